This design comes from an exercise in tuning for small area, a short achievable clock period and few clock cycles per item on the open sky130 flow, not from production work. RTL that was checked went through simulation tests only; none was proved equivalent to the original. Order is by start time. A run may have started before the one above it ended, and the first run may already hold edits. Not every run is shown, and edits may drop behaviour that the tests do not exercise. Function not checked in runs 4, 5, 7, 10 to 15, 17 and 18: the RTL went through the layout flow alone.

## design/flow/run.sh

```bash
#!/bin/bash
# synth_recipe.tcl (not shown) runs the flow's synth.tcl, then flattens the netlist and writes it again
# the make line also repeats each setting of config.mk as NAME=value (left out here)
make -C /OpenROAD-flow-scripts/flow DESIGN_CONFIG=/design/flow/config.mk WORK_HOME=/design/flow/orfs CLKGATE_MAP_FILE= SYNTH_SCRIPT=/design/flow/synth_recipe.tcl finish
```

## design/flow/config.mk

```make
export PLATFORM = sky130hd
export DESIGN_NAME = ex_stage_mdu
export DESIGN_NICKNAME = ex_stage_mdu
export VERILOG_FILES = /design/flow/design.v
export SDC_FILE = /design/flow/constraint.sdc
export NUM_CORES = 4
export LEC_CHECK = 0
export CAP_MARGIN = 20
export CORE_MARGIN = 2
export CORE_UTILIZATION = 30
export SLEW_MARGIN = 40
```

## design/flow/constraint.sdc

```tcl
create_clock -name core_clock -period 16.0 [get_ports {clock}]
set_input_delay 3.2000 -clock core_clock [delete_from_list [all_inputs] [get_ports {clock}]]
set_output_delay 3.2000 -clock core_clock [all_outputs]
set_load 0.01 [all_outputs]
```

## design/flow/design.v

```verilog
module ex_stage_mdu #(
    parameter int XLEN          = 32,
    parameter int REG_ADDR_W    = 5,
    parameter int DIV_EARLY_OUT = 1
) (
    input  logic                  clock,
    input  logic                  reset,
    input  logic                  in_valid,
    output logic                  in_ready,
    input  logic [4:0]            op,
    input  logic [XLEN-1:0]       operand_a,
    input  logic [XLEN-1:0]       operand_b,
    input  logic [1:0]            fwd_sel_a,
    input  logic [1:0]            fwd_sel_b,
    input  logic [XLEN-1:0]       wb_data,
    input  logic                  is_jump,
    input  logic [XLEN-1:0]       pt_wdata_in,
    input  logic [REG_ADDR_W-1:0] pt_rd_in,
    input  logic [XLEN-1:0]       pt_pc_in,
    input  logic                  mem_stall,
    input  logic                  flush,
    output logic                  out_valid,
    output logic [XLEN-1:0]       res_out,
    output logic [XLEN-1:0]       pt_wdata_out,
    output logic [REG_ADDR_W-1:0] pt_rd_out,
    output logic [XLEN-1:0]       pt_pc_out,
    output logic                  redirect_valid,
    output logic [XLEN-1:0]       redirect_addr,
    output logic                  busy
);
    localparam int SH_W  = $clog2(XLEN);
    localparam int CNT_W = $clog2(XLEN) + 1;
    localparam logic [4:0] OP_ADD = 5'd0,  OP_SUB = 5'd1,  OP_AND = 5'd2,  OP_OR = 5'd3;
    localparam logic [4:0] OP_XOR = 5'd4,  OP_SLL = 5'd5,  OP_SRL = 5'd6,  OP_SRA = 5'd7;
    localparam logic [4:0] OP_SLT = 5'd8,  OP_SLTU = 5'd9, OP_MUL = 5'd10, OP_MULH = 5'd11;
    localparam logic [4:0] OP_MULHSU = 5'd12, OP_MULHU = 5'd13, OP_DIV = 5'd14, OP_DIVU = 5'd15;
    localparam logic [4:0] OP_REM = 5'd16, OP_REMU = 5'd17;
    typedef enum logic [1:0] {S_IDLE, S_DIV, S_DONE} state_t;
    state_t                state;
    logic [CNT_W-1:0]      cnt;
    logic [XLEN-1:0]       op_a, op_b, alu_res;
    logic [2*XLEN-1:0]     a_ext, b_ext, prod;
    logic [SH_W-1:0]       shamt;
    logic                  is_div_op, is_single, fire;
    logic [XLEN-1:0]       quo, rem, dvs, dvd_raw;
    logic                  neg_q, neg_r, d_rem, d_zero, d_ovf;
    logic [XLEN-1:0]       d_wdata, d_pc;
    logic [REG_ADDR_W-1:0] d_rd;
    always_comb begin
        case (fwd_sel_a)
            2'd1:    op_a = res_out;
            2'd2:    op_a = wb_data;
            default: op_a = operand_a;
        endcase
        case (fwd_sel_b)
            2'd1:    op_b = res_out;
            2'd2:    op_b = wb_data;
            default: op_b = operand_b;
        endcase
    end
    assign is_div_op = (op >= OP_DIV) && (op <= OP_REMU);
    assign is_single = (op <= OP_MULHU);
    assign in_ready  = reset && (state == S_IDLE) && !mem_stall;
    assign fire      = in_valid && in_ready;
    assign shamt     = op_b[SH_W-1:0];
    assign a_ext = {{XLEN{op_a[XLEN-1] && (op == OP_MULH || op == OP_MULHSU)}}, op_a};
    assign b_ext = {{XLEN{op_b[XLEN-1] && (op == OP_MULH)}}, op_b};
    assign prod  = a_ext * b_ext;
    always_comb begin
        case (op)
            OP_ADD:    alu_res = op_a + op_b;
            OP_SUB:    alu_res = op_a - op_b;
            OP_AND:    alu_res = op_a & op_b;
            OP_OR:     alu_res = op_a | op_b;
            OP_XOR:    alu_res = op_a ^ op_b;
            OP_SLL:    alu_res = op_a << shamt;
            OP_SRL:    alu_res = op_a >> shamt;
            OP_SRA:    alu_res = $signed(op_a) >>> shamt;
            OP_SLT:    alu_res = {{(XLEN-1){1'b0}}, $signed(op_a) < $signed(op_b)};
            OP_SLTU:   alu_res = {{(XLEN-1){1'b0}}, op_a < op_b};
            OP_MUL:    alu_res = prod[XLEN-1:0];
            OP_MULH, OP_MULHSU, OP_MULHU: alu_res = prod[2*XLEN-1:XLEN];
            default:   alu_res = '0;
        endcase
    end
    assign redirect_valid = fire && is_jump && is_single;
    assign redirect_addr  = redirect_valid ? {alu_res[XLEN-1:1], 1'b0} : '0;
    logic            cap_signed, a_neg, b_neg;
    logic [XLEN-1:0] abs_a, abs_b;
    assign cap_signed = (op == OP_DIV) || (op == OP_REM);
    assign a_neg      = cap_signed && op_a[XLEN-1];
    assign b_neg      = cap_signed && op_b[XLEN-1];
    assign abs_a      = a_neg ? -op_a : op_a;
    assign abs_b      = b_neg ? -op_b : op_b;
    logic [XLEN:0]   shifted, diff;
    logic            ge;
    logic [XLEN-1:0] rem_next, quo_next;
    assign shifted  = {rem, quo[XLEN-1]};
    assign diff     = shifted - {1'b0, dvs};
    assign ge       = !diff[XLEN];
    assign rem_next = ge ? diff[XLEN-1:0] : shifted[XLEN-1:0];
    assign quo_next = {quo[XLEN-2:0], ge};
    logic [XLEN-1:0] q_fix, r_fix, div_res;
    always_comb begin
        q_fix = neg_q ? -quo : quo;
        r_fix = neg_r ? -rem : rem;
        if (d_zero) begin
            q_fix = '1;
            r_fix = dvd_raw;
        end else if (d_ovf) begin
            q_fix = dvd_raw;
            r_fix = '0;
        end
        div_res = d_rem ? r_fix : q_fix;
    end
    always_ff @(posedge clock or negedge reset) begin
        if (!reset) begin
            state        <= S_IDLE;
            cnt          <= '0;
            busy         <= 1'b0;
            out_valid    <= 1'b0;
            res_out      <= '0;
            pt_wdata_out <= '0;
            pt_rd_out    <= '0;
            pt_pc_out    <= '0;
            quo          <= '0;
            rem          <= '0;
            dvs          <= '0;
            dvd_raw      <= '0;
            neg_q        <= 1'b0;
            neg_r        <= 1'b0;
            d_rem        <= 1'b0;
            d_zero       <= 1'b0;
            d_ovf        <= 1'b0;
            d_wdata      <= '0;
            d_rd         <= '0;
            d_pc         <= '0;
        end else if (flush) begin
            out_valid <= 1'b0;
            state     <= S_IDLE;
            busy      <= 1'b0;
            cnt       <= '0;
        end else begin
            case (state)
                S_IDLE: begin
                    if (fire && is_div_op) begin
                        state   <= S_DIV;
                        busy    <= 1'b1;
                        cnt     <= '0;
                        quo     <= abs_a;
                        rem     <= '0;
                        dvs     <= abs_b;
                        dvd_raw <= op_a;
                        neg_q   <= a_neg ^ b_neg;
                        neg_r   <= a_neg;
                        d_rem   <= (op == OP_REM) || (op == OP_REMU);
                        d_zero  <= (op_b == '0);
                        d_ovf   <= cap_signed && (op_a == {1'b1, {(XLEN-1){1'b0}}}) && (op_b == '1);
                        d_wdata <= pt_wdata_in;
                        d_rd    <= pt_rd_in;
                        d_pc    <= pt_pc_in;
                    end
                end
                S_DIV: begin
                    rem <= rem_next;
                    quo <= quo_next;
                    cnt <= cnt + 1'b1;
                    if (cnt == CNT_W'(XLEN-1) || ((DIV_EARLY_OUT != 0) && (d_zero || d_ovf)))
                        state <= S_DONE;
                end
                S_DONE: begin
                    if (!mem_stall) begin
                        state <= S_IDLE;
                        busy  <= 1'b0;
                    end
                end
                default: state <= S_IDLE;
            endcase
            if (!mem_stall) begin
                out_valid <= 1'b0;
                if (fire && !is_div_op) begin
                    res_out      <= alu_res;
                    pt_wdata_out <= pt_wdata_in;
                    pt_rd_out    <= pt_rd_in;
                    pt_pc_out    <= pt_pc_in;
                    out_valid    <= 1'b1;
                end else if (state == S_DONE) begin
                    res_out      <= div_res;
                    pt_wdata_out <= d_wdata;
                    pt_rd_out    <= d_rd;
                    pt_pc_out    <= d_pc;
                    out_valid    <= 1'b1;
                end
            end
        end
    end
endmodule
```

==> results of run 1 <==
[final timing paths]
check                                             start                        to  cells after the start
worst max register to register  res_out[31]$_DFFE_PN0P_   res_out[17]$_DFFE_PN0P_                     39
worst min-delay path                dvs[29]$_DFFE_PN0P_       dvs[29]$_DFFE_PN0P_                      2
worst max-delay path                       fwd_sel_a[1]         redirect_addr[17]                     43
max in group asynchronous                         reset  pt_pc_out[5]$_DFFE_PN0P_                      4
worst min register to register      dvs[29]$_DFFE_PN0P_       dvs[29]$_DFFE_PN0P_                      2
min in group asynchronous                         reset    dvd_raw[5]$_DFFE_PN0P_                      1
[kinds of logic (layout without fill, tap and decap cells)]
family | after synthesis | after routing | share of synthesized area, %
fa+ha+maj | 1479 | 1479 | 40.6
mux | 205 | 205 | 3.49
compound gates | 1517 | 1517 | 15.2
simple gates | 2428 | 2428 | 15.5
flops | 313 | 313 | 11.8
xor+xnor | 218 | 218 | 2.88
other cells | 1 | 9 | 0.00565
buf+inv | 1806 | 2901 | 10.5
[synthesized netlist by cell type, types with 16 or more instances]
library cell	instances	area (um^2)
buf_1	74	278
a22oi_1	54	405
a221oi_1	52	455
o22ai_1	54	338
o21bai_1	27	203
a21oi_1	310	1550
a222oi_1	16	160
clkbuf_1	360	1350
xor2_1	75	657
a221o_1	20	200
inv_1	1268	4760
nand2_1	1171	4400
a211oi_1	79	593
mux2_2	86	968
nor3_1	92	460
nand4_1	44	275
o221ai_1	27	236
buf_2	53	265
mux2i_1	106	1060
nor4_1	42	263
nand3_1	75	375
o211ai_1	45	338
fa_1	1128	22600
o21a_1	19	143
o2111ai_1	19	166
clkinv_1	16	60.1
and3_1	19	119
nand2b_1	52	325
or3_1	30	188
nor2b_1	56	350
xnor2_1	143	1250
ha_1	351	4390
o21ai_1	42	210
a21o_1	83	623
o31ai_1	45	338
a31oi_1	124	776
and2_1	19	119
o21ai_0	334	1670
dfrtp_1	313	7830
buf_4	16	120
nor2_1	752	2820
[sequential cells by signal, indices dropped and copies added, names as in the netlist, 2 cells and up]
| name | count |
|---|---|
| pt_pc_out | 32 |
| dvs | 32 |
| d_wdata | 32 |
| rem | 32 |
| pt_rd_out | 5 |
| state | 2 |
| d_pc | 32 |
| dvd_raw | 32 |
| cnt | 6 |
| quo | 32 |
| res_out | 32 |
| pt_wdata_out | 32 |
| d_rd | 5 |
[per-stage QoR]
step	cells	area (um^2)	setup TNS (ns)
final	12000	84900	0
after floorplan	7967	66400	0
after global placement	11900	81800	-25.98
after global routing	12000	84900	-0.594
after detailed placement	11900	81900	-25.25
after CTS	12000	84300	0
[routing by layer]
metal  wire length [um]  up-vias
li1                   -    27900
met1             142000    33400
met2             159000     3454
met3              31500      830
met4              30600        6
met5                 41        -
[final cells by class]
| type | instances | share of cell area, % |
|---|---|---|
| Tap cell | 2958 | 4.36 |
| Clock buffer | 40 | 1.00 |
| Sequential cell | 313 | 9.23 |
| Timing Repair Buffer | 1552 | 16.5 |
| Antenna cell | 8 | 0.0236 |
| Multi-Input combinational cell | 5848 | 62.8 |
| Inverter | 1297 | 5.81 |
| Clock inverter | 12 | 0.252 |
[critical path, delay by kind of cell]
family | cells | cell delay, ns
AOI/OAI and AO/OA | 9 | 1.74
adders and majority gates | 10 | 4.54
buffers and inverters | 21 | 2.97
and+or+nand+nor | 3 | 0.19
[placed cells by master, fill, tap and decap left out, drive strengths merged, types with 50 or more instances in the layout]
cell type,instances
a211oi,82
a21o,83
a21oi,310
a221oi,61
a22oi,56
a31oi,124
buf,1243
clkdlybuf4s50,281
dfrtp,313
fa,1128
ha,351
inv,1274
mux2,86
mux2i,107
nand2,1171
nand2b,52
nand3,75
nor2,759
nor2b,56
nor3,95
nor4,50
o21ai,379
o22ai,54
xnor2,143
xor2,75
[timing repair]
action,CTS,global route
hold endpoints to repair,0,0
setup buffers,38,23
endpoints found under the setup margin,31,30
resized for setup,240,101
cloned,0,0
pin swaps,60,41
==> run notes, run 1 <==
- FF+latch area: 0.00784 mm^2
- Clock Pin Slew Worst Setup and Hold Paths: 0.06 ns
- Via density: 5.45
- Max-slew headroom: 33.0%
- Clock skew: 0.0299 ns
- Critical Path Source Type: input port
- Fill cell count: around 22000
- Final Critical Period: 15.86 ns
- Share of cells above drive strength 1: 19.5%
- Number of synthesized flops with an enable pin: 0
- Die H: 474 um
- CP most frequent cell: buf_4
- Core Box Area: between 0.2 and 0.25 mm^2
- Grt ovf: 0
- Global routing's busiest layer: met2
- Part of the cycle the worst path needs: 99.1%
- Ys async rst share: 100%
- Hold-fix buffers, CTS: 0
- First-pass GRT wire length: 515 mm
- Slew Limit Fails: 0
- Worst hold path class: register to register
- Dpl hpwl: 309 mm
- Sequential-to-total area share from yosys stat: between 10% and 20%
- Max_cap viols: 0
- Place WS: -1.22 ns
- Fmax: 63.1 MHz
- Mapped Area: between 0.06 and 0.07 mm^2
- Finished Core Util: 38.6%
- GRT Total Usage: 32.1%
- Largest net degree at the start of global routing: 83
- DR pass1 iterations: 8
- Htree depth: 1
- Met1 usage: 40.8%
- Final Hold Vio Count: 0
- Routability cong.: 1.09
- Final setup fails: 0
- Global Route met3 Usage: approximately 5.9%
- Yosys warnings: 1
- Library cells used by synthesis: 103
- Synth Area per Inst: 8.33 um^2
- # rows: 172
- Top fanout value on the critical path: 6
- Clock tree sinks: 313
- Worst-Margin Slew: 0.994 ns
- Later-pin clock latency in the skew report: 0.62 ns
- Final hold slack: 0.484 ns
- Status: finished clean
- Synthesis-stage register bit count: 313
- DRT iter0 DRCs: 6971
- DRT Wirelength: 363 mm
- Ys flop type: dfrtp_1
- Area Overhead vs Synth: 27.9%
- CP endpoint kind: primary output
- CP Class: input port to primary output
- DR DRC count: 0
- Root buf cell: clkbuf_16
- Routed len/inst: 30.2 um
- Cells after Synth: 7967
- Initial antenna violation count: 20
- Count of input and output buffers: between 300 and 400
- Initial core utilization: 30.2%
- Die area: about 0.23 mm^2
- Clock tree from TritonCTS: done
- I/O pin total: 317
- CP max stage delay: between 0.5 and 0.6 ns
- Max clock buf depth: 3
- Vias in the first global route: 67500
- Die X: between 400 and 500 um
- TritonCTS Buffers: 31
- WP data arrival: 12.66 ns
- Critical-path top delay cell: fa_1
- Post-route ant nets: 0
- RSZ-0062 raised after global routing: true
- Layout Nets: around 11000
- Multi-input gate area: ~0.053 mm^2
- CP required: 12.80 ns
- Met2 Resource Use GR: 49.8%
- R2r setup slk: between 6 and 7 ns
- Vias: approximately 66000
- Fin worst setup slack: 0.142 ns
Testbench counts, summed over its fixed seeds: cycles 438,807, instrs 160,000.
Power of run 1 is not shown: default switching activity piles up to over one toggle a cycle in this logic, so the estimate is an artifact.
--- run 2: outline of the changes from run 1 ---
design/flow/design.v: 197 -> 2430 lines; modules unchanged: 0
  ex_stage_mdu: edited, 197 -> 190 lines
  mdu_mul33: new, 2240 lines, shown in part
==> module ex_stage_mdu as of run 2 <==
module ex_stage_mdu (
    input  logic        clock,
    input  logic        reset,
    input  logic        in_valid,
    output logic        in_ready,
    input  logic [4:0]  op,
    input  logic [31:0] operand_a,
    input  logic [31:0] operand_b,
    input  logic [1:0]  fwd_sel_a,
    input  logic [1:0]  fwd_sel_b,
    input  logic [31:0] wb_data,
    input  logic        is_jump,
    input  logic [31:0] pt_wdata_in,
    input  logic [4:0]  pt_rd_in,
    input  logic [31:0] pt_pc_in,
    input  logic        mem_stall,
    input  logic        flush,
    output logic        out_valid,
    output logic [31:0] res_out,
    output logic [31:0] pt_wdata_out,
    output logic [4:0]  pt_rd_out,
    output logic [31:0] pt_pc_out,
    output logic        redirect_valid,
    output logic [31:0] redirect_addr,
    output logic        busy
);
    localparam int K = 4;
    localparam int CW = 3;             
    logic [31:0] op_a, op_b;
    always_comb begin
        case (fwd_sel_a)
            2'd1:    op_a = res_out;
            2'd2:    op_a = wb_data;
            default: op_a = operand_a;
        endcase
        case (fwd_sel_b)
            2'd1:    op_b = res_out;
            2'd2:    op_b = wb_data;
            default: op_b = operand_b;
        endcase
    end
    logic is_div, is_single, is_mul, is_mulh, fire;
    assign is_div    = (op == 5'd14) || (op == 5'd15) || (op == 5'd16) || (op == 5'd17);
    assign is_single = (op <= 5'd13);
    assign is_mul    = (op >= 5'd10) && (op <= 5'd13);
    assign is_mulh   = (op >= 5'd11) && (op <= 5'd13);
    assign in_ready  = reset && !busy && !mem_stall;
    assign fire      = in_valid && in_ready;
    logic [32:0] ma, mb;
    logic [63:0] prod;
    assign ma = {op_a[31] && ((op == 5'd11) || (op == 5'd12)), op_a};
    assign mb = {op_b[31] && (op == 5'd11), op_b};
    mdu_mul33 u_mul (.a(ma), .b(mb), .p(prod));
    logic        sub;
    logic [32:0] sum;
    logic        lt_s, lt_u;
    assign sub  = (op != 5'd0);
    assign sum  = {1'b0, op_a} + {1'b0, op_b ^ {32{sub}}} + {32'd0, sub};
    assign lt_u = !sum[32];
    assign lt_s = (op_a[31] == op_b[31]) ? sum[31] : op_a[31];
    logic [4:0]  shamt;
    logic [31:0] sh_in, sh_rev, sh_out, sh_res;
    logic        sh_left, sh_fill;
    assign shamt   = op_b[4:0];
    assign sh_left = (op == 5'd5);
    assign sh_fill = (op == 5'd7) && op_a[31];
    always_comb begin
        for (int i = 0; i < 32; i++) sh_rev[i] = op_a[31-i];
    end
    assign sh_in  = sh_left ? sh_rev : op_a;
    assign sh_out = 32'($signed({sh_fill, sh_in}) >>> shamt);
    always_comb begin
        for (int i = 0; i < 32; i++) sh_res[i] = sh_left ? sh_out[31-i] : sh_out[i];
    end
    logic [31:0] alu_misc, alu_res;
    always_comb begin
        case (op)
            5'd0, 5'd1: alu_misc = sum[31:0];
            5'd2:       alu_misc = op_a & op_b;
            5'd3:       alu_misc = op_a | op_b;
            5'd4:       alu_misc = op_a ^ op_b;
            5'd5, 5'd6, 5'd7: alu_misc = sh_res;
            5'd8:       alu_misc = {31'd0, lt_s};
            5'd9:       alu_misc = {31'd0, lt_u};
            default:    alu_misc = 32'd0;
        endcase
    end
    assign alu_res = !is_mul ? alu_misc : (is_mulh ? prod[63:32] : prod[31:0]);
    assign redirect_valid = fire && is_jump && is_single;
    assign redirect_addr  = redirect_valid ? {alu_res[31:1], 1'b0} : 32'd0;
    logic        d_signed, d_remop, a_neg, b_neg, b_zero, d_fast;
    logic [31:0] abs_a, abs_b;
    assign d_signed = (op == 5'd14) || (op == 5'd16);
    assign d_remop  = (op == 5'd16) || (op == 5'd17);
    assign a_neg    = d_signed && op_a[31];
    assign b_neg    = d_signed && op_b[31];
    assign abs_a    = a_neg ? (~op_a + 32'd1) : op_a;
    assign abs_b    = b_neg ? (~op_b + 32'd1) : op_b;
    assign b_zero   = (op_b == 32'd0);
    assign d_fast   = b_zero || (abs_a < abs_b);
    logic [31:0] fast_res;
    assign fast_res = d_remop ? op_a : {32{b_zero}};
    function automatic logic [5:0] clz32(input logic [31:0] x);
        logic [5:0] n;
        n = 6'd32;
        for (int i = 0; i < 32; i++) if (x[i]) n = 31 - i;
        clz32 = n;
    endfunction
    logic [5:0] clz_a, clz_b, pdiff;
    logic [2:0] m1;
    assign clz_a = clz32(abs_a);
    assign clz_b = clz32(abs_b);
    assign pdiff = clz_b - clz_a;            
    assign m1    = pdiff[4:2];               
    logic [63:0] norm;
    assign norm = {4'd0, abs_a, 28'd0} >> {m1, 2'b00};
    logic [31:0] rem, quo, dvs;
    logic [CW-1:0] cnt;
    logic        q_neg, r_sel;
    logic [31:0] d_wdata, d_pc;
    logic [4:0]  d_rd;
    logic [31:0] rem_s [0:K];
    logic [31:0] quo_s [0:K];
    logic [32:0] diff_s [0:K-1];
    always_comb begin
        rem_s[0] = rem;
        quo_s[0] = quo;
        for (int s = 0; s < K; s++) begin
            diff_s[s]  = {rem_s[s], quo_s[s][31]} - {1'b0, dvs};
            rem_s[s+1] = diff_s[s][32] ? {rem_s[s][30:0], quo_s[s][31]} : diff_s[s][31:0];
            quo_s[s+1] = {quo_s[s][30:0], !diff_s[s][32]};
        end
    end
    logic [31:0] d_pick, div_res;
    assign d_pick  = r_sel ? rem_s[K] : quo_s[K];
    assign div_res = q_neg ? (~d_pick + 32'd1) : d_pick;
    logic wr_single, wr_fast, start_div, wr_div, step;
    assign wr_single = fire && !flush && !is_div;
    assign wr_fast   = fire && !flush && is_div && d_fast;
    assign start_div = fire && !flush && is_div && !d_fast;
    assign wr_div    = busy && !flush && !mem_stall && (cnt == '0);
    assign step      = busy && ((cnt != '0) || !mem_stall);
    always_ff @(posedge clock) begin
        if (start_div) begin
            rem     <= norm[63:32];
            quo     <= norm[31:0];
            dvs     <= abs_b;
            cnt     <= m1;
            q_neg   <= d_remop ? a_neg : (a_neg ^ b_neg);
            r_sel   <= d_remop;
            d_wdata <= pt_wdata_in;
            d_rd    <= pt_rd_in;
            d_pc    <= pt_pc_in;
        end else if (step) begin
            rem <= rem_s[K];
            quo <= quo_s[K];
            cnt <= cnt - 1'b1;
        end
    end
    always_ff @(posedge clock or negedge reset) begin
        if (!reset) begin
            busy         <= 1'b0;
            out_valid    <= 1'b0;
            res_out      <= '0;
            pt_wdata_out <= '0;
            pt_rd_out    <= '0;
            pt_pc_out    <= '0;
        end else begin
            if (flush) begin
                busy      <= 1'b0;
                out_valid <= 1'b0;
            end else begin
                if (start_div) busy <= 1'b1;
                else if (wr_div) busy <= 1'b0;
                if (!mem_stall) out_valid <= wr_single || wr_fast || wr_div;
            end
            if (wr_single || wr_fast) begin
                res_out      <= wr_single ? alu_res : fast_res;
                pt_wdata_out <= pt_wdata_in;
                pt_rd_out    <= pt_rd_in;
                pt_pc_out    <= pt_pc_in;
            end else if (wr_div) begin
                res_out      <= div_res;
                pt_wdata_out <= d_wdata;
                pt_rd_out    <= d_rd;
                pt_pc_out    <= d_pc;
            end
        end
    end
endmodule
==> module mdu_mul33 as of run 2, first 37 of 2240 lines <==
module mdu_mul33 (
    input  logic [32:0] a,
    input  logic [32:0] b,
    output logic [63:0] p
);
    logic [33:0] bx;
    assign bx = {b[32], b};
    logic [16:0] bneg, bone, btwo;
    assign bneg[0] = bx[1] & ~(bx[0] & 1'b0);
    assign bone[0] = bx[0] ^ 1'b0;
    assign btwo[0] = (bx[1] & ~bx[0] & ~1'b0) | (~bx[1] & bx[0] & 1'b0);
    assign bneg[1] = bx[3] & ~(bx[2] & bx[1]);
    assign bone[1] = bx[2] ^ bx[1];
    assign btwo[1] = (bx[3] & ~bx[2] & ~bx[1]) | (~bx[3] & bx[2] & bx[1]);
    assign bneg[2] = bx[5] & ~(bx[4] & bx[3]);
    assign bone[2] = bx[4] ^ bx[3];
    assign btwo[2] = (bx[5] & ~bx[4] & ~bx[3]) | (~bx[5] & bx[4] & bx[3]);
    assign bneg[3] = bx[7] & ~(bx[6] & bx[5]);
    assign bone[3] = bx[6] ^ bx[5];
    assign btwo[3] = (bx[7] & ~bx[6] & ~bx[5]) | (~bx[7] & bx[6] & bx[5]);
    assign bneg[4] = bx[9] & ~(bx[8] & bx[7]);
    assign bone[4] = bx[8] ^ bx[7];
    assign btwo[4] = (bx[9] & ~bx[8] & ~bx[7]) | (~bx[9] & bx[8] & bx[7]);
    assign bneg[5] = bx[11] & ~(bx[10] & bx[9]);
    assign bone[5] = bx[10] ^ bx[9];
    assign btwo[5] = (bx[11] & ~bx[10] & ~bx[9]) | (~bx[11] & bx[10] & bx[9]);
    assign bneg[6] = bx[13] & ~(bx[12] & bx[11]);
    assign bone[6] = bx[12] ^ bx[11];
    assign btwo[6] = (bx[13] & ~bx[12] & ~bx[11]) | (~bx[13] & bx[12] & bx[11]);
    assign bneg[7] = bx[15] & ~(bx[14] & bx[13]);
    assign bone[7] = bx[14] ^ bx[13];
    assign btwo[7] = (bx[15] & ~bx[14] & ~bx[13]) | (~bx[15] & bx[14] & bx[13]);
    assign bneg[8] = bx[17] & ~(bx[16] & bx[15]);
    assign bone[8] = bx[16] ^ bx[15];
    assign btwo[8] = (bx[17] & ~bx[16] & ~bx[15]) | (~bx[17] & bx[16] & bx[15]);
    assign bneg[9] = bx[19] & ~(bx[18] & bx[17]);
    assign bone[9] = bx[18] ^ bx[17];
==> run 2 against run 1 <==
Fmax is 0.29% higher. Utilization down 1.3 points. Still clean on timing, DRC and antenna. Critical endpoint is now redirect_addr[31]. Via count is 6.7% lower. Cell area fell by 14%.
==> run notes, run 2 <==
- Sequential-to-total area share from yosys stat: 13.1% (+1.3 points)
- Area Overhead vs Synth: 23.6%
- Part of the cycle the worst path needs: 98.8% (-0.28 points)
- Fmax: 63.2 MHz (+0.29%)
- Ys async rst share: 37.7% (-62 points)
- Routed len/inst: 28.4 um (-6.0%)
- Clock tree from TritonCTS: done
- Max-slew headroom: 32.8% (-0.26 points)
- Library cells used by synthesis: 116 (+13%)
- DP Area: 0.0709 mm^2 (-14%)
- Dpl hpwl: 247 mm (-20%)
- Max layer used: met5
- Post-route ant nets: 0 (unchanged)
- Post-route met1 wirelength: 116 mm (-18%)
- Initial core utilization: 30.2% (-0.033 points)
- Count of input and output buffers: 315 (unchanged)
- Critical Path Source Type: input port
- Htree depth: 2 (+1)
- Top cells by count, synth: xnor2_1 (738), inv_1 (695), nand2_1 (573), nor2_1 (481), fa_1 (474)
- CP top delay family: adder cells
- FF-to-FF End: res_out[16]$_DFFE_PN0N_
- Critical-path top delay cell: clkdlybuf4s50_1
- # rows: 162 (-5.8%)
- Area fraction in and, or, nand and nor cells after synthesis: 12.4% (-3.1 points)
- Synthesis-stage register bit count: 273 (-13%)
- Layout Nets: 8948 (-16%)
- CP max stage delay: 0.60 ns (+0.05 ns)
- Final Cell Area: 0.0727 mm^2 (-14%)
- Fin worst setup slack: 0.188 ns (+0.0454 ns)
- TritonCTS Buffers: 34 (+9.7%)
- CP endpoint kind: primary output
- Grt ovf: 0 (unchanged)
- Clock skew: 0.0441 ns (+0.0142 ns)
- Root buf cell: clkbuf_16
- Most common cell in the synthesized netlist: xnor2_1
- Die X: 447 um (-5.8%)
- Crit path buf inv count: 12 (-43%)
- Largest net degree at the start of global routing: 78 (-6.0%)
- Hold_sp: d_wdata[26]$_DFFE_PP_
- Vias in the first global route: 59900 (-11%)
- Die H: 447 um (-5.8%)
- Synth Area per Inst: 8.20 um^2 (-1.6%)
- CP required: 12.80 ns (about the same)
- Final Critical Period: 15.81 ns (-0.0454 ns)
- Routability cong.: 1.09 (about the same)
- Top-area cell type share of the netlist area: 16.1% (-18 points)
- Ranking of synthesized cells by area: fa_1 (16%), xnor2_1 (11%), ha_1 (8.8%), edfxtp_1 (8.7%), a22o_1 (5.1%)
- Routed wl met3: 25.2 mm (-20%)
- Hold depth: 2 (unchanged)
- DRT Wirelength: 299 mm (-18%)
- Vias: 61200 (-6.7%)
- I/O pin total: 317 (unchanged)
- FF-to-FF Start: quo[31]$_DFFE_PP_
- Ys flop type: edfxtp_1
- CP Class: input port to primary output
- Clock Pin Slew Worst Setup and Hold Paths: 0.07 ns (about the same)
- Initial antenna violation count: 17 (-15%)
- Slew Limit Fails: 0 (unchanged)
- Most frequent cells in the layout: buf_4 (750), xnor2_1 (729), inv_1 (690)
- DR DRC count: 0 (unchanged)
- Final setup fails: 0 (unchanged)
- Hold-fix buffers, CTS: 0 (unchanged)
- DR pass1 iterations: 6 (-2)
- Share of cells above drive strength 1: 14.5% (-5.0 points)
- R2R cell count: 60 (+54%)
- Cells after Synth: 7169 (-10%)
- R2r setup slk: 0.51 ns (-5.62 ns)
- Via density: 5.80 (+6.4%)
- Status: finished clean
- Yosys top cell by area: fa_1
- Worst Hold Path EP: pt_wdata_out[26]$_DFFE_PN0N_
- Adder-Cell Fraction of Synth Area: 24.9% (-16 points)
- Final Hold Vio Count: 0 (unchanged)
- Worst hold path class: register to register
- WP data arrival: 12.61 ns (-0.05 ns)
- Mux contribution to synthesized area: 2.65% (-0.84 points)
- Number of synthesized flops with an enable pin: 170 (+170)
- Clock tree sinks: 273 (-13%)
- Place WS: -0.399 ns (+0.826 ns)
- Later-pin clock latency in the skew report: 0.59 ns (-0.03 ns)
- Largest family of logic cells by synthesized area: compound AO/OA/AOI/OAI gates
- Max_cap viols: 0 (unchanged)
- Worst-Margin Slew: 1.01 ns (+0.0144 ns)
- Commonest non-fill, non-tap cell in the layout: buf_4
- First-pass GRT wire length: 426 mm (-17%)
- Post-synthesis compound-gate area fraction: 26.8% (+12 points)
- Core Box Area: 0.195 mm^2 (-11%)
- Die area: 0.199 mm^2 (-11%)
- Yosys warnings: 4 (+3)
- GRT Total Usage: 29.2% (-3.0 points)
- DRT iter0 DRCs: 7171 (+2.9%)
- Max clock buf depth: 3 (unchanged)
- XOR/XNOR Fraction of Synth Area: 12.3% (+9.4 points)
- Mapped Area: 0.0588 mm^2 (-11%)
- Top fanout value on the critical path: 22 (+16)
- CP most frequent cell: fa_1
- Metal2 WL: 133 mm (-16%)
run 2: cell count changes after synthesis, moves of 62 or more:
cell | previous run | this run
a22o_1 | 6 | 342
edfxtp_1 | 0 | 170
nor2_1 | 752 | 481
a21oi_1 | 310 | 437
inv_1 | 1268 | 695
xnor2_1 | 143 | 738
a22oi_1 | 54 | 317
ha_1 | 351 | 413
nand2_1 | 1171 | 573
fa_1 | 1128 | 474
dfrtp_1 | 313 | 103
run 2: how the worst max path moves through the flow:
stage	cells after the start	endpoint	startpoint
2_1_floorplan	37	redirect_addr[30]	fwd_sel_b[0]
3_3_place_gp	40	redirect_addr[22]	fwd_sel_b[1]
3_5_place_dp	40	redirect_addr[19]	fwd_sel_b[1]
4_1_cts	38	redirect_addr[19]	fwd_sel_b[1]
5_1_grt	61	res_out[16]$_DFFE_PN0N_	quo[31]$_DFFE_PP_
6_report	39	redirect_addr[31]	fwd_sel_a[0]
run 2: per-layer routing:
metal | track usage (%) | vias up
li1 | - | 26800
met1 | 36.1 | 30300
met2 | 46.1 | 3272
met3 | 5.10 | 791
met4 | 20.1 | 4
met5 | 0 | -
run 2: cells by family (layout without fill, tap and decap cells):
family,Yosys count,after routing
compound gates,2244,2244
other cells,2,17
flops,273,273
buf+inv,1195,1933
xor+xnor,827,827
simple gates,1590,1590
fa+ha+maj,887,887
mux,151,151
run 2: repair_timing:
| item | CTS | global route |
|---|---|---|
| setup buffers | 3 | 14 |
| pin swaps | 2 | 12 |
| setup endpoints to repair | 18 | 55 |
| gates resized for setup | 33 | 71 |
run 2: stage by stage:
stage               std cells  hold WS, ns  utilization [%]  setup TNS [ns]
finish                  10500        0.455             37.3               0
global route            10500        0.482             37.3         -0.0362
CTS                     10500        0.454             37.0         -0.0209
detailed placement      10500        0.446             36.4           -3.56
global placement        10400        0.442             36.3           -2.38
floorplan                7169        0.438                -               0
run 2: cell type report:
cell class                 count  area (um^2)
sequential                   273         7680
antenna                       15         37.5
multi-input combinational   5701        47300
fill                       19900       122000
clock inverter                16          229
tap                         2624         3280
inverter                     714         2700
clock buffer                  46          937
timing repair buffer        1157        10500
run 2: worst min-delay path, delay by kind of cell, from the launching register on:
| kind | cells | cell delay, ns |
|---|---|---|
| AND/OR/NAND/NOR | 1 | 0.06 |
| flip-flops | 1 | 0.32 |
| AO/OA/AOI/OAI | 1 | 0.06 |
Testbench counts for the RTL of run 2, summed over its fixed seeds: cycles 170,793, instrs 160,000.
Power of run 2 is left out for the same reason.
==> run 3, diff against run 2 <==
--- a/design/flow/design.v
+++ b/design/flow/design.v
@@ -131,21 +131,25 @@
             quo_s[s+1] = {quo_s[s][30:0], !diff_s[s][32]};
         end
     end
-    logic [31:0] d_pick, div_res;
+    logic [31:0] d_pick, d_held, div_res;
+    logic        fix;
     assign d_pick  = r_sel ? rem_s[K] : quo_s[K];
-    assign div_res = q_neg ? (~d_pick + 32'd1) : d_pick;
-    logic wr_single, wr_fast, start_div, wr_div, step;
+    assign d_held  = r_sel ? rem : quo;
+    assign div_res = fix ? (~d_held + 32'd1) : d_pick;
+    logic wr_single, wr_fast, start_div, wr_div, step, last;
     assign wr_single = fire && !flush && !is_div;
     assign wr_fast   = fire && !flush && is_div && d_fast;
     assign start_div = fire && !flush && is_div && !d_fast;
-    assign wr_div    = busy && !flush && !mem_stall && (cnt == '0);
-    assign step      = busy && ((cnt != '0) || !mem_stall);
+    assign last      = (cnt == '0);
+    assign wr_div    = busy && !flush && !mem_stall && (fix || (last && !q_neg));
+    assign step      = busy && !fix && (!last || q_neg || !mem_stall);
     always_ff @(posedge clock) begin
         if (start_div) begin
             rem     <= norm[63:32];
             quo     <= norm[31:0];
             dvs     <= abs_b;
             cnt     <= m1;
+            fix     <= 1'b0;
             q_neg   <= d_remop ? a_neg : (a_neg ^ b_neg);
             r_sel   <= d_remop;
             d_wdata <= pt_wdata_in;
@@ -155,6 +159,7 @@
             rem <= rem_s[K];
             quo <= quo_s[K];
             cnt <= cnt - 1'b1;
+            if (last) fix <= 1'b1;
         end
     end
     always_ff @(posedge clock or negedge reset) begin
==> design/flow/flow/run.sh (new file) <==
#!/bin/bash
# Standard ORFS layout; ports are buffered with a regular buffer instead of
# the delay cell buffer_ports picks by default.
set -euo pipefail
bash standard.sh "BUFFER_PORTS_ARGS=-buffer_cell sky130_fd_sc_hd__buf_4" finish > orfs_make.log 2>&1
==> design/flow/standard.sh (new file) <==
#!/bin/bash
# synth_recipe.tcl (not shown) runs the flow's synth.tcl, then flattens the netlist and writes it again
# the make line also repeats each setting of config.mk as NAME=value (left out here)
make -C /OpenROAD-flow-scripts/flow DESIGN_CONFIG=/design/flow/config.mk WORK_HOME=/design/flow/orfs CLKGATE_MAP_FILE= SYNTH_SCRIPT=/design/flow/synth_recipe.tcl "${@:-finish}"
--- a/design/flow/config.mk
+++ b/design/flow/config.mk
@@ -8,4 +8,5 @@
 export CAP_MARGIN = 20
 export CORE_MARGIN = 2
 export CORE_UTILIZATION = 30
+export SETUP_SLACK_MARGIN = 0.15
 export SLEW_MARGIN = 40
removed: design/flow/run.sh
==> run 3 against run 2 <==
Still clean. Synthesized cell count is the same. Die area rose by 1.6%. Utilization decreased by 2.3 points. Area after synthesis increased by 1.6%. Flip-flop and latch count rose by 1. Via count is 2.3% lower. Clock-buffer cell count is 8 lower. Critical endpoint is now redirect_addr[18]. Highest routed layer unchanged.
==> run notes, run 3 <==
- Status: finished clean
- DRT iter0 DRCs: 6734 (-6.1%)
- Dpl hpwl: 251 mm (+1.5%)
- Final Critical Period: 15.70 ns (-0.114 ns)
- R2R cell count: 54 (-10%)
- RSZ-0062 raised after global routing: false
- Clock tree from TritonCTS: done
- Sequential-to-total area share from yosys stat: 12.9% (-0.17 points)
- Largest net degree at the start of global routing: 97 (+24%)
- Yosys top cell by area: fa_1
- Cells after Synth: 7169 (unchanged)
- Share of cells above drive strength 1: 15.0% (+0.54 points)
- Library cells used by synthesis: 121 (+4.3%)
- Core Box Area: 0.198 mm^2 (+1.5%)
- Worst hold path class: register to register
- CP max stage delay: 0.54 ns (-0.06 ns)
- CP endpoint kind: primary output
- Critical-path top delay cell: fa_1
- Yosys warnings: 4 (unchanged)
- Layout Nets: 8598 (-3.9%)
- Initial antenna violation count: 15 (-2)
- Synthesis-stage register bit count: 274 (+0.37%)
- Vias in the first global route: 58700 (-2.0%)
- Part of the cycle the worst path needs: 98.1% (-0.71 points)
- Top fanout value on the critical path: 14 (-36%)
- Number of synthesized flops with an enable pin: 170 (unchanged)
- Slew Limit Fails: 0 (unchanged)
- Die H: 450 um (+0.78%)
- DR pass1 iterations: 8 (+2)
- Ys async rst share: 37.6% (-0.14 points)
- Root buf cell: clkbuf_16
- Metal2 WL: 140 mm (+5.6%)
- DR DRC count: 0 (unchanged)
- DRT Wirelength: 307 mm (+2.4%)
- Initial core utilization: 30.2% (+0.038 points)
- Synth Area per Inst: 8.33 um^2 (+1.6%)
- I/O pin total: 317 (unchanged)
- GRT Total Usage: 29.2% (+0.055 points)
- Top cells by count, synth: xnor2_1 (746), inv_1 (697), fa_1 (474), nand2_1 (462), nor2_1 (439)
- Htree depth: 1 (-1)
- Clock Pin Slew Worst Setup and Hold Paths: 0.06 ns (about the same)
- CP required: 12.80 ns (about the same)
- First-pass GRT wire length: 433 mm (+1.8%)
- DP Area: 0.0679 mm^2 (-4.1%)
- Routed wl met3: 23.6 mm (-6.5%)
- Via density: 5.86 (+1.0%)
- Die area: 0.203 mm^2 (+1.6%)
- Final Hold Vio Count: 0 (unchanged)
- Most frequent cells in the layout: buf_4 (778), xnor2_1 (737), inv_1 (696)
- CP most frequent cell: fa_1
- Max clock buf depth: 3 (unchanged)
- Clock tree sinks: 274 (+0.37%)
- Worst-Margin Slew: 0.960 ns (-0.0482 ns)
- Critical Path Source Type: input port
- Most common cell in the synthesized netlist: xnor2_1
- Fmax: 63.7 MHz (+0.73%)
- Max layer used: met5
- Max_cap viols: 0 (unchanged)
- Area Overhead vs Synth: 15.8%
- Vias: 59800 (-2.3%)
- Sum of negative setup slack: 0 ns (unchanged)
- Post-route met1 wirelength: 117 mm (+0.69%)
- Count of input and output buffers: 315 (unchanged)
- Final hold slack: 0.535 ns (+0.0795 ns)
- Post-route ant nets: 0 (unchanged)
- Routability cong.: 1.06 (-3.2%)
- TritonCTS Buffers: 29 (-15%)
- Final setup fails: 0 (unchanged)
- WP data arrival: 12.50 ns (-0.11 ns)
- Ys flop type: edfxtp_1
- Hold depth: 2 (unchanged)
- # rows: 163 (+0.62%)
- Max-slew headroom: 35.3% (+2.5 points)
- Grt ovf: 0 (unchanged)
- Mapped Area: 0.0597 mm^2 (+1.6%)
- Top-area cell type share of the netlist area: 15.9% (-0.25 points)
- CP Class: input port to primary output
- Die X: 450 um (+0.78%)
- Routed len/inst: 30.1 um (+5.9%)
- Clock skew: 0.0378 ns (-0.00631 ns)
- Commonest non-fill, non-tap cell in the layout: buf_4
- Ranking of synthesized cells by area: fa_1 (16%), xnor2_1 (11%), ha_1 (8.7%), edfxtp_1 (8.6%), a22o_1 (5.0%)
- Later-pin clock latency in the skew report: 0.62 ns (+0.03 ns)
- Hold-fix buffers, CTS: 0 (unchanged)
- Final Cell Area: 0.0692 mm^2 (-4.8%)
[run 3: cell count changes after synthesis, sizes merged, moves of 22 or more]
cell,before,now
buf,123,203
or3,19,43
a221oi,37,68
o21a,68,46
nor2,482,442
mux2i,115,215
o21ai,370,460
nand2,575,462
a22oi,319,225
clkbuf,358,283
o211ai,62,38
nor3,58,102
a21oi,441,408
mux2,36,69
[run 3: kinds of logic after synthesis]
| kind of cell | Yosys count | share of synthesized area (%) |
|---|---|---|
| muxes | 291 | 5.20 |
| xor gates and xnor gates | 832 | 12.3 |
| other | 2 | 0.0126 |
| adders and majority gates | 887 | 24.5 |
| AOI/OAI and AO/OA | 2166 | 25.2 |
| DFF | 274 | 12.9 |
| and+or+nand+nor | 1511 | 12.0 |
| buffers and inverters | 1206 | 7.88 |
[run 3: final timing paths]
| path | from | slack (ns) | end |
|---|---|---|---|
| hold reg to reg | out_valid$_DFFE_PN0P_ | 0.53 | out_valid$_DFFE_PN0P_ |
| setup reg to reg | dvs[1]$_DFFE_PP_ | 1.08 | res_out[30]$_DFFE_PN0N_ |
| setup / recovery | fwd_sel_a[0] | 0.30 | redirect_addr[18] |
| min in group asynchronous | reset | 2.64 | pt_wdata_out[31]$_DFFE_PN0N_ |
| max in group asynchronous | reset | 12.17 | pt_pc_out[11]$_DFFE_PN0N_ |
| hold / removal | out_valid$_DFFE_PN0P_ | 0.53 | out_valid$_DFFE_PN0P_ |
[run 3: cell type report]
type | count | area, um^2
Timing Repair Buffer | 817 | 6550
Clock inverter | 16 | 221
Antenna cell | 6 | 15.0
Tap cell | 2640 | 3300
Multi-Input combinational cell | 5689 | 47900
Inverter | 720 | 2720
Sequential cell | 274 | 7700
Fill cell | 20600 | 128000
Clock buffer | 38 | 781
[run 3: worst max-delay path, delay by kind of cell]
kind,cells,cell delay [ns]
xor gates and xnor gates,2,0.74
AOI/OAI and AO/OA,10,2.53
and+or+nand+nor,4,0.50
adders and majority gates,8,3.74
buffers and inverters,10,1.70
[run 3: per-layer routing]
layer,track usage (%),up-vias
met4,19.8,10
li1,-,26100
met2,47.7,3055
met1,35.7,29800
met5,0,-
met3,4.07,733
[run 3: metrics by stage]
step / util [%] / setup WS, ns / std cells
2_1_floorplan: - / 0.153 / 7169
3_3_place_gp: 34.3 / 0.0426 / 10100
3_5_place_dp: 34.4 / 0.0364 / 10100
4_1_cts: 34.9 / 0.156 / 10200
5_1_grt: 35.0 / 0.153 / 10200
6_report: 35.0 / 0.302 / 10200
[run 3: timing repair]
action / in CTS / in global routing
gates resized for setup: 2 / 15
endpoints found under the hold margin: 0 / 0
pin swaps: 0 / 4
endpoints found under the setup margin: 3 / 24
setup buffers: 0 / 10
gates cloned: 0 / 0
Testbench counts for the RTL of run 3, summed over its fixed seeds: cycles 171,617, instrs 160,000.
Power of run 3 is left out for the same reason.
==> run 4, diff against run 3 <==
--- a/design/flow/design.v
+++ b/design/flow/design.v
@@ -46,11 +46,38 @@
     assign is_mulh   = (op >= 5'd11) && (op <= 5'd13);
     assign in_ready  = reset && !busy && !mem_stall;
     assign fire      = in_valid && in_ready;
-    logic [32:0] ma, mb;
+    function automatic logic [50:0] booth_enc(input logic [31:0] x, input logic sx);
+        logic [33:0] bx;
+        logic [16:0] n, o, t;
+        logic        hi, mid, lo;
+        bx = {sx, sx, x};
+        for (int i = 0; i < 17; i++) begin
+            hi  = bx[2*i+1];
+            mid = bx[2*i];
+            lo  = (i == 0) ? 1'b0 : bx[2*i-1];
+            n[i] = hi & ~(mid & lo);
+            o[i] = mid ^ lo;
+            t[i] = (hi & ~mid & ~lo) | (~hi & mid & lo);
+        end
+        booth_enc = {n, o, t};
+    endfunction
+    logic        mulh_ss;
+    logic [50:0] enc_op, enc_res, enc_wb, enc_b;
+    assign mulh_ss = (op == 5'd11);
+    assign enc_op  = booth_enc(operand_b, operand_b[31] && mulh_ss);
+    assign enc_res = booth_enc(res_out, res_out[31] && mulh_ss);
+    assign enc_wb  = booth_enc(wb_data, wb_data[31] && mulh_ss);
+    always_comb begin
+        case (fwd_sel_b)
+            2'd1:    enc_b = enc_res;
+            2'd2:    enc_b = enc_wb;
+            default: enc_b = enc_op;
+        endcase
+    end
+    logic [32:0] ma;
     logic [63:0] prod;
     assign ma = {op_a[31] && ((op == 5'd11) || (op == 5'd12)), op_a};
-    assign mb = {op_b[31] && (op == 5'd11), op_b};
-    mdu_mul33 u_mul (.a(ma), .b(mb), .p(prod));
+    mdu_mul33 u_mul (.a(ma), .bneg(enc_b[50:34]), .bone(enc_b[33:17]), .btwo(enc_b[16:0]), .p(prod));
     logic        sub;
     logic [32:0] sum;
     logic        lt_s, lt_u;
@@ -195,63 +222,11 @@
 endmodule
 module mdu_mul33 (
     input  logic [32:0] a,
-    input  logic [32:0] b,
+    input  logic [16:0] bneg,
+    input  logic [16:0] bone,
+    input  logic [16:0] btwo,
     output logic [63:0] p
 );
-    logic [33:0] bx;
-    assign bx = {b[32], b};
-    logic [16:0] bneg, bone, btwo;
-    assign bneg[0] = bx[1] & ~(bx[0] & 1'b0);
-    assign bone[0] = bx[0] ^ 1'b0;
-    assign btwo[0] = (bx[1] & ~bx[0] & ~1'b0) | (~bx[1] & bx[0] & 1'b0);
-    assign bneg[1] = bx[3] & ~(bx[2] & bx[1]);
-    assign bone[1] = bx[2] ^ bx[1];
-    assign btwo[1] = (bx[3] & ~bx[2] & ~bx[1]) | (~bx[3] & bx[2] & bx[1]);
-    assign bneg[2] = bx[5] & ~(bx[4] & bx[3]);
-    assign bone[2] = bx[4] ^ bx[3];
-    assign btwo[2] = (bx[5] & ~bx[4] & ~bx[3]) | (~bx[5] & bx[4] & bx[3]);
-    assign bneg[3] = bx[7] & ~(bx[6] & bx[5]);
-    assign bone[3] = bx[6] ^ bx[5];
-    assign btwo[3] = (bx[7] & ~bx[6] & ~bx[5]) | (~bx[7] & bx[6] & bx[5]);
-    assign bneg[4] = bx[9] & ~(bx[8] & bx[7]);
-    assign bone[4] = bx[8] ^ bx[7];
-    assign btwo[4] = (bx[9] & ~bx[8] & ~bx[7]) | (~bx[9] & bx[8] & bx[7]);
-    assign bneg[5] = bx[11] & ~(bx[10] & bx[9]);
-    assign bone[5] = bx[10] ^ bx[9];
-    assign btwo[5] = (bx[11] & ~bx[10] & ~bx[9]) | (~bx[11] & bx[10] & bx[9]);
-    assign bneg[6] = bx[13] & ~(bx[12] & bx[11]);
-    assign bone[6] = bx[12] ^ bx[11];
-    assign btwo[6] = (bx[13] & ~bx[12] & ~bx[11]) | (~bx[13] & bx[12] & bx[11]);
-    assign bneg[7] = bx[15] & ~(bx[14] & bx[13]);
-    assign bone[7] = bx[14] ^ bx[13];
-    assign btwo[7] = (bx[15] & ~bx[14] & ~bx[13]) | (~bx[15] & bx[14] & bx[13]);
-    assign bneg[8] = bx[17] & ~(bx[16] & bx[15]);
-    assign bone[8] = bx[16] ^ bx[15];
-    assign btwo[8] = (bx[17] & ~bx[16] & ~bx[15]) | (~bx[17] & bx[16] & bx[15]);
-    assign bneg[9] = bx[19] & ~(bx[18] & bx[17]);
-    assign bone[9] = bx[18] ^ bx[17];
-    assign btwo[9] = (bx[19] & ~bx[18] & ~bx[17]) | (~bx[19] & bx[18] & bx[17]);
-    assign bneg[10] = bx[21] & ~(bx[20] & bx[19]);
-    assign bone[10] = bx[20] ^ bx[19];
-    assign btwo[10] = (bx[21] & ~bx[20] & ~bx[19]) | (~bx[21] & bx[20] & bx[19]);
-    assign bneg[11] = bx[23] & ~(bx[22] & bx[21]);
-    assign bone[11] = bx[22] ^ bx[21];
-    assign btwo[11] = (bx[23] & ~bx[22] & ~bx[21]) | (~bx[23] & bx[22] & bx[21]);
-    assign bneg[12] = bx[25] & ~(bx[24] & bx[23]);
-    assign bone[12] = bx[24] ^ bx[23];
-    assign btwo[12] = (bx[25] & ~bx[24] & ~bx[23]) | (~bx[25] & bx[24] & bx[23]);
-    assign bneg[13] = bx[27] & ~(bx[26] & bx[25]);
-    assign bone[13] = bx[26] ^ bx[25];
-    assign btwo[13] = (bx[27] & ~bx[26] & ~bx[25]) | (~bx[27] & bx[26] & bx[25]);
-    assign bneg[14] = bx[29] & ~(bx[28] & bx[27]);
-    assign bone[14] = bx[28] ^ bx[27];
-    assign btwo[14] = (bx[29] & ~bx[28] & ~bx[27]) | (~bx[29] & bx[28] & bx[27]);
-    assign bneg[15] = bx[31] & ~(bx[30] & bx[29]);
-    assign bone[15] = bx[30] ^ bx[29];
-    assign btwo[15] = (bx[31] & ~bx[30] & ~bx[29]) | (~bx[31] & bx[30] & bx[29]);
-    assign bneg[16] = bx[33] & ~(bx[32] & bx[31]);
-    assign bone[16] = bx[32] ^ bx[31];
-    assign btwo[16] = (bx[33] & ~bx[32] & ~bx[31]) | (~bx[33] & bx[32] & bx[31]);
     logic [33:0] pp0;
     assign pp0[0] = (bone[0] & (a[0] ^ bneg[0])) | (btwo[0] & (1'b0 ^ bneg[0]));
     assign pp0[1] = (bone[0] & (a[1] ^ bneg[0])) | (btwo[0] & (a[0] ^ bneg[0]));
==> run 4 against run 3 <==
Global-route usage grew 5.3 points. Clock-buffer cell count up 9. Synthesized cell count grew 11%. Largest cell class unchanged. Via count rose by 15%. Utilization grew 0.48 points. First-iteration DRC count increased by 24%. Sequential share of layout area down 0.76 points. Wire length up 25%. Fmax is 0.68% lower. Register-to-register slack got worse by 0.17 ns.
==> run notes, run 4 <==
- Root buf cell: clkbuf_16
- Area Overhead vs Synth: 17.7%
- DR DRC count: 0 (unchanged)
- Post-route ant nets: 0 (unchanged)
- Max-slew headroom: 34.7% (-0.59 points)
- Fill cell count: 22100 (+7.4%)
- Share of cells above drive strength 1: 17.0% (+2.0 points)
- RSZ-0062 raised after global routing: true
- DRT Wirelength: 384 mm (+25%)
- Hold_sp: d_wdata[6]$_DFFE_PP_
- Yosys top cell by area: fa_1
- Top-area cell type share of the netlist area: 15.0% (-0.85 points)
- Finished Core Util: 35.5% (+0.48 points)
- Ys flop type: edfxtp_1
- Vias: 69000 (+15%)
- FF-to-FF Start: quo[31]$_DFFE_PP_
- Final Critical Period: 15.81 ns (+0.107 ns)
- Yosys warnings: 4 (unchanged)
- FF-to-FF End: rem[2]$_DFFE_PP_
- TritonCTS Buffers: 35 (+21%)
- Critical Path Source Type: input port
- Dpl hpwl: 314 mm (+25%)
- Grt ovf: 0 (unchanged)
- I/O pin total: 317 (unchanged)
- Status: finished clean
- Cells after Synth: 7964 (+11%)
- Hold depth: 2 (unchanged)
- Clock tree sinks: 274 (unchanged)
- R2R cell count: 72 (+33%)
- Synth Area per Inst: 7.92 um^2 (-4.9%)
- DP Area: 0.0728 mm^2 (+7.2%)
- Later-pin clock latency in the skew report: 0.63 ns (about the same)
- Final setup fails: 0 (unchanged)
- Hold-fix buffers, CTS: 0 (unchanged)
- Ranking of synthesized cells by area: fa_1 (15%), xnor2_1 (8.5%), ha_1 (8.5%), edfxtp_1 (8.1%), inv_1 (4.2%)
- Clock tree from TritonCTS: done
- Fmax: 63.3 MHz (-0.68%)
- Die H: 462 um (+2.8%)
- Count of input and output buffers: 315 (unchanged)
- Initial antenna violation count: 22 (+7)
- Core Box Area: 0.209 mm^2 (+5.9%)
- Vias in the first global route: 67500 (+15%)
- Part of the cycle the worst path needs: 98.8% (+0.67 points)
- CP startpoint: fwd_sel_a[0]
- CP required: 12.80 ns (about the same)
- Top fanout value on the critical path: 43 (+29)
- Largest net degree at the start of global routing: 98 (+1.0%)
- Most common cell in the synthesized netlist: inv_1
- Ys async rst share: 37.6% (unchanged)
- Most frequent cells in the layout: buf_4 (1009), inv_1 (708), xnor2_1 (603)
- Clock skew: 0.0432 ns (+0.00540 ns)
- Final Hold Vio Count: 0 (unchanged)
- Commonest non-fill, non-tap cell in the layout: buf_4
- Top cells by count, synth: inv_1 (710), xnor2_1 (612), nand2_1 (585), nor2_1 (556), a21oi_1 (516)
- Sequential-to-total area share from yosys stat: 12.2% (-0.69 points)
- Mapped Area: 0.0631 mm^2 (+5.6%)
- Die X: 462 um (+2.8%)
- Max clock buf depth: 3 (unchanged)
- CP endpoint kind: primary output
- First-pass GRT wire length: 530 mm (+22%)
- Die area: 0.214 mm^2 (+5.6%)
- Placed insts: 11200 (+10%)
- WP data arrival: 12.61 ns (+0.11 ns)
- Routability cong.: 1.08 (+1.9%)
- FF+latch area: 0.00771 mm^2 (about the same)
- DRT iter0 DRCs: 8336 (+24%)
- Htree depth: 2 (+1)
- Slew Limit Fails: 0 (unchanged)
- Worst-Margin Slew: 0.972 ns (+0.0120 ns)
- CP max stage delay: 0.59 ns (+0.05 ns)
- GRT Total Usage: 34.5% (+5.3 points)
- R2r setup slk: 0.91 ns (-0.17 ns)
- Final Cell Area: 0.0743 mm^2 (+7.4%)
- Via density: 6.12 (+4.5%)
- Worst Hold Path EP: pt_wdata_out[6]$_DFFE_PN0N_
- Library cells used by synthesis: 113 (-6.6%)
- Multi-input gate area: 0.0510 mm^2 (+6.4%)
- DR pass1 iterations: 6 (-2)
- Clock Pin Slew Worst Setup and Hold Paths: 0.06 ns (about the same)
- Worst hold path class: register to register
- Initial core utilization: 30.1% (-0.088 points)
- CP Class: input port to primary output
- Non-Filler Instances: 11300 (+10%)
- Max_cap viols: 0 (unchanged)
- Critical-path top delay cell: a2111oi_2
- Routed len/inst: 34.1 um (+13%)
- Synthesis-stage register bit count: 274 (unchanged)
- Layout Nets: 9503 (+11%)
- Number of synthesized flops with an enable pin: 170 (unchanged)
- # rows: 168 (+3.1%)
## run 4: area by class of cell
class,instances,area share (%)
diodes,14,0.0472
clock buffers,47,1.29
clock inverters,17,0.231
inverters,735,3.72
multi-input cells,6337,68.6
flip-flops and latches,274,10.4
well taps,2805,4.73
repair buffers,1039,11.0
## run 4: critical path, delay by kind of cell
family / cells / cell delay [ns]
AO/OA/AOI/OAI: 5 / 1.51
adder cells (fa/ha/maj): 8 / 3.81
XOR/XNOR: 1 / 0.19
AND/OR/NAND/NOR: 8 / 1.34
multiplexers: 1 / 0.29
buffers and inverters: 10 / 2.18
## run 4: cells by family after synthesis
kind of cell	synth area share [%]
XOR/XNOR	9.64
flip-flops	12.2
AND/OR/NAND/NOR	13.9
buffers and inverters	8.35
adder cells (fa/ha/maj)	23.5
multiplexers	3.82
other	0.00595
AO/OA/AOI/OAI	28.6
## run 4: repair_timing
action | CTS | global route
setup buffers | 0 | 4
resized for setup | 2 | 26
endpoints found under the setup margin | 12 | 72
pin swaps | 0 | 0
cloned | 0 | 1
## run 4: how the worst max path moves through the flow
stage	to	slack (ns)	cells after the start
floorplan	redirect_addr[29]	0.88	39
global placement	redirect_addr[28]	-0.29	33
detailed placement	rem[2]$_DFFE_PP_	0.05	69
CTS	res_out[23]$_DFFE_PN0N_	0.09	70
global route	rem[2]$_DFFE_PP_	0.08	72
finish	redirect_addr[28]	0.19	33
## run 4: per-layer routing
layer	wire (um)	GRT usage [%]	up-vias
li1	-	-	29700
met1	141000	40.2	34100
met2	172000	55.2	3995
met3	32400	6.78	1134
met4	38400	27.7	20
met5	121	0	-
## run 4: metrics by stage
step,setup TNS (ns),hold WS (ns),worst slack (ns)
floorplan,0,0.503,0.878
global placement,-0.416,0.508,-0.295
detailed placement,0,0.516,0.0496
CTS,0,0.526,0.0864
global route,0,0.551,0.0790
finish,0,0.523,0.194
Power of run 4 is left out for the same reason.
## Run 5: large edit since run 4, in outline
design/flow/design.v: 2410 -> 1901 lines; modules unchanged: 0
  ex_stage_mdu: edited, 222 -> 802 lines, shown in part
  mdu_fin: new, 18 lines
  mdu_tree: new, 1062 lines, not shown
  mdu_fa: new, 10 lines
  mdu_ha: new, 9 lines
  removed: mdu_mul33
==> module ex_stage_mdu, changes in run 5, first 42 of 660 lines <==
@@ -46,38 +46,616 @@
     assign is_mulh   = (op >= 5'd11) && (op <= 5'd13);
     assign in_ready  = reset && !busy && !mem_stall;
     assign fire      = in_valid && in_ready;
-    function automatic logic [50:0] booth_enc(input logic [31:0] x, input logic sx);
-        logic [33:0] bx;
-        logic [16:0] n, o, t;
-        logic        hi, mid, lo;
-        bx = {sx, sx, x};
+    logic [32:0]  ma, mb;
+    logic [33:0]  bx;
+    logic [16:0]  bneg, bone, btwo;
+    logic [592:0] ppv;
+    logic [63:0]  row0, row1;
+    assign ma = {op_a[31] && ((op == 5'd11) || (op == 5'd12)), op_a};
+    assign mb = {op_b[31] && (op == 5'd11), op_b};
+    assign bx = {mb[32], mb};
+    always_comb begin
         for (int i = 0; i < 17; i++) begin
-            hi  = bx[2*i+1];
-            mid = bx[2*i];
-            lo  = (i == 0) ? 1'b0 : bx[2*i-1];
-            n[i] = hi & ~(mid & lo);
-            o[i] = mid ^ lo;
-            t[i] = (hi & ~mid & ~lo) | (~hi & mid & lo);
+            bneg[i] = bx[2*i+1] & ~(bx[2*i] & ((i == 0) ? 1'b0 : bx[2*i-1]));
+            bone[i] = bx[2*i] ^ ((i == 0) ? 1'b0 : bx[2*i-1]);
+            btwo[i] = (bx[2*i+1] & ~bx[2*i] & ~((i == 0) ? 1'b0 : bx[2*i-1]))
+                    | (~bx[2*i+1] & bx[2*i] & ((i == 0) ? 1'b0 : bx[2*i-1]));
         end
-        booth_enc = {n, o, t};
-    endfunction
-    logic        mulh_ss;
-    logic [50:0] enc_op, enc_res, enc_wb, enc_b;
-    assign mulh_ss = (op == 5'd11);
-    assign enc_op  = booth_enc(operand_b, operand_b[31] && mulh_ss);
-    assign enc_res = booth_enc(res_out, res_out[31] && mulh_ss);
-    assign enc_wb  = booth_enc(wb_data, wb_data[31] && mulh_ss);
-    always_comb begin
-        case (fwd_sel_b)
-            2'd1:    enc_b = enc_res;
-            2'd2:    enc_b = enc_wb;
==> module mdu_fin as of run 5 <==
module mdu_fin (
    input  logic        sel_lo,
    input  logic        sel_hi,
    input  logic        sel_misc,
    input  logic        rv,
    input  logic [63:0] row0,
    input  logic [63:0] row1,
    input  logic [31:0] misc,
    output logic [31:0] res,
    output logic [31:0] redirect_addr
);
    logic [63:0] prod;
    assign prod = row0 + row1;
    assign res = ({32{sel_lo}} & prod[31:0]) | ({32{sel_hi}} & prod[63:32]) | ({32{sel_misc}} & misc);
    assign redirect_addr = ({32{rv && sel_lo}} & {prod[31:1], 1'b0})
                         | ({32{rv && sel_hi}} & {prod[63:33], 1'b0})
                         | ({32{rv && sel_misc}} & {misc[31:1], 1'b0});
endmodule
==> module mdu_fa as of run 5 <==
module mdu_fa (
    input  logic x,
    input  logic y,
    input  logic z,
    output logic s,
    output logic c
);
    assign s = x ^ y ^ z;
    assign c = (x & y) | (x & z) | (y & z);
endmodule
==> module mdu_ha as of run 5 <==
module mdu_ha (
    input  logic x,
    input  logic y,
    output logic s,
    output logic c
);
    assign s = x ^ y;
    assign c = x & y;
endmodule
--- a/design/flow/config.mk
+++ b/design/flow/config.mk
@@ -10,3 +10,5 @@
 export CORE_UTILIZATION = 30
 export SETUP_SLACK_MARGIN = 0.15
 export SLEW_MARGIN = 40
+export SYNTH_HIERARCHICAL = 1
+export SYNTH_MINIMUM_KEEP_SIZE = 0
==> run 5 against run 4 <==
Utilization decreased by 1.3 points. Non-clock buffer count shrank 276. Sequential share of layout area grew 1.2 points. Still clean. Highest routed layer unchanged. Via count shrank 16%. Largest cell class unchanged. Critical path depth shrank 4. Worst setup slack better by 0.037 ns. Clock-buffer cell count down 4. Wire length down 19%. Flip-flop and latch count is the same. Cell area decreased by 10%. Register-to-register slack worse by 0.39 ns. Hold slack got worse by 0.051 ns.
==> run notes, run 5 <==
- Status: finished clean
- Later-pin clock latency in the skew report: 0.64 ns (about the same)
- Number of synthesized flops with an enable pin: 170 (unchanged)
- Share of cells above drive strength 1: 14.9% (-2.1 points)
- Largest family of logic cells by synthesized area: compound AO/OA/AOI/OAI gates
- Grt ovf: 0 (unchanged)
- DR pass1 iterations: 8 (+2)
- Hold_sp: d_wdata[22]$_DFFE_PP_
- Worst hold path class: register to register
- Root buf cell: clkbuf_16
- Library cells used by synthesis: 116 (+2.7%)
- Final Cell Area: 0.0665 mm^2 (-10%)
- Most frequent cells in the layout: buf_4 (731), xnor2_1 (724), nand2_1 (527)
- Synthesis-stage register bit count: 274 (unchanged)
- RSZ-0062 raised after global routing: false
- Top-area cell type share of the netlist area: 16.6% (+1.6 points)
- Critical Path Source Type: input port
- Clock tree sinks: 274 (unchanged)
- Clock tree from TritonCTS: done
- Vias: 58200 (-16%)
- Final Critical Period: 15.77 ns (-0.0373 ns)
- DRT iter0 DRCs: 7984 (-4.2%)
- Initial antenna violation count: 15 (-32%)
- DRT Wirelength: 311 mm (-19%)
- Worst-Margin Slew: 1.03 ns (+0.0608 ns)
- Clock Pin Slew Worst Setup and Hold Paths: 0.07 ns (about the same)
- First-pass GRT wire length: 432 mm (-18%)
- TritonCTS Buffers: 31 (-11%)
- Die H: 446 um (-3.6%)
- Top cells by count, synth: xnor2_1 (733), nand2_1 (532), a22o_1 (512), fa_1 (487), nor2_1 (409)
- Most common cell in the synthesized netlist: xnor2_1
- Top fanout value on the critical path: 22 (-49%)
- Ranking of synthesized cells by area: fa_1 (17%), xnor2_1 (11%), ha_1 (8.7%), edfxtp_1 (8.7%), a22o_1 (7.7%)
- Max clock buf depth: 3 (unchanged)
- Ys flop type: edfxtp_1
- CP required: 12.80 ns (about the same)
- Fmax: 63.4 MHz (+0.24%)
- CP startpoint: fwd_sel_b[0]
- Routed len/inst: 32.6 um (-4.4%)
- Max_cap viols: 0 (unchanged)
- Area Overhead vs Synth: 13.5%
- Routability cong.: 1.08 (+0.28%)
- Yosys top cell by area: fa_1
- Hold-fix buffers, CTS: 0 (unchanged)
- DR DRC count: 0 (unchanged)
- DP Area: 0.0653 mm^2 (-10%)
- Core Box Area: 0.195 mm^2 (-7.1%)
- Multi-input gate area: 0.0476 mm^2 (-6.5%)
- Yosys warnings: 10 (+6)
- Ys async rst share: 37.6% (unchanged)
- Via density: 6.11 (-0.18%)
- FF+latch area: 0.00770 mm^2 (about the same)
- WP data arrival: 12.57 ns (-0.04 ns)
- Largest net degree at the start of global routing: 93 (-5.1%)
- Dpl hpwl: 256 mm (-18%)
- Mapped Area: 0.0586 mm^2 (-7.1%)
- Adder-Cell Fraction of Synth Area: 25.4% (+1.8 points)
- GRT Total Usage: 30.1% (-4.4 points)
- Post-synthesis compound-gate area fraction: 26.7% (-1.9 points)
- CP endpoint kind: primary output
- Commonest non-fill, non-tap cell in the layout: buf_4
- Layout Nets: 8034 (-15%)
- Htree depth: 1 (-1)
- Slew Limit Fails: 0 (unchanged)
- Sequential-to-total area share from yosys stat: 13.1% (+0.93 points)
- Final Hold Vio Count: 0 (unchanged)
- Max-slew headroom: 30.4% (-4.3 points)
- Mux contribution to synthesized area: 3.58% (-0.24 points)
- Cells after Synth: 6768 (-15%)
- Fill cell count: 20200 (-8.3%)
- Synth Area per Inst: 8.66 um^2 (+9.3%)
- Final setup fails: 0 (unchanged)
- I/O pin total: 317 (unchanged)
- Vias in the first global route: 56000 (-17%)
- Die X: 446 um (-3.6%)
- Count of input and output buffers: 315 (unchanged)
- # rows: 162 (-3.6%)
- Clock skew: 0.0219 ns (-0.0213 ns)
- Post-route ant nets: 0 (unchanged)
- Initial core utilization: 30.1% (about the same)
- CP Class: input port to primary output
- CP max stage delay: 0.63 ns (+0.04 ns)
- Die area: 0.199 mm^2 (-7.0%)
- FF-to-FF Start: quo[31]$_DFFE_PP_
- Area fraction in and, or, nand and nor cells after synthesis: 11.9% (-2.0 points)
- XOR/XNOR Fraction of Synth Area: 12.7% (+3.1 points)
- Part of the cycle the worst path needs: 98.6% (-0.23 points)
- Critical-path top delay cell: fa_1
## run 5: repair_timing
action / in CTS / in global routing
setup buffers: 0 / 3
gates cloned: 0 / 0
pin swaps: 0 / 2
setup endpoints to repair: 50 / 71
hold endpoints to repair: 0 / 0
resized for setup: 5 / 14
## run 5: logic make-up (layout without fill, tap and decap cells)
kind of cell / count (synthesis) / after routing
AOI/OAI and AO/OA: 2195 / 2195
and+or+nand+nor: 1485 / 1485
adders and majority gates: 895 / 895
buffers and inverters: 866 / 1067
xor gates and xnor gates: 844 / 844
DFF: 274 / 274
muxes: 205 / 205
other: 4 / 24
## run 5: stage by stage
stage	setup WS [ns]	utilization, %	hold slack (ns)	instances	setup TNS (ns)
3_5_place_dp	-0.541	33.6	0.463	9463	-1.41
3_3_place_gp	-0.894	33.5	0.456	9457	-12.18
5_1_grt	0.156	34.2	0.497	9529	0
6_report	0.232	34.2	0.472	9531	0
2_1_floorplan	1.26	-	0.450	6783	0
4_1_cts	0.165	34.1	0.479	9521	0
## run 5: per-module statistics from Yosys, one instance, submodules excluded
module / copies in the design / cell area [um^2] / flip-flops and latches
mdu_fin: 1 / 4900 / 0
mdu_ha: 46 / 12.5 / 0
mdu_tree: 1 / 968 / 0
mdu_fa: 481 / 20.0 / 0
ex_stage_mdu: 1 / 42500 / 274
## run 5: metal layers
layer / global-route usage, % / share of wire [%] / vias up
li1: - / - / 24900
met1: 41.4 / 42 / 29200
met2: 43.4 / 41 / 3415
met3: 5.80 / 9.4 / 665
met4: 18.3 / 7.5 / 8
met5: 0 / 0.018 / -
## run 5: path summary, 6_finish.rpt
check	slack (ns)	end	cells after the start
min	0.47	pt_wdata_out[22]$_DFFE_PN0N_	2
max reg2reg	0.52	rem[8]$_DFFE_PP_	60
min reg2reg	0.47	pt_wdata_out[22]$_DFFE_PN0N_	2
min in group asynchronous	2.49	pt_wdata_out[12]$_DFFE_PN0N_	1
max in group asynchronous	12.38	res_out[5]$_DFFE_PN0N_	3
max	0.23	redirect_addr[30]	29
## run 5: worst max-delay path, delay by kind of cell
family                     cells  cell delay (ns)
buffers and inverters          7             1.35
AOI/OAI and AO/OA              5             1.39
xor gates and xnor gates       1             0.19
and+or+nand+nor                7             2.11
adders and majority gates      9             4.29
## run 5: area by class of cell
class	count	area share (%)
multi-input cells	5643	71.6
flip-flops and latches	274	11.6
repair buffers	763	9.06
well taps	2542	4.78
inverters	246	1.40
clock buffers	43	1.31
clock inverters	15	0.239
diodes	5	0.0188
Power of run 5 is left out for the same reason.
==> run 6, diff against run 5 <==
--- a/design/flow/design.v
+++ b/design/flow/design.v
@@ -24,8 +24,8 @@
     output logic [31:0] redirect_addr,
     output logic        busy
 );
-    localparam int K = 4;
-    localparam int CW = 3;             
+    localparam int K = 3;
+    localparam int CW = 4;             
     logic [31:0] op_a, op_b;
     always_comb begin
         case (fwd_sel_a)
@@ -714,34 +714,35 @@
         clz32 = n;
     endfunction
     logic [5:0] clz_a, clz_b, pdiff;
-    logic [2:0] m1;
+    logic [3:0] m1;
     assign clz_a = clz32(abs_a);
     assign clz_b = clz32(abs_b);
     assign pdiff = clz_b - clz_a;            
-    assign m1    = pdiff[4:2];               
-    logic [63:0] norm;
-    assign norm = {4'd0, abs_a, 28'd0} >> {m1, 2'b00};
-    logic [31:0] rem, quo, dvs;
+    assign m1    = 4'(pdiff[4:0] / 5'd3);    
+    logic [64:0] norm;
+    assign norm = {3'd0, abs_a, 30'd0} >> (m1 * 3);
+    logic [31:0] rem, dvs;
+    logic [32:0] quo;
     logic [CW-1:0] cnt;
     logic        q_neg, r_sel;
     logic [31:0] d_wdata, d_pc;
     logic [4:0]  d_rd;
     logic [31:0] rem_s [0:K];
-    logic [31:0] quo_s [0:K];
+    logic [32:0] quo_s [0:K];
     logic [32:0] diff_s [0:K-1];
     always_comb begin
         rem_s[0] = rem;
         quo_s[0] = quo;
         for (int s = 0; s < K; s++) begin
-            diff_s[s]  = {rem_s[s], quo_s[s][31]} - {1'b0, dvs};
-            rem_s[s+1] = diff_s[s][32] ? {rem_s[s][30:0], quo_s[s][31]} : diff_s[s][31:0];
-            quo_s[s+1] = {quo_s[s][30:0], !diff_s[s][32]};
+            diff_s[s]  = {rem_s[s], quo_s[s][32]} - {1'b0, dvs};
+            rem_s[s+1] = diff_s[s][32] ? {rem_s[s][30:0], quo_s[s][32]} : diff_s[s][31:0];
+            quo_s[s+1] = {quo_s[s][31:0], !diff_s[s][32]};
         end
     end
     logic [31:0] d_pick, d_held, div_res;
     logic        fix;
-    assign d_pick  = r_sel ? rem_s[K] : quo_s[K];
-    assign d_held  = r_sel ? rem : quo;
+    assign d_pick  = r_sel ? rem_s[K] : quo_s[K][31:0];
+    assign d_held  = r_sel ? rem : quo[31:0];
     assign div_res = fix ? (~d_held + 32'd1) : d_pick;
     logic wr_single, wr_fast, start_div, wr_div, step, last;
     assign wr_single = fire && !flush && !is_div;
@@ -752,8 +753,8 @@
     assign step      = busy && !fix && (!last || q_neg || !mem_stall);
     always_ff @(posedge clock) begin
         if (start_div) begin
-            rem     <= norm[63:32];
-            quo     <= norm[31:0];
+            rem     <= norm[64:33];
+            quo     <= norm[32:0];
             dvs     <= abs_b;
             cnt     <= m1;
             fix     <= 1'b0;
--- a/design/flow/config.mk
+++ b/design/flow/config.mk
@@ -8,7 +8,7 @@
 export CAP_MARGIN = 20
 export CORE_MARGIN = 2
 export CORE_UTILIZATION = 30
-export SETUP_SLACK_MARGIN = 0.15
+export SETUP_SLACK_MARGIN = 1.0
 export SLEW_MARGIN = 40
 export SYNTH_HIERARCHICAL = 1
 export SYNTH_MINIMUM_KEEP_SIZE = 0
==> run 6 against run 5 <==
Still clean on timing, DRC and antenna. Register-to-register slack gained 1.5 ns. Sequential share of layout area is 0.17 points lower. Clock skew up 0.026 ns. Synthesized cell count rose by 3.3%. Cell area rose by 2.3%. Non-clock buffer count is 5 lower. Utilization is 0.29 points higher. Area after synthesis increased by 1.7%. Fmax up 6.7%. Flip-flop and latch count increased by 2. Largest cell class unchanged.
==> run notes, run 6 <==
- I/O pin total: 317 (unchanged)
- TritonCTS Buffers: 36 (+16%)
- WP data arrival: 11.58 ns (-0.99 ns)
- # rows: 163 (+0.62%)
- CP most frequent cell: fa_1
- WP depth: 29 (unchanged)
- Mapped Area: 0.0596 mm^2 (+1.7%)
- Most frequent cells in the layout: buf_4 (718), xnor2_1 (704), a22o_1 (514)
- Commonest non-fill, non-tap cell in the layout: buf_4
- CP max stage delay: 0.58 ns (-0.05 ns)
- R2r setup slk: 1.99 ns (+1.47 ns)
- Place WS: 0.580 ns (+1.12 ns)
- Largest Register: quo
- CP Class: input port to primary output
- FF+latch area: 0.00776 mm^2 (+0.78%)
- Via density: 6.06 (-0.84%)
- CP endpoint kind: primary output
- Clock skew: 0.0480 ns (+0.0261 ns)
- DR DRC count: 0 (unchanged)
- Part of the cycle the worst path needs: 92.4% (-6.2 points)
- Routability cong.: 1.08 (about the same)
- Most common cell in the synthesized netlist: xnor2_1
- Htree depth: 2 (+1)
- CP startpoint: fwd_sel_b[0]
- Area Overhead vs Synth: 14.2%
- Share of cells above drive strength 1: 15.9% (+0.98 points)
- Final Critical Period: 14.78 ns (-0.986 ns)
- Vias in the first global route: 58500 (+4.5%)
- DRT Wirelength: 312 mm (+0.52%)
- Ys flop type: edfxtp_1
- Top-area cell type share of the netlist area: 16.4% (-0.24 points)
- Fmax: 67.6 MHz (+6.7%)
- R2R cell count: 56 (-6.7%)
- Cells after Synth: 6989 (+3.3%)
- Grt ovf: 0 (unchanged)
- Max-slew headroom: 31.0% (+0.59 points)
- Count of input and output buffers: 315 (unchanged)
- Final setup fails: 0 (unchanged)
- First-pass GRT wire length: 440 mm (+1.7%)
- FF-to-FF Start: dvs[0]$_DFFE_PP_
- Core Box Area: 0.197 mm^2 (+1.5%)
- Yosys warnings: 10 (unchanged)
- DRT iter0 DRCs: 6913 (-13%)
- Yosys top cell by area: fa_1
- Clock tree from TritonCTS: done
- Worst-Margin Slew: 1.02 ns (-0.00869 ns)
- Synthesis-stage register bit count: 276 (+0.73%)
- Hold-fix buffers, CTS: 0 (unchanged)
- Die X: 450 um (+0.84%)
- Max reg flops: 33
- Later-pin clock latency in the skew report: 0.59 ns (-0.05 ns)
- Largest net degree at the start of global routing: 85 (-8.6%)
- Worst hold path class: register to register
- Sum of negative setup slack: 0 ns (unchanged)
- Die area: 0.202 mm^2 (+1.7%)
- RSZ-0062 raised after global routing: true
- Max_cap viols: 0 (unchanged)
- Multi-input gate area: 0.0487 mm^2 (+2.1%)
- Max clock buf depth: 3 (unchanged)
- Slew Limit Fails: 0 (unchanged)
- CP required: 12.80 ns (about the same)
- Fin worst setup slack: 1.22 ns (+0.986 ns)
- CP top delay family: adder cells
- Top fanout value on the critical path: 18 (-18%)
- Crit path buf inv count: 6 (-1)
- Library cells used by synthesis: 121 (+4.3%)
- Initial core utilization: 30.2% (+0.071 points)
- Synth Area per Inst: 8.53 um^2 (-1.5%)
- Critical Path Source Type: input port
- Placed insts: 9695 (+2.5%)
- Number of synthesized flops with an enable pin: 172 (+1.2%)
- Status: finished clean
- Final Hold Vio Count: 0 (unchanged)
- Clock tree sinks: 276 (+0.73%)
- Hold_sp: d_wdata[6]$_DFFE_PP_
- Die H: 450 um (+0.84%)
- Root buf cell: clkbuf_16
- GRT Total Usage: 29.8% (-0.37 points)
- Clock Pin Slew Worst Setup and Hold Paths: 0.06 ns (about the same)
- Top cells by count, synth: xnor2_1 (722), nand2_1 (521), a22o_1 (514), fa_1 (488), nor2_1 (472)
- Initial antenna violation count: 9 (-6)
- Hold depth: 2 (unchanged)
- Critical-path top delay cell: fa_1
- Dpl hpwl: 257 mm (+0.23%)
- Vias: 59400 (+2.1%)
- Finished Core Util: 34.5% (+0.29 points)
- Non-Filler Instances: 9813 (+3.0%)
- Worst Hold Path EP: pt_wdata_out[6]$_DFFE_PN0N_
- Ranking of synthesized cells by area: fa_1 (16%), xnor2_1 (11%), edfxtp_1 (8.7%), ha_1 (7.8%), a22o_1 (7.6%)
- Routed len/inst: 31.8 um (-2.4%)
- Layout Nets: 8174 (+1.7%)
- Fill cell count: 20700 (+2.0%)
- Sequential-to-total area share from yosys stat: 13.0% (-0.12 points)
- Ys async rst share: 37.3% (-0.27 points)
- DR pass1 iterations: 6 (-2)
- Post-route ant nets: 0 (unchanged)
- FF-to-FF End: res_out[14]$_DFFE_PN0N_
[run 6: kinds of logic (layout without fill, tap and decap cells)]
group	count (synthesis)	after routing	share of synthesized area, %
AOI/OAI and AO/OA	2242	2242	26.8
and+or+nand+nor	1645	1645	12.9
buffers and inverters	921	1079	6.91
adders and majority gates	860	860	24.2
xor gates and xnor gates	816	816	12.0
DFF	276	276	13.0
muxes	225	225	4.16
other	4	30	0.0252
[run 6: what timing repair did]
action                                  CTS  global route
gates resized for setup                  25            73
endpoints found under the setup margin   70           126
endpoints found under the hold margin     0             0
setup buffers                            13            28
pin swaps                                 7            15
[run 6: worst reg2reg max path, delay by kind of cell, from the launching register on]
kind | cells | cell delay, ns
fa+ha+maj | 4 | 1.43
xor+xnor | 3 | 0.64
flops | 1 | 0.55
compound gates | 31 | 8.29
simple gates | 6 | 0.78
mux | 2 | 0.59
buf+inv | 10 | 1.59
[run 6: worst max-delay path by stage]
stage | endpoint | slack [ns]
2_1_floorplan | redirect_addr[31] | 1.13
3_3_place_gp | redirect_addr[29] | 0.36
6_report | redirect_addr[18] | 1.22
5_1_grt | res_out[14]$_DFFE_PN0N_ | 0.96
3_5_place_dp | res_out[14]$_DFFE_PN0N_ | 0.58
4_1_cts | redirect_addr[29] | 1.00
[run 6: modules after synthesis (local to each module, per instance)]
module | cells | cell area (um^2) | times used | flops+latches
ex_stage_mdu | 5580 | 43500 | 1 | 276
mdu_fin | 752 | 4900 | 1 | 0
mdu_tree | 130 | 968 | 1 | 0
mdu_fa | 1 | 20.0 | 481 | 0
mdu_ha | 1 | 12.5 | 46 | 0
[run 6: stage by stage]
stage	hold slack, ns	area, um^2
5_1_grt	0.484	68000
6_report	0.468	68100
3_5_place_dp	0.460	65800
3_3_place_gp	0.454	65600
2_1_floorplan	0.450	59700
4_1_cts	0.465	67400
[run 6: layer usage]
metal	track usage, %	part of all wire [%]
met1	37.2	39
met2	46.5	44
met3	5.13	8.1
met4	20.8	8.8
met5	0	0.0029
[run 6: cell type report]
class	count	share of cell area, %
Sequential cell	276	11.4
Clock inverter	22	0.458
Inverter	255	1.45
Clock buffer	44	1.43
Antenna cell	11	0.0404
Multi-Input combinational cell	5807	71.5
Timing Repair Buffer	758	8.88
Tap cell	2640	4.85
Testbench counts for the RTL of run 6, summed over its fixed seeds: cycles 174,192, instrs 160,000.
Power of run 6 is left out for the same reason.
==> run 7, diff against run 6 <==
==> design/flow/design.v: back to that of run 5 <==
--- a/design/flow/config.mk
+++ b/design/flow/config.mk
@@ -5,10 +5,11 @@
 export SDC_FILE = /design/flow/constraint.sdc
 export NUM_CORES = 4
 export LEC_CHECK = 0
+export ABC_AREA = 1
 export CAP_MARGIN = 20
 export CORE_MARGIN = 2
 export CORE_UTILIZATION = 30
-export SETUP_SLACK_MARGIN = 1.0
+export SETUP_SLACK_MARGIN = 0.15
 export SLEW_MARGIN = 40
 export SYNTH_HIERARCHICAL = 1
 export SYNTH_MINIMUM_KEEP_SIZE = 0
==> run 7 against run 6 <==
Still clean on timing, DRC and antenna. Synthesized cell count is 21% higher. Global-route usage is 0.34 points higher. Via count is 4.6% higher. Fmax is 4.5% lower. Critical path depth stayed put. Flip-flop and latch count is 2 lower. First-iteration DRC count is 5.3% lower. Clock skew is 0.0030 ns higher. Worst setup slack worse by 0.70 ns. Register-to-register slack better by 0.02 ns. Cell area is 1.8% lower. Area after synthesis hardly changed.
==> run notes, run 7 <==
- Status: finished clean
- Worst hold path class: register to register
- Clock tree from TritonCTS: done
- Final Cell Area: 0.0668 mm^2 (-1.8%)
- Hold-fix buffers, CTS: 0 (unchanged)
- Mapped Area: 0.0596 mm^2 (about the same)
- Worst setup path end: redirect_addr[2]
- TritonCTS Buffers: 31 (-14%)
- Yosys top cell by area: fa_1
- # rows: 163 (unchanged)
- Worst-Margin Slew: 0.926 ns (-0.0985 ns)
- Most frequent cells in the layout: nand2_1 (2179), inv_1 (893), xor2_1 (659)
- Largest net degree at the start of global routing: 114 (+34%)
- Routability cong.: 1.07 (-0.98%)
- Max_cap viols: 0 (unchanged)
- Die area: 0.202 mm^2 (about the same)
- WP data arrival: 12.28 ns (+0.70 ns)
- Ys async rst share: 37.6% (+0.27 points)
- Top-area cell type share of the netlist area: 16.4% (-0.037 points)
- Htree depth: 1 (-1)
- Place WS: 0.697 ns (+0.117 ns)
- Fill cell count: 21400 (+3.8%)
- Multi-input gate area: 0.0462 mm^2 (-5.1%)
- Most common cell in the synthesized netlist: nand2_1
- GRT Total Usage: 30.1% (+0.34 points)
- Core Box Area: 0.197 mm^2 (unchanged)
- FF-to-FF End: res_out[21]$_DFFE_PN0N_
- DR DRC count: 0 (unchanged)
- Layout Nets: 9653 (+18%)
- Sequential-to-total area share from yosys stat: 12.9% (-0.10 points)
- Final setup fails: 0 (unchanged)
- Slew Limit Fails: 0 (unchanged)
- I/O pin total: 317 (unchanged)
- CP max stage delay: 0.68 ns (+0.10 ns)
- DP Area: 0.0657 mm^2 (-0.18%)
- Later-pin clock latency in the skew report: 0.64 ns (+0.05 ns)
- Critical-path top delay cell: clkinv_1
- R2R cell count: 96 (+71%)
- Top cells by count, synth: nand2_1 (2182), inv_1 (899), xor2_1 (659), o22ai_1 (520), nand3_1 (502)
- DRT Wirelength: 315 mm (+1.0%)
- CP endpoint kind: primary output
- Commonest non-fill, non-tap cell in the layout: nand2_1
- Dpl hpwl: 264 mm (+2.6%)
- Max-slew headroom: 38.0% (+7.0 points)
- Vias in the first global route: 61800 (+5.6%)
- Ys flop type: edfxtp_1
- Library cells used by synthesis: 68 (-44%)
- Cells after Synth: 8475 (+21%)
- Clock tree sinks: 274 (-0.72%)
- Vias: 62200 (+4.6%)
- Count of input and output buffers: 315 (unchanged)
- Critical Path Source Type: input port
- Grt ovf: 0 (unchanged)
- CP Class: input port to primary output
- FF-to-FF Start: quo[31]$_DFFE_PP_
- Finished Core Util: 33.9% (-0.63 points)
- Yosys warnings: 10 (unchanged)
- Clock skew: 0.0510 ns (+0.00298 ns)
- Root buf cell: clkbuf_16
- First-pass GRT wire length: 446 mm (+1.4%)
- Fmax: 64.6 MHz (-4.5%)
- Synth Area per Inst: 7.03 um^2 (-18%)
- Max clock buf depth: 3 (unchanged)
- Initial antenna violation count: 18 (+9)
- R2r setup slk: 2.01 ns (+0.02 ns)
- Ranking of synthesized cells by area: fa_1 (16%), nand2_1 (14%), xor2_1 (9.7%), ha_1 (8.6%), edfxtp_1 (8.6%)
- Post-CTS setup repair buffer count: 0 (-13)
- Post-CTS Resized: 0 (-100%)
- FF+latch area: 0.00770 mm^2 (-0.77%)
- DR pass1 iterations: 9 (+3)
- Initial core utilization: 30.2% (about the same)
- Final Critical Period: 15.48 ns (+0.698 ns)
- Synthesis-stage register bit count: 274 (-0.72%)
- Part of the cycle the worst path needs: 96.7% (+4.4 points)
- Die H: 450 um (about the same)
- Top fanout value on the critical path: 33 (+15)
- Area Overhead vs Synth: 12.1%
- Share of cells above drive strength 1: 10.9% (-5.0 points)
- CP startpoint: fwd_sel_b[0]
- CP required: 12.80 ns (about the same)
- Via density: 5.52 (-8.8%)
- Number of synthesized flops with an enable pin: 170 (-1.2%)
- Routed len/inst: 28.0 um (-12%)
- RSZ-0062 raised after global routing: false
- CP most frequent cell: fa_1
- DRT iter0 DRCs: 6547 (-5.3%)
- Sum of negative setup slack: 0 ns (unchanged)
- Clock Pin Slew Worst Setup and Hold Paths: 0.06 ns (about the same)
- Hold_sp: d_pc[24]$_DFFE_PP_
- Final Hold Vio Count: 0 (unchanged)
- Die X: 450 um (about the same)
- Fin worst setup slack: 0.520 ns (-0.698 ns)
- Post-route ant nets: 0 (unchanged)
-- run 7: worst max-delay path: cells and delay by family --
family | cells | cell delay [ns]
adders and majority gates | 9 | 4.33
buffers and inverters | 8 | 2.15
and+or+nand+nor | 10 | 1.79
AOI/OAI and AO/OA | 2 | 0.75
-- run 7: routing by layer --
metal / routed length (um) / GRT usage [%] / vias to the layer above
met1: 120000 / 35.3 / 30300
met4: 26900 / 21.5 / 8
met2: 148000 / 50.5 / 3000
met3: 20700 / 4.00 / 748
li1: - / - / 28100
met5: 55 / 0 / -
-- run 7: worst min path at each step --
stage / to / slack, ns / depth (start not counted)
4_1_cts: pt_pc_out[24]$_DFFE_PN0N_ / 0.47 / 2
3_5_place_dp: pt_pc_out[24]$_DFFE_PN0N_ / 0.46 / 2
2_1_floorplan: pt_pc_out[26]$_DFFE_PN0N_ / 0.44 / 2
5_1_grt: pt_rd_out[4]$_DFFE_PN0N_ / 0.49 / 2
3_3_place_gp: pt_pc_out[31]$_DFFE_PN0N_ / 0.44 / 2
6_report: pt_pc_out[24]$_DFFE_PN0N_ / 0.46 / 2
-- run 7: cells by family after synthesis --
kind of cell / share of synthesized area [%]
AOI/OAI and AO/OA: 16.3
adders and majority gates: 24.9
DFF: 12.9
buffers and inverters: 10.8
other: 0.0252
and+or+nand+nor: 23.3
muxes: 0.638
xor gates and xnor gates: 11.1
-- run 7: Yosys stat by module (local to each module, per instance) --
module        cell area (um^2)  cells  flops+latches
mdu_tree                   968    130              0
mdu_ha                    12.5      1              0
mdu_fa                    20.0      1              0
ex_stage_mdu             41300   6236            274
mdu_fin                   7120   1582              0
-- run 7: through the flow --
stage,cells,hold slack [ns]
floorplan,8490,0.442
global placement,11200,0.445
detailed placement,11200,0.457
CTS,11200,0.471
global route,11200,0.485
finish,11300,0.465
-- run 7: area by class of cell --
class	count	area share (%)
diodes	14	0.0524
clock buffers	43	1.32
clock inverters	13	0.242
inverters	944	5.31
multi-input cells	6700	69.1
flip-flops and latches	274	11.5
well taps	2640	4.94
repair buffers	627	7.53
Power of run 7 is left out for the same reason.
==> run 8, diff against run 7 <==
==> design/flow/design.v: back to that of run 6 <==
--- a/design/flow/config.mk
+++ b/design/flow/config.mk
@@ -9,7 +9,7 @@
 export CAP_MARGIN = 20
 export CORE_MARGIN = 2
 export CORE_UTILIZATION = 30
-export SETUP_SLACK_MARGIN = 0.15
+export SETUP_SLACK_MARGIN = 3.0
 export SLEW_MARGIN = 40
 export SYNTH_HIERARCHICAL = 1
 export SYNTH_MINIMUM_KEEP_SIZE = 0
==> run 8 against run 7 <==
Still clean on timing, DRC and antenna. Critical path depth stayed put. Hold slack worse by 0.0042 ns. Synthesized cell count is 3.6% higher. Fmax is 14% higher. Clock-buffer cell count is 4 higher. Cell area is 14% higher. Via count is 9.2% higher. Worst setup slack better by 2.0 ns. Area after synthesis is 1.3% higher. Register-to-register slack better by 1.7 ns. First-iteration DRC count is 15% higher.
==> run notes, run 8 <==
- Synth Area per Inst: 6.87 um^2 (-2.3%)
- Most frequent cells in the layout: nand2_1 (2141), inv_1 (799), buf_4 (767)
- Layout Nets: 10200 (+6.0%)
- Count of input and output buffers: 315 (unchanged)
- Hold depth: 2 (unchanged)
- Fin worst setup slack: 2.47 ns (+1.95 ns)
- Fmax: 73.9 MHz (+14%)
- Final Hold Vio Count: 0 (unchanged)
- Mapped Area: 0.0604 mm^2 (+1.3%)
- DRT Wirelength: 352 mm (+12%)
- # rows: 164 (+0.61%)
- Worst Hold Path EP: pt_pc_out[30]$_DFFE_PN0N_
- Via density: 5.71 (+3.4%)
- Part of the cycle the worst path needs: 84.5% (-12 points)
- Worst hold path class: register to register
- Vias: 67900 (+9.2%)
- Share of cells above drive strength 1: 20.3% (+9.4 points)
- Ys async rst share: 37.3% (-0.27 points)
- R2r setup slk: 3.69 ns (+1.68 ns)
- Yosys warnings: 10 (unchanged)
- Dpl hpwl: 277 mm (+5.2%)
- Root buf cell: clkbuf_16
- Critical Path Source Type: input port
- CP Class: input port to primary output
- Worst-Margin Slew: 0.902 ns (-0.0241 ns)
- CP endpoint kind: primary output
- Post-route ant nets: 0 (unchanged)
- Later-pin clock latency in the skew report: 0.59 ns (-0.05 ns)
- Clock tree from TritonCTS: done
- Area Overhead vs Synth: 25.9%
- Library cells used by synthesis: 68 (unchanged)
- DRT iter0 DRCs: 7523 (+15%)
- Top cells by count, synth: nand2_1 (2279), inv_1 (874), nand3_1 (726), xor2_1 (604), o22ai_1 (515)
- Core Box Area: 0.200 mm^2 (+1.2%)
- Synthesis-stage register bit count: 276 (+0.73%)
- Max_cap viols: 0 (unchanged)
- Fill cell count: 21100 (-1.7%)
- TritonCTS Buffers: 34 (+9.7%)
- First-pass GRT wire length: 491 mm (+10%)
- Yosys top cell by area: fa_1
- Die H: 453 um (+0.62%)
- CP required: 12.80 ns (about the same)
- Status: finished clean
- Max-slew headroom: 39.2% (+1.2 points)
- Sequential-to-total area share from yosys stat: 12.9% (-0.061 points)
- Final setup fails: 0 (unchanged)
- Finished Core Util: 38.0% (+4.2 points)
- Top fanout value on the critical path: 32 (-3.0%)
- Most common cell in the synthesized netlist: nand2_1
- Final Critical Period: 13.53 ns (-1.95 ns)
- Clock tree sinks: 276 (+0.73%)
- Place WS: 0.609 ns (-0.0885 ns)
- FF-to-FF Start: dvs[0]$_DFFE_PP_
- Critical-path top delay cell: fa_2
- Ranking of synthesized cells by area: fa_1 (16%), nand2_1 (14%), xor2_1 (8.8%), edfxtp_1 (8.6%), ha_1 (7.7%)
- Slew Limit Fails: 0 (unchanged)
- DR pass1 iterations: 9 (unchanged)
- Largest net degree at the start of global routing: 106 (-7.0%)
- Number of synthesized flops with an enable pin: 172 (+1.2%)
- Routed len/inst: 29.6 um (+5.7%)
- Routability cong.: 1.08 (+0.54%)
- Initial core utilization: 30.2% (about the same)
- Clock skew: 0.0317 ns (-0.0193 ns)
- Hold_sp: d_pc[30]$_DFFE_PP_
- CP top delay family: adder cells
- Max reg flops: 33
- Die area: 0.205 mm^2 (+1.2%)
- Commonest non-fill, non-tap cell in the layout: nand2_1
- FF-to-FF End: res_out[29]$_DFFE_PN0N_
- CP most frequent cell: fa_1
- Die X: 453 um (+0.62%)
- DR DRC count: 0 (unchanged)
- Vias in the first global route: 66200 (+7.2%)
- CP max stage delay: 0.67 ns (about the same)
- Htree depth: 2 (+1)
- Grt ovf: 0 (unchanged)
- Initial antenna violation count: 25 (+7)
- GRT Total Usage: 33.2% (+3.1 points)
- Max clock buf depth: 3 (unchanged)
- I/O pin total: 317 (unchanged)
- Cells after Synth: 8781 (+3.6%)
- Ys flop type: edfxtp_1
- R2R cell count: 61 (-36%)
- Top-area cell type share of the netlist area: 16.2% (-0.17 points)
- Crit path buf inv count: 9 (+1)
- RSZ-0062 raised after global routing: true
- Sum of negative setup slack: 0 ns (unchanged)
- Clock Pin Slew Worst Setup and Hold Paths: 0.06 ns (about the same)
- WP data arrival: 10.33 ns (-1.95 ns)
- Largest Register: quo
[run 8: cell count changes after synthesis, moves of 20 or more]
cell,previous run,this run
inv_1,899,874
ha_1,408,372
nand3_1,502,726
nor2_1,417,475
o21ai_1,92,40
a21oi_1,367,344
nand2_1,2182,2279
nand4_1,38,99
or2_1,3,27
o21ai_0,430,450
buf_1,56,77
o211ai_1,33,68
a221o_1,35,0
xor2_1,659,604
[run 8: kinds of logic (layout without fill, tap and decap cells)]
logic type      after synthesis  count (layout)  share of synthesized area [%]
xor+xnor                    705             705                           10.2
flops                       276             276                           12.9
other cells                   4              32                         0.0249
buf+inv                    1512            1931                           10.5
compound gates             1602            1602                           15.6
fa+ha+maj                   860             860                           23.9
mux                          22              22                          0.365
simple gates               3800            3801                           26.6
[run 8: repair_timing]
item                                   CTS  global route
hold buffers                             0             0
endpoints found under the hold margin    0             0
setup endpoints to repair              125           128
cloned                                  20             2
pin swaps                              208           121
gates resized for setup                877           261
setup buffers                          316            44
[run 8: modules after synthesis (local to each module, per instance)]
| module | copies in the design | cells | area, um^2 |
|---|---|---|---|
| ex_stage_mdu | 1 | 6542 | 42100 |
| mdu_fin | 1 | 1582 | 7120 |
| mdu_tree | 1 | 130 | 968 |
| mdu_fa | 481 | 1 | 20.0 |
| mdu_ha | 46 | 1 | 12.5 |
[run 8: area by class of cell]
type / count / area (um^2) / share of cell area, %
Inverter: 910 / 3600 / 4.73
Clock buffer: 47 / 941 / 1.24
Timing Repair Buffer: 959 / 9120 / 12.0
Antenna cell: 13 / 32.5 / 0.0428
Clock inverter: 15 / 138 / 0.181
Multi-Input combinational cell: 7009 / 51100 / 67.2
Tap cell: 2656 / 3320 / 4.37
Sequential cell: 276 / 7760 / 10.2
[run 8: worst max path at each step]
stage | slack (ns) | from | end | cells past startpoint
3_3_place_gp | 0.48 | fwd_sel_b[0] | redirect_addr[16] | 31
4_1_cts | 2.58 | fwd_sel_b[0] | redirect_addr[24] | 35
6_report | 2.47 | fwd_sel_a[0] | redirect_addr[2] | 29
5_1_grt | 2.34 | fwd_sel_b[1] | redirect_addr[14] | 33
2_1_floorplan | 3.00 | fwd_sel_b[0] | redirect_addr[22] | 34
3_5_place_dp | 0.61 | fwd_sel_b[1] | redirect_addr[16] | 30
[run 8: per-stage QoR]
stage	hold WS [ns]	cells	instance area, um^2
finish	0.461	11900	76000
global route	0.480	11900	76000
CTS	0.461	11800	74200
detailed placement	0.449	11400	65800
global placement	0.444	11400	65700
floorplan	0.442	8796	60700
[run 8: metal layers]
metal / wire, um / vias up / GRT usage [%]
met5: 172 / - / 0
met4: 34000 / 8 / 25.7
met3: 31400 / 1084 / 6.81
met2: 155000 / 3874 / 52.0
met1: 132000 / 33200 / 39.9
li1: - / 29700 / -
[run 8: worst register-to-register path: cells and delay by family (launching register included)]
kind	cells	cell delay (ns)
AOI/OAI and AO/OA	24	6.11
and+or+nand+nor	23	2.70
buffers and inverters	9	1.34
adders and majority gates	4	1.27
DFF	1	0.67
xor gates and xnor gates	1	0.09
Testbench counts for the RTL of run 8, summed over its fixed seeds: cycles 174,192, instrs 160,000.
Power of run 8 is left out for the same reason.
==> run 9, diff against run 8 <==
--- a/design/flow/config.mk
+++ b/design/flow/config.mk
@@ -9,7 +9,7 @@
 export CAP_MARGIN = 20
 export CORE_MARGIN = 2
 export CORE_UTILIZATION = 30
-export SETUP_SLACK_MARGIN = 3.0
+export SETUP_SLACK_MARGIN = 2.0
 export SLEW_MARGIN = 40
 export SYNTH_HIERARCHICAL = 1
 export SYNTH_MINIMUM_KEEP_SIZE = 0
==> run 9 against run 8 <==
Worst setup slack got worse by 0.42 ns. Die area unchanged. Clock-buffer cell count grew 3. Critical endpoint is now redirect_addr[5]. Largest cell class unchanged.
==> run notes, run 9 <==
- CP required: 12.80 ns (about the same)
- Initial antenna violation count: 25 (unchanged)
- Metal2 WL: 149 mm (-3.7%)
- Count of input and output buffers: 315 (unchanged)
- Mapped Area: 0.0604 mm^2 (unchanged)
- Slew Limit Fails: 0 (unchanged)
- CP endpoint kind: primary output
- Top cells by count, synth: nand2_1 (2279), inv_1 (874), nand3_1 (726), xor2_1 (604), o22ai_1 (515)
- Root buf cell: clkbuf_16
- Via density: 5.63 (-1.5%)
- Most frequent cells in the layout: nand2_1 (2228), inv_1 (843), buf_4 (761)
- Library cells used by synthesis: 68 (unchanged)
- Finished Core Util: 35.6% (-2.4 points)
- Largest family of logic cells by synthesized area: simple AND/OR/NAND/NOR gates
- Status: finished clean
- CP Class: input port to primary output
- DP Area: 0.0670 mm^2 (+1.8%)
- Die H: 453 um (unchanged)
- Ys flop type: edfxtp_1
- Layout Nets: 10100 (-1.1%)
- Most common cell in the synthesized netlist: nand2_1
- Grt ovf: 0 (unchanged)
- Clock tree sinks: 276 (unchanged)
- Commonest non-fill, non-tap cell in the layout: nand2_1
- Max_cap viols: 0 (unchanged)
- Sequential-to-total area share from yosys stat: 12.9% (unchanged)
- Later-pin clock latency in the skew report: 0.57 ns (-0.02 ns)
- Die X: 453 um (unchanged)
- Final setup fails: 0 (unchanged)
- Initial core utilization: 30.2% (unchanged)
- XOR/XNOR Fraction of Synth Area: 10.2% (unchanged)
- Final Critical Period: 13.95 ns (+0.421 ns)
- Critical Path Source Type: input port
- Largest Register: quo
- DRT iter0 DRCs: 7493 (-0.40%)
- Max clock buf depth: 3 (unchanged)
- Area Overhead vs Synth: 17.9%
- Post-route ant nets: 0 (unchanged)
- Part of the cycle the worst path needs: 87.2% (+2.6 points)
- Final Hold Vio Count: 0 (unchanged)
- DR pass1 iterations: 8 (-1)
- Area fraction in and, or, nand and nor cells after synthesis: 26.6% (unchanged)
- Core Box Area: 0.200 mm^2 (unchanged)
- Fmax: 71.7 MHz (-3.0%)
- Routed wl met3: 27.4 mm (-13%)
- Max-slew headroom: 26.6% (-13 points)
- Routability cong.: 1.07 (-0.13%)
- Largest net degree at the start of global routing: 89 (-16%)
- Mux contribution to synthesized area: 0.365% (unchanged)
- Htree depth: 2 (unchanged)
- Number of synthesized flops with an enable pin: 172 (unchanged)
- I/O pin total: 317 (unchanged)
- Top-area cell type share of the netlist area: 16.2% (unchanged)
- Fill cell count: 21500 (+2.1%)
- Ranking of synthesized cells by area: fa_1 (16%), nand2_1 (14%), xor2_1 (8.8%), edfxtp_1 (8.6%), ha_1 (7.7%)
- Vias: 66200 (-2.4%)
- Dpl hpwl: 278 mm (+0.31%)
- Die area: 0.205 mm^2 (unchanged)
- # rows: 164 (unchanged)
- Routed len/inst: 28.9 um (-2.6%)
- DR DRC count: 0 (unchanged)
- Clock tree from TritonCTS: done
- RSZ-0062 raised after global routing: true
- Adder-Cell Fraction of Synth Area: 23.9% (unchanged)
- Worst hold path class: register to register
- Post-route met1 wirelength: 130 mm (-1.3%)
- Ys async rst share: 37.3% (unchanged)
- Top fanout value on the critical path: 21 (-34%)
- Yosys warnings: 10 (unchanged)
- Post-synthesis compound-gate area fraction: 15.6% (unchanged)
- Synth Area per Inst: 6.87 um^2 (unchanged)
- Vias in the first global route: 64400 (-2.7%)
- Cells after Synth: 8781 (unchanged)
- Clock skew: 0.0373 ns (+0.00560 ns)
- Max reg flops: 33 (unchanged)
- DRT Wirelength: 340 mm (-3.5%)
- Worst-Margin Slew: 1.10 ns (+0.195 ns)
- Max layer used: met5
- First-pass GRT wire length: 476 mm (-3.0%)
- Sum of negative setup slack: 0 ns (unchanged)
- Final Cell Area: 0.0712 mm^2 (-6.3%)
- TritonCTS Buffers: 34 (unchanged)
- Share of cells above drive strength 1: 15.0% (-5.3 points)
- WP data arrival: 10.75 ns (+0.42 ns)
- GRT Total Usage: 32.1% (-1.1 points)
- Final hold slack: 0.460 ns (-0.000475 ns)
- Synthesis-stage register bit count: 276 (unchanged)
- Clock Pin Slew Worst Setup and Hold Paths: 0.06 ns (about the same)
- Yosys top cell by area: fa_1
[run 9: cell counts after synthesis]
No cell type changed its count.
[run 9: cell type report]
| cell class | count | area, um^2 | share of cell area (%) |
|---|---|---|---|
| timing repair buffer | 842 | 7160 | 10.1 |
| clock inverter | 11 | 110 | 0.155 |
| clock buffer | 50 | 971 | 1.36 |
| multi-input combinational | 7008 | 48300 | 67.8 |
| antenna | 18 | 45.0 | 0.0633 |
| sequential | 276 | 7770 | 10.9 |
| timing repair inverter | 3 | 25.0 | 0.0352 |
| tap | 2656 | 3320 | 4.67 |
| inverter | 910 | 3510 | 4.93 |
[run 9: worst paths after layout]
check / slack, ns / to / cells after the start / start
worst min-delay path: 0.46 / pt_pc_out[26]$_DFFE_PN0N_ / 2 / d_pc[26]$_DFFE_PP_
worst max register to register: 2.99 / res_out[9]$_DFFE_PN0N_ / 65 / quo[32]$_DFFE_PP_
worst min register to register: 0.46 / pt_pc_out[26]$_DFFE_PN0N_ / 2 / d_pc[26]$_DFFE_PP_
min in group asynchronous: 2.76 / pt_wdata_out[6]$_DFFE_PN0N_ / 2 / reset
max in group asynchronous: 12.69 / pt_wdata_out[4]$_DFFE_PN0N_ / 2 / reset
worst max-delay path: 2.05 / redirect_addr[5] / 28 / fwd_sel_b[0]
[run 9: worst max-delay path, cell delays in order]
cell and delay (ns):
buf_4 0.10, inv_1 0.06, ha_4 0.40, clkinv_8 0.12
buf_6 0.18, or2_1 0.25, nand2_2 0.25, nor2_1 0.15
inv_1 0.56, buf_4 0.42, o22ai_1 0.17, fa_1 0.50
fa_1 0.53, fa_1 0.61, fa_1 0.49, fa_1 0.54
ha_1 0.45, nand2_1 0.15, nor2_2 0.22, nand2_1 0.23
nor2_1 0.14, nand2_1 0.12, nand3_2 0.20, nand2_1 0.09
nand3b_1 0.16, nand3_1 0.09, o21ai_1 0.14, buf_4 0.18
[run 9: cells by family after synthesis]
kind of cell / after synthesis
AND/OR/NAND/NOR: 3800
AO/OA/AOI/OAI: 1602
buffers and inverters: 1512
adder cells (fa/ha/maj): 860
XOR/XNOR: 705
flip-flops: 276
multiplexers: 22
other: 4
[run 9: through the flow]
step	setup slack, ns	cells
after floorplan	2.13	8796
after global placement	0.436	11600
after detailed placement	0.850	11600
after CTS	1.97	11700
after global routing	1.95	11800
final	2.05	11800
[run 9: per-module statistics from Yosys (local to each module, per instance)]
module	area, um^2	copies in the design
mdu_fa	20.0	481
mdu_tree	968	1
mdu_ha	12.5	46
ex_stage_mdu	42100	1
mdu_fin	7120	1
[run 9: routing by layer]
metal | vias up | global-route usage (%)
met2 | 3600 | 50.2
met1 | 32100 | 38.8
met4 | 6 | 25.1
li1 | 29500 | -
met3 | 1041 | 6.00
met5 | - | 0
[run 9: timing repair]
item                       CTS  global route
hold endpoints to repair     0             0
hold buffers                 0             0
cloned                       2             3
resized for setup          117           271
setup buffers               69            42
setup endpoints to repair   31            91
pin swaps                   22            72
Power of run 9 is left out for the same reason.
==> run 10, diff against run 9 <==
--- a/design/flow/design.v
+++ b/design/flow/design.v
@@ -718,9 +718,15 @@
     assign clz_a = clz32(abs_a);
     assign clz_b = clz32(abs_b);
     assign pdiff = clz_b - clz_a;            
-    assign m1    = 4'(pdiff[4:0] / 5'd3);    
-    logic [64:0] norm;
-    assign norm = {3'd0, abs_a, 30'd0} >> (m1 * 3);
+    always_comb begin                        
+        m1 = 4'd0;
+        for (int i = 1; i < 11; i++) if (pdiff[4:0] >= 5'(3 * i)) m1 = 4'(i);
+    end
+    logic [64:0] norm, nsh0, nsh1, nsh2;
+    assign nsh0 = m1[0] ? {3'd0, 3'd0, abs_a, 27'd0} : {3'd0, abs_a, 30'd0};
+    assign nsh1 = m1[1] ? {6'd0, nsh0[64:6]} : nsh0;
+    assign nsh2 = m1[2] ? {12'd0, nsh1[64:12]} : nsh1;
+    assign norm = m1[3] ? {24'd0, nsh2[64:24]} : nsh2;
     logic [31:0] rem, dvs;
     logic [32:0] quo;
     logic [CW-1:0] cnt;
==> run 10 against run 9 <==
Synthesized cell count is 3.6% lower. First-iteration DRC count fell by 9.3%. Die area shrank 2.3%. Critical endpoint is now redirect_addr[18]. Largest cell class unchanged.
==> run notes, run 10 <==
- CP max stage delay: 0.64 ns (+0.03 ns)
- Hold depth: 2 (unchanged)
- Core Box Area: 0.195 mm^2 (-2.3%)
- Mapped Area: 0.0590 mm^2 (-2.3%)
- CP most frequent cell: fa_1
- Library cells used by synthesis: 66 (-2.9%)
- DR pass1 iterations: 9 (+1)
- Grt ovf: 0 (unchanged)
- Place WS: 0.763 ns (-0.0866 ns)
- First-pass GRT wire length: 451 mm (-5.2%)
- Number of synthesized flops with an enable pin: 172 (unchanged)
- Clock skew: 0.0219 ns (-0.0154 ns)
- Hold_sp: d_wdata[4]$_DFFE_PP_
- Worst-Margin Slew: 0.958 ns (-0.139 ns)
- FF-to-FF End: res_out[24]$_DFFE_PN0N_
- Vias: 62600 (-5.5%)
- Critical Path Source Type: input port
- Top fanout value on the critical path: 17 (-19%)
- Largest Register: quo
- Most common cell in the synthesized netlist: nand2_1
- Vias in the first global route: 62100 (-3.6%)
- Slew Limit Fails: 0 (unchanged)
- Dpl hpwl: 261 mm (-6.3%)
- Die X: 447 um (-1.1%)
- Synthesis-stage register bit count: 276 (unchanged)
- Count of input and output buffers: 315 (unchanged)
- FF+latch area: 0.00776 mm^2 (about the same)
- Max-slew headroom: 36.1% (+9.6 points)
- Critical-path top delay cell: fa_1
- Later-pin clock latency in the skew report: 0.56 ns (about the same)
- Worst hold path class: register to register
- Die H: 447 um (-1.1%)
- Ranking of synthesized cells by area: fa_1 (17%), nand2_1 (14%), xor2_1 (8.8%), edfxtp_1 (8.8%), ha_1 (7.9%)
- Initial core utilization: 30.2% (about the same)
- Part of the cycle the worst path needs: 86.9% (-0.29 points)
- Routed len/inst: 28.6 um (-0.91%)
- WP data arrival: 10.70 ns (-0.05 ns)
- Via density: 5.55 (-1.4%)
- Root buf cell: clkbuf_16
- Ys async rst share: 37.3% (unchanged)
- CP startpoint: fwd_sel_b[0]
- Hold-fix buffers, CTS: 0 (unchanged)
- Area Overhead vs Synth: 15.0%
- DR DRC count: 0 (unchanged)
- Fin worst setup slack: 2.10 ns (+0.0463 ns)
- Sum of negative setup slack: 0 ns (unchanged)
- Synth Area per Inst: 6.97 um^2 (+1.4%)
- Top cells by count, synth: nand2_1 (2210), inv_1 (875), nand3_1 (626), xor2_1 (591), o22ai_1 (515)
- Most frequent cells in the layout: nand2_1 (2188), inv_1 (847), nand3_1 (622)
- Yosys warnings: 10 (unchanged)
- Final setup fails: 0 (unchanged)
- CP required: 12.80 ns (about the same)
- Post-route ant nets: 0 (unchanged)
- Final Critical Period: 13.90 ns (-0.0463 ns)
- Status: finished clean
- Largest net degree at the start of global routing: 83 (-6.7%)
- Layout Nets: 9677 (-4.3%)
- Routability cong.: 1.10 (+2.0%)
- Fmax: 71.9 MHz (+0.33%)
- Clock tree sinks: 276 (unchanged)
- Share of cells above drive strength 1: 13.2% (-1.7 points)
- Clock tree from TritonCTS: done
- Max reg flops: 33 (unchanged)
- Die area: 0.200 mm^2 (-2.3%)
- FF-to-FF Start: dvs[0]$_DFFE_PP_
- Htree depth: 2 (unchanged)
- Top-area cell type share of the netlist area: 16.5% (+0.34 points)
- DRT iter0 DRCs: 6798 (-9.3%)
- R2r setup slk: 3.13 ns (+0.14 ns)
- GRT Total Usage: 31.3% (-0.78 points)
- Yosys top cell by area: fa_1
- Commonest non-fill, non-tap cell in the layout: nand2_1
- Final Hold Vio Count: 0 (unchanged)
- Sequential-to-total area share from yosys stat: 13.2% (+0.30 points)
- CP Class: input port to primary output
- # rows: 162 (-1.2%)
- Fill cell count: 21000 (-2.4%)
- Initial antenna violation count: 17 (-32%)
- Clock Pin Slew Worst Setup and Hold Paths: 0.06 ns (about the same)
- R2R cell count: 55 (-15%)
- Multi-input gate area: 0.0465 mm^2 (-3.6%)
- TritonCTS Buffers: 34 (unchanged)
- Worst Hold Path EP: pt_wdata_out[4]$_DFFE_PN0N_
- Cells after Synth: 8465 (-3.6%)
- DRT Wirelength: 323 mm (-5.0%)
- I/O pin total: 317 (unchanged)
- CP endpoint kind: primary output
- RSZ-0062 raised after global routing: true
- Max_cap viols: 0 (unchanged)
- Max clock buf depth: 3 (unchanged)
- Ys flop type: edfxtp_1
==> run 10: cell types whose count changed after synthesis, moves of 28 or more <==
cell and change:
nand3_1 -100, nand2_1 -69, nand4_1 -67, clkbuf_1 -35, nor2_1 -28, o211ai_1 -28
==> run 10: cells by family (layout without fill, tap and decap cells) <==
kind of cell / Yosys count / after routing / share of synthesized area, %
adder cells (fa/ha/maj): 860 / 860 / 24.4
flip-flops: 276 / 276 / 13.2
multiplexers: 40 / 40 / 0.679
AND/OR/NAND/NOR: 3524 / 3524 / 24.9
buffers and inverters: 1483 / 1665 / 10.6
XOR/XNOR: 715 / 715 / 10.7
AO/OA/AOI/OAI: 1563 / 1563 / 15.5
other: 4 / 23 / 0.0254
==> run 10: how the worst max path moves through the flow <==
stage	to	slack, ns	depth (start not counted)
finish	redirect_addr[18]	2.10	32
detailed placement	redirect_addr[16]	0.76	28
global placement	redirect_addr[16]	0.67	28
CTS	redirect_addr[16]	1.98	30
floorplan	redirect_addr[30]	2.41	34
global route	redirect_addr[24]	1.92	33
==> run 10: critical path: cells and delay by family <==
| kind | cells | cell delay (ns) |
|---|---|---|
| AO/OA/AOI/OAI | 3 | 0.48 |
| adder cells (fa/ha/maj) | 9 | 4.05 |
| AND/OR/NAND/NOR | 10 | 1.50 |
| buffers and inverters | 9 | 1.16 |
| XOR/XNOR | 1 | 0.24 |
==> run 10: cell type report <==
| class | count | area share (%) |
|---|---|---|
| clock buffer | 43 | 1.35 |
| tap | 2624 | 4.84 |
| timing repair inverter | 6 | 0.0609 |
| clock inverter | 18 | 0.290 |
| sequential | 276 | 11.4 |
| inverter | 927 | 5.29 |
| multi-input combinational | 6721 | 68.5 |
| antenna | 4 | 0.0148 |
| timing repair buffer | 671 | 8.16 |
==> run 10: Yosys stat by module, one instance, submodules excluded <==
module        flops+latches  cell area (um^2)
mdu_ha                    0              12.5
mdu_fa                    0              20.0
ex_stage_mdu            276             40700
mdu_tree                  0               968
mdu_fin                   0              7120
==> run 10: metal layers <==
metal / GRT usage, % / routed length [um]
met1: 35.8 / 118000
met2: 50.2 / 145000
met3: 6.15 / 25600
met4: 26.8 / 33600
met5: 0 / 127
==> run 10: stage by stage <==
step | hold WS [ns] | utilization [%] | cell area (um^2) | std cells
finish | 0.460 | 34.8 | 67800 | 11300
global route | 0.480 | 34.8 | 67800 | 11300
CTS | 0.468 | 34.1 | 66600 | 11200
detailed placement | 0.452 | 32.9 | 64300 | 11100
global placement | 0.445 | 32.9 | 64200 | 11100
floorplan | 0.442 | - | 59000 | 8480
==> run 10: timing repair <==
action,4_1_cts,5_1_grt
setup endpoints to repair,31,31
cloned,6,2
pin swaps,22,35
resized for setup,111,152
setup buffers,69,43
Power of run 10 is left out for the same reason.
==> run 11: too many edits to list; what changed since run 10 <==
design/flow/design.v: 1908 -> 1916 lines; modules unchanged: 4
  ex_stage_mdu: edited, 809 -> 805 lines, shown in part
  mdu_benc: new, 12 lines
==> module ex_stage_mdu, changes in run 11, first 41 of 1238 lines <==
@@ -28,16 +28,10 @@
     localparam int CW = 4;             
     logic [31:0] op_a, op_b;
     always_comb begin
-        case (fwd_sel_a)
-            2'd1:    op_a = res_out;
-            2'd2:    op_a = wb_data;
-            default: op_a = operand_a;
-        endcase
-        case (fwd_sel_b)
-            2'd1:    op_b = res_out;
-            2'd2:    op_b = wb_data;
-            default: op_b = operand_b;
-        endcase
+        op_a = fwd_sel_a[0] ? (fwd_sel_a[1] ? operand_a : res_out)
+                            : (fwd_sel_a[1] ? wb_data : operand_a);
+        op_b = fwd_sel_b[0] ? (fwd_sel_b[1] ? operand_b : res_out)
+                            : (fwd_sel_b[1] ? wb_data : operand_b);
     end
     logic is_div, is_single, is_mul, is_mulh, fire;
     assign is_div    = (op == 5'd14) || (op == 5'd15) || (op == 5'd16) || (op == 5'd17);
@@ -48,613 +42,615 @@
     assign fire      = in_valid && in_ready;
     logic [32:0]  ma, mb;
     logic [33:0]  bx;
-    logic [16:0]  bneg, bone, btwo;
+    logic [16:0]  bneg_l, bone_l, btwo_l, bneg_h, bone_h, btwo_h;
     logic [592:0] ppv;
     logic [63:0]  row0, row1;
     assign ma = {op_a[31] && ((op == 5'd11) || (op == 5'd12)), op_a};
     assign mb = {op_b[31] && (op == 5'd11), op_b};
     assign bx = {mb[32], mb};
-    always_comb begin
-        for (int i = 0; i < 17; i++) begin
-            bneg[i] = bx[2*i+1] & ~(bx[2*i] & ((i == 0) ? 1'b0 : bx[2*i-1]));
-            bone[i] = bx[2*i] ^ ((i == 0) ? 1'b0 : bx[2*i-1]);
-            btwo[i] = (bx[2*i+1] & ~bx[2*i] & ~((i == 0) ? 1'b0 : bx[2*i-1]))
-                    | (~bx[2*i+1] & bx[2*i] & ((i == 0) ? 1'b0 : bx[2*i-1]));
-        end
+    for (genvar i = 0; i < 17; i++) begin : g_benc
+        mdu_benc u_lo (
==> module mdu_benc as of run 11 <==
module mdu_benc (
    input  logic hi,
    input  logic mid,
    input  logic lo,
    output logic neg,
    output logic one,
    output logic two
);
    assign neg = hi & ~(mid & lo);
    assign one = mid ^ lo;
    assign two = (hi & ~mid & ~lo) | (~hi & mid & lo);
endmodule
==> run 11 against run 10 <==
Still clean on timing, DRC and antenna. Flip-flop and latch count did not move. Register-to-register slack got worse by 0.08 ns. Highest routed layer unchanged. First-iteration DRC count rose by 32%. Utilization fell by 0.82 points. Clock-buffer cell count fell by 4. Wire length rose by 6.7%. Global-route usage rose by 0.45 points. Clock skew rose by 0.025 ns.
==> run notes, run 11 <==
- Status: finished clean
- Most common cell in the synthesized netlist: nand2_1
- Final Critical Period: 13.87 ns (-0.0329 ns)
- Commonest non-fill, non-tap cell in the layout: nand2_1
- Met1 usage: 44.9% (+9.0 points)
- Met2 Resource Use GR: 43.8% (-6.4 points)
- Yosys top cell by area: fa_1
- Count of input and output buffers: 315 (unchanged)
- Top cells by count, synth: nand2_1 (2488), inv_1 (1000), nand3_1 (748), xor2_1 (652), o22ai_1 (589)
- Part of the cycle the worst path needs: 86.7% (-0.21 points)
- Clock skew: 0.0464 ns (+0.0246 ns)
- Global routing's busiest layer: met1
- Die H: 456 um (+1.9%)
- Cells after Synth: 9063 (+7.1%)
- Hold_sp: d_pc[8]$_DFFE_PP_
- Root buf cell: clkbuf_16
- Number of synthesized flops with an enable pin: 172 (unchanged)
- Top-area cell type share of the netlist area: 15.9% (-0.61 points)
- CP endpoint kind: primary output
- Max_cap viols: 0 (unchanged)
- Later-pin clock latency in the skew report: 0.64 ns (+0.08 ns)
- Clock tree from TritonCTS: done
- Vias in the first global route: 61400 (-1.1%)
- Sequential-to-total area share from yosys stat: 12.7% (-0.48 points)
- I/O pin total: 317 (unchanged)
- CP max stage delay: 0.61 ns (-0.03 ns)
- DR pass1 iterations: 8 (-1)
- R2R cell count: 59 (+7.3%)
- R2r setup slk: 3.05 ns (-0.08 ns)
- Sum of negative setup slack: 0 ns (unchanged)
- CP Class: input port to primary output
- Worst-Margin Slew: 0.963 ns (+0.00485 ns)
- Hold depth: 2 (unchanged)
- Max reg flops: 33 (unchanged)
- First-pass GRT wire length: 475 mm (+5.4%)
- Ys async rst share: 37.3% (unchanged)
- Largest Register: quo
- Final Cell Area: 0.0687 mm^2 (+1.3%)
- Final Hold Vio Count: 0 (unchanged)
- Mapped Area: 0.0612 mm^2 (+3.8%)
- Worst Hold Path EP: pt_pc_out[8]$_DFFE_PN0N_
- Hold-fix buffers, CTS: 0 (unchanged)
- Clock tree sinks: 276 (unchanged)
- Die area: 0.208 mm^2 (+3.8%)
- Critical Path Source Type: input port
- CP most frequent cell: nand2_1
- Initial core utilization: 30.2% (about the same)
- Slew Limit Fails: 0 (unchanged)
- RSZ-0062 raised after global routing: true
- Final setup fails: 0 (unchanged)
- Ranking of synthesized cells by area: fa_1 (16%), nand2_1 (15%), xor2_1 (9.3%), edfxtp_1 (8.4%), ha_1 (7.7%)
- Routability cong.: 1.08 (-1.7%)
- Most frequent cells in the layout: nand2_1 (2447), inv_1 (967), nand3_1 (744)
- TritonCTS Buffers: 29 (-15%)
- Synthesis-stage register bit count: 276 (unchanged)
- Core Box Area: 0.203 mm^2 (+3.8%)
- Critical-path top delay cell: buf_4
- DP Area: 0.0659 mm^2 (+2.5%)
- Largest net degree at the start of global routing: 70 (-16%)
- Dpl hpwl: 289 mm (+11%)
- DRT iter0 DRCs: 8940 (+32%)
- DR DRC count: 0 (unchanged)
- Max-slew headroom: 34.2% (-2.0 points)
- Vias: 67100 (+7.1%)
- Worst hold path class: register to register
- Htree depth: 1 (-1)
- Library cells used by synthesis: 64 (-3.0%)
- Via density: 5.66 (+2.1%)
- Initial antenna violation count: 31 (+14)
- # rows: 165 (+1.9%)
- Global Route met3 Usage: 6.86% (+0.72 points)
- Clock Pin Slew Worst Setup and Hold Paths: 0.06 ns (about the same)
- Die X: 456 um (+1.9%)
- Fmax: 72.1 MHz (+0.24%)
- Area Overhead vs Synth: 12.2%
- Yosys warnings: 10 (unchanged)
- Max clock buf depth: 3 (unchanged)
- FF-to-FF Start: quo[32]$_DFFE_PP_
- Ys flop type: edfxtp_1
- WP data arrival: 10.67 ns (-0.03 ns)
- Post-route ant nets: 0 (unchanged)
- Share of cells above drive strength 1: 10.9% (-2.4 points)
- Top fanout value on the critical path: 44 (+27)
- FF-to-FF End: res_out[25]$_DFFE_PN0N_
- CP required: 12.80 ns (about the same)
- CP startpoint: fwd_sel_a[1]
- Synth Area per Inst: 6.76 um^2 (-3.0%)
- DRT Wirelength: 345 mm (+6.7%)
- Layout Nets: 10200 (+5.2%)
- Grt ovf: 0 (unchanged)
- GRT Total Usage: 31.8% (+0.45 points)
- Routed len/inst: 29.1 um (+1.7%)
## run 11: worst max path at each step
stage | depth (start not counted) | to
CTS | 29 | redirect_addr[27]
detailed placement | 31 | redirect_addr[28]
global placement | 29 | redirect_addr[28]
floorplan | 34 | redirect_addr[30]
finish | 26 | redirect_addr[8]
global route | 34 | redirect_addr[28]
## run 11: layer usage
metal  share of wire [%]  vias to the layer above
met5              0.0099                        -
met4                 7.5                        4
met3                  10                      588
met2                  39                     3886
met1                  43                    32800
li1                    -                    29800
## run 11: logic make-up (layout without fill, tap and decap cells)
kind of cell / Yosys count / after routing / share of synthesized area (%)
other cells: 4 / 41 / 0.0245
simple gates: 3953 / 3953 / 26.9
compound gates: 1614 / 1614 / 15.4
mux: 8 / 8 / 0.131
fa+ha+maj: 864 / 864 / 23.6
buf+inv: 1633 / 1711 / 11.1
flops: 276 / 276 / 12.7
xor+xnor: 711 / 711 / 10.2
## run 11: Yosys stat by module, one instance, submodules excluded
module        cell area (um^2)  copies in the design
ex_stage_mdu             41500                     1
mdu_fin                   7120                     1
mdu_tree                   968                     1
mdu_benc                  41.3                    34
mdu_fa                    20.0                   481
mdu_ha                    12.5                    46
## run 11: per-stage QoR
step	util (%)	worst slack, ns	hold WS (ns)	cells
finish	33.9	2.13	0.460	11900
global route	33.9	1.97	0.479	11800
detailed placement	32.5	0.905	0.448	11700
CTS	33.3	2.03	0.463	11800
global placement	32.5	0.838	0.444	11700
floorplan	-	2.75	0.442	9083
## run 11: timing repair
action                     4_1_cts  5_1_grt
setup buffers                   30       54
gates cloned                     0        1
resized for setup               98      143
hold endpoints to repair         0        0
setup endpoints to repair       31       30
pin swaps                        2       11
## run 11: final cells by class
type,count,area [um^2]
Clock buffer,39,785
Clock inverter,15,189
Inverter,1063,4180
Fill cell,21900,134000
Timing Repair Buffer,594,4850
Sequential cell,276,7760
Tap cell,2672,3340
Multi-Input combinational cell,7174,47600
Antenna cell,17,42.5
## run 11: critical path: cells and delay by family
family                     cells  cell delay [ns]
adders and majority gates      6             3.01
and+or+nand+nor               12             2.16
buffers and inverters          5             1.46
AOI/OAI and AO/OA              2             0.55
xor gates and xnor gates       1             0.18
Power of run 11 is left out for the same reason.
==> run 12, diff against run 11 <==
==> design/flow/design.v: back to that of run 5 <==
==> run 12 against run 11 <==
Largest cell class unchanged. Area after synthesis fell by 2.7%. Still clean. Sequential share of layout area decreased by 0.12 points. Critical path depth up 4. First-iteration DRC count shrank 25%. Clock-buffer cell count is 7 higher. Critical endpoint is now redirect_addr[17]. Utilization increased by 0.98 points. Synthesized cell count down 6.5%. Die area fell by 2.6%. Register-to-register slack improved by 0.14 ns. Fmax hardly changed.
==> run notes, run 12 <==
- Crit path buf inv count: 9 (+4)
- Clock tree sinks: 274 (-0.72%)
- Ys flop type: edfxtp_1
- Sequential-to-total area share from yosys stat: 12.9% (+0.25 points)
- Library cells used by synthesis: 68 (+6.3%)
- Synthesis-stage register bit count: 274 (-0.72%)
- Cells after Synth: 8475 (-6.5%)
- Worst-Margin Slew: 0.941 ns (-0.0215 ns)
- Max-slew headroom: 36.8% (+2.6 points)
- CP most frequent cell: fa_1
- Clock tree from TritonCTS: done
- Sum of negative setup slack: 0 ns (unchanged)
- Final setup fails: 0 (unchanged)
- CP top delay family: adder cells
- Via density: 5.59 (-1.3%)
- CP required: 12.80 ns (about the same)
- DR DRC count: 0 (unchanged)
- Slew Limit Fails: 0 (unchanged)
- Hold-fix buffers, CTS: 0 (unchanged)
- Mapped Area: 0.0596 mm^2 (-2.7%)
- Max_cap viols: 0 (unchanged)
- Most common cell in the synthesized netlist: nand2_1
- Ranking of synthesized cells by area: fa_1 (16%), nand2_1 (14%), xor2_1 (9.7%), ha_1 (8.6%), edfxtp_1 (8.6%)
- Yosys warnings: 10 (unchanged)
- Dpl hpwl: 255 mm (-12%)
- I/O pin total: 317 (unchanged)
- Core Box Area: 0.197 mm^2 (-2.5%)
- GRT Total Usage: 29.7% (-2.1 points)
- Die H: 450 um (-1.3%)
- Die X: 450 um (-1.3%)
- Largest net degree at the start of global routing: 129 (+84%)
- Critical-path top delay cell: fa_1
- Final Hold Vio Count: 0 (unchanged)
- Synth Area per Inst: 7.03 um^2 (+4.1%)
- Yosys top cell by area: fa_1
- Status: finished clean
- Count of input and output buffers: 315 (unchanged)
- Worst hold path class: register to register
- Critical Path Source Type: input port
- Top-area cell type share of the netlist area: 16.4% (+0.43 points)
- CP Class: input port to primary output
- Later-pin clock latency in the skew report: 0.57 ns (-0.07 ns)
- Clock skew: 0.0269 ns (-0.0195 ns)
- WP data arrival: 10.67 ns (about the same)
- Most frequent cells in the layout: nand2_1 (2170), inv_1 (865), xor2_1 (648)
- Final Critical Period: 13.87 ns (+0.00725 ns)
- Part of the cycle the worst path needs: 86.7% (about the same)
- Initial antenna violation count: 8 (-74%)
- Clock Pin Slew Worst Setup and Hold Paths: 0.06 ns (about the same)
- Vias: 63300 (-5.6%)
- # rows: 163 (-1.2%)
- Htree depth: 2 (+1)
- Post-route ant nets: 0 (unchanged)
- Routability cong.: 1.08 (+0.18%)
- Root buf cell: clkbuf_16
- Ys async rst share: 37.6% (+0.27 points)
- Fmax: 72.1 MHz (about the same)
- Commonest non-fill, non-tap cell in the layout: nand2_1
- Top fanout value on the critical path: 19 (-57%)
- Max clock buf depth: 3 (unchanged)
- CP max stage delay: 0.57 ns (-0.04 ns)
- Top cells by count, synth: nand2_1 (2182), inv_1 (899), xor2_1 (659), o22ai_1 (520), nand3_1 (502)
- Die area: 0.202 mm^2 (-2.6%)
- DR pass1 iterations: 14 (+6)
- Placed insts: 11100 (-4.9%)
- Routed len/inst: 27.5 um (-5.5%)
- Number of synthesized flops with an enable pin: 170 (-1.2%)
- Grt ovf: 0 (unchanged)
- DRT iter0 DRCs: 6745 (-25%)
- RSZ-0062 raised after global routing: true
- Vias in the first global route: 62800 (+2.4%)
- Layout Nets: 9734 (-4.4%)
- TritonCTS Buffers: 35 (+21%)
- CP endpoint kind: primary output
- Non-Filler Instances: 11300 (-4.4%)
- DRT Wirelength: 311 mm (-9.6%)
- Area Overhead vs Synth: 15.6%
- Initial core utilization: 30.2% (-0.043 points)
- Share of cells above drive strength 1: 13.7% (+2.8 points)
- First-pass GRT wire length: 443 mm (-6.9%)
-- run 12: what timing repair did --
item | 4_1_cts | 5_1_grt
setup buffers | 85 | 51
endpoints found under the setup margin | 93 | 96
resized for setup | 103 | 197
pin swaps | 27 | 26
gates cloned | 4 | 0
-- run 12: final timing paths --
kind                            cells past startpoint                           end               start  slack, ns
max in group asynchronous                           3        res_out[8]$_DFFE_PN0N_               reset      12.05
worst max register to register                     82       res_out[20]$_DFFE_PN0N_   quo[31]$_DFFE_PP_       3.19
worst min register to register                      2     pt_pc_out[31]$_DFFE_PN0N_  d_pc[31]$_DFFE_PP_       0.46
worst max-delay path                               30             redirect_addr[17]        fwd_sel_b[0]       2.13
min in group asynchronous                           1  pt_wdata_out[13]$_DFFE_PN0N_               reset       2.46
worst min-delay path                                2     pt_pc_out[31]$_DFFE_PN0N_  d_pc[31]$_DFFE_PP_       0.46
-- run 12: per-module statistics from Yosys (local to each module, per instance) --
module,area (um^2),cells inside,times used
ex_stage_mdu,41300,6236,1
mdu_fa,20.0,1,481
mdu_fin,7120,1582,1
mdu_ha,12.5,1,46
mdu_tree,968,130,1
-- run 12: cell families after synthesis --
| family | Yosys count | synth area share, % |
|---|---|---|
| other cells | 4 | 0.0252 |
| flops | 274 | 12.9 |
| mux | 38 | 0.638 |
| fa+ha+maj | 895 | 24.9 |
| buf+inv | 1516 | 10.8 |
| compound gates | 1653 | 16.3 |
| xor+xnor | 749 | 11.1 |
| simple gates | 3346 | 23.3 |
-- run 12: stage by stage --
| step | setup slack, ns | cell area (um^2) | utilization, % | hold WS [ns] |
|---|---|---|---|---|
| 2_1_floorplan | 2.05 | 59700 | - | 0.442 |
| 3_3_place_gp | 0.641 | 64900 | 32.9 | 0.448 |
| 3_5_place_dp | 0.811 | 65100 | 33.0 | 0.454 |
| 4_1_cts | 1.99 | 67600 | 34.2 | 0.467 |
| 5_1_grt | 1.91 | 68900 | 34.9 | 0.484 |
| 6_report | 2.13 | 68900 | 34.9 | 0.464 |
-- run 12: worst min-delay path: stages, from the launching register on --
cell	delay, ns
edfxtp_1	0.32
nand2_1	0.05
nand3_1	0.07
-- run 12: area by class of cell --
type / instances / area (um^2)
fillers: 21300 / 128000
flip-flops and latches: 274 / 7700
clock buffers: 46 / 958
repair buffers: 700 / 5960
clock inverters: 18 / 184
repair inverters: 4 / 30.0
inverters: 944 / 3640
multi-input cells: 6700 / 47100
diodes: 3 / 7.51
well taps: 2640 / 3300
-- run 12: per-layer routing --
layer / vias to the layer above / track usage [%] / part of all wire [%]
li1: 28200 / - / -
met1: 30700 / 34.3 / 37
met2: 3404 / 48.7 / 46
met3: 968 / 4.45 / 7.2
met4: 8 / 24.4 / 10
met5: - / 0 / 0.015
Power of run 12 is left out for the same reason.
==> run 13, diff against run 12 <==
==> design/flow/design.v: back to that of run 10 <==
--- a/design/flow/config.mk
+++ b/design/flow/config.mk
@@ -13,3 +13,4 @@
 export SLEW_MARGIN = 40
 export SYNTH_HIERARCHICAL = 1
 export SYNTH_MINIMUM_KEEP_SIZE = 0
+export TNS_END_PERCENT = 10
==> run 13 against run 12 <==
Area after synthesis shrank 1.0%. Register-to-register slack got worse by 0.11 ns. Still clean on timing, DRC and antenna. Worst setup slack lost 0.036 ns. Highest routed layer unchanged.
==> run notes, run 13 <==
- Status: finished clean
- Routability cong.: 1.10 (+1.5%)
- Htree depth: 2 (unchanged)
- Ys async rst share: 37.3% (-0.27 points)
- Layout Nets: 9683 (-0.52%)
- CP endpoint kind: primary output
- Adder-Cell Fraction of Synth Area: 24.4% (-0.48 points)
- Post-route ant nets: 0 (unchanged)
- Vias: 62900 (-0.66%)
- CP Class: input port to primary output
- Largest Register: quo
- Global routing's busiest layer: met2
- Mux contribution to synthesized area: 0.679% (+0.041 points)
- Top fanout value on the critical path: 27 (+8)
- Vias in the first global route: 62200 (-1.1%)
- Cells after Synth: 8465 (-0.12%)
- Most frequent cells in the layout: nand2_1 (2193), inv_1 (850), buf_4 (633)
- Yosys warnings: 10 (unchanged)
- Die H: 447 um (-0.52%)
- Sum of negative setup slack: 0 ns (unchanged)
- Final setup fails: 0 (unchanged)
- Routed len/inst: 28.5 um (+3.6%)
- Yosys top cell by area: fa_1
- Clock tree sinks: 276 (+0.73%)
- Area fraction in and, or, nand and nor cells after synthesis: 24.9% (+1.6 points)
- Count of input and output buffers: 315 (unchanged)
- GRT Total Usage: 31.3% (+1.6 points)
- DRT iter0 DRCs: 6565 (-2.7%)
- Share of cells above drive strength 1: 13.0% (-0.70 points)
- # rows: 162 (-0.61%)
- Synth Area per Inst: 6.97 um^2 (-0.93%)
- Fmax: 71.9 MHz (-0.26%)
- Critical-path top delay cell: fa_1
- I/O pin total: 317 (unchanged)
- Final hold slack: 0.458 ns (-0.00678 ns)
- First-pass GRT wire length: 451 mm (+1.8%)
- Critical Path Source Type: input port
- Max-slew headroom: 39.2% (+2.4 points)
- RSZ-0062 raised after global routing: true
- Hold-fix buffers, CTS: 0 (unchanged)
- Worst hold path class: register to register
- Final Hold Vio Count: 0 (unchanged)
- Fill cell count: 21000 (-1.1%)
- Initial antenna violation count: 14 (+6)
- Via density: 5.57 (-0.41%)
- Max clock buf depth: 3 (unchanged)
- Later-pin clock latency in the skew report: 0.56 ns (about the same)
- XOR/XNOR Fraction of Synth Area: 10.7% (-0.44 points)
- Global Route met3 Usage: 6.09% (+1.6 points)
- WP data arrival: 10.71 ns (+0.04 ns)
- Die area: 0.200 mm^2 (-1.0%)
- Part of the cycle the worst path needs: 86.9% (+0.23 points)
- Core Box Area: 0.195 mm^2 (-1.1%)
- Worst-Margin Slew: 0.903 ns (-0.0381 ns)
- CP required: 12.80 ns (about the same)
- Area Overhead vs Synth: 14.8%
- DR DRC count: 0 (unchanged)
- Most common cell in the synthesized netlist: nand2_1
- CP most frequent cell: nand2_1
- Clock tree from TritonCTS: done
- Met1 usage: 35.8% (+1.5 points)
- Clock skew: 0.0246 ns (-0.00239 ns)
- Final Critical Period: 13.91 ns (+0.0365 ns)
- TritonCTS Buffers: 34 (-2.9%)
- DR pass1 iterations: 8 (-6)
- Top-area cell type share of the netlist area: 16.5% (+0.17 points)
- Die X: 447 um (-0.52%)
- Commonest non-fill, non-tap cell in the layout: nand2_1
- Grt ovf: 0 (unchanged)
- Mapped Area: 0.0590 mm^2 (-1.0%)
- Number of synthesized flops with an enable pin: 172 (+1.2%)
- DRT Wirelength: 322 mm (+3.3%)
- Post-synthesis compound-gate area fraction: 15.5% (-0.81 points)
- Library cells used by synthesis: 66 (-2.9%)
- CP max stage delay: 0.57 ns (about the same)
- Top cells by count, synth: nand2_1 (2210), inv_1 (875), nand3_1 (626), xor2_1 (591), o22ai_1 (515)
- Met2 Resource Use GR: 50.1% (+1.4 points)
- Max_cap viols: 0 (unchanged)
- Synthesis-stage register bit count: 276 (+0.73%)
- Ranking of synthesized cells by area: fa_1 (17%), nand2_1 (14%), xor2_1 (8.8%), edfxtp_1 (8.8%), ha_1 (7.9%)
- Sequential-to-total area share from yosys stat: 13.2% (+0.24 points)
- Dpl hpwl: 261 mm (+2.4%)
- Largest family of logic cells by synthesized area: simple AND/OR/NAND/NOR gates
- Initial core utilization: 30.2% (about the same)
- Largest net degree at the start of global routing: 83 (-36%)
- Ys flop type: edfxtp_1
- Root buf cell: clkbuf_16
- Clock Pin Slew Worst Setup and Hold Paths: 0.06 ns (about the same)
- Slew Limit Fails: 0 (unchanged)
- Max reg flops: 33
## run 13: worst max-delay path: cells and delay by family
| kind | cells | cell delay [ns] |
|---|---|---|
| fa+ha+maj | 8 | 3.82 |
| simple gates | 15 | 1.97 |
| buf+inv | 8 | 1.38 |
| compound gates | 2 | 0.31 |
## run 13: per-module statistics from Yosys (local to each module, per instance)
module	flops+latches	area, um^2
ex_stage_mdu	276	40700
mdu_fin	0	7120
mdu_tree	0	968
mdu_fa	0	20.0
mdu_ha	0	12.5
## run 13: kinds of logic after synthesis
logic type / count (synthesis)
AO/OA/AOI/OAI: 1563
other: 4
buffers and inverters: 1483
AND/OR/NAND/NOR: 3524
flip-flops: 276
adder cells (fa/ha/maj): 860
multiplexers: 40
XOR/XNOR: 715
## run 13: path summary, 6_finish.rpt
kind                                       from                           end  slack (ns)  cells past startpoint
max                                fwd_sel_b[1]             redirect_addr[22]        2.09                     33
min                        d_wdata[4]$_DFFE_PP_   pt_wdata_out[4]$_DFFE_PN0N_        0.46                      2
max reg2reg                    dvs[0]$_DFFE_PP_       res_out[24]$_DFFE_PN0N_        3.08                     55
min reg2reg                d_wdata[4]$_DFFE_PP_   pt_wdata_out[4]$_DFFE_PN0N_        0.46                      2
max in group asynchronous                 reset       res_out[29]$_DFFE_PN0N_       12.39                      2
min in group asynchronous                 reset  pt_wdata_out[29]$_DFFE_PN0N_        2.60                      1
## run 13: layout make-up
type	count	area, um^2	share of cell area (%)
Timing Repair Buffer	678	5530	8.17
Timing Repair inverter	5	33.8	0.0499
Sequential cell	276	7760	11.5
Multi-Input combinational cell	6721	46400	68.5
Clock buffer	43	916	1.35
Antenna cell	9	22.5	0.0333
Tap cell	2624	3280	4.85
Clock inverter	18	196	0.290
Inverter	927	3580	5.29
## run 13: per-layer routing
layer | wire, um | vias up
met5 | 77 | -
li1 | - | 28100
met3 | 25100 | 1075
met4 | 32900 | 12
met2 | 146000 | 3379
met1 | 118000 | 30300
## run 13: what timing repair did
action,4_1_cts,5_1_grt
endpoints found under the hold margin,0,0
pin swaps,22,29
setup buffers,67,52
gates resized for setup,108,122
gates cloned,6,0
endpoints found under the setup margin,31,31
## run 13: metrics by stage
stage	instances	setup slack, ns	util [%]	area (um^2)
2_1_floorplan	8480	2.41	-	59000
4_1_cts	11200	1.98	34.1	66600
5_1_grt	11300	1.90	34.7	67700
6_report	11300	2.09	34.7	67700
3_5_place_dp	11100	0.763	32.9	64300
3_3_place_gp	11100	0.674	32.9	64200
Power of run 13 is left out for the same reason.
==> run 14, diff against run 13 <==
==> design/flow/flow/run.sh (replaced) <==
#!/bin/bash
# Standard ORFS layout; ports are buffered with a regular buffer instead of
# the delay cell buffer_ports picks by default.
set -euo pipefail
bash standard.sh "BUFFER_PORTS_ARGS=-buffer_cell sky130_fd_sc_hd__buf_2" finish > orfs_make.log 2>&1
--- a/design/flow/config.mk
+++ b/design/flow/config.mk
@@ -13,4 +13,3 @@
 export SLEW_MARGIN = 40
 export SYNTH_HIERARCHICAL = 1
 export SYNTH_MINIMUM_KEEP_SIZE = 0
-export TNS_END_PERCENT = 10
==> run 14 against run 13 <==
Sequential share of layout area grew 0.12 points. Clock-buffer cell count grew 3. Final cell count increased by 0.16%. Critical path depth shrank 2. Non-clock buffer count increased by 19. Die area is the same. Worst setup slack worse by 0.077 ns. Area after synthesis is the same. Cell area shrank 1.0%. First-iteration DRC count decreased by 1.1%. Register-to-register slack better by 0.78 ns. Via count down 0.17%.
==> run notes, run 14 <==
- Status: finished clean
- Via density: 5.55 (-0.33%)
- CP most frequent cell: fa_1
- Non-Filler Instances: 11300 (+0.16%)
- Worst-Margin Slew: 1.02 ns (+0.121 ns)
- Final Hold Vio Count: 0 (unchanged)
- Ranking of synthesized cells by area: fa_1 (17%), nand2_1 (14%), xor2_1 (8.8%), edfxtp_1 (8.8%), ha_1 (7.9%)
- Vias: 62800 (-0.17%)
- Max-slew headroom: 31.4% (-7.7 points)
- Final Critical Period: 13.99 ns (+0.0770 ns)
- WP data arrival: 10.79 ns (+0.08 ns)
- Largest Register: quo
- Slew Limit Fails: 0 (unchanged)
- Final hold slack: 0.461 ns (+0.00299 ns)
- Ys flop type: edfxtp_1
- Vias in the first global route: 61400 (-1.2%)
- Most frequent cells in the layout: nand2_1 (2194), inv_1 (845), nand3_1 (623)
- Part of the cycle the worst path needs: 87.4% (+0.48 points)
- CP max stage delay: 0.61 ns (+0.04 ns)
- Dpl hpwl: 259 mm (-0.63%)
- Final setup fails: 0 (unchanged)
- Later-pin clock latency in the skew report: 0.62 ns (+0.06 ns)
- CP endpoint kind: primary output
- Top fanout value on the critical path: 19 (-30%)
- Synthesis-stage register bit count: 276 (unchanged)
- DRT iter0 DRCs: 6492 (-1.1%)
- Critical Path Source Type: input port
- Yosys warnings: 10 (unchanged)
- Top cells by count, synth: nand2_1 (2210), inv_1 (875), nand3_1 (626), xor2_1 (591), o22ai_1 (515)
- Most common cell in the synthesized netlist: nand2_1
- Initial core utilization: 30.2% (unchanged)
- Max reg flops: 33 (unchanged)
- Routability cong.: 1.08 (-1.6%)
- Share of cells above drive strength 1: 13.1% (+0.096 points)
- Ys async rst share: 37.3% (unchanged)
- Initial antenna violation count: 13 (-1)
- Max_cap viols: 0 (unchanged)
- Area Overhead vs Synth: 13.6%
- TritonCTS Buffers: 31 (-8.8%)
- Number of synthesized flops with an enable pin: 172 (unchanged)
- Grt ovf: 0 (unchanged)
- Die X: 447 um (unchanged)
- Clock tree from TritonCTS: done
- Die area: 0.200 mm^2 (unchanged)
- Clock Pin Slew Worst Setup and Hold Paths: 0.06 ns (about the same)
- DR pass1 iterations: 6 (-2)
- Max clock buf depth: 3 (unchanged)
- GRT Total Usage: 30.7% (-0.63 points)
- Fmax: 71.5 MHz (-0.55%)
- Mapped Area: 0.0590 mm^2 (unchanged)
- Yosys top cell by area: fa_1
- CP startpoint: fwd_sel_b[0]
- Fill cell count: 21100 (+0.22%)
- Largest net degree at the start of global routing: 75 (-9.6%)
- First-pass GRT wire length: 443 mm (-1.7%)
- Cells after Synth: 8465 (unchanged)
- Count of input and output buffers: 315 (unchanged)
- Clock tree sinks: 276 (unchanged)
- Synth Area per Inst: 6.97 um^2 (unchanged)
- Core Box Area: 0.195 mm^2 (unchanged)
- Hold_sp: d_pc[31]$_DFFE_PP_
- DRT Wirelength: 318 mm (-1.2%)
- Clock skew: 0.0177 ns (-0.00682 ns)
- Placed insts: 11100 (-0.018%)
- # rows: 162 (unchanged)
- CP required: 12.80 ns (about the same)
- DR DRC count: 0 (unchanged)
- Critical-path top delay cell: ha_1
- Die H: 447 um (unchanged)
- RSZ-0062 raised after global routing: true
- Routed len/inst: 28.1 um (-1.3%)
- Root buf cell: clkbuf_16
- Post-route ant nets: 0 (unchanged)
- FF-to-FF Start: dvs[0]$_DFFE_PP_
- Sequential-to-total area share from yosys stat: 13.2% (unchanged)
- Commonest non-fill, non-tap cell in the layout: nand2_1
- CP Class: input port to primary output
- Worst hold path class: register to register
- Library cells used by synthesis: 66 (unchanged)
- Layout Nets: 9696 (+0.13%)
- Sum of negative setup slack: 0 ns (unchanged)
- I/O pin total: 317 (unchanged)
- Top-area cell type share of the netlist area: 16.5% (unchanged)
- Htree depth: 1 (-1)
## run 14: critical path: cells and delay by family
kind                     cells  cell delay, ns
AND/OR/NAND/NOR             11            1.58
AO/OA/AOI/OAI                2            0.79
adder cells (fa/ha/maj)      7            3.47
buffers and inverters       11            1.71
## run 14: worst paths after layout
check,to,slack (ns),cells after the start
worst min-delay path,pt_pc_out[31]$_DFFE_PN0N_,0.46,2
max in group asynchronous,res_out[30]$_DFFE_PN0N_,12.24,2
worst max register to register,res_out[24]$_DFFE_PN0N_,3.86,56
worst min register to register,pt_pc_out[31]$_DFFE_PN0N_,0.46,2
min in group asynchronous,pt_pc_out[17]$_DFFE_PN0N_,2.63,1
worst max-delay path,redirect_addr[28],2.01,31
## run 14: stage by stage
stage	utilization, %	setup WS, ns	area [um^2]
after global placement	32.5	0.854	63400
after CTS	33.6	2.00	65600
after floorplan	-	2.41	59000
after detailed placement	32.5	0.970	63500
after global routing	34.3	1.95	67000
final	34.3	2.01	67000
## run 14: layer usage
metal  vias up  GRT usage [%]  wire, um
li1      28200              -         -
met2      3248           50.0    145000
met5         -              0         0
met4         0           24.4     31300
met1     30500           36.1    120000
met3       883           4.38     22500
## run 14: what timing repair did
item                                    4_1_cts  5_1_grt
hold buffers                                  0        0
pin swaps                                    13       19
endpoints found under the setup margin       31       31
cloned                                        0        4
setup buffers                                71       74
gates resized for setup                      95      138
## run 14: cells by family after synthesis
| logic type | count (synthesis) | synth area share [%] |
|---|---|---|
| AND/OR/NAND/NOR | 3524 | 24.9 |
| other | 4 | 0.0254 |
| AO/OA/AOI/OAI | 1563 | 15.5 |
| flip-flops | 276 | 13.2 |
| adder cells (fa/ha/maj) | 860 | 24.4 |
| buffers and inverters | 1483 | 10.6 |
| XOR/XNOR | 715 | 10.7 |
| multiplexers | 40 | 0.679 |
## run 14: layout make-up
cell class,count,area (um^2),share of cell area (%)
antenna,14,35.0,0.0523
timing repair buffer,697,4960,7.41
inverter,927,3620,5.40
tap,2624,3280,4.90
timing repair inverter,2,18.8,0.0280
multi-input combinational,6721,46300,69.1
clock inverter,12,113,0.168
sequential,276,7760,11.6
clock buffer,46,882,1.32
## run 14: Yosys stat by module, one instance, submodules excluded
module	cells inside	flip-flops and latches	area [um^2]	times used
mdu_ha	1	0	12.5	46
mdu_fin	1582	0	7120	1
mdu_fa	1	0	20.0	481
mdu_tree	130	0	968	1
ex_stage_mdu	6226	276	40700	1
Power of run 14 is left out for the same reason.
==> run 15, diff against run 14 <==
--- a/design/flow/config.mk
+++ b/design/flow/config.mk
@@ -9,7 +9,7 @@
 export CAP_MARGIN = 20
 export CORE_MARGIN = 2
 export CORE_UTILIZATION = 30
-export SETUP_SLACK_MARGIN = 2.0
+export SETUP_SLACK_MARGIN = 2.5
 export SLEW_MARGIN = 40
 export SYNTH_HIERARCHICAL = 1
 export SYNTH_MINIMUM_KEEP_SIZE = 0
==> run 15 against run 14 <==
Still clean. Critical path depth up 4. Global-route usage up 1.5 points. Worst setup slack improved by 0.32 ns. Flip-flop and latch count is the same. Utilization rose by 0.70 points. First-iteration DRC count up 5.2%. Register-to-register slack got worse by 0.18 ns. Clock skew rose by 0.0054 ns. Clock-buffer cell count shrank 7.
==> run notes, run 15 <==
- Status: finished clean
- Max clock buf depth: 3 (unchanged)
- Final Hold Vio Count: 0 (unchanged)
- Adder-Cell Fraction of Synth Area: 24.4% (unchanged)
- Final Critical Period: 13.67 ns (-0.315 ns)
- Via density: 5.59 (+0.79%)
- GRT Total Usage: 32.2% (+1.5 points)
- TritonCTS Buffers: 34 (+9.7%)
- Worst-Margin Slew: 1.00 ns (-0.0200 ns)
- Library cells used by synthesis: 66 (unchanged)
- Layout Nets: 9734 (+0.39%)
- Clock tree sinks: 276 (unchanged)
- Root buf cell: clkbuf_16
- Die area: 0.200 mm^2 (unchanged)
- Number of synthesized flops with an enable pin: 172 (unchanged)
- Core Box Area: 0.195 mm^2 (unchanged)
- CP startpoint: fwd_sel_b[0]
- Most common cell in the synthesized netlist: nand2_1
- Metal2 WL: 147 mm (+1.7%)
- Synth Area per Inst: 6.97 um^2 (unchanged)
- CP endpoint kind: primary output
- Vias: 63500 (+1.1%)
- DR pass1 iterations: 7 (+1)
- Ys async rst share: 37.3% (unchanged)
- Initial core utilization: 30.2% (unchanged)
- WP data arrival: 10.47 ns (-0.32 ns)
- Synthesis-stage register bit count: 276 (unchanged)
- Die X: 447 um (unchanged)
- Dpl hpwl: 263 mm (+1.5%)
- Largest net degree at the start of global routing: 82 (+9.3%)
- XOR/XNOR Fraction of Synth Area: 10.7% (unchanged)
- Count of input and output buffers: 315 (unchanged)
- Yosys warnings: 10 (unchanged)
- Critical Path Source Type: input port
- Clock skew: 0.0231 ns (+0.00538 ns)
- CP max stage delay: 0.69 ns (+0.08 ns)
- Top cells by count, synth: nand2_1 (2210), inv_1 (875), nand3_1 (626), xor2_1 (591), o22ai_1 (515)
- Post-route met1 wirelength: 122 mm (+2.5%)
- Clock tree from TritonCTS: done
- Top fanout value on the critical path: 17 (-2)
- Max_cap viols: 0 (unchanged)
- Routed wl met3: 24.2 mm (+7.9%)
- DR DRC count: 0 (unchanged)
- R2r setup slk: 3.68 ns (-0.18 ns)
- Yosys top cell by area: fa_1
- Initial antenna violation count: 18 (+5)
- Sequential-to-total area share from yosys stat: 13.2% (unchanged)
- Cells after Synth: 8465 (unchanged)
- Mux contribution to synthesized area: 0.679% (unchanged)
- Max reg flops: 33 (unchanged)
- DRT iter0 DRCs: 6828 (+5.2%)
- Ranking of synthesized cells by area: fa_1 (17%), nand2_1 (14%), xor2_1 (8.8%), edfxtp_1 (8.8%), ha_1 (7.9%)
- CP most frequent cell: nand2_1
- Ys flop type: edfxtp_1
- Part of the cycle the worst path needs: 85.5% (-2.0 points)
- I/O pin total: 317 (unchanged)
- Largest family of logic cells by synthesized area: simple AND/OR/NAND/NOR gates
- Share of cells above drive strength 1: 14.8% (+1.7 points)
- RSZ-0062 raised after global routing: true
- Routability cong.: 1.09 (+1.3%)
- Area Overhead vs Synth: 15.9%
- FF-to-FF Start: dvs[0]$_DFFE_PP_
- Vias in the first global route: 62800 (+2.2%)
- Max layer used: met5
- Final setup fails: 0 (unchanged)
- DP Area: 0.0635 mm^2 (about the same)
- Critical-path top delay cell: fa_2
- Routed len/inst: 29.0 um (+3.3%)
- Fmax: 73.1 MHz (+2.3%)
- Final Cell Area: 0.0684 mm^2 (+2.0%)
- Largest Register: quo
- First-pass GRT wire length: 462 mm (+4.3%)
- Top-area cell type share of the netlist area: 16.5% (unchanged)
- Most frequent cells in the layout: nand2_1 (2171), inv_1 (839), nand3_1 (617)
- Later-pin clock latency in the skew report: 0.57 ns (-0.05 ns)
- Clock Pin Slew Worst Setup and Hold Paths: 0.06 ns (about the same)
- Grt ovf: 0 (unchanged)
- Post-route ant nets: 0 (unchanged)
- Sum of negative setup slack: 0 ns (unchanged)
- Area fraction in and, or, nand and nor cells after synthesis: 24.9% (unchanged)
- DRT Wirelength: 330 mm (+3.7%)
- Htree depth: 2 (+1)
- Slew Limit Fails: 0 (unchanged)
- Post-synthesis compound-gate area fraction: 15.5% (unchanged)
- Die H: 447 um (unchanged)
- # rows: 162 (unchanged)
- Max-slew headroom: 32.8% (+1.3 points)
- Hold_sp: d_wdata[9]$_DFFE_PP_
- CP Class: input port to primary output
- Mapped Area: 0.0590 mm^2 (unchanged)
- Commonest non-fill, non-tap cell in the layout: nand2_1
- CP required: 12.80 ns (about the same)
- Worst hold path class: register to register
run 15: layout make-up:
| cell class | instances | area (um^2) |
|---|---|---|
| fill | 21100 | 127000 |
| multi-input combinational | 6722 | 47000 |
| sequential | 276 | 7760 |
| timing repair buffer | 726 | 5400 |
| inverter | 927 | 3620 |
| tap | 2624 | 3280 |
| clock buffer | 39 | 901 |
| clock inverter | 23 | 289 |
| timing repair inverter | 7 | 53.8 |
| antenna | 12 | 30.0 |
run 15: stage by stage:
stage	worst slack [ns]	std cells	util, %	hold WS (ns)
2_1_floorplan	2.50	8480	-	0.442
3_3_place_gp	0.755	11100	32.5	0.445
3_5_place_dp	0.898	11100	32.5	0.449
4_1_cts	2.48	11300	34.7	0.464
5_1_grt	2.09	11300	35.0	0.479
6_report	2.33	11400	35.0	0.462
run 15: critical path: cells and delay by family:
family                   cells  cell delay [ns]
buffers and inverters       11             1.35
AO/OA/AOI/OAI                4             0.71
adder cells (fa/ha/maj)      8             3.75
AND/OR/NAND/NOR             12             1.42
run 15: cells by family (layout without fill, tap and decap cells):
| group | count (synthesis) | after routing |
|---|---|---|
| compound gates | 1563 | 1563 |
| mux | 40 | 40 |
| flops | 276 | 276 |
| other cells | 4 | 31 |
| fa+ha+maj | 860 | 860 |
| xor+xnor | 715 | 715 |
| buf+inv | 1483 | 1722 |
| simple gates | 3524 | 3525 |
run 15: worst paths after layout:
check                      cells after the start                            to
max                                           35             redirect_addr[28]
min                                            2   pt_wdata_out[9]$_DFFE_PN0N_
max reg2reg                                   58       res_out[24]$_DFFE_PN0N_
min reg2reg                                    2   pt_wdata_out[9]$_DFFE_PN0N_
max in group asynchronous                      2       res_out[10]$_DFFE_PN0N_
min in group asynchronous                      1  pt_wdata_out[13]$_DFFE_PN0N_
run 15: layer usage:
| layer | global-route usage, % | vias to the layer above |
|---|---|---|
| met2 | 51.0 | 3323 |
| met4 | 28.7 | 12 |
| met1 | 37.1 | 30900 |
| met3 | 5.99 | 1045 |
| li1 | - | 28200 |
| met5 | 0 | - |
run 15: timing repair:
action | CTS | global route
hold buffers | 0 | 0
gates cloned | 12 | 1
pin swaps | 71 | 3
setup buffers | 141 | 24
gates resized for setup | 359 | 40
setup endpoints to repair | 31 | 31
run 15: Yosys stat by module, one instance, submodules excluded:
module        copies in the design  flops+latches
mdu_ha                          46              0
mdu_fa                         481              0
mdu_fin                          1              0
ex_stage_mdu                     1            276
mdu_tree                         1              0
Power of run 15 is left out for the same reason.
==> run 16, diff against run 15 <==
--- a/design/flow/design.v
+++ b/design/flow/design.v
@@ -24,8 +24,8 @@
     output logic [31:0] redirect_addr,
     output logic        busy
 );
-    localparam int K = 3;
-    localparam int CW = 4;             
+    localparam int K = 4;
+    localparam int CW = 3;             
     logic [31:0] op_a, op_b;
     always_comb begin
         case (fwd_sel_a)
@@ -696,15 +696,20 @@
         .row0(row0), .row1(row1), .misc(alu_misc), .res(alu_res), .redirect_addr(redirect_addr)
     );
     logic        d_signed, d_remop, a_neg, b_neg, b_zero, d_fast;
-    logic [31:0] abs_a, abs_b;
+    logic [31:0] abs_a, b_mag1, dvx;
+    logic        dcin;
+    logic [32:0] a_minus_b;
     assign d_signed = (op == 5'd14) || (op == 5'd16);
     assign d_remop  = (op == 5'd16) || (op == 5'd17);
     assign a_neg    = d_signed && op_a[31];
     assign b_neg    = d_signed && op_b[31];
     assign abs_a    = a_neg ? (~op_a + 32'd1) : op_a;
-    assign abs_b    = b_neg ? (~op_b + 32'd1) : op_b;
+    assign dvx      = b_neg ? op_b : ~op_b;
+    assign dcin     = !b_neg;
+    assign b_mag1   = ~dvx;
+    assign a_minus_b = {1'b0, abs_a} + {1'b1, dvx} + {32'd0, dcin};
     assign b_zero   = (op_b == 32'd0);
-    assign d_fast   = b_zero || (abs_a < abs_b);
+    assign d_fast   = b_zero || a_minus_b[32];
     logic [31:0] fast_res;
     assign fast_res = d_remop ? op_a : {32{b_zero}};
     function automatic logic [5:0] clz32(input logic [31:0] x);
@@ -714,41 +719,35 @@
         clz32 = n;
     endfunction
     logic [5:0] clz_a, clz_b, pdiff;
-    logic [3:0] m1;
+    logic [2:0] m1;
     assign clz_a = clz32(abs_a);
-    assign clz_b = clz32(abs_b);
+    assign clz_b = clz32(b_mag1);            
     assign pdiff = clz_b - clz_a;            
-    always_comb begin                        
-        m1 = 4'd0;
-        for (int i = 1; i < 11; i++) if (pdiff[4:0] >= 5'(3 * i)) m1 = 4'(i);
-    end
-    logic [64:0] norm, nsh0, nsh1, nsh2;
-    assign nsh0 = m1[0] ? {3'd0, 3'd0, abs_a, 27'd0} : {3'd0, abs_a, 30'd0};
-    assign nsh1 = m1[1] ? {6'd0, nsh0[64:6]} : nsh0;
-    assign nsh2 = m1[2] ? {12'd0, nsh1[64:12]} : nsh1;
-    assign norm = m1[3] ? {24'd0, nsh2[64:24]} : nsh2;
-    logic [31:0] rem, dvs;
-    logic [32:0] quo;
+    assign m1    = pdiff[5] ? 3'd7 : pdiff[4:2];   
+    logic [63:0] norm;
+    assign norm = {4'd0, abs_a, 28'd0} >> {m1, 2'b00};
+    logic [31:0] rem, quo, dvs;
+    logic        dvc;
     logic [CW-1:0] cnt;
     logic        q_neg, r_sel;
     logic [31:0] d_wdata, d_pc;
     logic [4:0]  d_rd;
     logic [31:0] rem_s [0:K];
-    logic [32:0] quo_s [0:K];
+    logic [31:0] quo_s [0:K];
     logic [32:0] diff_s [0:K-1];
     always_comb begin
         rem_s[0] = rem;
         quo_s[0] = quo;
         for (int s = 0; s < K; s++) begin
-            diff_s[s]  = {rem_s[s], quo_s[s][32]} - {1'b0, dvs};
-            rem_s[s+1] = diff_s[s][32] ? {rem_s[s][30:0], quo_s[s][32]} : diff_s[s][31:0];
-            quo_s[s+1] = {quo_s[s][31:0], !diff_s[s][32]};
+            diff_s[s]  = {rem_s[s], quo_s[s][31]} + {1'b1, dvs} + {32'd0, dvc};
+            rem_s[s+1] = diff_s[s][32] ? {rem_s[s][30:0], quo_s[s][31]} : diff_s[s][31:0];
+            quo_s[s+1] = {quo_s[s][30:0], !diff_s[s][32]};
         end
     end
     logic [31:0] d_pick, d_held, div_res;
     logic        fix;
-    assign d_pick  = r_sel ? rem_s[K] : quo_s[K][31:0];
-    assign d_held  = r_sel ? rem : quo[31:0];
+    assign d_pick  = r_sel ? rem_s[K] : quo_s[K];
+    assign d_held  = r_sel ? rem : quo;
     assign div_res = fix ? (~d_held + 32'd1) : d_pick;
     logic wr_single, wr_fast, start_div, wr_div, step, last;
     assign wr_single = fire && !flush && !is_div;
@@ -759,9 +758,10 @@
     assign step      = busy && !fix && (!last || q_neg || !mem_stall);
     always_ff @(posedge clock) begin
         if (start_div) begin
-            rem     <= norm[64:33];
-            quo     <= norm[32:0];
-            dvs     <= abs_b;
+            rem     <= norm[63:32];
+            quo     <= norm[31:0];
+            dvs     <= dvx;
+            dvc     <= dcin;
             cnt     <= m1;
             fix     <= 1'b0;
             q_neg   <= d_remop ? a_neg : (a_neg ^ b_neg);
--- a/design/flow/config.mk
+++ b/design/flow/config.mk
@@ -9,7 +9,7 @@
 export CAP_MARGIN = 20
 export CORE_MARGIN = 2
 export CORE_UTILIZATION = 30
-export SETUP_SLACK_MARGIN = 2.5
+export SETUP_SLACK_MARGIN = 2.0
 export SLEW_MARGIN = 40
 export SYNTH_HIERARCHICAL = 1
 export SYNTH_MINIMUM_KEEP_SIZE = 0
==> run 16 against run 15 <==
Synthesized cell count decreased by 4.0%. Still clean on timing, DRC and antenna. Cell area is 1.2% lower. Hold slack worse by 0.0071 ns. Sequential share of layout area is 0.088 points higher. Die area down 1.5%. Via count is 2.3% lower. Area after synthesis is 1.5% lower. Critical path depth down 3. Fmax down 1.5%. Worst setup slack lost 0.21 ns. Non-clock buffer count rose by 36. First-iteration DRC count shrank 2.1%.
==> run notes, run 16 <==
- WP data arrival: 10.68 ns (+0.21 ns)
- I/O pin total: 317 (unchanged)
- Yosys top cell by area: fa_1
- Final hold slack: 0.455 ns (-0.00709 ns)
- Hold-fix buffers, CTS: 0 (unchanged)
- Sum of negative setup slack: 0 ns (unchanged)
- DR DRC count: 0 (unchanged)
- Top cells by count, synth: nand2_1 (2011), inv_1 (757), xor2_1 (679), nand3_1 (540), o22ai_1 (516)
- CP most frequent cell: fa_1
- FF+latch area: 0.00773 mm^2 (-0.39%)
- Post-route ant nets: 0 (unchanged)
- Library cells used by synthesis: 72 (+9.1%)
- Dpl hpwl: 258 mm (-1.9%)
- Htree depth: 1 (-1)
- Final Critical Period: 13.88 ns (+0.211 ns)
- Fill cell count: 20300 (-3.6%)
- Part of the cycle the worst path needs: 86.8% (+1.3 points)
- Routability cong.: 1.07 (-2.4%)
- Synth Area per Inst: 7.14 um^2 (+2.5%)
- Clock tree sinks: 275 (-0.36%)
- Cells after Synth: 8129 (-4.0%)
- GRT Total Usage: 30.8% (-1.4 points)
- Max-slew headroom: 30.8% (-2.0 points)
- Routed len/inst: 28.8 um (-0.65%)
- First-pass GRT wire length: 444 mm (-4.0%)
- Die X: 444 um (-0.77%)
- Number of synthesized flops with an enable pin: 171 (-0.58%)
- RSZ-0062 raised after global routing: true
- Mapped Area: 0.0581 mm^2 (-1.5%)
- Non-Filler Instances: 10900 (-3.6%)
- Worst hold path class: register to register
- Root buf cell: clkbuf_16
- Multi-input gate area: 0.0468 mm^2 (-0.57%)
- Placed insts: 10700 (-3.3%)
- DRT Wirelength: 316 mm (-4.2%)
- Sequential-to-total area share from yosys stat: 13.3% (+0.16 points)
- Top-area cell type share of the netlist area: 16.9% (+0.40 points)
- Layout Nets: 9440 (-3.0%)
- CP max stage delay: 0.62 ns (-0.07 ns)
- # rows: 161 (-0.62%)
- DRT iter0 DRCs: 6685 (-2.1%)
- Ranking of synthesized cells by area: fa_1 (17%), nand2_1 (13%), xor2_1 (10%), edfxtp_1 (8.8%), ha_1 (8.3%)
- Ys async rst share: 37.5% (+0.14 points)
- DR pass1 iterations: 6 (-1)
- Clock Pin Slew Worst Setup and Hold Paths: 0.07 ns (about the same)
- Status: finished clean
- CP required: 12.80 ns (about the same)
- Vias: 62000 (-2.3%)
- Slew Limit Fails: 0 (unchanged)
- Critical-path top delay cell: fa_1
- Ys flop type: edfxtp_1
- Most frequent cells in the layout: nand2_1 (1994), inv_1 (732), xor2_1 (633)
- TritonCTS Buffers: 29 (-15%)
- Critical Path Source Type: input port
- Largest net degree at the start of global routing: 80 (-2.4%)
- Synthesis-stage register bit count: 275 (-0.36%)
- CP Class: input port to primary output
- Later-pin clock latency in the skew report: 0.62 ns (+0.05 ns)
- Share of cells above drive strength 1: 15.3% (+0.49 points)
- Final setup fails: 0 (unchanged)
- Final Hold Vio Count: 0 (unchanged)
- Most common cell in the synthesized netlist: nand2_1
- Clock skew: 0.0337 ns (+0.0105 ns)
- Count of input and output buffers: 315 (unchanged)
- Max_cap viols: 0 (unchanged)
- Die area: 0.197 mm^2 (-1.5%)
- Vias in the first global route: 61600 (-1.9%)
- Core Box Area: 0.192 mm^2 (-1.4%)
- Fmax: 72.0 MHz (-1.5%)
- Via density: 5.66 (+1.3%)
- Initial core utilization: 30.2% (-0.032 points)
- Worst-Margin Slew: 1.03 ns (+0.0298 ns)
- Max clock buf depth: 3 (unchanged)
- Yosys warnings: 10 (unchanged)
- Die H: 444 um (-0.77%)
- CP endpoint kind: primary output
- Grt ovf: 0 (unchanged)
- Commonest non-fill, non-tap cell in the layout: nand2_1
- Area Overhead vs Synth: 16.4%
- Top fanout value on the critical path: 16 (-1)
- Clock tree from TritonCTS: done
- Initial antenna violation count: 15 (-3)
==> run 16: worst paths after layout <==
check / slack, ns / cells past startpoint / startpoint / end
worst min-delay path: 0.45 / 2 / d_pc[4]$_DFFE_PP_ / pt_pc_out[4]$_DFFE_PN0N_
worst max register to register: 2.93 / 98 / quo[31]$_DFFE_PP_ / res_out[31]$_DFFE_PN0N_
max in group asynchronous: 12.18 / 2 / reset / res_out[2]$_DFFE_PN0N_
worst min register to register: 0.45 / 2 / d_pc[4]$_DFFE_PP_ / pt_pc_out[4]$_DFFE_PN0N_
min in group asynchronous: 2.66 / 1 / reset / pt_wdata_out[1]$_DFFE_PN0N_
worst max-delay path: 2.12 / 32 / fwd_sel_b[0] / redirect_addr[13]
==> run 16: through the flow <==
stage / instance area, um^2 / utilization, % / worst slack [ns]
finish: 67600 / 35.1 / 2.12
global route: 67600 / 35.1 / 1.88
CTS: 65500 / 34.1 / 1.99
detailed placement: 63200 / 32.9 / 0.428
global placement: 62900 / 32.7 / -0.126
floorplan: 58100 / - / 2.07
==> run 16: cells by family after synthesis <==
| kind of cell | count (synthesis) | share of synthesized area [%] |
|---|---|---|
| other | 4 | 0.0258 |
| adders and majority gates | 878 | 25.3 |
| DFF | 275 | 13.3 |
| AOI/OAI and AO/OA | 1637 | 16.6 |
| muxes | 18 | 0.310 |
| buffers and inverters | 1358 | 9.88 |
| xor gates and xnor gates | 766 | 11.6 |
| and+or+nand+nor | 3193 | 23.0 |
==> run 16: area by class of cell <==
type,count,area share [%]
well taps,2526,4.68
inverters,801,4.58
diodes,14,0.0518
clock buffers,40,1.21
multi-input cells,6511,69.2
flip-flops and latches,275,11.4
clock inverters,14,0.204
repair buffers,762,8.62
repair inverters,2,0.0278
==> run 16: repair_timing <==
item	CTS	global route
gates cloned	1	4
resized for setup	132	260
pin swaps	26	53
hold endpoints to repair	0	0
setup buffers	70	65
endpoints found under the setup margin	75	96
==> run 16: per-layer routing <==
| layer | vias to the layer above | GRT usage [%] | share of wire (%) |
|---|---|---|---|
| met5 | - | 0 | 0.013 |
| met4 | 6 | 24.7 | 10 |
| met3 | 932 | 4.90 | 7.4 |
| met2 | 3259 | 49.9 | 45 |
| met1 | 30400 | 36.2 | 37 |
| li1 | 27400 | - | - |
==> run 16: modules after synthesis (local to each module, per instance) <==
module | cell area (um^2) | flip-flops and latches | cells | copies in the design
mdu_tree | 968 | 0 | 130 | 1
mdu_fin | 7120 | 0 | 1582 | 1
ex_stage_mdu | 39800 | 275 | 5890 | 1
mdu_fa | 20.0 | 0 | 1 | 481
mdu_ha | 12.5 | 0 | 1 | 46
==> run 16: critical path: cells and delay by family <==
kind                       cells  cell delay (ns)
adders and majority gates      9             4.15
buffers and inverters          9             1.19
AOI/OAI and AO/OA              3             0.41
xor gates and xnor gates       1             0.31
and+or+nand+nor               10             1.40
Testbench counts for the RTL of run 16, summed over its fixed seeds: cycles 171,619, instrs 160,000.
Power of run 16 is left out for the same reason.
==> run 17, diff against run 16 <==
--- a/design/flow/design.v
+++ b/design/flow/design.v
@@ -709,9 +709,6 @@
     assign b_mag1   = ~dvx;
     assign a_minus_b = {1'b0, abs_a} + {1'b1, dvx} + {32'd0, dcin};
     assign b_zero   = (op_b == 32'd0);
-    assign d_fast   = b_zero || a_minus_b[32];
-    logic [31:0] fast_res;
-    assign fast_res = d_remop ? op_a : {32{b_zero}};
     function automatic logic [5:0] clz32(input logic [31:0] x);
         logic [5:0] n;
         n = 6'd32;
@@ -724,6 +721,14 @@
     assign clz_b = clz32(b_mag1);            
     assign pdiff = clz_b - clz_a;            
     assign m1    = pdiff[5] ? 3'd7 : pdiff[4:2];   
+    logic d_one;
+    assign d_one    = !b_zero && (pdiff == 6'd0) && !a_minus_b[32] && !(d_remop && a_neg);
+    assign d_fast   = b_zero || a_minus_b[32] || d_one;
+    logic [31:0] fast_res;
+    always_comb begin
+        if (d_one) fast_res = d_remop ? a_minus_b[31:0] : {{31{a_neg ^ b_neg}}, 1'b1};
+        else       fast_res = d_remop ? op_a : {32{b_zero}};
+    end
     logic [63:0] norm;
     assign norm = {4'd0, abs_a, 28'd0} >> {m1, 2'b00};
     logic [31:0] rem, quo, dvs;
==> run 17 against run 16 <==
Still clean on timing, DRC and antenna. Fmax down 0.10%. Flip-flop and latch count is the same. Sequential share of layout area is 0.23 points lower. Final cell count grew 6.9%. Worst setup slack lost 0.014 ns. Synthesized cell count is 8.9% higher. Clock skew is 0.017 ns higher. Critical path depth decreased by 2. Non-clock buffer count is 92 lower. Utilization shrank 1.0 points. Die area up 4.9%. Critical endpoint is now redirect_addr[29].
==> run notes, run 17 <==
- Hold-fix buffers, CTS: 0 (unchanged)
- First-pass GRT wire length: 452 mm (+1.9%)
- Die X: 455 um (+2.4%)
- TritonCTS Buffers: 29 (unchanged)
- Final Critical Period: 13.90 ns (+0.0141 ns)
- Ys flop type: edfxtp_1
- Max clock buf depth: 3 (unchanged)
- Die area: 0.207 mm^2 (+4.9%)
- Worst hold path class: register to register
- Slew Limit Fails: 0 (unchanged)
- Fmax: 72.0 MHz (-0.10%)
- CP max stage delay: 0.74 ns (+0.12 ns)
- Cells after Synth: 8856 (+8.9%)
- Fill cell count: 21700 (+7.1%)
- Dpl hpwl: 259 mm (+0.59%)
- CP required: 12.80 ns (about the same)
- DR pass1 iterations: 7 (+1)
- Status: finished clean
- Count of input and output buffers: 315 (unchanged)
- Most common cell in the synthesized netlist: nand2_1
- Library cells used by synthesis: 68 (-5.6%)
- CP most frequent cell: nand2_1
- Critical Path Source Type: input port
- Number of synthesized flops with an enable pin: 171 (unchanged)
- Commonest non-fill, non-tap cell in the layout: nand2_1
- Mapped Area: 0.0609 mm^2 (+4.9%)
- Largest net degree at the start of global routing: 80 (unchanged)
- Synthesis-stage register bit count: 275 (unchanged)
- Synth Area per Inst: 6.88 um^2 (-3.7%)
- Area Overhead vs Synth: 13.2%
- CP Class: input port to primary output
- Top fanout value on the critical path: 50 (+34)
- Layout Nets: 10100 (+6.6%)
- DRT iter0 DRCs: 6798 (+1.7%)
- Routed len/inst: 27.4 um (-4.9%)
- Clock tree from TritonCTS: done
- Htree depth: 1 (unchanged)
- Via density: 5.59 (-1.3%)
- Initial antenna violation count: 12 (-3)
- WP data arrival: 10.70 ns (+0.02 ns)
- Ys async rst share: 37.5% (unchanged)
- Max-slew headroom: 35.4% (+4.5 points)
- Grt ovf: 0 (unchanged)
- I/O pin total: 317 (unchanged)
- CP endpoint kind: primary output
- RSZ-0062 raised after global routing: true
- Final setup fails: 0 (unchanged)
- Clock skew: 0.0508 ns (+0.0171 ns)
- Share of cells above drive strength 1: 12.1% (-3.1 points)
- # rows: 165 (+2.5%)
- Ranking of synthesized cells by area: fa_1 (16%), nand2_1 (15%), xor2_1 (8.8%), edfxtp_1 (8.4%), ha_1 (8.0%)
- Final Hold Vio Count: 0 (unchanged)
- Routability cong.: 1.08 (+1.0%)
- Max_cap viols: 0 (unchanged)
- Top cells by count, synth: nand2_1 (2436), inv_1 (867), xor2_1 (615), nor2_1 (524), o21ai_0 (508)
- Vias in the first global route: 63400 (+3.0%)
- DR DRC count: 0 (unchanged)
- Clock Pin Slew Worst Setup and Hold Paths: 0.07 ns (about the same)
- GRT Total Usage: 30.0% (-0.82 points)
- Part of the cycle the worst path needs: 86.9% (+0.088 points)
- Finished Core Util: 34.1% (-1.0 points)
- Most frequent cells in the layout: nand2_1 (2422), inv_1 (845), xor2_1 (597)
- Critical-path top delay cell: buf_4
- Core Box Area: 0.202 mm^2 (+5.1%)
- Later-pin clock latency in the skew report: 0.64 ns (+0.02 ns)
- Initial core utilization: 30.1% (-0.040 points)
- Clock tree sinks: 275 (unchanged)
- Post-route ant nets: 0 (unchanged)
- Root buf cell: clkbuf_16
- Worst-Margin Slew: 0.963 ns (-0.0711 ns)
- Top-area cell type share of the netlist area: 16.2% (-0.76 points)
- Vias: 65400 (+5.6%)
- Die H: 455 um (+2.4%)
- DRT Wirelength: 321 mm (+1.7%)
- Yosys top cell by area: fa_1
- Sequential-to-total area share from yosys stat: 12.7% (-0.62 points)
- Yosys warnings: 10 (unchanged)
==> run 17: changes by cell type in the layout (fill, tap and decap cells not counted), moves of 16 or more <==
cell,previous run,this run
a221o_1,43,23
buf_4,348,269
inv_1,732,845
mux2i_1,18,34
nand2_1,1994,2422
nand3_1,531,486
nor2_1,366,477
o211ai_1,29,47
o21ai_0,394,490
xnor2_1,82,136
xor2_1,633,597
xor2_2,46,19
==> run 17: final timing paths <==
kind	cells after the start	to	startpoint	slack (ns)
min in group asynchronous	1	pt_wdata_out[13]$_DFFE_PN0P_	reset	2.58
max	30	redirect_addr[29]	fwd_sel_b[0]	2.10
min	2	pt_pc_out[2]$_DFFE_PN0P_	d_pc[2]$_DFFE_PN_	0.46
min reg2reg	2	pt_pc_out[2]$_DFFE_PN0P_	d_pc[2]$_DFFE_PN_	0.46
max reg2reg	78	res_out[18]$_DFFE_PN0P_	quo[31]$_DFFE_PP_	2.89
max in group asynchronous	2	res_out[8]$_DFFE_PN0P_	reset	12.39
==> run 17: through the flow <==
step / instances / cell area, um^2 / worst slack [ns] / TNS [ns] / hold slack, ns
finish: 11700 / 69000 / 2.10 / 0 / 0.462
global route: 11700 / 69000 / 1.97 / 0 / 0.484
CTS: 11600 / 67800 / 1.96 / 0 / 0.468
detailed placement: 11500 / 65700 / 0.891 / 0 / 0.451
global placement: 11500 / 65400 / -0.324 / -3.02 / 0.444
floorplan: 8871 / 61000 / 2.28 / 0 / 0.442
==> run 17: worst max-delay path: cells and delay by family <==
kind / cells / cell delay [ns]
XOR/XNOR: 1 / 0.37
adder cells (fa/ha/maj): 8 / 3.74
buffers and inverters: 7 / 1.34
AO/OA/AOI/OAI: 2 / 0.42
AND/OR/NAND/NOR: 12 / 1.61
==> run 17: Yosys stat by module, one instance, submodules excluded <==
module | flip-flops and latches | cell area [um^2] | cells inside | times used
mdu_tree | 0 | 968 | 130 | 1
mdu_fin | 0 | 7120 | 1582 | 1
mdu_fa | 0 | 20.0 | 1 | 481
ex_stage_mdu | 275 | 42600 | 6617 | 1
mdu_ha | 0 | 12.5 | 1 | 46
==> run 17: kinds of logic (layout without fill, tap and decap cells) <==
| kind of cell | Yosys count | after routing | share of synthesized area, % |
|---|---|---|---|
| buf+inv | 1482 | 1635 | 10.3 |
| compound gates | 1722 | 1722 | 16.4 |
| fa+ha+maj | 881 | 881 | 24.2 |
| mux | 34 | 34 | 0.559 |
| flops | 275 | 275 | 12.7 |
| simple gates | 3699 | 3699 | 24.9 |
| xor+xnor | 759 | 759 | 10.9 |
| other cells | 4 | 26 | 0.0246 |
==> run 17: cell type report <==
type / instances / area, um^2 / share of cell area [%]
Timing Repair inverter: 3 / 25.0 / 0.0363
Antenna cell: 7 / 17.5 / 0.0254
Multi-Input combinational cell: 7114 / 48500 / 70.2
Clock buffer: 39 / 783 / 1.14
Tap cell: 2672 / 3340 / 4.85
Sequential cell: 275 / 7730 / 11.2
Timing Repair Buffer: 670 / 4920 / 7.13
Clock inverter: 15 / 165 / 0.239
Inverter: 908 / 3540 / 5.14
==> run 17: what timing repair did <==
item | 4_1_cts | 5_1_grt
gates resized for setup | 117 | 168
pin swaps | 15 | 17
endpoints found under the setup margin | 94 | 96
setup buffers | 60 | 45
cloned | 1 | 3
==> run 17: routing by layer <==
metal | up-vias | global-route usage, % | share of wire (%)
met5 | - | 0 | 0.0075
met2 | 3591 | 47.3 | 44
met4 | 4 | 23.6 | 9.6
met1 | 31600 | 35.6 | 37
li1 | 29300 | - | -
met3 | 923 | 6.08 | 8.8
Power of run 17 is left out for the same reason.
==> run 18, diff against run 17 <==
--- a/design/flow/config.mk
+++ b/design/flow/config.mk
@@ -9,6 +9,7 @@
 export CAP_MARGIN = 20
 export CORE_MARGIN = 2
 export CORE_UTILIZATION = 30
+export PLACE_DENSITY = 0.9
 export SETUP_SLACK_MARGIN = 2.0
 export SLEW_MARGIN = 40
 export SYNTH_HIERARCHICAL = 1
==> run 18 against run 17 <==
Global-route usage is 2.5 points lower. Clock-buffer cell count is 5 lower. Non-clock buffer count fell by 41. Highest routed layer unchanged. Largest cell class unchanged. Critical path depth is 2 higher. Final cell count is 0.38% lower. Wire length is 7.4% lower. Worst setup slack lost 0.11 ns. Via count grew 3.1%. Synthesized cell count did not move.
==> run notes, run 18 <==
- Top fanout value on the critical path: 27 (-46%)
- Top cells by count, synth: nand2_1 (2436), inv_1 (867), xor2_1 (615), nor2_1 (524), o21ai_0 (508)
- Final Critical Period: 14.01 ns (+0.108 ns)
- CP max stage delay: 0.62 ns (-0.12 ns)
- Commonest non-fill, non-tap cell in the layout: nand2_1
- Most frequent cells in the layout: nand2_1 (2412), inv_1 (852), xor2_1 (597)
- Global routing's busiest layer: met2
- Grt ovf: 0 (unchanged)
- Dpl hpwl: 234 mm (-9.6%)
- Later-pin clock latency in the skew report: 0.62 ns (-0.02 ns)
- WP data arrival: 10.81 ns (+0.11 ns)
- Slew Limit Fails: 0 (unchanged)
- Library cells used by synthesis: 68 (unchanged)
- Sequential-to-total area share from yosys stat: 12.7% (unchanged)
- Status: finished clean
- Hold-fix buffers, CTS: 0 (unchanged)
- FF-to-FF End: res_out[17]$_DFFE_PN0P_
- Initial antenna violation count: 16 (+4)
- Vias: 67500 (+3.1%)
- Worst-Margin Slew: 1.00 ns (+0.0399 ns)
- Met2 Resource Use GR: 41.6% (-5.7 points)
- Critical-path top delay cell: fa_1
- Hold_sp: d_wdata[9]$_DFFE_PN_
- Die area: 0.207 mm^2 (unchanged)
- Area Overhead vs Synth: 13.0%
- CP top delay family: adder cells
- Post-route ant nets: 0 (unchanged)
- Global Route met3 Usage: 7.74% (+1.7 points)
- Met1 usage: 32.0% (-3.7 points)
- Synth Area per Inst: 6.88 um^2 (unchanged)
- DR DRC count: 0 (unchanged)
- Worst hold path class: register to register
- Htree depth: 1 (unchanged)
- Vias in the first global route: 63500 (+0.15%)
- Die X: 455 um (unchanged)
- Final Hold Vio Count: 0 (unchanged)
- Fmax: 71.4 MHz (-0.77%)
- Layout Nets: 10000 (-0.44%)
- First-pass GRT wire length: 422 mm (-6.7%)
- Share of cells above drive strength 1: 11.9% (-0.22 points)
- Synthesis-stage register bit count: 275 (unchanged)
- Ys flop type: edfxtp_1
- GRT Total Usage: 27.5% (-2.5 points)
- Clock Pin Slew Worst Setup and Hold Paths: 0.07 ns (about the same)
- Mapped Area: 0.0609 mm^2 (unchanged)
- Number of synthesized flops with an enable pin: 171 (unchanged)
- Critical Path Source Type: input port
- Largest net degree at the start of global routing: 85 (+6.3%)
- Top-area cell type share of the netlist area: 16.2% (unchanged)
- Clock tree sinks: 275 (unchanged)
- Routed len/inst: 25.5 um (-7.1%)
- Ranking of synthesized cells by area: fa_1 (16%), nand2_1 (15%), xor2_1 (8.8%), edfxtp_1 (8.4%), ha_1 (8.0%)
- Core Box Area: 0.202 mm^2 (unchanged)
- Crit path buf inv count: 7 (unchanged)
- I/O pin total: 317 (unchanged)
- CP endpoint kind: primary output
- Ys async rst share: 37.5% (unchanged)
- Worst Hold Path EP: pt_wdata_out[9]$_DFFE_PN0P_
- Yosys warnings: 10 (unchanged)
- Final setup fails: 0 (unchanged)
- CP required: 12.80 ns (about the same)
- Part of the cycle the worst path needs: 87.5% (+0.68 points)
- Sum of negative setup slack: 0 ns (unchanged)
- Routability cong.: 1.09 (+1.0%)
- Count of input and output buffers: 315 (unchanged)
- Via density: 5.79 (+3.5%)
- Hold depth: 2 (unchanged)
- CP Class: input port to primary output
- Max clock buf depth: 3 (unchanged)
- Final hold slack: 0.463 ns (+0.000898 ns)
- R2r setup slk: 2.97 ns (+0.08 ns)
- Max_cap viols: 0 (unchanged)
- R2R cell count: 80 (+2.6%)
- Yosys top cell by area: fa_1
- Clock skew: 0.0685 ns (+0.0177 ns)
- Max-slew headroom: 32.7% (-2.7 points)
- Cells after Synth: 8856 (unchanged)
- FF-to-FF Start: quo[31]$_DFFE_PP_
- DR pass1 iterations: 11 (+4)
- # rows: 165 (unchanged)
- Root buf cell: clkbuf_16
- Most common cell in the synthesized netlist: nand2_1
- DRT iter0 DRCs: 9618 (+41%)
- DRT Wirelength: 297 mm (-7.4%)
- TritonCTS Buffers: 27 (-6.9%)
- RSZ-0062 raised after global routing: true
- Initial core utilization: 30.1% (unchanged)
- Clock tree from TritonCTS: done
- Die H: 455 um (unchanged)
[run 18: kinds of logic after synthesis]
group	after synthesis	synth area share [%]
AND/OR/NAND/NOR	3699	24.9
XOR/XNOR	759	10.9
multiplexers	34	0.559
adder cells (fa/ha/maj)	881	24.2
flip-flops	275	12.7
other	4	0.0246
buffers and inverters	1482	10.3
AO/OA/AOI/OAI	1722	16.4
[run 18: area by class of cell]
class                           count  area (um^2)
Fill cell                       21200       133000
Sequential cell                   275         7730
Timing Repair Buffer              629         4750
Antenna cell                       10         25.0
Tap cell                         2672         3340
Clock buffer                       34          722
Timing Repair inverter              2         20.0
Inverter                          908         3510
Multi-Input combinational cell   7114        48600
Clock inverter                     15          146
[run 18: worst max path at each step]
stage                       startpoint                 to  slack (ns)  cells past startpoint
after CTS                 fwd_sel_b[0]  redirect_addr[16]        1.95                     27
after global routing      fwd_sel_b[0]  redirect_addr[29]        1.95                     34
after detailed placement  fwd_sel_b[0]  redirect_addr[16]        0.72                     27
final                     fwd_sel_b[0]  redirect_addr[16]        1.99                     32
after global placement    fwd_sel_b[0]   redirect_addr[7]        0.02                     28
after floorplan           fwd_sel_b[0]  redirect_addr[30]        2.28                     35
[run 18: per-module statistics from Yosys (local to each module, per instance)]
module        cells  flops+latches
mdu_fa            1              0
mdu_fin        1582              0
ex_stage_mdu   6617            275
mdu_ha            1              0
mdu_tree        130              0
[run 18: metrics by stage]
stage	worst slack (ns)	utilization [%]	instance area, um^2	cells
after floorplan	2.28	-	61000	8871
after global placement	0.0223	32.2	65100	11500
after detailed placement	0.722	32.5	65700	11500
after CTS	1.95	33.4	67400	11600
after global routing	1.95	34.1	68800	11700
final	1.99	34.1	68900	11700
[run 18: metal layers]
layer / vias to the layer above / share of wire [%]
li1: 29300 / -
met1: 31300 / 35
met3: 1572 / 12
met4: 14 / 11
met5: - / 0.034
met2: 5351 / 42
[run 18: worst register-to-register path, delay by kind of cell (launching register included)]
| kind | cells | cell delay, ns |
|---|---|---|
| adder cells (fa/ha/maj) | 5 | 2.04 |
| AO/OA/AOI/OAI | 19 | 3.55 |
| buffers and inverters | 8 | 1.35 |
| flip-flops | 1 | 0.53 |
| AND/OR/NAND/NOR | 48 | 5.50 |
[run 18: timing repair]
item	in CTS	in global routing
hold endpoints to repair	0	0
resized for setup	93	230
setup buffers	54	28
setup endpoints to repair	46	96
cloned	0	3
pin swaps	16	29
Power of run 18 is left out for the same reason.
==> run 19, diff against run 18 <==
--- a/design/flow/design.v
+++ b/design/flow/design.v
@@ -709,6 +709,9 @@
     assign b_mag1   = ~dvx;
     assign a_minus_b = {1'b0, abs_a} + {1'b1, dvx} + {32'd0, dcin};
     assign b_zero   = (op_b == 32'd0);
+    assign d_fast   = b_zero || a_minus_b[32];
+    logic [31:0] fast_res;
+    assign fast_res = d_remop ? op_a : {32{b_zero}};
     function automatic logic [5:0] clz32(input logic [31:0] x);
         logic [5:0] n;
         n = 6'd32;
@@ -721,14 +724,6 @@
     assign clz_b = clz32(b_mag1);            
     assign pdiff = clz_b - clz_a;            
     assign m1    = pdiff[5] ? 3'd7 : pdiff[4:2];   
-    logic d_one;
-    assign d_one    = !b_zero && (pdiff == 6'd0) && !a_minus_b[32] && !(d_remop && a_neg);
-    assign d_fast   = b_zero || a_minus_b[32] || d_one;
-    logic [31:0] fast_res;
-    always_comb begin
-        if (d_one) fast_res = d_remop ? a_minus_b[31:0] : {{31{a_neg ^ b_neg}}, 1'b1};
-        else       fast_res = d_remop ? op_a : {32{b_zero}};
-    end
     logic [63:0] norm;
     assign norm = {4'd0, abs_a, 28'd0} >> {m1, 2'b00};
     logic [31:0] rem, quo, dvs;
==> run 19 against run 18 <==
First-iteration DRC count shrank 2.3%. Flip-flop and latch count is the same. Hold slack lost 0.0032 ns. Register-to-register slack lost 0.26 ns. Via count shrank 5.8%. Global-route usage grew 2.6 points. Non-clock buffer count grew 143. Cell area shrank 1.6%. Wire length grew 4.5%.
==> run notes, run 19 <==
- Status: finished clean
- DRT Wirelength: 311 mm (+4.5%)
- FF-to-FF End: res_out[9]$_DFFE_PN0N_
- Initial antenna violation count: 29 (+13)
- Most frequent cells in the layout: nand2_1 (1982), inv_1 (723), xor2_1 (624)
- Top-area cell type share of the netlist area: 16.9% (+0.76 points)
- Hold depth: 2 (unchanged)
- CP required: 12.80 ns (about the same)
- Placed insts: 10700 (-7.1%)
- Share of cells above drive strength 1: 15.7% (+3.8 points)
- Max clock buf depth: 3 (unchanged)
- Grt ovf: 0 (unchanged)
- Synth Area per Inst: 7.14 um^2 (+3.8%)
- Hold_sp: d_pc[4]$_DFFE_PP_
- DRT iter0 DRCs: 9397 (-2.3%)
- Initial core utilization: 30.2% (+0.040 points)
- RSZ-0062 raised after global routing: true
- Final Critical Period: 14.00 ns (-0.00332 ns)
- R2R cell count: 87 (+8.8%)
- Final Hold Vio Count: 0 (unchanged)
- Top fanout value on the critical path: 23 (-15%)
- Sequential-to-total area share from yosys stat: 13.3% (+0.62 points)
- Top cells by count, synth: nand2_1 (2011), inv_1 (757), xor2_1 (679), nand3_1 (540), o22ai_1 (516)
- Die area: 0.197 mm^2 (-4.6%)
- Clock Pin Slew Worst Setup and Hold Paths: 0.06 ns (about the same)
- First-pass GRT wire length: 433 mm (+2.6%)
- Final setup fails: 0 (unchanged)
- CP endpoint kind: primary output
- FF-to-FF Start: quo[31]$_DFFE_PP_
- Later-pin clock latency in the skew report: 0.60 ns (-0.02 ns)
- Mapped Area: 0.0581 mm^2 (-4.7%)
- Number of synthesized flops with an enable pin: 171 (unchanged)
- Layout Nets: 9455 (-5.6%)
- R2r setup slk: 2.71 ns (-0.26 ns)
- Worst Hold Path EP: pt_pc_out[4]$_DFFE_PN0N_
- Clock skew: 0.0437 ns (-0.0248 ns)
- Ys flop type: edfxtp_1
- Routability cong.: 1.08 (-0.57%)
- Htree depth: 1 (unchanged)
- DR pass1 iterations: 9 (-2)
- CP Class: input port to primary output
- Core Box Area: 0.192 mm^2 (-4.8%)
- Die H: 444 um (-2.4%)
- Vias: 63600 (-5.8%)
- Commonest non-fill, non-tap cell in the layout: nand2_1
- Post-route ant nets: 0 (unchanged)
- Critical-path top delay cell: fa_1
- Hold-fix buffers, CTS: 0 (unchanged)
- Most common cell in the synthesized netlist: nand2_1
- Yosys top cell by area: fa_1
- Part of the cycle the worst path needs: 87.5% (about the same)
- Via density: 5.80 (+0.16%)
- Clock tree from TritonCTS: done
- Max-slew headroom: 34.3% (+1.6 points)
- Ys async rst share: 37.5% (unchanged)
- Yosys warnings: 10 (unchanged)
- Routed len/inst: 28.3 um (+11%)
- Max_cap viols: 0 (unchanged)
- Non-Filler Instances: 11000 (-6.0%)
- Sum of negative setup slack: 0 ns (unchanged)
- # rows: 161 (-2.4%)
- Worst hold path class: register to register
- CP most frequent cell: nand2_1
- WP data arrival: 10.80 ns (about the same)
- Worst-Margin Slew: 0.981 ns (-0.0216 ns)
- Ranking of synthesized cells by area: fa_1 (17%), nand2_1 (13%), xor2_1 (10%), edfxtp_1 (8.8%), ha_1 (8.3%)
- Area Overhead vs Synth: 16.7%
- DR DRC count: 0 (unchanged)
- Root buf cell: clkbuf_16
- Vias in the first global route: 59400 (-6.5%)
- Dpl hpwl: 249 mm (+6.4%)
- Clock tree sinks: 275 (unchanged)
- Slew Limit Fails: 0 (unchanged)
- Die X: 444 um (-2.4%)
- Count of input and output buffers: 315 (unchanged)
- Critical Path Source Type: input port
- Synthesis-stage register bit count: 275 (unchanged)
- CP max stage delay: 0.60 ns (-0.02 ns)
- GRT Total Usage: 30.1% (+2.6 points)
- I/O pin total: 317 (unchanged)
- Library cells used by synthesis: 72 (+5.9%)
- Fmax: 71.4 MHz (about the same)
- TritonCTS Buffers: 31 (+15%)
- Largest net degree at the start of global routing: 90 (+5.9%)
- Cells after Synth: 8129 (-8.2%)
==> run 19: layer usage <==
metal | vias up | track usage (%) | wire, um
li1 | 27500 | - | -
met1 | 30000 | 36.4 | 111000
met2 | 4755 | 44.9 | 129000
met3 | 1234 | 7.56 | 36000
met4 | 26 | 25.4 | 34000
met5 | - | 0 | 160
==> run 19: how the worst max path moves through the flow <==
stage	startpoint	end	slack, ns	depth (start not counted)
2_1_floorplan	fwd_sel_b[0]	redirect_addr[20]	2.07	33
3_3_place_gp	fwd_sel_b[0]	redirect_addr[17]	0.89	30
3_5_place_dp	fwd_sel_b[0]	redirect_addr[18]	0.88	29
4_1_cts	fwd_sel_b[0]	redirect_addr[29]	2.01	32
5_1_grt	quo[31]$_DFFE_PP_	res_out[31]$_DFFE_PN0N_	1.79	92
6_report	fwd_sel_b[0]	redirect_addr[29]	2.00	34
==> run 19: modules after synthesis (local to each module, per instance) <==
module	area, um^2	cells inside
mdu_tree	968	130
mdu_fa	20.0	1
mdu_ha	12.5	1
ex_stage_mdu	39800	5890
mdu_fin	7120	1582
==> run 19: through the flow <==
step / utilization, % / cell area, um^2 / worst slack, ns / hold WS [ns]
floorplan: - / 58100 / 2.07 / 0.442
detailed placement: 32.7 / 62800 / 0.880 / 0.452
finish: 35.2 / 67800 / 2.00 / 0.459
CTS: 34.1 / 65500 / 2.01 / 0.464
global route: 35.2 / 67700 / 1.79 / 0.489
global placement: 32.5 / 62600 / 0.895 / 0.444
==> run 19: what timing repair did <==
item,CTS,global route
endpoints found under the setup margin,95,96
gates resized for setup,163,260
gates cloned,5,1
setup buffers,87,106
hold endpoints to repair,0,0
pin swaps,26,61
==> run 19: kinds of logic (layout without fill, tap and decap cells) <==
kind of cell             count (synthesis)  count (layout)  synth area share (%)
XOR/XNOR                               766             766                  11.6
AO/OA/AOI/OAI                         1637            1637                  16.6
multiplexers                            18              18                 0.310
flip-flops                             275             275                  13.3
adder cells (fa/ha/maj)                878             878                  25.3
AND/OR/NAND/NOR                       3193            3194                  23.0
buffers and inverters                 1358            1634                  9.88
other                                    4              34                0.0258
==> run 19: worst max-delay path, delay by kind of cell <==
| family | cells | cell delay [ns] |
|---|---|---|
| AOI/OAI and AO/OA | 4 | 0.79 |
| xor gates and xnor gates | 1 | 0.17 |
| adders and majority gates | 9 | 4.04 |
| buffers and inverters | 9 | 1.23 |
| and+or+nand+nor | 11 | 1.33 |
==> run 19: layout make-up <==
type                       instances  area [um^2]
antenna                           15         37.5
clock buffer                      33          783
clock inverter                    24          313
fill                           20000       125000
inverter                         801         3100
multi-input combinational       6512        46800
sequential                       275         7730
tap                             2526         3160
timing repair buffer             772         5820
timing repair inverter             4         28.8
Testbench counts for the RTL of run 19, summed over its fixed seeds: cycles 171,619, instrs 160,000.
Power of run 19 is left out for the same reason.
==> run 20, diff against run 19 <==
--- a/design/flow/config.mk
+++ b/design/flow/config.mk
@@ -9,7 +9,7 @@
 export CAP_MARGIN = 20
 export CORE_MARGIN = 2
 export CORE_UTILIZATION = 30
-export PLACE_DENSITY = 0.9
+export PLACE_DENSITY = 0.8
 export SETUP_SLACK_MARGIN = 2.0
 export SLEW_MARGIN = 40
 export SYNTH_HIERARCHICAL = 1
==> run 20 against run 19 <==
Still clean on timing, DRC and antenna. Via count shrank 2.1%. Clock-buffer cell count grew 7. Register-to-register slack gained 0.06 ns. Sequential share of layout area grew 0.29 points. Cell area shrank 2.5%. Global-route usage shrank 2.4 points. Worst setup slack gained 0.016 ns. Critical path type unchanged. Critical endpoint is now redirect_addr[19]. Largest cell class unchanged.
==> run notes, run 20 <==
- Status: finished clean
- Via density: 5.74 (-1.0%)
- FF-to-FF End: res_out[16]$_DFFE_PN0N_
- Initial core utilization: 30.2% (unchanged)
- Clock tree sinks: 275 (unchanged)
- Clock Pin Slew Worst Setup and Hold Paths: 0.06 ns (about the same)
- Share of cells above drive strength 1: 13.7% (-2.1 points)
- GRT Total Usage: 27.8% (-2.4 points)
- Vias: 62200 (-2.1%)
- DRT Wirelength: 287 mm (-7.6%)
- Grt ovf: 0 (unchanged)
- R2R cell count: 92 (+5.7%)
- Worst hold path class: register to register
- Synthesis-stage register bit count: 275 (unchanged)
- Max-slew headroom: 35.2% (+0.83 points)
- Routability cong.: 1.10 (+1.3%)
- DR pass1 iterations: 8 (-1)
- Routed len/inst: 26.5 um (-6.6%)
- Cells after Synth: 8129 (unchanged)
- Top fanout value on the critical path: 23 (unchanged)
- Top-area cell type share of the netlist area: 16.9% (unchanged)
- Later-pin clock latency in the skew report: 0.59 ns (about the same)
- Clock tree from TritonCTS: done
- Worst-Margin Slew: 0.962 ns (-0.0183 ns)
- CP endpoint kind: primary output
- Ys flop type: edfxtp_1
- FF+latch area: 0.00773 mm^2 (unchanged)
- Final Hold Vio Count: 0 (unchanged)
- Slew Limit Fails: 0 (unchanged)
- Fill cell count: 20200 (+0.75%)
- Max_cap viols: 0 (unchanged)
- CP startpoint: fwd_sel_b[0]
- Most common cell in the synthesized netlist: nand2_1
- Critical Path Source Type: input port
- Largest net degree at the start of global routing: 85 (-5.6%)
- Die area: 0.197 mm^2 (unchanged)
- Die X: 444 um (unchanged)
- Ys async rst share: 37.5% (unchanged)
- Final setup fails: 0 (unchanged)
- Vias in the first global route: 58400 (-1.6%)
- Area Overhead vs Synth: 13.8%
- I/O pin total: 317 (unchanged)
- Fmax: 71.5 MHz (+0.11%)
- Hold-fix buffers, CTS: 0 (unchanged)
- Commonest non-fill, non-tap cell in the layout: nand2_1
- WP data arrival: 10.79 ns (about the same)
- CP Class: input port to primary output
- R2r setup slk: 2.77 ns (+0.06 ns)
- Clock skew: 0.0267 ns (-0.0169 ns)
- Critical-path top delay cell: fa_2
- Number of synthesized flops with an enable pin: 171 (unchanged)
- Dpl hpwl: 229 mm (-8.3%)
- DRT iter0 DRCs: 8316 (-12%)
- Part of the cycle the worst path needs: 87.4% (-0.098 points)
- Hold depth: 2 (unchanged)
- Mapped Area: 0.0581 mm^2 (unchanged)
- Worst Hold Path EP: pt_pc_out[16]$_DFFE_PN0N_
- Top cells by count, synth: nand2_1 (2011), inv_1 (757), xor2_1 (679), nand3_1 (540), o22ai_1 (516)
- Layout Nets: 9337 (-1.2%)
- Sum of negative setup slack: 0 ns (unchanged)
- Yosys top cell by area: fa_1
- Yosys warnings: 10 (unchanged)
- TritonCTS Buffers: 31 (unchanged)
- Ranking of synthesized cells by area: fa_1 (17%), nand2_1 (13%), xor2_1 (10%), edfxtp_1 (8.8%), ha_1 (8.3%)
- Synth Area per Inst: 7.14 um^2 (unchanged)
- # rows: 161 (unchanged)
- Library cells used by synthesis: 72 (unchanged)
- Max clock buf depth: 3 (unchanged)
- Core Box Area: 0.192 mm^2 (unchanged)
- FF-to-FF Start: quo[31]$_DFFE_PP_
- First-pass GRT wire length: 407 mm (-5.9%)
- Initial antenna violation count: 29 (unchanged)
- Die H: 444 um (unchanged)
- Sequential-to-total area share from yosys stat: 13.3% (unchanged)
- Root buf cell: clkbuf_16
- CP max stage delay: 0.69 ns (+0.09 ns)
- CP required: 12.80 ns (about the same)
- Final Critical Period: 13.99 ns (-0.0157 ns)
- Count of input and output buffers: 315 (unchanged)
- Htree depth: 1 (unchanged)
- DR DRC count: 0 (unchanged)
- Post-route ant nets: 0 (unchanged)
- RSZ-0062 raised after global routing: false
- Most frequent cells in the layout: nand2_1 (1975), inv_1 (731), xor2_1 (661)
- Hold_sp: d_pc[16]$_DFFE_PP_
- Multi-input gate area: 0.0463 mm^2 (-0.93%)
- CP most frequent cell: nand2_1
-- run 20: cell count changes in the layout (fill, tap and decap cells not counted), sizes merged --
cell | before | now
buf | 771 | 650
bufbuf | 1 | 0
clkinvlp | 20 | 14
bufinv | 6 | 4
clkbuf | 33 | 44
clkinv | 22 | 16
nor2 | 426 | 427
inv | 781 | 787
-- run 20: critical path, delay by kind of cell --
| kind | cells | cell delay, ns |
|---|---|---|
| fa+ha+maj | 9 | 4.22 |
| buf+inv | 8 | 1.25 |
| simple gates | 12 | 1.22 |
| compound gates | 4 | 0.84 |
-- run 20: metrics by stage --
step	std cells	setup slack (ns)	hold slack, ns	utilization (%)	cell area, um^2
floorplan	8144	2.07	0.442	-	58100
global placement	10600	0.757	0.444	32.4	62200
detailed placement	10600	1.11	0.450	32.5	62400
CTS	10800	1.99	0.453	33.6	64600
global route	10800	1.85	0.475	34.3	66100
finish	10800	2.01	0.460	34.3	66100
-- run 20: worst max-delay path by stage --
stage,endpoint,slack (ns)
2_1_floorplan,redirect_addr[20],2.07
3_3_place_gp,redirect_addr[27],0.76
3_5_place_dp,redirect_addr[19],1.11
4_1_cts,redirect_addr[19],1.99
5_1_grt,res_out[5]$_DFFE_PN0N_,1.85
6_report,redirect_addr[19],2.01
-- run 20: kinds of logic (layout without fill, tap and decap cells) --
logic type / Yosys count / count (layout) / share of synthesized area (%)
AOI/OAI and AO/OA: 1637 / 1637 / 16.6
xor gates and xnor gates: 766 / 766 / 11.6
adders and majority gates: 878 / 878 / 25.3
buffers and inverters: 1358 / 1515 / 9.88
DFF: 275 / 275 / 13.3
muxes: 18 / 18 / 0.310
other: 4 / 34 / 0.0258
and+or+nand+nor: 3193 / 3195 / 23.0
-- run 20: repair_timing --
item	4_1_cts	5_1_grt
gates resized for setup	115	205
gates cloned	5	4
setup buffers	65	56
endpoints found under the setup margin	96	96
pin swaps	22	35
-- run 20: per-module statistics from Yosys (local to each module, per instance) --
module / cells / times used
ex_stage_mdu: 5890 / 1
mdu_fa: 1 / 481
mdu_fin: 1582 / 1
mdu_ha: 1 / 46
mdu_tree: 130 / 1
-- run 20: final cells by class --
class,instances,share of cell area (%)
inverters,801,4.67
well taps,2526,4.78
repair inverters,3,0.0322
repair buffers,654,7.03
multi-input cells,6513,70.1
flip-flops and latches,275,11.7
clock inverters,17,0.311
diodes,15,0.0568
clock buffers,40,1.29
-- run 20: layer usage --
layer,track usage (%),wire [um]
met1,33.1,101000
met2,40.9,117000
met3,8.42,36800
met4,23.3,31200
met5,0,219
Power of run 20 is left out for the same reason.
==> run 21, diff against run 20 <==
--- a/design/flow/config.mk
+++ b/design/flow/config.mk
@@ -6,11 +6,11 @@
 export NUM_CORES = 4
 export LEC_CHECK = 0
 export ABC_AREA = 1
-export CAP_MARGIN = 20
+export CAP_MARGIN = 10
 export CORE_MARGIN = 2
 export CORE_UTILIZATION = 30
 export PLACE_DENSITY = 0.8
 export SETUP_SLACK_MARGIN = 2.0
-export SLEW_MARGIN = 40
+export SLEW_MARGIN = 20
 export SYNTH_HIERARCHICAL = 1
 export SYNTH_MINIMUM_KEEP_SIZE = 0
==> run 21 against run 20 <==
Sequential share of layout area about the same. Worst setup slack worse by 0.095 ns. Global-route usage is 0.12 points higher. Largest cell class unchanged. Cell area barely moved. Utilization hardly changed. Clock-buffer cell count unchanged. Area after synthesis stayed put. Hold slack barely moved. Clock skew increased by 0.016 ns. Register-to-register slack gained 0.03 ns. First-iteration DRC count grew 6.9%. Flip-flop and latch count stayed put.
==> run notes, run 21 <==
- FF-to-FF End: res_out[19]$_DFFE_PN0N_
- Routed len/inst: 26.5 um (about the same)
- R2r setup slk: 2.80 ns (+0.03 ns)
- Most common cell in the synthesized netlist: nand2_1
- CP required: 12.80 ns (about the same)
- I/O pin total: 317 (unchanged)
- Die X: 444 um (unchanged)
- CP Class: input port to primary output
- Share of cells above drive strength 1: 13.7% (+0.042 points)
- Later-pin clock latency in the skew report: 0.60 ns (about the same)
- CP max stage delay: 0.67 ns (-0.02 ns)
- GRT Total Usage: 27.9% (+0.12 points)
- Dpl hpwl: 228 mm (-0.13%)
- Critical-path top delay cell: fa_2
- CP endpoint kind: primary output
- Initial antenna violation count: 30 (+3.4%)
- Multi-input gate area: 0.0462 mm^2 (-0.20%)
- Yosys top cell by area: fa_1
- Synth Area per Inst: 7.14 um^2 (unchanged)
- First-pass GRT wire length: 407 mm (about the same)
- DR pass1 iterations: 7 (-1)
- WP data arrival: 10.88 ns (+0.09 ns)
- Fmax: 71.0 MHz (-0.68%)
- CP startpoint: fwd_sel_b[0]
- Worst hold path class: register to register
- Mapped Area: 0.0581 mm^2 (unchanged)
- Library cells used by synthesis: 72 (unchanged)
- Die H: 444 um (unchanged)
- RSZ-0062 raised after global routing: true
- Fill cell count: 20100 (-0.050%)
- Ys async rst share: 37.5% (unchanged)
- Clock tree from TritonCTS: done
- Max clock buf depth: 3 (unchanged)
- Synthesis-stage register bit count: 275 (unchanged)
- R2R cell count: 91 (-1.1%)
- Ys flop type: edfxtp_1
- Max-slew headroom: 15.0% (-20 points)
- Final Critical Period: 14.08 ns (+0.0952 ns)
- Layout Nets: 9355 (+0.19%)
- Routability cong.: 1.10 (unchanged)
- FF-to-FF Start: quo[31]$_DFFE_PP_
- # rows: 161 (unchanged)
- Vias: 62600 (+0.57%)
- Status: finished clean
- DRT iter0 DRCs: 8891 (+6.9%)
- Cells after Synth: 8129 (unchanged)
- Via density: 5.76 (+0.34%)
- Part of the cycle the worst path needs: 88.0% (+0.60 points)
- FF+latch area: 0.00773 mm^2 (unchanged)
- Ranking of synthesized cells by area: fa_1 (17%), nand2_1 (13%), xor2_1 (10%), edfxtp_1 (8.8%), ha_1 (8.3%)
- Post-route ant nets: 0 (unchanged)
- Final Hold Vio Count: 0 (unchanged)
- Initial core utilization: 30.2% (unchanged)
- Root buf cell: clkbuf_16
- Crit path buf inv count: 8 (unchanged)
- Clock tree sinks: 275 (unchanged)
- Worst setup path end: redirect_addr[19]
- Sum of negative setup slack: 0 ns (unchanged)
- Number of synthesized flops with an enable pin: 171 (unchanged)
- Area Overhead vs Synth: 13.8% (about the same)
- CP top delay family: adder cells
- Max_cap viols: 0 (unchanged)
- Clock Pin Slew Worst Setup and Hold Paths: 0.06 ns (about the same)
- Yosys warnings: 10 (unchanged)
- Final setup fails: 0 (unchanged)
- Vias in the first global route: 58100 (-0.55%)
- DRT Wirelength: 288 mm (+0.25%)
- Count of input and output buffers: 315 (unchanged)
- Top fanout value on the critical path: 23 (unchanged)
- Most frequent cells in the layout: nand2_1 (1975), inv_1 (736), xor2_1 (668)
- Die area: 0.197 mm^2 (unchanged)
- Sequential-to-total area share from yosys stat: 13.3% (unchanged)
- Slew Limit Fails: 0 (unchanged)
- Clock skew: 0.0425 ns (+0.0157 ns)
- Grt ovf: 0 (unchanged)
- DR DRC count: 0 (unchanged)
- Commonest non-fill, non-tap cell in the layout: nand2_1
- Htree depth: 1 (unchanged)
- WP depth: 33 (unchanged)
- Core Box Area: 0.192 mm^2 (unchanged)
- TritonCTS Buffers: 31 (unchanged)
- Top-area cell type share of the netlist area: 16.9% (unchanged)
- Top cells by count, synth: nand2_1 (2011), inv_1 (757), xor2_1 (679), nand3_1 (540), o22ai_1 (516)
- Hold-fix buffers, CTS: 0 (unchanged)
- CP most frequent cell: nand2_1
- Hold depth: 2 (unchanged)
- Worst-Margin Slew: 1.27 ns (+0.307 ns)
- Critical Path Source Type: input port
- Largest net degree at the start of global routing: 85 (unchanged)
run 21: cell counts after synthesis:
Identical to the previous run, type by type.
run 21: area by class of cell:
type | instances | share of cell area, %
Inverter | 801 | 4.67
Multi-Input combinational cell | 6515 | 70.0
Timing Repair Buffer | 668 | 7.12
Clock buffer | 40 | 1.30
Sequential cell | 275 | 11.7
Clock inverter | 17 | 0.326
Antenna cell | 22 | 0.0833
Tap cell | 2526 | 4.78
Timing Repair inverter | 5 | 0.0473
run 21: cells by family (layout without fill, tap and decap cells):
group                    after synthesis  after routing  synth area share, %
AO/OA/AOI/OAI                       1637           1637                 16.6
XOR/XNOR                             766            766                 11.6
adder cells (fa/ha/maj)              878            878                 25.3
buffers and inverters               1358           1531                 9.88
flip-flops                           275            275                 13.3
multiplexers                          18             18                0.310
other                                  4             41               0.0258
AND/OR/NAND/NOR                     3193           3197                 23.0
run 21: layer usage:
layer  vias to the layer above  global-route usage [%]  share of wire [%]
li1                      27300                       -                  -
met1                     29300                    33.4                 36
met2                      4707                    41.1                 42
met3                      1237                    8.82                 13
met4                        26                    22.1                 10
met5                         -                       0              0.075
run 21: per-module statistics from Yosys (local to each module, per instance):
module	flops+latches	cells inside	times used	area [um^2]
mdu_tree	0	130	1	968
ex_stage_mdu	275	5890	1	39800
mdu_ha	0	1	46	12.5
mdu_fa	0	1	481	20.0
mdu_fin	0	1582	1	7120
run 21: stage by stage:
stage | hold WS (ns) | area (um^2) | std cells | utilization [%] | setup WS [ns]
after floorplan | 0.442 | 58100 | 8144 | - | 2.07
after global placement | 0.444 | 62200 | 10600 | 32.4 | 0.757
after detailed placement | 0.449 | 62200 | 10600 | 32.4 | 0.785
after CTS | 0.462 | 64600 | 10800 | 33.6 | 2.00
after global routing | 0.477 | 66100 | 10900 | 34.3 | 1.84
final | 0.459 | 66100 | 10900 | 34.4 | 1.92
run 21: worst min path at each step:
stage | from | end | slack (ns)
2_1_floorplan | d_pc[10]$_DFFE_PP_ | pt_pc_out[10]$_DFFE_PN0N_ | 0.44
4_1_cts | d_pc[16]$_DFFE_PP_ | pt_pc_out[16]$_DFFE_PN0N_ | 0.46
6_report | d_wdata[19]$_DFFE_PP_ | pt_wdata_out[19]$_DFFE_PN0N_ | 0.46
5_1_grt | d_pc[16]$_DFFE_PP_ | pt_pc_out[16]$_DFFE_PN0N_ | 0.48
3_3_place_gp | d_wdata[22]$_DFFE_PP_ | pt_wdata_out[22]$_DFFE_PN0N_ | 0.44
3_5_place_dp | d_wdata[19]$_DFFE_PP_ | pt_wdata_out[19]$_DFFE_PN0N_ | 0.45
run 21: timing repair:
action	in CTS	in global routing
pin swaps	22	34
setup buffers	68	74
endpoints found under the setup margin	96	96
gates resized for setup	129	189
cloned	9	2
run 21: worst min-delay path, stage by stage (launching register included):
cell and delay [ns]:
edfxtp_1 0.32, nand2_1 0.05, nand3_1 0.06
Power of run 21 is left out for the same reason.
==> run 22, diff against run 21 <==
--- a/design/flow/config.mk
+++ b/design/flow/config.mk
@@ -6,11 +6,11 @@
 export NUM_CORES = 4
 export LEC_CHECK = 0
 export ABC_AREA = 1
-export CAP_MARGIN = 10
+export CAP_MARGIN = 20
 export CORE_MARGIN = 2
 export CORE_UTILIZATION = 30
 export PLACE_DENSITY = 0.8
-export SETUP_SLACK_MARGIN = 2.0
-export SLEW_MARGIN = 20
+export SETUP_SLACK_MARGIN = 2.5
+export SLEW_MARGIN = 40
 export SYNTH_HIERARCHICAL = 1
 export SYNTH_MINIMUM_KEEP_SIZE = 0
==> run 22 against run 21 <==
Flip-flop and latch count is the same. Via count increased by 2.4%. Worst setup slack better by 0.39 ns. Synthesized cell count unchanged. Register-to-register slack improved by 0.36 ns. Highest routed layer unchanged. Cell area grew 5.8%.
==> run notes, run 22 <==
- Synthesis-stage register bit count: 275 (unchanged)
- Share of cells above drive strength 1: 18.5% (+4.8 points)
- GRT Total Usage: 28.7% (+0.83 points)
- I/O pin total: 317 (unchanged)
- Most frequent cells in the layout: nand2_1 (1916), inv_1 (716), xor2_1 (573)
- Slew Limit Fails: 0 (unchanged)
- Dpl hpwl: 231 mm (+1.4%)
- Largest family of logic cells by synthesized area: adder cells
- Core Box Area: 0.192 mm^2 (unchanged)
- DRT iter0 DRCs: 9509 (+7.0%)
- Post-synthesis compound-gate area fraction: 16.6% (unchanged)
- Post-route ant nets: 0 (unchanged)
- XOR/XNOR Fraction of Synth Area: 11.6% (unchanged)
- TritonCTS Buffers: 35 (+13%)
- Commonest non-fill, non-tap cell in the layout: nand2_1
- Final hold slack: 0.459 ns (-0.000185 ns)
- Hold-fix buffers, CTS: 0 (unchanged)
- Routed len/inst: 27.3 um (+3.2%)
- Htree depth: 2 (+1)
- Area Overhead vs Synth: 20.5%
- Clock tree from TritonCTS: done
- Vias: 64100 (+2.4%)
- Critical-path top delay cell: fa_1
- Critical Path Source Type: input port
- Top-area cell type share of the netlist area: 16.9% (unchanged)
- DR DRC count: 0 (unchanged)
- Most common cell in the synthesized netlist: nand2_1
- Worst hold path class: register to register
- WP data arrival: 10.49 ns (-0.39 ns)
- Top cells by count, synth: nand2_1 (2011), inv_1 (757), xor2_1 (679), nand3_1 (540), o22ai_1 (516)
- Vias in the first global route: 59800 (+2.9%)
- Clock Pin Slew Worst Setup and Hold Paths: 0.06 ns (about the same)
- Die H: 444 um (unchanged)
- Synth Area per Inst: 7.14 um^2 (unchanged)
- Layout Nets: 9430 (+0.80%)
- DP Area: 0.0623 mm^2 (about the same)
- FF+latch area: 0.00773 mm^2 (unchanged)
- Multi-input gate area: 0.0485 mm^2 (+5.0%)
- Ys flop type: edfxtp_1
- Max-slew headroom: 16.8% (+1.7 points)
- Root buf cell: clkbuf_16
- First-pass GRT wire length: 417 mm (+2.5%)
- Yosys warnings: 10 (unchanged)
- Grt ovf: 0 (unchanged)
- Mapped Area: 0.0581 mm^2 (unchanged)
- Routability cong.: 1.12 (+2.0%)
- Sum of negative setup slack: 0 ns (unchanged)
- Max clock buf depth: 3 (unchanged)
- Number of synthesized flops with an enable pin: 171 (unchanged)
- Die area: 0.197 mm^2 (unchanged)
- Part of the cycle the worst path needs: 85.6% (-2.5 points)
- Yosys top cell by area: fa_1
- CP required: 12.80 ns (about the same)
- Die X: 444 um (unchanged)
- Status: finished clean
- Final Hold Vio Count: 0 (unchanged)
- CP max stage delay: 0.57 ns (-0.10 ns)
- Top fanout value on the critical path: 15 (-35%)
- Later-pin clock latency in the skew report: 0.56 ns (-0.04 ns)
- Fill cell count: 19700 (-2.2%)
- Max_cap viols: 0 (unchanged)
- Initial core utilization: 30.2% (unchanged)
- Ys async rst share: 37.5% (unchanged)
- Ranking of synthesized cells by area: fa_1 (17%), nand2_1 (13%), xor2_1 (10%), edfxtp_1 (8.8%), ha_1 (8.3%)
- Initial antenna violation count: 20 (-33%)
- Sequential-to-total area share from yosys stat: 13.3% (unchanged)
- DR pass1 iterations: 9 (+2)
- Mux contribution to synthesized area: 0.310% (unchanged)
- Final Cell Area: 0.0699 mm^2 (+5.8%)
- Via density: 5.84 (+1.5%)
- CP most frequent cell: nand2_1
- RSZ-0062 raised after global routing: true
- DRT Wirelength: 299 mm (+4.1%)
- CP endpoint kind: primary output
- Cells after Synth: 8129 (unchanged)
- Library cells used by synthesis: 72 (unchanged)
- Area fraction in and, or, nand and nor cells after synthesis: 23.0% (unchanged)
- Fmax: 73.1 MHz (+2.9%)
- Worst-Margin Slew: 1.24 ns (-0.0346 ns)
- Final setup fails: 0 (unchanged)
- # rows: 161 (unchanged)
- Clock tree sinks: 275 (unchanged)
- CP Class: input port to primary output
- Final Critical Period: 13.69 ns (-0.393 ns)
- Adder-Cell Fraction of Synth Area: 25.3% (unchanged)
- Count of input and output buffers: 315 (unchanged)
- Largest net degree at the start of global routing: 80 (-5.9%)
- Clock skew: 0.0432 ns (+0.000715 ns)
-- run 22: stage by stage --
stage	instances	utilization (%)	setup WS, ns
detailed placement	10600	32.4	0.764
global placement	10600	32.3	0.644
finish	11000	36.4	2.31
floorplan	8144	-	2.50
CTS	10800	34.7	2.49
global route	11000	36.3	2.23
-- run 22: layout make-up --
class | instances | share of cell area, %
Clock buffer | 46 | 1.36
Inverter | 801 | 4.45
Tap cell | 2526 | 4.52
Timing Repair Buffer | 744 | 8.84
Antenna cell | 40 | 0.143
Sequential cell | 275 | 11.1
Multi-Input combinational cell | 6512 | 69.4
Timing Repair inverter | 3 | 0.0376
Clock inverter | 16 | 0.188
-- run 22: repair_timing --
action                                 CTS  global route
pin swaps                               91           146
cloned                                   9             6
resized for setup                      414           418
setup endpoints to repair               96            96
endpoints found under the hold margin    0             0
setup buffers                          140            80
-- run 22: modules after synthesis (local to each module, per instance) --
| module | times used | cells |
|---|---|---|
| mdu_ha | 46 | 1 |
| mdu_fa | 481 | 1 |
| ex_stage_mdu | 1 | 5890 |
| mdu_tree | 1 | 130 |
| mdu_fin | 1 | 1582 |
-- run 22: logic make-up after synthesis --
| family | count (synthesis) |
|---|---|
| compound gates | 1637 |
| mux | 18 |
| fa+ha+maj | 878 |
| xor+xnor | 766 |
| buf+inv | 1358 |
| other cells | 4 |
| flops | 275 |
| simple gates | 3193 |
-- run 22: worst max-delay path, delay by kind of cell --
family          cells  cell delay [ns]
fa+ha+maj           7             3.33
compound gates      3             0.61
buf+inv            11             1.55
simple gates       12             1.76
-- run 22: path summary, 6_finish.rpt --
path | startpoint | endpoint | slack, ns | depth (start not counted)
min in group asynchronous | reset | pt_wdata_out[9]$_DFFE_PN0N_ | 2.65 | 1
hold reg to reg | d_wdata[16]$_DFFE_PP_ | pt_wdata_out[16]$_DFFE_PN0N_ | 0.46 | 2
setup reg to reg | dvc$_DFFE_PP_ | res_out[19]$_DFFE_PN0N_ | 3.16 | 90
setup / recovery | fwd_sel_b[0] | redirect_addr[24] | 2.31 | 33
max in group asynchronous | reset | res_out[2]$_DFFE_PN0N_ | 12.24 | 2
hold / removal | d_wdata[16]$_DFFE_PP_ | pt_wdata_out[16]$_DFFE_PN0N_ | 0.46 | 2
-- run 22: routing by layer --
layer | up-vias | wire (um) | track usage (%)
li1 | 27400 | - | -
met1 | 30000 | 105000 | 34.2
met2 | 5192 | 122000 | 41.7
met3 | 1413 | 40300 | 9.59
met4 | 12 | 32400 | 23.8
met5 | - | 121 | 0.122
Power of run 22 is left out for the same reason.
==> run 23, diff against run 22 <==
--- a/design/flow/config.mk
+++ b/design/flow/config.mk
@@ -10,7 +10,7 @@
 export CORE_MARGIN = 2
 export CORE_UTILIZATION = 30
 export PLACE_DENSITY = 0.8
-export SETUP_SLACK_MARGIN = 2.5
+export SETUP_SLACK_MARGIN = 1.5
 export SLEW_MARGIN = 40
 export SYNTH_HIERARCHICAL = 1
 export SYNTH_MINIMUM_KEEP_SIZE = 0
==> run 23 against run 22 <==
Cell area fell by 7.6%. Hold slack got worse by 0.0028 ns. Critical path depth fell by 4. Sequential share of layout area rose by 0.91 points. Worst setup slack got worse by 0.72 ns. Clock-buffer cell count did not move. Global-route usage fell by 0.82 points. Die area did not move. Critical endpoint is now redirect_addr[5]. Still clean on timing, DRC and antenna. Utilization fell by 2.8 points. Non-clock buffer count fell by 171.
==> run notes, run 23 <==
- WP data arrival: 11.21 ns (+0.72 ns)
- R2R cell count: 92 (+2.2%)
- I/O pin total: 317 (unchanged)
- Critical-path top delay cell: fa_1
- Clock tree sinks: 275 (unchanged)
- Grt ovf: 0 (unchanged)
- Dpl hpwl: 231 mm (-0.14%)
- First-pass GRT wire length: 407 mm (-2.5%)
- Ys async rst share: 37.5% (unchanged)
- Fin worst setup slack: 1.59 ns (-0.721 ns)
- Vias: 61600 (-3.8%)
- Non-Filler Instances: 10800 (-1.9%)
- Post-route ant nets: 0 (unchanged)
- Placed insts: 10600 (+0.038%)
- DR pass1 iterations: 9 (unchanged)
- Vias in the first global route: 58300 (-2.5%)
- Most frequent cells in the layout: nand2_1 (1997), inv_1 (741), xor2_1 (671)
- Root buf cell: clkbuf_16
- Final setup fails: 0 (unchanged)
- Clock tree from TritonCTS: done
- Yosys warnings: 10 (unchanged)
- Top cells by count, synth: nand2_1 (2011), inv_1 (757), xor2_1 (679), nand3_1 (540), o22ai_1 (516)
- Fmax: 69.4 MHz (-5.0%)
- Area Overhead vs Synth: 11.3%
- Max-slew headroom: 30.4% (+14 points)
- Slew Limit Fails: 0 (unchanged)
- Mapped Area: 0.0581 mm^2 (unchanged)
- Hold depth: 2 (unchanged)
- Routability cong.: 1.13 (+0.94%)
- Die area: 0.197 mm^2 (unchanged)
- Die X: 444 um (unchanged)
- Cells after Synth: 8129 (unchanged)
- Clock Pin Slew Worst Setup and Hold Paths: 0.07 ns (about the same)
- Routed len/inst: 26.5 um (-3.1%)
- Critical Path Source Type: input port
- CP Class: input port to primary output
- Htree depth: 2 (unchanged)
- Ys flop type: edfxtp_1
- Ranking of synthesized cells by area: fa_1 (17%), nand2_1 (13%), xor2_1 (10%), edfxtp_1 (8.8%), ha_1 (8.3%)
- Crit path buf inv count: 7 (-4)
- Initial core utilization: 30.2% (unchanged)
- Clock skew: 0.0498 ns (+0.00659 ns)
- FF+latch area: 0.00773 mm^2 (unchanged)
- Worst-Margin Slew: 1.03 ns (-0.202 ns)
- DR DRC count: 0 (unchanged)
- Top-area cell type share of the netlist area: 16.9% (unchanged)
- RSZ-0062 raised after global routing: true
- DP Area: 0.0623 mm^2 (about the same)
- # rows: 161 (unchanged)
- Number of synthesized flops with an enable pin: 171 (unchanged)
- Initial antenna violation count: 22 (+10%)
- CP top delay family: adder cells
- CP endpoint kind: primary output
- Via density: 5.72 (-2.0%)
- DRT iter0 DRCs: 8707 (-8.4%)
- Library cells used by synthesis: 72 (unchanged)
- CP most frequent cell: fa_1
- Final Critical Period: 14.41 ns (+0.721 ns)
- Worst hold path class: register to register
- Later-pin clock latency in the skew report: 0.57 ns (about the same)
- Commonest non-fill, non-tap cell in the layout: nand2_1
- Status: finished clean
- Multi-input gate area: 0.0456 mm^2 (-6.1%)
- Share of cells above drive strength 1: 11.4% (-7.1 points)
- Core Box Area: 0.192 mm^2 (unchanged)
- Synthesis-stage register bit count: 275 (unchanged)
- TritonCTS Buffers: 34 (-2.9%)
- Max_cap viols: 0 (unchanged)
- Max clock buf depth: 3 (unchanged)
- GRT Total Usage: 27.9% (-0.82 points)
- Count of input and output buffers: 315 (unchanged)
- Sum of negative setup slack: 0 ns (unchanged)
- DRT Wirelength: 285 mm (-4.9%)
- Final Cell Area: 0.0646 mm^2 (-7.6%)
- Part of the cycle the worst path needs: 90.1% (+4.5 points)
- Most common cell in the synthesized netlist: nand2_1
- Largest net degree at the start of global routing: 76 (-5.0%)
- Yosys top cell by area: fa_1
- Synth Area per Inst: 7.14 um^2 (unchanged)
- Fill cell count: 20400 (+3.7%)
- Layout Nets: 9258 (-1.8%)
- Die H: 444 um (unchanged)
- Top fanout value on the critical path: 19 (+4)
- WP depth: 29 (-12%)
- Sequential-to-total area share from yosys stat: 13.3% (unchanged)
- CP max stage delay: 0.67 ns (+0.10 ns)
- CP required: 12.80 ns (about the same)
- Final Hold Vio Count: 0 (unchanged)
- Hold-fix buffers, CTS: 0 (unchanged)
- Place WS: 1.00 ns (+0.236 ns)
run 23: cell counts after synthesis:
Identical to the previous run, type by type.
run 23: final cells by class:
cell class                 instances  area share, %
timing repair inverter             3         0.0232
sequential                       275           12.0
timing repair buffer             573           5.98
clock inverter                    16          0.358
antenna                            7         0.0271
tap                             2526           4.89
clock buffer                      46           1.45
inverter                         801           4.76
multi-input combinational       6512           70.5
run 23: per-module statistics from Yosys, one instance, submodules excluded:
module	cells	flip-flops and latches
mdu_tree	130	0
ex_stage_mdu	5890	275
mdu_ha	1	0
mdu_fin	1582	0
mdu_fa	1	0
run 23: path summary, 6_finish.rpt:
check / to / startpoint / slack [ns]
max in group asynchronous: pt_wdata_out[19]$_DFFE_PN0N_ / reset / 12.01
min: pt_rd_out[0]$_DFFE_PN0N_ / d_rd[0]$_DFFE_PP_ / 0.46
min in group asynchronous: pt_pc_out[7]$_DFFE_PN0N_ / reset / 2.72
min reg2reg: pt_rd_out[0]$_DFFE_PN0N_ / d_rd[0]$_DFFE_PP_ / 0.46
max reg2reg: res_out[3]$_DFFE_PN0N_ / dvs[0]$_DFFE_PP_ / 2.45
max: redirect_addr[5] / fwd_sel_b[0] / 1.59
run 23: repair_timing:
action | 4_1_cts | 5_1_grt
cloned | 1 | 4
resized for setup | 24 | 121
pin swaps | 7 | 11
endpoints found under the hold margin | 0 | 0
setup buffers | 24 | 34
setup endpoints to repair | 38 | 96
run 23: kinds of logic (layout without fill, tap and decap cells):
kind of cell,Yosys count,count (layout),share of synthesized area [%]
simple gates,3193,3194,23.0
compound gates,1637,1637,16.6
buf+inv,1358,1439,9.88
fa+ha+maj,878,878,25.3
xor+xnor,766,766,11.6
flops,275,275,13.3
mux,18,18,0.310
other cells,4,26,0.0258
run 23: worst register-to-register path: cells and delay by family (launching register included):
kind	cells	cell delay, ns
AO/OA/AOI/OAI	35	5.71
AND/OR/NAND/NOR	39	4.24
flip-flops	1	0.44
buffers and inverters	13	1.59
adder cells (fa/ha/maj)	5	1.49
run 23: metrics by stage:
stage,utilization [%],hold WS [ns]
3_3_place_gp,32.3,0.443
4_1_cts,33.2,0.459
2_1_floorplan,-,0.442
6_report,33.6,0.456
3_5_place_dp,32.4,0.449
5_1_grt,33.6,0.472
run 23: per-layer routing:
metal,share of wire (%),GRT usage [%],vias up
met5,0.088,0,-
met4,11,23.8,16
met3,12,8.04,1125
met2,41,41.1,4409
met1,36,33.3,28900
li1,-,-,27100
Power of run 23 is left out for the same reason.
==> run 24, diff against run 23 <==
--- a/design/flow/config.mk
+++ b/design/flow/config.mk
@@ -9,8 +9,8 @@
 export CAP_MARGIN = 20
 export CORE_MARGIN = 2
 export CORE_UTILIZATION = 30
-export PLACE_DENSITY = 0.8
-export SETUP_SLACK_MARGIN = 1.5
+export PLACE_DENSITY = 0.7
+export SETUP_SLACK_MARGIN = 2.0
 export SLEW_MARGIN = 40
 export SYNTH_HIERARCHICAL = 1
 export SYNTH_MINIMUM_KEEP_SIZE = 0
==> run 24 against run 23 <==
Still clean on timing, DRC and antenna. Hold slack lost 0.0093 ns. Synthesized cell count is the same. Clock skew grew 0.0049 ns. Register-to-register slack gained 0.52 ns. Area after synthesis is the same. Critical endpoint is now redirect_addr[6].
==> run notes, run 24 <==
- Status: finished clean
- Worst hold path class: register to register
- Cells after Synth: 8129 (unchanged)
- Core Box Area: 0.192 mm^2 (unchanged)
- Area Overhead vs Synth: 15.5%
- Die area: 0.197 mm^2 (unchanged)
- Ranking of synthesized cells by area: fa_1 (17%), nand2_1 (13%), xor2_1 (10%), edfxtp_1 (8.8%), ha_1 (8.3%)
- Library cells used by synthesis: 72 (unchanged)
- Critical-path top delay cell: fa_1
- # rows: 161 (unchanged)
- Largest net degree at the start of global routing: 86 (+13%)
- Routability cong.: 1.12 (-0.51%)
- Count of input and output buffers: 315 (unchanged)
- TritonCTS Buffers: 35 (+2.9%)
- WP data arrival: 10.73 ns (-0.48 ns)
- Initial antenna violation count: 23 (+4.5%)
- Clock skew: 0.0547 ns (+0.00493 ns)
- DR pass1 iterations: 8 (-1)
- CP required: 12.80 ns (about the same)
- Final Critical Period: 13.93 ns (-0.482 ns)
- Layout Nets: 9368 (+1.2%)
- Finished Core Util: 34.9% (+1.3 points)
- Mapped Area: 0.0581 mm^2 (unchanged)
- CP Class: input port to primary output
- Clock tree from TritonCTS: done
- Clock tree sinks: 275 (unchanged)
- Top cells by count, synth: nand2_1 (2011), inv_1 (757), xor2_1 (679), nand3_1 (540), o22ai_1 (516)
- Routed len/inst: 28.1 um (+6.1%)
- CP max stage delay: 0.61 ns (-0.06 ns)
- Part of the cycle the worst path needs: 87.0% (-3.0 points)
- Critical Path Source Type: input port
- Top-area cell type share of the netlist area: 16.9% (unchanged)
- Die H: 444 um (unchanged)
- Htree depth: 2 (unchanged)
- CP endpoint kind: primary output
- First-pass GRT wire length: 431 mm (+6.0%)
- Max_cap viols: 0 (unchanged)
- Most frequent cells in the layout: nand2_1 (1956), inv_1 (724), xor2_1 (647)
- Initial core utilization: 30.2% (unchanged)
- Sequential-to-total area share from yosys stat: 13.3% (unchanged)
- Ys async rst share: 37.5% (unchanged)
- Clock Pin Slew Worst Setup and Hold Paths: 0.06 ns (about the same)
- Yosys warnings: 10 (unchanged)
- Slew Limit Fails: 0 (unchanged)
- Grt ovf: 0 (unchanged)
- Die X: 444 um (unchanged)
- Number of synthesized flops with an enable pin: 171 (unchanged)
- DRT iter0 DRCs: 7594 (-13%)
- Final Cell Area: 0.0671 mm^2 (+3.8%)
- Vias in the first global route: 58900 (+1.0%)
- Later-pin clock latency in the skew report: 0.60 ns (+0.03 ns)
- I/O pin total: 317 (unchanged)
- DR DRC count: 0 (unchanged)
- Most common cell in the synthesized netlist: nand2_1
- Share of cells above drive strength 1: 15.1% (+3.7 points)
- Fin worst setup slack: 2.07 ns (+0.482 ns)
- Vias: 61400 (-0.26%)
- Worst-Margin Slew: 1.00 ns (-0.0294 ns)
- DRT Wirelength: 305 mm (+7.3%)
- Hold-fix buffers, CTS: 0 (unchanged)
- CP most frequent cell: fa_1
- Synth Area per Inst: 7.14 um^2 (unchanged)
- Place WS: 0.808 ns (-0.192 ns)
- Ys flop type: edfxtp_1
- Post-route ant nets: 0 (unchanged)
- Synthesis-stage register bit count: 275 (unchanged)
- Final setup fails: 0 (unchanged)
- Root buf cell: clkbuf_16
- Commonest non-fill, non-tap cell in the layout: nand2_1
- Dpl hpwl: 251 mm (+8.6%)
- Via density: 5.65 (-1.4%)
- Yosys top cell by area: fa_1
- Max clock buf depth: 3 (unchanged)
- Fmax: 71.8 MHz (+3.5%)
- Top fanout value on the critical path: 19 (unchanged)
- Max-slew headroom: 32.8% (+2.4 points)
- Final Hold Vio Count: 0 (unchanged)
- GRT Total Usage: 30.1% (+2.2 points)
- RSZ-0062 raised after global routing: true
- Sum of negative setup slack: 0 ns (unchanged)
- DP Area: 0.0626 mm^2 (+0.40%)
run 24: cell types whose count changed in the layout (fill, tap and decap cells not counted), sizes merged:
cell,before,now
diode,7,17
inv,788,780
bufinv,6,4
clkbuf,47,48
nor2,426,425
clkinvlp,11,26
buf,572,678
run 24: worst max-delay path: cells and delay by family:
kind,cells,cell delay [ns]
fa+ha+maj,9,3.97
buf+inv,10,1.49
simple gates,8,1.20
compound gates,3,0.61
xor+xnor,1,0.24
run 24: metal layers:
layer | track usage, % | vias up | part of all wire (%)
li1 | - | 27300 | -
met3 | 7.89 | 974 | 9.9
met1 | 35.4 | 29400 | 36
met4 | 24.7 | 16 | 10
met2 | 46.2 | 3731 | 43
met5 | 0 | - | 0.035
run 24: per-stage QoR:
stage / std cells / hold WS, ns
finish: 10900 / 0.447
global route: 10900 / 0.475
CTS: 10800 / 0.451
detailed placement: 10700 / 0.451
global placement: 10700 / 0.443
floorplan: 8144 / 0.442
run 24: cell type report:
| cell class | count | area, um^2 |
|---|---|---|
| Fill cell | 20400 | 125000 |
| Multi-Input combinational cell | 6511 | 46700 |
| Sequential cell | 275 | 7730 |
| Timing Repair Buffer | 681 | 4990 |
| Tap cell | 2526 | 3160 |
| Inverter | 801 | 3130 |
| Clock buffer | 45 | 985 |
| Clock inverter | 19 | 294 |
| Antenna cell | 17 | 42.5 |
| Timing Repair inverter | 5 | 36.3 |
run 24: timing repair:
| action | in CTS | in global routing |
|---|---|---|
| gates cloned | 3 | 5 |
| setup buffers | 80 | 50 |
| pin swaps | 21 | 54 |
| endpoints found under the setup margin | 96 | 96 |
| gates resized for setup | 118 | 325 |
run 24: cell families (layout without fill, tap and decap cells):
| logic type | after synthesis | count (layout) | share of synthesized area, % |
|---|---|---|---|
| flip-flops | 275 | 275 | 13.3 |
| other | 4 | 36 | 0.0258 |
| AND/OR/NAND/NOR | 3193 | 3193 | 23.0 |
| XOR/XNOR | 766 | 766 | 11.6 |
| adder cells (fa/ha/maj) | 878 | 878 | 25.3 |
| multiplexers | 18 | 18 | 0.310 |
| buffers and inverters | 1358 | 1551 | 9.88 |
| AO/OA/AOI/OAI | 1637 | 1637 | 16.6 |
run 24: modules after synthesis (local to each module, per instance):
module        flip-flops and latches  area, um^2  cells  copies in the design
mdu_tree                           0         968    130                     1
ex_stage_mdu                     275       39800   5890                     1
mdu_fa                             0        20.0      1                   481
mdu_ha                             0        12.5      1                    46
mdu_fin                            0        7120   1582                     1
run 24: final timing paths:
kind	cells after the start	slack, ns	startpoint	end
hold / removal	2	0.45	d_pc[6]$_DFFE_PP_	pt_pc_out[6]$_DFFE_PN0N_
max in group asynchronous	2	12.06	reset	res_out[30]$_DFFE_PN0N_
setup reg to reg	93	2.97	quo[31]$_DFFE_PP_	res_out[17]$_DFFE_PN0N_
hold reg to reg	2	0.45	d_pc[6]$_DFFE_PP_	pt_pc_out[6]$_DFFE_PN0N_
setup / recovery	31	2.07	fwd_sel_b[0]	redirect_addr[6]
min in group asynchronous	1	2.67	reset	pt_pc_out[14]$_DFFE_PN0N_
Power of run 24 is left out for the same reason.

port drivers added, routing unchanged:
Ports are ideal in the flow. The routed layouts listed here were re-timed in OpenROAD.
Step 1 sets driving cells, clkbuf_16 on the clock port and buf_2 on the other inputs (assumed; they add their load-dependent delay and slew).
Step 2, shift: input delay + t, output delay - t, t = (earliest + latest rising clock arrival at the registers) / 2. This alone moves slack from input paths to output paths.
Slacks: ideal ports / drivers / drivers and shift; pairs: ideal ports / drivers.
run	t, ns	setup slack, ns	worst setup path at the end	clock arrival spread, ns	worst register clock-pin slew, ns
run 1	0.669	0.142 / 0.118 / 0.118	input to output	0.030 / 0.030	0.07 / 0.07
run 2	0.635	0.188 / 0.057 / 0.057	input to output	0.044 / 0.044	0.07 / 0.07
run 3	0.673	0.302 / 0.273 / 0.273	input to output	0.038 / 0.038	0.08 / 0.08
run 4	0.673	0.194 / 0.152 / 0.152	input to output	0.043 / 0.043	0.09 / 0.09
run 5	0.708	0.232 / 0.205 / 0.205	input to output	0.023 / 0.023	0.08 / 0.08
run 6	0.627	1.218 / 1.183 / 1.025	input to register	0.054 / 0.054	0.07 / 0.07
run 7	0.678	0.520 / 0.499 / 0.499	input to output	0.051 / 0.051	0.10 / 0.10
run 8	0.628	2.474 / 2.369 / 2.068	input to register	0.032 / 0.032	0.07 / 0.07
run 9	0.607	2.054 / 1.981 / 1.981	input to output	0.037 / 0.037	0.07 / 0.07
run 10	0.617	2.100 / 2.073 / 2.073	input to output	0.022 / 0.022	0.06 / 0.06
run 11	0.685	2.133 / 1.959 / 1.959	input to output	0.046 / 0.046	0.09 / 0.09
run 12	0.617	2.126 / 2.104 / 2.104	input to output	0.027 / 0.027	0.06 / 0.06
run 13	0.620	2.089 / 2.060 / 2.060	input to output	0.025 / 0.024	0.07 / 0.07
run 14	0.679	2.012 / 1.982 / 1.982	input to output	0.018 / 0.017	0.07 / 0.07
run 15	0.625	2.327 / 2.302 / 2.302	input to output	0.023 / 0.023	0.07 / 0.07
run 16	0.665	2.117 / 2.096 / 2.096	input to output	0.034 / 0.033	0.07 / 0.07
run 17	0.685	2.103 / 2.077 / 2.077	input to output	0.050 / 0.050	0.10 / 0.10
run 18	0.653	1.994 / 1.968 / 1.968	input to output	0.068 / 0.069	0.08 / 0.08
run 19	0.639	1.997 / 1.975 / 1.975	input to output	0.045 / 0.045	0.07 / 0.07
run 20	0.639	2.013 / 1.959 / 1.959	input to output	0.026 / 0.027	0.07 / 0.07
run 21	0.639	1.918 / 1.896 / 1.896	input to output	0.043 / 0.043	0.07 / 0.07
run 22	0.601	2.311 / 2.283 / 2.283	input to output	0.043 / 0.043	0.07 / 0.07
run 23	0.608	1.590 / 1.569 / 1.569	input to output	0.050 / 0.050	0.07 / 0.07
run 24	0.635	2.072 / 2.048 / 2.048	input to output	0.056 / 0.055	0.07 / 0.07
After both steps setup and hold are still met in every run listed. For run 8, which loses most, drivers alone change the setup slack by -0.105 ns; drivers and shift together by -0.406 ns.
